This design comes from an exercise in tuning for a short achievable clock period and few clock cycles per item on the open sky130 flow, not from production work. The RTL was checked by simulation tests, not by an equivalence proof against the original design. The runs stand in the order in which they began. Some may have run side by side, so a run need not build on the results above it, and the first need not be the original design. Not every run is shown, and edits may drop behaviour that the tests do not exercise. Power is estimated from default activity; no workload was simulated.

--- flow/run.sh ---
#!/bin/bash
# synth_recipe.tcl (not shown) runs the flow's synth.tcl, then flattens the netlist and writes it again
# the make line also repeats each setting of config.mk as NAME=value (left out here)
make -C /OpenROAD-flow-scripts/flow DESIGN_CONFIG=/design/flow/config.mk WORK_HOME=/design/flow/orfs CLKGATE_MAP_FILE= SYNTH_SCRIPT=/design/flow/synth_recipe.tcl finish
--- flow/config.mk ---
export PLATFORM = sky130hd
export DESIGN_NAME = mrv1_top
export DESIGN_NICKNAME = mrv1_top
export VERILOG_FILES = /design/flow/design.v
export SDC_FILE = /design/flow/constraint.sdc
export NUM_CORES = 4
export LEC_CHECK = 0
export CAP_MARGIN = 20
export CORE_MARGIN = 2
export CORE_UTILIZATION = 30
export PLACE_DENSITY = 0.5
export SLEW_MARGIN = 20
--- flow/constraint.sdc ---
create_clock -name core_clock -period 6.5 [get_ports {clk_i}]
set_input_delay 1.3000 -clock core_clock [delete_from_list [all_inputs] [get_ports {clk_i}]]
set_output_delay 1.3000 -clock core_clock [all_outputs]
set_load 0.01 [all_outputs]
--- flow/design.v ---
package mrv1_pkg;
    localparam int NUM_TW    = 4;
    localparam int TWID_W    = 2;
    localparam int DATA_W    = 32;
    localparam int RF_ADDR_W = 5;
    localparam int ITAG_W    = 3;
    localparam int IMM_W     = 16;
    localparam int CNT_W     = 16;
    typedef logic [TWID_W-1:0]    twid_t;
    typedef logic [DATA_W-1:0]    data_t;
    typedef logic [RF_ADDR_W-1:0] rf_addr_t;
    typedef logic [ITAG_W-1:0]    itag_t;
    typedef logic [IMM_W-1:0]     imm_t;
    typedef logic [CNT_W-1:0]     cnt_t;
    typedef enum logic [2:0] {
        ADD = 3'd0,
        SUB = 3'd1,
        AND = 3'd2,
        OR  = 3'd3,
        XOR = 3'd4,
        SLL = 3'd5,
        SRL = 3'd6,
        LDI = 3'd7
    } alu_op_e;
    typedef enum logic [1:0] {
        IDLE  = 2'd0,
        RUN   = 2'd1,
        STALL = 2'd2
    } issue_state_e;
    typedef struct packed {
        twid_t    twid;
        alu_op_e  op;
        rf_addr_t rd;
        rf_addr_t rs0;
        rf_addr_t rs1;
        imm_t     imm;
    } insn_t;
    typedef struct packed {
        logic     vld;
        twid_t    twid;
        alu_op_e  op;
        rf_addr_t rd;
        itag_t    itag;
        data_t    src0;
        data_t    src1;
    } exec_req_t;
    typedef struct packed {
        logic     vld;
        twid_t    twid;
        rf_addr_t rd;
        itag_t    itag;
        data_t    data;
    } retire_t;
endpackage
`timescale 1ns/1ps
module mrv1_tag_counter (
    input  logic            clk_i,
    input  logic            rst_down_w,
    input  logic            issue_i,
    input  logic            retire_i,
    output mrv1_pkg::itag_t itag_o,
    output mrv1_pkg::cnt_t  retire_cnt_o
);
    mrv1_pkg::itag_t itag_q;
    mrv1_pkg::cnt_t  cnt_q;
    always_ff @(posedge clk_i) begin
        if (rst_down_w) begin
            itag_q <= '0;
        end else if (issue_i) begin
            itag_q <= itag_q + mrv1_pkg::itag_t'(1);
        end
    end
    always_ff @(posedge clk_i) begin
        if (rst_down_w) begin
            cnt_q <= '0;
        end else if (retire_i && (cnt_q != '1)) begin
            cnt_q <= cnt_q + mrv1_pkg::cnt_t'(1);
        end
    end
    assign itag_o       = itag_q;
    assign retire_cnt_o = cnt_q;
endmodule
`timescale 1ns/1ps
module mrv1_issue_ctrl (
    input  logic                clk_i,
    input  logic                rst_down_w,
    input  logic                fetch_en_i,
    input  logic                insn_vld_i,
    input  mrv1_pkg::insn_t     insn_i,
    input  mrv1_pkg::itag_t     itag_i,
    input  mrv1_pkg::data_t     rf_rs0_data_i,
    input  mrv1_pkg::data_t     rf_rs1_data_i,
    input  mrv1_pkg::retire_t   alu_stage_i,
    input  mrv1_pkg::retire_t   ret_stage_i,
    output logic                insn_rdy_o,
    output logic                accept_o,
    output mrv1_pkg::twid_t     rf_twid_o,
    output mrv1_pkg::rf_addr_t  rf_rs0_addr_o,
    output mrv1_pkg::rf_addr_t  rf_rs1_addr_o,
    output mrv1_pkg::exec_req_t exec_req_o
);
    mrv1_pkg::issue_state_e state_q;
    mrv1_pkg::issue_state_e state_d;
    logic         src_vld;
    logic         hazard;
    mrv1_pkg::data_t        imm_ext;
    function automatic logic stage_match(input mrv1_pkg::retire_t stg, input mrv1_pkg::twid_t twid,
                                         input mrv1_pkg::rf_addr_t rs);
        stage_match = stg.vld && (stg.twid == twid) && (stg.rd != '0) && (stg.rd == rs);
    endfunction
    assign src_vld = (insn_i.op != mrv1_pkg::LDI);
    assign hazard = src_vld &&
                    (stage_match(alu_stage_i, insn_i.twid, insn_i.rs0) ||
                     stage_match(alu_stage_i, insn_i.twid, insn_i.rs1) ||
                     stage_match(ret_stage_i, insn_i.twid, insn_i.rs0) ||
                     stage_match(ret_stage_i, insn_i.twid, insn_i.rs1));
    always_comb begin
        state_d = state_q;
        case (state_q)
            mrv1_pkg::IDLE: begin
                if (fetch_en_i) begin
                    state_d = mrv1_pkg::RUN;
                end
            end
            mrv1_pkg::RUN: begin
                if (!fetch_en_i) begin
                    state_d = mrv1_pkg::IDLE;
                end else if (insn_vld_i && hazard) begin
                    state_d = mrv1_pkg::STALL;
                end
            end
            mrv1_pkg::STALL: begin
                if (!fetch_en_i) begin
                    state_d = mrv1_pkg::IDLE;
                end else if (!hazard) begin
                    state_d = mrv1_pkg::RUN;
                end
            end
            default: state_d = mrv1_pkg::IDLE;
        endcase
    end
    always_ff @(posedge clk_i) begin
        if (rst_down_w) begin
            state_q <= mrv1_pkg::IDLE;
        end else begin
            state_q <= state_d;
        end
    end
    assign insn_rdy_o = (state_q != mrv1_pkg::IDLE) && fetch_en_i && !hazard;
    assign accept_o   = insn_vld_i && insn_rdy_o;
    assign rf_twid_o     = insn_i.twid;
    assign rf_rs0_addr_o = insn_i.rs0;
    assign rf_rs1_addr_o = insn_i.rs1;
    assign imm_ext = {{(mrv1_pkg::DATA_W-mrv1_pkg::IMM_W){insn_i.imm[mrv1_pkg::IMM_W-1]}}, insn_i.imm};
    always_comb begin
        exec_req_o.vld  = accept_o;
        exec_req_o.twid = insn_i.twid;
        exec_req_o.op   = insn_i.op;
        exec_req_o.rd   = insn_i.rd;
        exec_req_o.itag = itag_i;
        exec_req_o.src0 = rf_rs0_data_i;
        exec_req_o.src1 = (insn_i.op == mrv1_pkg::LDI) ? imm_ext : rf_rs1_data_i;
    end
endmodule
`timescale 1ns/1ps
module mrv1_rf (
    input  logic               clk_i,
    input  logic               rst_down_w,
    input  mrv1_pkg::twid_t    rd_twid_i,
    input  mrv1_pkg::rf_addr_t rs0_addr_i,
    input  mrv1_pkg::rf_addr_t rs1_addr_i,
    input  logic               w_en_i,
    input  mrv1_pkg::twid_t    w_twid_i,
    input  mrv1_pkg::rf_addr_t w_addr_i,
    input  mrv1_pkg::data_t    w_data_i,
    output mrv1_pkg::data_t    rs0_data_o,
    output mrv1_pkg::data_t    rs1_data_o
);
    localparam int NUM_REGS = 2 ** mrv1_pkg::RF_ADDR_W;
    mrv1_pkg::data_t regs_q [mrv1_pkg::NUM_TW][NUM_REGS];
    always_ff @(posedge clk_i) begin
        if (rst_down_w) begin
            for (int t = 0; t < mrv1_pkg::NUM_TW; t++) begin
                for (int r = 0; r < NUM_REGS; r++) begin
                    regs_q[t][r] <= '0;
                end
            end
        end else if (w_en_i && (w_addr_i != '0)) begin
            regs_q[w_twid_i][w_addr_i] <= w_data_i;
        end
    end
    assign rs0_data_o = (rs0_addr_i == '0) ? '0 : regs_q[rd_twid_i][rs0_addr_i];
    assign rs1_data_o = (rs1_addr_i == '0) ? '0 : regs_q[rd_twid_i][rs1_addr_i];
endmodule
`timescale 1ns/1ps
module mrv1_alu (
    input  logic                clk_i,
    input  logic                rst_down_w,
    input  mrv1_pkg::exec_req_t exec_req_i,
    output mrv1_pkg::retire_t   alu_stage_o
);
    mrv1_pkg::exec_req_t req_q;
    mrv1_pkg::data_t     result;
    logic [4:0] shamt;
    always_ff @(posedge clk_i) begin
        if (rst_down_w) begin
            req_q.vld <= 1'b0;
        end else begin
            req_q.vld <= exec_req_i.vld;
        end
    end
    always_ff @(posedge clk_i) begin
        if (exec_req_i.vld) begin
            req_q.twid <= exec_req_i.twid;
            req_q.op   <= exec_req_i.op;
            req_q.rd   <= exec_req_i.rd;
            req_q.itag <= exec_req_i.itag;
            req_q.src0 <= exec_req_i.src0;
            req_q.src1 <= exec_req_i.src1;
        end
    end
    assign shamt = req_q.src1[4:0];
    always_comb begin
        case (req_q.op)
            mrv1_pkg::ADD:     result = req_q.src0 + req_q.src1;
            mrv1_pkg::SUB:     result = req_q.src0 - req_q.src1;
            mrv1_pkg::AND:     result = req_q.src0 & req_q.src1;
            mrv1_pkg::OR:      result = req_q.src0 | req_q.src1;
            mrv1_pkg::XOR:     result = req_q.src0 ^ req_q.src1;
            mrv1_pkg::SLL:     result = req_q.src0 << shamt;
            mrv1_pkg::SRL:     result = req_q.src0 >> shamt;
            mrv1_pkg::LDI:     result = req_q.src1;
            default: result = '0;
        endcase
    end
    always_comb begin
        alu_stage_o.vld  = req_q.vld;
        alu_stage_o.twid = req_q.twid;
        alu_stage_o.rd   = req_q.rd;
        alu_stage_o.itag = req_q.itag;
        alu_stage_o.data = result;
    end
endmodule
`timescale 1ns/1ps
module mrv1_retire (
    input  logic               clk_i,
    input  logic               rst_down_w,
    input  mrv1_pkg::retire_t  alu_stage_i,
    output mrv1_pkg::retire_t  retire_o,
    output logic               rf_w_en_o,
    output mrv1_pkg::twid_t    rf_w_twid_o,
    output mrv1_pkg::rf_addr_t rf_w_addr_o,
    output mrv1_pkg::data_t    rf_w_data_o
);
    mrv1_pkg::retire_t ret_q;
    always_ff @(posedge clk_i) begin
        if (rst_down_w) begin
            ret_q.vld <= 1'b0;
        end else begin
            ret_q.vld <= alu_stage_i.vld;
        end
    end
    always_ff @(posedge clk_i) begin
        if (alu_stage_i.vld) begin
            ret_q.twid <= alu_stage_i.twid;
            ret_q.rd   <= alu_stage_i.rd;
            ret_q.itag <= alu_stage_i.itag;
            ret_q.data <= alu_stage_i.data;
        end
    end
    assign retire_o = ret_q;
    assign rf_w_en_o   = ret_q.vld && (ret_q.rd != '0);
    assign rf_w_twid_o = ret_q.twid;
    assign rf_w_addr_o = ret_q.rd;
    assign rf_w_data_o = ret_q.data;
endmodule
`timescale 1ns/1ps
module mrv1_core (
    input  logic              clk_i,
    input  logic              rst_down_w,
    input  logic              fetch_en_i,
    input  logic              insn_vld_i,
    input  mrv1_pkg::insn_t   insn_i,
    output logic              insn_rdy_o,
    output mrv1_pkg::retire_t retire_o,
    output mrv1_pkg::cnt_t    retire_cnt_o
);
    logic      accept_w;
    mrv1_pkg::itag_t     itag_w;
    mrv1_pkg::twid_t     rf_twid_w;
    mrv1_pkg::rf_addr_t  rf_rs0_addr_w;
    mrv1_pkg::rf_addr_t  rf_rs1_addr_w;
    mrv1_pkg::data_t     rf_rs0_data_w;
    mrv1_pkg::data_t     rf_rs1_data_w;
    mrv1_pkg::exec_req_t exec_req_w;
    mrv1_pkg::retire_t   alu_stage_w;
    logic      rf_w_en_w;
    mrv1_pkg::twid_t     rf_w_twid_w;
    mrv1_pkg::rf_addr_t  rf_w_addr_w;
    mrv1_pkg::data_t     rf_w_data_w;
    mrv1_issue_ctrl issue0 (
        .clk_i         (clk_i),
        .rst_down_w    (rst_down_w),
        .fetch_en_i    (fetch_en_i),
        .insn_vld_i    (insn_vld_i),
        .insn_i        (insn_i),
        .itag_i        (itag_w),
        .rf_rs0_data_i (rf_rs0_data_w),
        .rf_rs1_data_i (rf_rs1_data_w),
        .alu_stage_i   (alu_stage_w),
        .ret_stage_i   (retire_o),
        .insn_rdy_o    (insn_rdy_o),
        .accept_o      (accept_w),
        .rf_twid_o     (rf_twid_w),
        .rf_rs0_addr_o (rf_rs0_addr_w),
        .rf_rs1_addr_o (rf_rs1_addr_w),
        .exec_req_o    (exec_req_w)
    );
    mrv1_tag_counter tag0 (
        .clk_i        (clk_i),
        .rst_down_w   (rst_down_w),
        .issue_i      (accept_w),
        .retire_i     (retire_o.vld),
        .itag_o       (itag_w),
        .retire_cnt_o (retire_cnt_o)
    );
    mrv1_rf rf0 (
        .clk_i      (clk_i),
        .rst_down_w (rst_down_w),
        .rd_twid_i  (rf_twid_w),
        .rs0_addr_i (rf_rs0_addr_w),
        .rs1_addr_i (rf_rs1_addr_w),
        .w_en_i     (rf_w_en_w),
        .w_twid_i   (rf_w_twid_w),
        .w_addr_i   (rf_w_addr_w),
        .w_data_i   (rf_w_data_w),
        .rs0_data_o (rf_rs0_data_w),
        .rs1_data_o (rf_rs1_data_w)
    );
    mrv1_alu alu0 (
        .clk_i       (clk_i),
        .rst_down_w  (rst_down_w),
        .exec_req_i  (exec_req_w),
        .alu_stage_o (alu_stage_w)
    );
    mrv1_retire ret0 (
        .clk_i       (clk_i),
        .rst_down_w  (rst_down_w),
        .alu_stage_i (alu_stage_w),
        .retire_o    (retire_o),
        .rf_w_en_o   (rf_w_en_w),
        .rf_w_twid_o (rf_w_twid_w),
        .rf_w_addr_o (rf_w_addr_w),
        .rf_w_data_o (rf_w_data_w)
    );
endmodule
`timescale 1ns/1ps
module mrv1_top (
    input  logic        clk_i,
    input  logic        rst_down_w,
    input  logic        fetch_en_i,
    input  logic        insn_vld_i,
    input  logic [1:0]  insn_twid_i,
    input  logic [2:0]  insn_op_i,
    input  logic [4:0]  insn_rd_i,
    input  logic [4:0]  insn_rs0_i,
    input  logic [4:0]  insn_rs1_i,
    input  logic [15:0] insn_imm_i,
    output logic        insn_rdy_o,
    output logic        retire_vld_o,
    output logic [1:0]  retire_twid_o,
    output logic [4:0]  retire_rd_o,
    output logic [2:0]  retire_itag_o,
    output logic [31:0] retire_data_o,
    output logic [15:0] retire_cnt_o
);
    mrv1_pkg::insn_t   insn_w;
    mrv1_pkg::retire_t retire_w;
    always_comb begin
        insn_w.twid = insn_twid_i;
        insn_w.op   = mrv1_pkg::alu_op_e'(insn_op_i);
        insn_w.rd   = insn_rd_i;
        insn_w.rs0  = insn_rs0_i;
        insn_w.rs1  = insn_rs1_i;
        insn_w.imm  = insn_imm_i;
    end
    mrv1_core core0 (
        .clk_i        (clk_i),
        .rst_down_w   (rst_down_w),
        .fetch_en_i   (fetch_en_i),
        .insn_vld_i   (insn_vld_i),
        .insn_i       (insn_w),
        .insn_rdy_o   (insn_rdy_o),
        .retire_o     (retire_w),
        .retire_cnt_o (retire_cnt_o)
    );
    assign retire_vld_o  = retire_w.vld;
    assign retire_twid_o = retire_w.twid;
    assign retire_rd_o   = retire_w.rd;
    assign retire_itag_o = retire_w.itag;
    assign retire_data_o = retire_w.data;
endmodule
==> results of run 1 <==
[stage by stage]
| stage | instances | instance area (um^2) |
|---|---|---|
| floorplan | 15800 | 231000 |
| global placement | 25200 | 247000 |
| detailed placement | 25200 | 247000 |
| CTS | 26100 | 262000 |
| global route | 26100 | 262000 |
| finish | 26100 | 262000 |
[logic make-up after synthesis]
family          count (synthesis)  share of synthesized area
compound gates               1454                     0.0434
xor+xnor                       83                    0.00315
fa+ha+maj                     100                    0.00545
buf+inv                      1744                     0.0312
flops                        4238                      0.550
mux                          2969                      0.237
other cells                     1                  0.0000162
simple gates                 5036                      0.129
[final cells by class]
| type | count | area (um^2) |
|---|---|---|
| multi-input combinational | 9770 | 98600 |
| inverter | 82 | 327 |
| fill | 73600 | 506000 |
| clock buffer | 585 | 12200 |
| sequential | 4238 | 127000 |
| timing repair buffer | 930 | 8700 |
| tap | 10200 | 12800 |
| antenna | 66 | 165 |
| clock inverter | 260 | 2580 |
[layer usage]
layer,track usage,up-vias,wire [um]
met5,0,-,221
met4,0.136,32,65100
met3,0.0614,1941,105000
met2,0.385,9122,449000
met1,0.331,80300,388000
li1,-,60000,-
[worst min-delay path by stage]
stage                                               from                             end  depth (start not counted)
after CTS                 core0.alu0.req_q[66]$_DFFE_PP_  core0.ret0.ret_q[34]$_DFFE_PP_                          0
after global placement    core0.alu0.req_q[66]$_DFFE_PP_  core0.ret0.ret_q[34]$_DFFE_PP_                          0
after detailed placement  core0.alu0.req_q[66]$_DFFE_PP_  core0.ret0.ret_q[34]$_DFFE_PP_                          0
final                     core0.alu0.req_q[66]$_DFFE_PP_  core0.ret0.ret_q[34]$_DFFE_PP_                          0
after global routing      core0.alu0.req_q[66]$_DFFE_PP_  core0.ret0.ret_q[34]$_DFFE_PP_                          0
after floorplan           core0.alu0.req_q[64]$_DFFE_PP_  core0.ret0.ret_q[32]$_DFFE_PP_                          0
[registers in the layout (all words and copies together) (netlist names)]
signal,flops
core0.tag0.cnt_q,16
core0.issue0.state_q,2
core0.rf0.regs_q,4096
core0.ret0.ret_q,43
core0.tag0.itag_q,3
core0.alu0.req_q,78
[layout by cell type, fill, tap and decap left out, types with 38 or more instances in the layout]
cell type        instances
nand3_1                 97
conb_1                 128
inv_1                   74
nor2_4                 125
nand2_1                193
a22oi_1                 58
a21oi_1                279
or2_2                  112
clkbuf_1               110
o221ai_1               277
o211ai_1                44
nor2_1                 233
clkinv_1               106
buf_4                  713
ha_1                    99
mux4_2                1993
diode_2                 66
bufinv_16               38
clkinv_2                76
buf_12                 110
a211oi_1                50
mux2i_1                890
a21o_1                  38
clkdlybuf4s50_1         87
mux2_2                  83
o22ai_1                241
and2_1                3989
xnor2_1                 66
nor3_1                 104
o21ai_0                181
edfxtp_1              4215
clkbuf_16              467
[critical path, stage by stage, from the launching register on]
cell and delay (ns):
edfxtp_1 0.57, or4_1 0.71, nor2_1 0.35, nand4b_1 0.20, nor2_1 0.36, a21oi_1 0.16
xnor2_1 0.16, ha_1 0.54, and3_1 0.29, nand4_1 0.12, a2111oi_0 0.91, o21ai_0 0.20
buf_4 0.20, and4_2 0.21, or4_1 0.52
[power groups by stage]
stage	Clock [W]	Combinational, W	Sequential, W
5_1_grt	0.0279	0.00789	0.0315
3_3_place_gp	0	0.00760	0.0319
2_1_floorplan	0	0.00410	0.0318
3_5_place_dp	0	0.00761	0.0320
6_report	0.0267	0.00782	0.0314
4_1_cts	0.0270	0.00763	0.0314
==> flow_summary.ini, run 1 <==
[timing]
finalCriticalPeriod_ns = 5.74
hold_violations = 0
rsz0062_at_grt = no
whs_ns = 0.426
tightest_slew_ns = 1.39
period_share = 0.883
fmax_mhz = 174
max_slew_margin = 0.0667
fin_setup_tns_ns = 0
fin_worst_skew_ns = 0.101
maxSlewViolCount = 0
setup_violations = 0
worst_slack_ns = 0.763

[synth]
synth_top_area_frac = 0.548
yosysMostFrequentCell = edfxtp_1
synthFlopType = edfxtp_1
ys_top_cells_by_count = edfxtp_1 (4215), and2_1 (3990), mux4_2 (1993)
synth_edf_count = 4215
ys_seq_area_frac = 0.550
synth_top_area_cell = edfxtp_1
syn_inst = 15600
syn_area_mm2 = 0.231
async_flop_share = 0
synth_seq_cells = 4238
yosys.cell_types.count = 83
synth_area_leaders = edfxtp_1 (55%), mux4_2 (19%), and2_1 (11%), mux2i_1 (3.9%), clkbuf_1 (2.0%)
yosys_warnings = 6
post_synth.cell_area_avg_um2 = 14.8

[power_and_ir_drop]
p_int_w = 0.0485
total_power_w = 0.0660
p_seq_frac = 0.476
power.share.clock = 0.406
powerDensity_mw_per_mm2 = 251
leakage_nw = 92.5
swShare = 0.265
p_switching_w = 0.0175
ir_drop_uv = 240
p_comb_frac = 0.119

[critical_path]
r2r_start = core0.alu0.req_q[5]$_DFFE_PP_
cp-end-kind = register
arrival_ns = 6.62
crit_fanout = 11
start_kind = register
crit_path_end = core0.ret0.ret_q[28]$_DFFE_PP_
startpoint = core0.alu0.req_q[5]$_DFFE_PP_
criticalPathCategory = register to register
required_ns = 7.38
reg2reg_depth = 14
reg2reg_slack_ns = 0.76
r2r-end = core0.ret0.ret_q[28]$_DFFE_PP_

[place]
place_congestion = 0.979
dpl_worst_slack_ns = 0.569
io_buffers = 99
dp_hpwl_um = 622000

[drt]
dr.pass1.iters = 6
routedWlPerCell_um = 38.5
post-route-drc-count = 0
routed_wl_um = 1010000
drt_iter0_drc = 23000
vias = 151000
viasPerCell = 5.79
antenna_left = 0

[grt]
grt_max_degree = 125
first_global_vias = 148000
track_usage = 0.252
grt_pass1_wl_um = 1350000
grt_overflow = 0
antenna_found_initial = 163

[floorplan]
die-area_mm2 = 0.777
die_w_um = 881
initial_core_util = 0.301
ios = 100
die_h_um = 881
num_rows = 322
core_area_mm2 = 0.768

[clock_tree]
clk_pin_slew_ns = 0.08
htreeDepth = 5
cts_setup_buffers = 0
clock_sinks = 4238
numCtsBuffers = 462
clock_latency_ns = 1.14
ctsLongestPathBuffers = 4
cts_tree = done
holdBufCountCts = 0
cts_resized = 0
cts_root_buf = clkbuf_16

[layout]
syn_to_final_growth_pct = 13.6
layout.nets = 15600
final_layout_size_suffix_gt1_frac = 0.246
fin_util = 0.342

[worst_hold_path]
min_path_type = register to register

[status]
status = finished clean

[flow_run]
max-cap-violations = 0
Testbench counts, summed over its fixed seeds: cycles 32,266, items 24,000.
==> inputs of run 2 (changes only) <==
==> flow/design.v (replaced) <==
package mrv1_pkg;
    localparam int NUM_TW    = 4;
    localparam int TWID_W    = 2;
    localparam int DATA_W    = 32;
    localparam int RF_ADDR_W = 5;
    localparam int ITAG_W    = 3;
    localparam int IMM_W     = 16;
    localparam int CNT_W     = 16;
    typedef logic [TWID_W-1:0]    twid_t;
    typedef logic [DATA_W-1:0]    data_t;
    typedef logic [RF_ADDR_W-1:0] rf_addr_t;
    typedef logic [ITAG_W-1:0]    itag_t;
    typedef logic [IMM_W-1:0]     imm_t;
    typedef logic [CNT_W-1:0]     cnt_t;
    typedef enum logic [2:0] {
        ADD = 3'd0,
        SUB = 3'd1,
        AND = 3'd2,
        OR  = 3'd3,
        XOR = 3'd4,
        SLL = 3'd5,
        SRL = 3'd6,
        LDI = 3'd7
    } alu_op_e;
    typedef enum logic [1:0] {
        IDLE  = 2'd0,
        RUN   = 2'd1,
        STALL = 2'd2
    } issue_state_e;
    typedef struct packed {
        twid_t    twid;
        alu_op_e  op;
        rf_addr_t rd;
        rf_addr_t rs0;
        rf_addr_t rs1;
        imm_t     imm;
    } insn_t;
    typedef struct packed {
        logic     vld;
        twid_t    twid;
        alu_op_e  op;
        rf_addr_t rd;
        itag_t    itag;
        data_t    src0;
        data_t    src1;
    } exec_req_t;
    typedef struct packed {
        logic     vld;
        twid_t    twid;
        rf_addr_t rd;
        itag_t    itag;
        data_t    data;
    } retire_t;
endpackage
`timescale 1ns/1ps
module mrv1_tag_counter (
    input  logic            clk_i,
    input  logic            rst_down_w,
    input  logic            issue_i,
    input  logic            retire_i,
    output mrv1_pkg::itag_t itag_o,
    output mrv1_pkg::cnt_t  retire_cnt_o
);
    mrv1_pkg::itag_t itag_q;
    mrv1_pkg::cnt_t  cnt_q;
    always_ff @(posedge clk_i) begin
        if (rst_down_w) begin
            itag_q <= '0;
        end else if (issue_i) begin
            itag_q <= itag_q + mrv1_pkg::itag_t'(1);
        end
    end
    always_ff @(posedge clk_i) begin
        if (rst_down_w) begin
            cnt_q <= '0;
        end else if (retire_i && (cnt_q != '1)) begin
            cnt_q <= cnt_q + mrv1_pkg::cnt_t'(1);
        end
    end
    assign itag_o       = itag_q;
    assign retire_cnt_o = cnt_q;
endmodule
`timescale 1ns/1ps
module mrv1_issue_ctrl (
    input  logic                clk_i,
    input  logic                rst_down_w,
    input  logic                fetch_en_i,
    input  logic                insn_vld_i,
    input  mrv1_pkg::insn_t     insn_i,
    input  mrv1_pkg::itag_t     itag_i,
    input  logic                e_vld_i,
    input  mrv1_pkg::twid_t     e_twid_i,
    input  mrv1_pkg::rf_addr_t  e_rd_i,
    output logic                insn_rdy_o,
    output logic                accept_o,
    output logic                d_vld_o,
    output mrv1_pkg::twid_t     d_twid_o,
    output logic [7:0]          d_op_o,       
    output mrv1_pkg::rf_addr_t  d_rd_o,
    output mrv1_pkg::rf_addr_t  d_rs0_o,
    output mrv1_pkg::rf_addr_t  d_rs1_o,
    output mrv1_pkg::data_t     d_imm_o,
    output mrv1_pkg::itag_t     d_itag_o,
    output logic                d_fe0_o,      
    output logic                d_fr0_o,      
    output logic                d_fe1_o,      
    output logic                d_fr1_o       
);
    logic            d_vld_q;
    mrv1_pkg::twid_t d_twid_q;
    mrv1_pkg::rf_addr_t d_rd_q;
    logic            src_vld;
    logic [7:0]      op_oh;
    function automatic logic src_match(input logic vld, input mrv1_pkg::twid_t twid,
                                       input mrv1_pkg::rf_addr_t rd,
                                       input mrv1_pkg::twid_t in_twid,
                                       input mrv1_pkg::rf_addr_t rs);
        src_match = vld && (twid == in_twid) && (rd != '0) && (rd == rs);
    endfunction
    assign insn_rdy_o = fetch_en_i;
    assign accept_o   = insn_vld_i && fetch_en_i && !rst_down_w;
    assign src_vld = (insn_i.op != mrv1_pkg::LDI);
    always_comb begin
        op_oh = '0;
        op_oh[insn_i.op] = 1'b1;
    end
    always_ff @(posedge clk_i) begin
        d_vld_q <= accept_o;
    end
    always_ff @(posedge clk_i) begin
        d_twid_q <= insn_i.twid;
        d_op_o   <= op_oh;
        d_rd_q   <= insn_i.rd;
        d_rs0_o  <= insn_i.rs0;
        d_rs1_o  <= insn_i.rs1;
        d_imm_o  <= {{(mrv1_pkg::DATA_W-mrv1_pkg::IMM_W){insn_i.imm[mrv1_pkg::IMM_W-1]}}, insn_i.imm};
        d_itag_o <= itag_i;
        d_fe0_o  <= src_vld && src_match(d_vld_q, d_twid_q, d_rd_q, insn_i.twid, insn_i.rs0);
        d_fr0_o  <= src_vld && src_match(e_vld_i, e_twid_i, e_rd_i, insn_i.twid, insn_i.rs0);
        d_fe1_o  <= src_vld && src_match(d_vld_q, d_twid_q, d_rd_q, insn_i.twid, insn_i.rs1);
        d_fr1_o  <= src_vld && src_match(e_vld_i, e_twid_i, e_rd_i, insn_i.twid, insn_i.rs1);
    end
    assign d_vld_o  = d_vld_q;
    assign d_twid_o = d_twid_q;
    assign d_rd_o   = d_rd_q;
endmodule
`timescale 1ns/1ps
module mrv1_rf (
    input  logic               clk_i,
    input  logic               clr_i,
    input  mrv1_pkg::twid_t    rd_twid_i,
    input  mrv1_pkg::rf_addr_t rs0_addr_i,
    input  mrv1_pkg::rf_addr_t rs1_addr_i,
    input  logic               w_en_i,
    input  mrv1_pkg::twid_t    w_twid_i,
    input  mrv1_pkg::rf_addr_t w_addr_i,
    input  mrv1_pkg::data_t    w_data_i,
    output mrv1_pkg::data_t    rs0_data_o,
    output mrv1_pkg::data_t    rs1_data_o
);
    localparam int NUM_REGS = 2 ** mrv1_pkg::RF_ADDR_W;
    localparam int NUM_ENT  = mrv1_pkg::NUM_TW * NUM_REGS;
    mrv1_pkg::data_t ent_w [NUM_ENT];
    for (genvar e = 0; e < NUM_ENT; e++) begin : g_ent
        if ((e % NUM_REGS) == 0) begin : g_zero
            assign ent_w[e] = '0;
        end else begin : g_reg
            mrv1_pkg::data_t regs_q;
            always_ff @(posedge clk_i) begin
                if (clr_i) begin
                    regs_q <= '0;
                end else if (w_en_i && ({w_twid_i, w_addr_i} == e)) begin
                    regs_q <= w_data_i;
                end
            end
            assign ent_w[e] = regs_q;
        end
    end
    assign rs0_data_o = ent_w[{rd_twid_i, rs0_addr_i}];
    assign rs1_data_o = ent_w[{rd_twid_i, rs1_addr_i}];
endmodule
`timescale 1ns/1ps
module mrv1_alu (
    input  logic                clk_i,
    input  logic                rst_down_w,
    input  logic                d_vld_i,
    input  mrv1_pkg::twid_t     d_twid_i,
    input  logic [7:0]          d_op_i,
    input  mrv1_pkg::rf_addr_t  d_rd_i,
    input  mrv1_pkg::data_t     d_imm_i,
    input  mrv1_pkg::itag_t     d_itag_i,
    input  logic                d_fe0_i,
    input  logic                d_fr0_i,
    input  logic                d_fe1_i,
    input  logic                d_fr1_i,
    input  mrv1_pkg::data_t     rf_rs0_data_i,
    input  mrv1_pkg::data_t     rf_rs1_data_i,
    input  mrv1_pkg::data_t     ret_data_i,
    output mrv1_pkg::retire_t   alu_stage_o
);
    logic               e_vld_q;
    mrv1_pkg::twid_t    e_twid_q;
    logic [7:0]         e_op_q;
    mrv1_pkg::rf_addr_t e_rd_q;
    mrv1_pkg::itag_t    e_itag_q;
    mrv1_pkg::data_t    e_a_q;
    mrv1_pkg::data_t    e_b_q;
    mrv1_pkg::data_t    a_old;
    mrv1_pkg::data_t    b_old;
    mrv1_pkg::data_t    result;
    logic [4:0]         shamt;
    assign a_old = d_fr0_i ? ret_data_i : rf_rs0_data_i;
    assign b_old = d_op_i[mrv1_pkg::LDI] ? d_imm_i :
                   d_fr1_i              ? ret_data_i : rf_rs1_data_i;
    always_ff @(posedge clk_i) begin
        if (rst_down_w) begin
            e_vld_q <= 1'b0;
        end else begin
            e_vld_q <= d_vld_i;
        end
    end
    always_ff @(posedge clk_i) begin
        e_twid_q <= d_twid_i;
        e_op_q   <= d_op_i;
        e_rd_q   <= d_rd_i;
        e_itag_q <= d_itag_i;
        e_a_q    <= d_fe0_i ? result : a_old;
        e_b_q    <= d_fe1_i ? result : b_old;
    end
    assign shamt = e_b_q[4:0];
    always_comb begin
        result = ({mrv1_pkg::DATA_W{e_op_q[mrv1_pkg::ADD]}} & (e_a_q + e_b_q))
               | ({mrv1_pkg::DATA_W{e_op_q[mrv1_pkg::SUB]}} & (e_a_q - e_b_q))
               | ({mrv1_pkg::DATA_W{e_op_q[mrv1_pkg::AND]}} & (e_a_q & e_b_q))
               | ({mrv1_pkg::DATA_W{e_op_q[mrv1_pkg::OR ]}} & (e_a_q | e_b_q))
               | ({mrv1_pkg::DATA_W{e_op_q[mrv1_pkg::XOR]}} & (e_a_q ^ e_b_q))
               | ({mrv1_pkg::DATA_W{e_op_q[mrv1_pkg::SLL]}} & (e_a_q << shamt))
               | ({mrv1_pkg::DATA_W{e_op_q[mrv1_pkg::SRL]}} & (e_a_q >> shamt))
               | ({mrv1_pkg::DATA_W{e_op_q[mrv1_pkg::LDI]}} & e_b_q);
    end
    always_comb begin
        alu_stage_o.vld  = e_vld_q;
        alu_stage_o.twid = e_twid_q;
        alu_stage_o.rd   = e_rd_q;
        alu_stage_o.itag = e_itag_q;
        alu_stage_o.data = result;
    end
endmodule
`timescale 1ns/1ps
module mrv1_retire (
    input  logic               clk_i,
    input  logic               rst_down_w,
    input  mrv1_pkg::retire_t  alu_stage_i,
    output mrv1_pkg::retire_t  retire_o,
    output logic               rf_w_en_o,
    output mrv1_pkg::twid_t    rf_w_twid_o,
    output mrv1_pkg::rf_addr_t rf_w_addr_o,
    output mrv1_pkg::data_t    rf_w_data_o
);
    mrv1_pkg::retire_t ret_q;
    always_ff @(posedge clk_i) begin
        if (rst_down_w) begin
            ret_q.vld <= 1'b0;
        end else begin
            ret_q.vld <= alu_stage_i.vld;
        end
    end
    always_ff @(posedge clk_i) begin
        ret_q.twid <= alu_stage_i.twid;
        ret_q.rd   <= alu_stage_i.rd;
        ret_q.itag <= alu_stage_i.itag;
        ret_q.data <= alu_stage_i.data;
    end
    assign retire_o = ret_q;
    assign rf_w_en_o   = ret_q.vld && (ret_q.rd != '0);
    assign rf_w_twid_o = ret_q.twid;
    assign rf_w_addr_o = ret_q.rd;
    assign rf_w_data_o = ret_q.data;
endmodule
`timescale 1ns/1ps
module mrv1_core (
    input  logic              clk_i,
    input  logic              rst_down_w,
    input  logic              fetch_en_i,
    input  logic              insn_vld_i,
    input  mrv1_pkg::insn_t   insn_i,
    output logic              insn_rdy_o,
    output mrv1_pkg::retire_t retire_o,
    output mrv1_pkg::cnt_t    retire_cnt_o
);
    logic               accept_w;
    mrv1_pkg::itag_t    itag_w;
    logic               d_vld_w;
    mrv1_pkg::twid_t    d_twid_w;
    logic [7:0]         d_op_w;
    mrv1_pkg::rf_addr_t d_rd_w;
    mrv1_pkg::rf_addr_t d_rs0_w;
    mrv1_pkg::rf_addr_t d_rs1_w;
    mrv1_pkg::data_t    d_imm_w;
    mrv1_pkg::itag_t    d_itag_w;
    logic               d_fe0_w, d_fr0_w, d_fe1_w, d_fr1_w;
    mrv1_pkg::data_t    rf_rs0_data_w;
    mrv1_pkg::data_t    rf_rs1_data_w;
    mrv1_pkg::retire_t  alu_stage_w;
    logic               rf_w_en_w;
    mrv1_pkg::twid_t    rf_w_twid_w;
    mrv1_pkg::rf_addr_t rf_w_addr_w;
    mrv1_pkg::data_t    rf_w_data_w;
    logic               rf_clr_q;
    always_ff @(posedge clk_i) begin
        rf_clr_q <= rst_down_w;
    end
    mrv1_issue_ctrl issue0 (
        .clk_i      (clk_i),
        .rst_down_w (rst_down_w),
        .fetch_en_i (fetch_en_i),
        .insn_vld_i (insn_vld_i),
        .insn_i     (insn_i),
        .itag_i     (itag_w),
        .e_vld_i    (alu_stage_w.vld),
        .e_twid_i   (alu_stage_w.twid),
        .e_rd_i     (alu_stage_w.rd),
        .insn_rdy_o (insn_rdy_o),
        .accept_o   (accept_w),
        .d_vld_o    (d_vld_w),
        .d_twid_o   (d_twid_w),
        .d_op_o     (d_op_w),
        .d_rd_o     (d_rd_w),
        .d_rs0_o    (d_rs0_w),
        .d_rs1_o    (d_rs1_w),
        .d_imm_o    (d_imm_w),
        .d_itag_o   (d_itag_w),
        .d_fe0_o    (d_fe0_w),
        .d_fr0_o    (d_fr0_w),
        .d_fe1_o    (d_fe1_w),
        .d_fr1_o    (d_fr1_w)
    );
    mrv1_tag_counter tag0 (
        .clk_i        (clk_i),
        .rst_down_w   (rst_down_w),
        .issue_i      (accept_w),
        .retire_i     (retire_o.vld),
        .itag_o       (itag_w),
        .retire_cnt_o (retire_cnt_o)
    );
    mrv1_rf rf0 (
        .clk_i      (clk_i),
        .clr_i      (rf_clr_q),
        .rd_twid_i  (d_twid_w),
        .rs0_addr_i (d_rs0_w),
        .rs1_addr_i (d_rs1_w),
        .w_en_i     (rf_w_en_w),
        .w_twid_i   (rf_w_twid_w),
        .w_addr_i   (rf_w_addr_w),
        .w_data_i   (rf_w_data_w),
        .rs0_data_o (rf_rs0_data_w),
        .rs1_data_o (rf_rs1_data_w)
    );
    mrv1_alu alu0 (
        .clk_i         (clk_i),
        .rst_down_w    (rst_down_w),
        .d_vld_i       (d_vld_w),
        .d_twid_i      (d_twid_w),
        .d_op_i        (d_op_w),
        .d_rd_i        (d_rd_w),
        .d_imm_i       (d_imm_w),
        .d_itag_i      (d_itag_w),
        .d_fe0_i       (d_fe0_w),
        .d_fr0_i       (d_fr0_w),
        .d_fe1_i       (d_fe1_w),
        .d_fr1_i       (d_fr1_w),
        .rf_rs0_data_i (rf_rs0_data_w),
        .rf_rs1_data_i (rf_rs1_data_w),
        .ret_data_i    (retire_o.data),
        .alu_stage_o   (alu_stage_w)
    );
    mrv1_retire ret0 (
        .clk_i       (clk_i),
        .rst_down_w  (rst_down_w),
        .alu_stage_i (alu_stage_w),
        .retire_o    (retire_o),
        .rf_w_en_o   (rf_w_en_w),
        .rf_w_twid_o (rf_w_twid_w),
        .rf_w_addr_o (rf_w_addr_w),
        .rf_w_data_o (rf_w_data_w)
    );
endmodule
`timescale 1ns/1ps
module mrv1_top (
    input  logic        clk_i,
    input  logic        rst_down_w,
    input  logic        fetch_en_i,
    input  logic        insn_vld_i,
    input  logic [1:0]  insn_twid_i,
    input  logic [2:0]  insn_op_i,
    input  logic [4:0]  insn_rd_i,
    input  logic [4:0]  insn_rs0_i,
    input  logic [4:0]  insn_rs1_i,
    input  logic [15:0] insn_imm_i,
    output logic        insn_rdy_o,
    output logic        retire_vld_o,
    output logic [1:0]  retire_twid_o,
    output logic [4:0]  retire_rd_o,
    output logic [2:0]  retire_itag_o,
    output logic [31:0] retire_data_o,
    output logic [15:0] retire_cnt_o
);
    mrv1_pkg::insn_t   insn_w;
    mrv1_pkg::retire_t retire_w;
    always_comb begin
        insn_w.twid = insn_twid_i;
        insn_w.op   = mrv1_pkg::alu_op_e'(insn_op_i);
        insn_w.rd   = insn_rd_i;
        insn_w.rs0  = insn_rs0_i;
        insn_w.rs1  = insn_rs1_i;
        insn_w.imm  = insn_imm_i;
    end
    mrv1_core core0 (
        .clk_i        (clk_i),
        .rst_down_w   (rst_down_w),
        .fetch_en_i   (fetch_en_i),
        .insn_vld_i   (insn_vld_i),
        .insn_i       (insn_w),
        .insn_rdy_o   (insn_rdy_o),
        .retire_o     (retire_w),
        .retire_cnt_o (retire_cnt_o)
    );
    assign retire_vld_o  = retire_w.vld;
    assign retire_twid_o = retire_w.twid;
    assign retire_rd_o   = retire_w.rd;
    assign retire_itag_o = retire_w.itag;
    assign retire_data_o = retire_w.data;
endmodule
==> run 2 against run 1 <==
The flow now stops in 5_1_grt. Synthesized cell count rose by 74%. Area after synthesis fell by 13%.
==> flow_summary.ini, run 2 <==
[place]
placed_area_mm2 = 0.226
placed_cells = 35400
dpl_worst_slack_ns = 0.237
dp_hpwl_um = 2070000
place_congestion = 1.32
io_buffers = 99

[clock_tree]
ctsLongestPathBuffers = 4
clock_sinks = 4163
holdBufCountCts = 0
numCtsBuffers = 530
htreeDepth = 6
cts_root_buf = clkbuf_16
cts_setup_buffers = 0
cts_resized = 0

[synth]
syn_inst = 27200
synth_seq_cells = 4163
synthFlopType = dfxtp_1
ys_seq_area_frac = 0.417
synth_area_leaders = dfxtp_1 (42%), nand2_1 (17%), a22oi_1 (12%), a21oi_1 (11%), clkbuf_1 (4.4%)
syn_area_mm2 = 0.200
yosys.cell_types.count = 97
yosysMostFrequentCell = nand2_1
synth_edf_count = 0
async_flop_share = 0
post_synth.cell_area_avg_um2 = 7.35
synth_top_area_frac = 0.417
synth_top_area_cell = dfxtp_1
ys_top_cells_by_count = nand2_1 (8866), a21oi_1 (4284), dfxtp_1 (4163)
yosys_warnings = 8

[floorplan]
num_rows = 299
die_h_um = 821
initial_core_util = 0.301
ios = 100
die_w_um = 821

[grt]
grt_overflow = 7229
grt_max_degree = 221
first_global_vias = 322000
track_usage = 0.943
grt_pass1_wl_um = 4270000

[status]
error = [ERROR GRT-0116] Global routing finished with congestion. Check the congestion regions in the DRC Viewer.
status = did not finish
stop_stage = 5_1_grt
==> run 2: cell types whose count changed after synthesis, sizes merged, moves of 260 or more <==
cell    delta
o221ai   -260
edfxtp  -4215
nand4    +330
and2    -3963
nand2   +8666
a22oi   +3024
a21oi   +4000
mux4    -1948
nor2     +314
mux2i    -814
clkbuf  +1126
a22o     +273
dfxtp   +4140
==> run 2: how the worst max path moves through the flow <==
stage	end	cells past startpoint
global placement	core0.alu0.e_a_q[1]$_DFF_P_	10
detailed placement	core0.alu0.e_b_q[7]$_DFF_P_	13
floorplan	core0.alu0.e_a_q[25]$_DFF_P_	14
CTS	core0.alu0.e_b_q[7]$_DFF_P_	13
==> run 2: routing by layer <==
metal  GRT overflow  track usage
met4           1683        0.903
met3           1518        0.918
met1           1275        0.951
met2           2542        0.983
met5            211        0.835
==> run 2: logic make-up after synthesis <==
kind of cell | after synthesis | share of synthesized area
xor gates and xnor gates | 58 | 0.00254
DFF | 4163 | 0.417
AOI/OAI and AO/OA | 9021 | 0.288
buffers and inverters | 2868 | 0.0559
muxes | 151 | 0.0105
adders and majority gates | 104 | 0.00658
and+or+nand+nor | 10800 | 0.220
==> run 2: per-stage QoR <==
step	hold WS [ns]	total power, W
2_1_floorplan	0.310	0.0290
4_1_cts	0.326	0.0645
3_5_place_dp	0.312	0.0331
3_3_place_gp	0.311	0.0331
==> run 2: power groups by stage <==
stage | Clock [W] | Sequential [W] | Combinational (W)
2_1_floorplan | 0 | 0.0263 | 0.00279
3_3_place_gp | 0 | 0.0271 | 0.00606
3_5_place_dp | 0 | 0.0271 | 0.00609
4_1_cts | 0.0319 | 0.0265 | 0.00609
Testbench counts for the RTL of run 2, summed over its fixed seeds: cycles 24,016, items 24,000.
==> inputs of run 3 (changes only) <==
--- a/flow/design.v
+++ b/flow/design.v
@@ -93,2 +93,5 @@
     input  mrv1_pkg::rf_addr_t  e_rd_i,
+    input  logic                r_vld_i,
+    input  mrv1_pkg::twid_t     r_twid_i,
+    input  mrv1_pkg::rf_addr_t  r_rd_i,
     output logic                insn_rdy_o,
@@ -99,16 +102,12 @@
     output mrv1_pkg::rf_addr_t  d_rd_o,
-    output mrv1_pkg::rf_addr_t  d_rs0_o,
-    output mrv1_pkg::rf_addr_t  d_rs1_o,
     output mrv1_pkg::data_t     d_imm_o,
     output mrv1_pkg::itag_t     d_itag_o,
-    output logic                d_fe0_o,      
-    output logic                d_fr0_o,      
-    output logic                d_fe1_o,      
-    output logic                d_fr1_o       
+    output logic [2:0]          d_fwd0_o,     
+    output logic [2:0]          d_fwd1_o      
 );
-    logic            d_vld_q;
-    mrv1_pkg::twid_t d_twid_q;
+    logic               d_vld_q;
+    mrv1_pkg::twid_t    d_twid_q;
     mrv1_pkg::rf_addr_t d_rd_q;
-    logic            src_vld;
-    logic [7:0]      op_oh;
+    logic               src_vld;
+    logic [7:0]         op_oh;
     function automatic logic src_match(input logic vld, input mrv1_pkg::twid_t twid,
@@ -130,13 +129,13 @@
     always_ff @(posedge clk_i) begin
-        d_twid_q <= insn_i.twid;
-        d_op_o   <= op_oh;
-        d_rd_q   <= insn_i.rd;
-        d_rs0_o  <= insn_i.rs0;
-        d_rs1_o  <= insn_i.rs1;
-        d_imm_o  <= {{(mrv1_pkg::DATA_W-mrv1_pkg::IMM_W){insn_i.imm[mrv1_pkg::IMM_W-1]}}, insn_i.imm};
-        d_itag_o <= itag_i;
-        d_fe0_o  <= src_vld && src_match(d_vld_q, d_twid_q, d_rd_q, insn_i.twid, insn_i.rs0);
-        d_fr0_o  <= src_vld && src_match(e_vld_i, e_twid_i, e_rd_i, insn_i.twid, insn_i.rs0);
-        d_fe1_o  <= src_vld && src_match(d_vld_q, d_twid_q, d_rd_q, insn_i.twid, insn_i.rs1);
-        d_fr1_o  <= src_vld && src_match(e_vld_i, e_twid_i, e_rd_i, insn_i.twid, insn_i.rs1);
+        d_twid_q    <= insn_i.twid;
+        d_op_o      <= op_oh;
+        d_rd_q      <= insn_i.rd;
+        d_imm_o     <= {{(mrv1_pkg::DATA_W-mrv1_pkg::IMM_W){insn_i.imm[mrv1_pkg::IMM_W-1]}}, insn_i.imm};
+        d_itag_o    <= itag_i;
+        d_fwd0_o[0] <= src_vld && src_match(d_vld_q, d_twid_q, d_rd_q, insn_i.twid, insn_i.rs0);
+        d_fwd0_o[1] <= src_vld && src_match(e_vld_i, e_twid_i, e_rd_i, insn_i.twid, insn_i.rs0);
+        d_fwd0_o[2] <= src_vld && src_match(r_vld_i, r_twid_i, r_rd_i, insn_i.twid, insn_i.rs0);
+        d_fwd1_o[0] <= src_vld && src_match(d_vld_q, d_twid_q, d_rd_q, insn_i.twid, insn_i.rs1);
+        d_fwd1_o[1] <= src_vld && src_match(e_vld_i, e_twid_i, e_rd_i, insn_i.twid, insn_i.rs1);
+        d_fwd1_o[2] <= src_vld && src_match(r_vld_i, r_twid_i, r_rd_i, insn_i.twid, insn_i.rs1);
     end
@@ -149,3 +148,3 @@
     input  logic               clk_i,
-    input  logic               clr_i,
+    input  logic               rst_down_w,
     input  mrv1_pkg::twid_t    rd_twid_i,
@@ -153,5 +152,3 @@
     input  mrv1_pkg::rf_addr_t rs1_addr_i,
-    input  logic               w_en_i,
-    input  mrv1_pkg::twid_t    w_twid_i,
-    input  mrv1_pkg::rf_addr_t w_addr_i,
+    input  logic [mrv1_pkg::NUM_TW*(2**mrv1_pkg::RF_ADDR_W)-1:0] w_en_i,   
     input  mrv1_pkg::data_t    w_data_i,
@@ -162,20 +159,62 @@
     localparam int NUM_ENT  = mrv1_pkg::NUM_TW * NUM_REGS;
-    mrv1_pkg::data_t ent_w [NUM_ENT];
-    for (genvar e = 0; e < NUM_ENT; e++) begin : g_ent
-        if ((e % NUM_REGS) == 0) begin : g_zero
-            assign ent_w[e] = '0;
-        end else begin : g_reg
-            mrv1_pkg::data_t regs_q;
-            always_ff @(posedge clk_i) begin
-                if (clr_i) begin
-                    regs_q <= '0;
-                end else if (w_en_i && ({w_twid_i, w_addr_i} == e)) begin
-                    regs_q <= w_data_i;
-                end
+    localparam int GRP_SZ   = 16;
+    localparam int NUM_GRP  = NUM_ENT / GRP_SZ;
+    mrv1_pkg::data_t regs_q [NUM_ENT];
+    mrv1_pkg::data_t w_data;
+    assign w_data = w_data_i & {mrv1_pkg::DATA_W{!rst_down_w}};
+    always_ff @(posedge clk_i) begin
+        for (int e = 0; e < NUM_ENT; e++) begin
+            if (w_en_i[e] || rst_down_w) begin
+                regs_q[e] <= w_data;
+            end
+        end
+    end
+    mrv1_pkg::data_t  grp0_q [NUM_GRP];
+    mrv1_pkg::data_t  grp1_q [NUM_GRP];
+    logic [2:0]         sel0_q, sel1_q;
+    for (genvar g = 0; g < NUM_GRP; g++) begin : g_grp
+        logic [GRP_SZ*mrv1_pkg::DATA_W-1:0] ent;
+        mrv1_pkg::data_t rd0, rd1;
+        for (genvar i = 0; i < GRP_SZ; i++) begin : g_e
+            assign ent[i*mrv1_pkg::DATA_W +: mrv1_pkg::DATA_W] = regs_q[g*GRP_SZ + i];
+        end
+        mrv1_rf_mux #(.SEL_W(4)) mux0 (.ent_i(ent), .sel_i(rs0_addr_i[3:0]), .data_o(rd0));
+        mrv1_rf_mux #(.SEL_W(4)) mux1 (.ent_i(ent), .sel_i(rs1_addr_i[3:0]), .data_o(rd1));
+        always_ff @(posedge clk_i) begin
+            grp0_q[g] <= rd0;
+            grp1_q[g] <= rd1;
+        end
+    end
+    always_ff @(posedge clk_i) begin
+        sel0_q <= {rd_twid_i, rs0_addr_i[4]};
+        sel1_q <= {rd_twid_i, rs1_addr_i[4]};
+    end
+    logic [NUM_GRP*mrv1_pkg::DATA_W-1:0] grp0_w, grp1_w;
+    for (genvar g = 0; g < NUM_GRP; g++) begin : g_gsel
+        assign grp0_w[g*mrv1_pkg::DATA_W +: mrv1_pkg::DATA_W] = grp0_q[g];
+        assign grp1_w[g*mrv1_pkg::DATA_W +: mrv1_pkg::DATA_W] = grp1_q[g];
+    end
+    mrv1_rf_mux #(.SEL_W(3)) gmux0 (.ent_i(grp0_w), .sel_i(sel0_q), .data_o(rs0_data_o));
+    mrv1_rf_mux #(.SEL_W(3)) gmux1 (.ent_i(grp1_w), .sel_i(sel1_q), .data_o(rs1_data_o));
+endmodule
+module mrv1_rf_mux #(
+    parameter int SEL_W = 4
+) (
+    input  logic [(2**SEL_W)*mrv1_pkg::DATA_W-1:0] ent_i,
+    input  logic [SEL_W-1:0]                        sel_i,
+    output mrv1_pkg::data_t                         data_o
+);
+    localparam int W = mrv1_pkg::DATA_W;
+    for (genvar l = 0; l <= SEL_W; l++) begin : g_lvl
+        logic [(2**(SEL_W-l))*W-1:0] v;
+        if (l == 0) begin : g_in
+            assign v = ent_i;
+        end else begin : g_sel
+            for (genvar i = 0; i < 2**(SEL_W-l); i++) begin : g_m
+                assign v[i*W +: W] = sel_i[l-1] ? g_lvl[l-1].v[(2*i+1)*W +: W]
+                                                : g_lvl[l-1].v[(2*i)*W +: W];
             end
-            assign ent_w[e] = regs_q;
         end
     end
-    assign rs0_data_o = ent_w[{rd_twid_i, rs0_addr_i}];
-    assign rs1_data_o = ent_w[{rd_twid_i, rs1_addr_i}];
+    assign data_o = g_lvl[SEL_W].v;
 endmodule
@@ -191,6 +230,4 @@
     input  mrv1_pkg::itag_t     d_itag_i,
-    input  logic                d_fe0_i,
-    input  logic                d_fr0_i,
-    input  logic                d_fe1_i,
-    input  logic                d_fr1_i,
+    input  logic [2:0]          d_fwd0_i,
+    input  logic [2:0]          d_fwd1_i,
     input  mrv1_pkg::data_t     rf_rs0_data_i,
@@ -198,18 +235,31 @@
     input  mrv1_pkg::data_t     ret_data_i,
+    input  mrv1_pkg::data_t     wb_data_i,
     output mrv1_pkg::retire_t   alu_stage_o
 );
+    localparam int W = mrv1_pkg::DATA_W;
     logic               e_vld_q;
     mrv1_pkg::twid_t    e_twid_q;
-    logic [7:0]         e_op_q;
     mrv1_pkg::rf_addr_t e_rd_q;
     mrv1_pkg::itag_t    e_itag_q;
-    mrv1_pkg::data_t    e_a_q;
-    mrv1_pkg::data_t    e_b_q;
-    mrv1_pkg::data_t    a_old;
-    mrv1_pkg::data_t    b_old;
+    mrv1_pkg::data_t    ar_a_q, ar_b_q;      
+    logic               ar_ci_q;
+    mrv1_pkg::data_t    lg_a_q, lg_b_q;      
+    logic [2:0]         lg_op_q;
+    mrv1_pkg::data_t    sl_a_q, sr_a_q;      
+    logic [4:0]         sl_sh_q, sr_sh_q;
+    mrv1_pkg::data_t    a_old, b_old;
     mrv1_pkg::data_t    result;
-    logic [4:0]         shamt;
-    assign a_old = d_fr0_i ? ret_data_i : rf_rs0_data_i;
-    assign b_old = d_op_i[mrv1_pkg::LDI] ? d_imm_i :
-                   d_fr1_i              ? ret_data_i : rf_rs1_data_i;
+    logic u_add, u_sub, u_ldi, u_lg, u_sl, u_sr, fe0, fe1;
+    assign a_old = d_fwd0_i[1] ? ret_data_i :
+                   d_fwd0_i[2] ? wb_data_i  : rf_rs0_data_i;
+    assign b_old = d_fwd1_i[1] ? ret_data_i :
+                   d_fwd1_i[2] ? wb_data_i  : rf_rs1_data_i;
+    assign u_add = d_op_i[mrv1_pkg::ADD];
+    assign u_sub = d_op_i[mrv1_pkg::SUB];
+    assign u_ldi = d_op_i[mrv1_pkg::LDI];
+    assign u_lg  = d_op_i[mrv1_pkg::AND] | d_op_i[mrv1_pkg::OR] | d_op_i[mrv1_pkg::XOR];
+    assign u_sl  = d_op_i[mrv1_pkg::SLL];
+    assign u_sr  = d_op_i[mrv1_pkg::SRL];
+    assign fe0   = d_fwd0_i[0];
+    assign fe1   = d_fwd1_i[0];
     always_ff @(posedge clk_i) begin
@@ -223,19 +273,27 @@
         e_twid_q <= d_twid_i;
-        e_op_q   <= d_op_i;
         e_rd_q   <= d_rd_i;
         e_itag_q <= d_itag_i;
-        e_a_q    <= d_fe0_i ? result : a_old;
-        e_b_q    <= d_fe1_i ? result : b_old;
-    end
-    assign shamt = e_b_q[4:0];
-    always_comb begin
-        result = ({mrv1_pkg::DATA_W{e_op_q[mrv1_pkg::ADD]}} & (e_a_q + e_b_q))
-               | ({mrv1_pkg::DATA_W{e_op_q[mrv1_pkg::SUB]}} & (e_a_q - e_b_q))
-               | ({mrv1_pkg::DATA_W{e_op_q[mrv1_pkg::AND]}} & (e_a_q & e_b_q))
-               | ({mrv1_pkg::DATA_W{e_op_q[mrv1_pkg::OR ]}} & (e_a_q | e_b_q))
-               | ({mrv1_pkg::DATA_W{e_op_q[mrv1_pkg::XOR]}} & (e_a_q ^ e_b_q))
-               | ({mrv1_pkg::DATA_W{e_op_q[mrv1_pkg::SLL]}} & (e_a_q << shamt))
-               | ({mrv1_pkg::DATA_W{e_op_q[mrv1_pkg::SRL]}} & (e_a_q >> shamt))
-               | ({mrv1_pkg::DATA_W{e_op_q[mrv1_pkg::LDI]}} & e_b_q);
-    end
+        ar_a_q  <= (fe0 && (u_add || u_sub)) ? result :
+                   (u_add || u_sub)          ? a_old  : '0;
+        ar_b_q  <= (fe1 && u_add) ? result  :
+                   (fe1 && u_sub) ? ~result :
+                   u_add          ? b_old   :
+                   u_sub          ? ~b_old  :
+                   u_ldi          ? d_imm_i : '0;
+        ar_ci_q <= u_sub;
+        lg_a_q  <= (fe0 && u_lg) ? result : u_lg ? a_old : '0;
+        lg_b_q  <= (fe1 && u_lg) ? result : u_lg ? b_old : '0;
+        lg_op_q <= {d_op_i[mrv1_pkg::XOR], d_op_i[mrv1_pkg::OR], d_op_i[mrv1_pkg::AND]};
+        sl_a_q  <= (fe0 && u_sl) ? result : u_sl ? a_old : '0;
+        sl_sh_q <= (fe1 && u_sl) ? result[4:0] : u_sl ? b_old[4:0] : '0;
+        sr_a_q  <= (fe0 && u_sr) ? result : u_sr ? a_old : '0;
+        sr_sh_q <= (fe1 && u_sr) ? result[4:0] : u_sr ? b_old[4:0] : '0;
+    end
+    logic [W:0]      ar_sum;
+    mrv1_pkg::data_t lg_res;
+    assign ar_sum = {ar_a_q, ar_ci_q} + {ar_b_q, ar_ci_q};
+    assign lg_res = ({W{lg_op_q[0]}} & (lg_a_q & lg_b_q))
+                  | ({W{lg_op_q[1]}} & (lg_a_q | lg_b_q))
+                  | ({W{lg_op_q[2]}} & (lg_a_q ^ lg_b_q));
+    assign result = ar_sum[W:1] | lg_res | (sl_a_q << sl_sh_q) | (sr_a_q >> sr_sh_q);
     always_comb begin
@@ -254,5 +312,4 @@
     output mrv1_pkg::retire_t  retire_o,
-    output logic               rf_w_en_o,
-    output mrv1_pkg::twid_t    rf_w_twid_o,
-    output mrv1_pkg::rf_addr_t rf_w_addr_o,
+    output mrv1_pkg::data_t    wb_data_o,
+    output logic [mrv1_pkg::NUM_TW*(2**mrv1_pkg::RF_ADDR_W)-1:0] rf_w_en_o,
     output mrv1_pkg::data_t    rf_w_data_o
@@ -260,2 +317,4 @@
     mrv1_pkg::retire_t ret_q;
+    mrv1_pkg::data_t   wb_data_q;
+    logic [mrv1_pkg::NUM_TW*(2**mrv1_pkg::RF_ADDR_W)-1:0] we_q;
     always_ff @(posedge clk_i) begin
@@ -263,4 +322,9 @@
             ret_q.vld <= 1'b0;
+            we_q      <= '0;
         end else begin
             ret_q.vld <= alu_stage_i.vld;
+            we_q      <= '0;
+            if (alu_stage_i.vld && (alu_stage_i.rd != '0)) begin
+                we_q[{alu_stage_i.twid, alu_stage_i.rd}] <= 1'b1;
+            end
         end
@@ -272,7 +336,7 @@
         ret_q.data <= alu_stage_i.data;
+        wb_data_q  <= ret_q.data;
     end
-    assign retire_o = ret_q;
-    assign rf_w_en_o   = ret_q.vld && (ret_q.rd != '0);
-    assign rf_w_twid_o = ret_q.twid;
-    assign rf_w_addr_o = ret_q.rd;
+    assign retire_o  = ret_q;
+    assign wb_data_o = wb_data_q;
+    assign rf_w_en_o   = we_q;
     assign rf_w_data_o = ret_q.data;
@@ -296,7 +360,5 @@
     mrv1_pkg::rf_addr_t d_rd_w;
-    mrv1_pkg::rf_addr_t d_rs0_w;
-    mrv1_pkg::rf_addr_t d_rs1_w;
     mrv1_pkg::data_t    d_imm_w;
     mrv1_pkg::itag_t    d_itag_w;
-    logic               d_fe0_w, d_fr0_w, d_fe1_w, d_fr1_w;
+    logic [2:0]         d_fwd0_w, d_fwd1_w;
     mrv1_pkg::data_t    rf_rs0_data_w;
@@ -304,10 +366,5 @@
     mrv1_pkg::retire_t  alu_stage_w;
-    logic               rf_w_en_w;
-    mrv1_pkg::twid_t    rf_w_twid_w;
-    mrv1_pkg::rf_addr_t rf_w_addr_w;
+    logic [mrv1_pkg::NUM_TW*(2**mrv1_pkg::RF_ADDR_W)-1:0] rf_w_en_w;
     mrv1_pkg::data_t    rf_w_data_w;
-    logic               rf_clr_q;
-    always_ff @(posedge clk_i) begin
-        rf_clr_q <= rst_down_w;
-    end
+    mrv1_pkg::data_t    wb_data_w;
     mrv1_issue_ctrl issue0 (
@@ -322,2 +379,5 @@
         .e_rd_i     (alu_stage_w.rd),
+        .r_vld_i    (retire_o.vld),
+        .r_twid_i   (retire_o.twid),
+        .r_rd_i     (retire_o.rd),
         .insn_rdy_o (insn_rdy_o),
@@ -328,10 +388,6 @@
         .d_rd_o     (d_rd_w),
-        .d_rs0_o    (d_rs0_w),
-        .d_rs1_o    (d_rs1_w),
         .d_imm_o    (d_imm_w),
         .d_itag_o   (d_itag_w),
-        .d_fe0_o    (d_fe0_w),
-        .d_fr0_o    (d_fr0_w),
-        .d_fe1_o    (d_fe1_w),
-        .d_fr1_o    (d_fr1_w)
+        .d_fwd0_o   (d_fwd0_w),
+        .d_fwd1_o   (d_fwd1_w)
     );
@@ -347,9 +403,7 @@
         .clk_i      (clk_i),
-        .clr_i      (rf_clr_q),
-        .rd_twid_i  (d_twid_w),
-        .rs0_addr_i (d_rs0_w),
-        .rs1_addr_i (d_rs1_w),
+        .rst_down_w (rst_down_w),
+        .rd_twid_i  (insn_i.twid),
+        .rs0_addr_i (insn_i.rs0),
+        .rs1_addr_i (insn_i.rs1),
         .w_en_i     (rf_w_en_w),
-        .w_twid_i   (rf_w_twid_w),
-        .w_addr_i   (rf_w_addr_w),
         .w_data_i   (rf_w_data_w),
@@ -367,6 +421,4 @@
         .d_itag_i      (d_itag_w),
-        .d_fe0_i       (d_fe0_w),
-        .d_fr0_i       (d_fr0_w),
-        .d_fe1_i       (d_fe1_w),
-        .d_fr1_i       (d_fr1_w),
+        .d_fwd0_i      (d_fwd0_w),
+        .d_fwd1_i      (d_fwd1_w),
         .rf_rs0_data_i (rf_rs0_data_w),
@@ -374,2 +426,3 @@
         .ret_data_i    (retire_o.data),
+        .wb_data_i     (wb_data_w),
         .alu_stage_o   (alu_stage_w)
@@ -381,5 +434,4 @@
         .retire_o    (retire_o),
+        .wb_data_o   (wb_data_w),
         .rf_w_en_o   (rf_w_en_w),
-        .rf_w_twid_o (rf_w_twid_w),
-        .rf_w_addr_o (rf_w_addr_w),
         .rf_w_data_o (rf_w_data_w)
--- a/flow/config.mk
+++ b/flow/config.mk
@@ -11,2 +11,3 @@
 export PLACE_DENSITY = 0.5
+export SETUP_SLACK_MARGIN = 3.6
 export SLEW_MARGIN = 20
==> run 3 against run 2 <==
The run now finishes clean. Area after synthesis up 11%. Synthesized cell count down 60%.
==> flow_summary.ini, run 3 <==
[clock_tree]
clock_latency_ns = 1.13
clock_sinks = 5090
ctsLongestPathBuffers = 4
cts_root_buf = clkbuf_16
cts_tree = done
htreeDepth = 6
clk_pin_slew_ns = 0.06
numCtsBuffers = 544

[timing]
tightest_slew_ns = 1.22
fin_setup_tns_ns = 0
fin_worst_skew_ns = 0.0517
finalCriticalPeriod_ns = 3.05
max_slew_margin = 0.186
hold_violations = 0
setup_violations = 0
fmax_mhz = 328
period_share = 0.469
maxSlewViolCount = 0
rsz0062_at_grt = yes
worst_slack_ns = 3.45

[grt]
grt_overflow = 0
first_global_vias = 126000
grt_max_degree = 129
antenna_found_initial = 100
grt_pass1_wl_um = 1080000
track_usage = 0.206

[floorplan]
num_rows = 315
die_w_um = 863
die-area_mm2 = 0.745
ios = 100
core_area_mm2 = 0.736
initial_core_util = 0.301
die_h_um = 863

[synth]
yosysMostFrequentCell = edfxtp_1
post_synth.cell_area_avg_um2 = 20.2
synth_top_area_cell = edfxtp_1
syn_inst = 11000
synth_edf_count = 4096
synthFlopType = edfxtp_1
yosys_warnings = 9
ys_top_cells_by_count = edfxtp_1 (4096), mux4_2 (2663), dfxtp_1 (994)
async_flop_share = 0
synth_seq_cells = 5090
ys_seq_area_frac = 0.645
synth_area_leaders = edfxtp_1 (56%), mux4_2 (27%), dfxtp_1 (9.0%), mux2i_1 (1.0%), clkbuf_1 (0.82%)
syn_area_mm2 = 0.221
yosys.cell_types.count = 89
synth_top_area_frac = 0.555

[layout]
top_regs = core0.rf0.regs_q (4096), core0.rf0.grp0_q (256), core0.rf0.grp1_q (256)
largest_register_ffs = 4096
regMostFlops = core0.rf0.regs_q
layout_common_cells = edfxtp_1 (4096), mux4_2 (2668), dfxtp_1 (916)
layout_commonest_cell = edfxtp_1
fin_area_mm2 = 0.259
final_layout_size_suffix_gt1_frac = 0.399
seq_area_mm2 = 0.143
syn_to_final_growth_pct = 16.9
multi_input_area_mm2 = 0.0771
layout.nets = 11600
fillCellCount = 67800

[drt]
viasPerCell = 5.64
dr.pass1.iters = 6
routed_wl_um = 792000
routedWlPerCell_um = 36.4
vias = 123000
post-route-drc-count = 0
drt_iter0_drc = 16200
antenna_left = 0

[place]
dp_hpwl_um = 495000
io_buffers = 99
place_congestion = 0.904
placed_area_mm2 = 0.236
dpl_worst_slack_ns = 2.22

[status]
status = finished clean

[critical_path]
reg2reg_slack_ns = 3.49
criticalPathCategory = primary input to register
cp-end-kind = register
arrival_ns = 3.83
crit_fanout = 44
start_kind = primary input
required_ns = 7.28

[power_and_ir_drop]
powerDensity_mw_per_mm2 = 346
ir_drop_uv = 251
leakage_nw = 87.6

[worst_hold_path]
min_path_type = register to register

[flow_run]
max-cap-violations = 0
==> run 3: worst max-delay path, cell delays in order <==
cell   delay (ns)
buf_6        0.53
buf_4        0.59
or2_2        0.80
buf_4        0.39
==> run 3: path summary, 6_finish.rpt <==
kind / start / to / cells after the start
worst max-delay path: rst_down_w / core0.rf0.regs_q[22][4]$_DFFE_PP_ / 4
worst min register to register: core0.alu0.e_itag_q[1]$_DFF_P_ / core0.ret0.ret_q[33]$_DFF_P_ / 0
worst min-delay path: core0.alu0.e_itag_q[1]$_DFF_P_ / core0.ret0.ret_q[33]$_DFF_P_ / 0
worst max register to register: core0.rf0.sel1_q[0]$_DFF_P_ / core0.alu0.ar_b_q[0]$_DFF_P_ / 10
==> run 3: cells by family (layout without fill, tap and decap cells) <==
logic type	after synthesis	in the layout	synth area share
AOI/OAI and AO/OA	693	693	0.0198
DFF	5090	5090	0.645
and+or+nand+nor	1147	1147	0.0255
adders and majority gates	105	105	0.00597
muxes	2942	2942	0.285
other	0	36	0
buffers and inverters	922	1855	0.0162
xor gates and xnor gates	69	69	0.00273
==> run 3: stage by stage <==
stage	hold slack [ns]	utilization	cells	total power (W)
floorplan	0.310	-	11000	0.0504
detailed placement	0.314	0.321	20500	0.0575
CTS	0.329	0.350	21600	0.0897
global route	0.331	0.352	21700	0.0920
finish	0.326	0.352	21800	0.0895
global placement	0.313	0.321	20500	0.0569
==> run 3: final cells by class <==
type,instances,share of cell area
antenna,36,0.000348
clock buffer,740,0.0585
clock inverter,263,0.0108
inverter,117,0.00175
multi-input combinational,4956,0.298
sequential,5090,0.553
tap,9827,0.0475
timing repair buffer,735,0.0308
==> run 3: power by group <==
| part | internal (W) | switching, W |
|---|---|---|
| clock | 0.0182 | 0.0135 |
| combinational | 0.00600 | 0.00766 |
| sequential | 0.0408 | 0.00328 |
| total | 0.0650 | 0.0245 |
==> run 3: timing repair <==
action / in CTS / in global routing
pin swaps: 34 / 57
resized for setup: 690 / 233
setup buffers: 131 / 79
cloned: 8 / 6
hold buffers: 0 / 0
setup endpoints to repair: 622 / 718
==> run 3: per-layer routing <==
layer,wire length [um],part of all wire,track usage
met5,252,0.00032,0
met4,35800,0.045,0.0779
met3,66900,0.084,0.0426
met2,372000,0.47,0.331
met1,318000,0.40,0.278
Testbench counts for the RTL of run 3, summed over its fixed seeds: cycles 24,016, items 24,000.
==> inputs of run 4 (changes only) <==
--- a/flow/design.v
+++ b/flow/design.v
@@ -104,4 +104,6 @@
     output mrv1_pkg::itag_t     d_itag_o,
-    output logic [2:0]          d_fwd0_o,     
-    output logic [2:0]          d_fwd1_o      
+    output logic                d_fe0_o,      
+    output logic                d_fe1_o,      
+    output logic [9:0]          d_src0_o,     
+    output logic [10:0]         d_src1_o      
 );
@@ -112,2 +114,4 @@
     logic [7:0]         op_oh;
+    logic               fr0, fw0, fr1, fw1;
+    logic [7:0]         grp0, grp1;
     function automatic logic src_match(input logic vld, input mrv1_pkg::twid_t twid,
@@ -125,2 +129,12 @@
     end
+    always_comb begin
+        grp0 = '0;
+        grp1 = '0;
+        grp0[{insn_i.twid, insn_i.rs0[4]}] = 1'b1;
+        grp1[{insn_i.twid, insn_i.rs1[4]}] = 1'b1;
+    end
+    assign fr0 = src_vld && src_match(e_vld_i, e_twid_i, e_rd_i, insn_i.twid, insn_i.rs0);
+    assign fw0 = src_vld && src_match(r_vld_i, r_twid_i, r_rd_i, insn_i.twid, insn_i.rs0);
+    assign fr1 = src_vld && src_match(e_vld_i, e_twid_i, e_rd_i, insn_i.twid, insn_i.rs1);
+    assign fw1 = src_vld && src_match(r_vld_i, r_twid_i, r_rd_i, insn_i.twid, insn_i.rs1);
     always_ff @(posedge clk_i) begin
@@ -134,8 +148,6 @@
         d_itag_o    <= itag_i;
-        d_fwd0_o[0] <= src_vld && src_match(d_vld_q, d_twid_q, d_rd_q, insn_i.twid, insn_i.rs0);
-        d_fwd0_o[1] <= src_vld && src_match(e_vld_i, e_twid_i, e_rd_i, insn_i.twid, insn_i.rs0);
-        d_fwd0_o[2] <= src_vld && src_match(r_vld_i, r_twid_i, r_rd_i, insn_i.twid, insn_i.rs0);
-        d_fwd1_o[0] <= src_vld && src_match(d_vld_q, d_twid_q, d_rd_q, insn_i.twid, insn_i.rs1);
-        d_fwd1_o[1] <= src_vld && src_match(e_vld_i, e_twid_i, e_rd_i, insn_i.twid, insn_i.rs1);
-        d_fwd1_o[2] <= src_vld && src_match(r_vld_i, r_twid_i, r_rd_i, insn_i.twid, insn_i.rs1);
+        d_fe0_o     <= src_vld && src_match(d_vld_q, d_twid_q, d_rd_q, insn_i.twid, insn_i.rs0);
+        d_fe1_o     <= src_vld && src_match(d_vld_q, d_twid_q, d_rd_q, insn_i.twid, insn_i.rs1);
+        d_src0_o    <= {fw0 && !fr0, fr0, (src_vld && !fr0 && !fw0) ? grp0 : 8'd0};
+        d_src1_o    <= {!src_vld, fw1 && !fr1, fr1, (src_vld && !fr1 && !fw1) ? grp1 : 8'd0};
     end
@@ -149,3 +161,2 @@
     input  logic               rst_down_w,
-    input  mrv1_pkg::twid_t    rd_twid_i,
     input  mrv1_pkg::rf_addr_t rs0_addr_i,
@@ -154,4 +165,4 @@
     input  mrv1_pkg::data_t    w_data_i,
-    output mrv1_pkg::data_t    rs0_data_o,
-    output mrv1_pkg::data_t    rs1_data_o
+    output logic [8*mrv1_pkg::DATA_W-1:0] grp0_o,   
+    output logic [8*mrv1_pkg::DATA_W-1:0] grp1_o
 );
@@ -173,3 +184,2 @@
     mrv1_pkg::data_t  grp1_q [NUM_GRP];
-    logic [2:0]         sel0_q, sel1_q;
     for (genvar g = 0; g < NUM_GRP; g++) begin : g_grp
@@ -187,13 +197,6 @@
     end
-    always_ff @(posedge clk_i) begin
-        sel0_q <= {rd_twid_i, rs0_addr_i[4]};
-        sel1_q <= {rd_twid_i, rs1_addr_i[4]};
-    end
-    logic [NUM_GRP*mrv1_pkg::DATA_W-1:0] grp0_w, grp1_w;
-    for (genvar g = 0; g < NUM_GRP; g++) begin : g_gsel
-        assign grp0_w[g*mrv1_pkg::DATA_W +: mrv1_pkg::DATA_W] = grp0_q[g];
-        assign grp1_w[g*mrv1_pkg::DATA_W +: mrv1_pkg::DATA_W] = grp1_q[g];
+    for (genvar g = 0; g < NUM_GRP; g++) begin : g_out
+        assign grp0_o[g*mrv1_pkg::DATA_W +: mrv1_pkg::DATA_W] = grp0_q[g];
+        assign grp1_o[g*mrv1_pkg::DATA_W +: mrv1_pkg::DATA_W] = grp1_q[g];
     end
-    mrv1_rf_mux #(.SEL_W(3)) gmux0 (.ent_i(grp0_w), .sel_i(sel0_q), .data_o(rs0_data_o));
-    mrv1_rf_mux #(.SEL_W(3)) gmux1 (.ent_i(grp1_w), .sel_i(sel1_q), .data_o(rs1_data_o));
 endmodule
@@ -230,6 +233,8 @@
     input  mrv1_pkg::itag_t     d_itag_i,
-    input  logic [2:0]          d_fwd0_i,
-    input  logic [2:0]          d_fwd1_i,
-    input  mrv1_pkg::data_t     rf_rs0_data_i,
-    input  mrv1_pkg::data_t     rf_rs1_data_i,
+    input  logic                d_fe0_i,
+    input  logic                d_fe1_i,
+    input  logic [9:0]          d_src0_i,
+    input  logic [10:0]         d_src1_i,
+    input  logic [8*mrv1_pkg::DATA_W-1:0] rf_grp0_i,
+    input  logic [8*mrv1_pkg::DATA_W-1:0] rf_grp1_i,
     input  mrv1_pkg::data_t     ret_data_i,
@@ -252,6 +257,11 @@
     logic u_add, u_sub, u_ldi, u_lg, u_sl, u_sr, fe0, fe1;
-    assign a_old = d_fwd0_i[1] ? ret_data_i :
-                   d_fwd0_i[2] ? wb_data_i  : rf_rs0_data_i;
-    assign b_old = d_fwd1_i[1] ? ret_data_i :
-                   d_fwd1_i[2] ? wb_data_i  : rf_rs1_data_i;
+    always_comb begin
+        a_old = ({W{d_src0_i[8]}} & ret_data_i) | ({W{d_src0_i[9]}} & wb_data_i);
+        b_old = ({W{d_src1_i[8]}} & ret_data_i) | ({W{d_src1_i[9]}} & wb_data_i)
+              | ({W{d_src1_i[10]}} & d_imm_i);
+        for (int g = 0; g < 8; g++) begin
+            a_old = a_old | ({W{d_src0_i[g]}} & rf_grp0_i[g*W +: W]);
+            b_old = b_old | ({W{d_src1_i[g]}} & rf_grp1_i[g*W +: W]);
+        end
+    end
     assign u_add = d_op_i[mrv1_pkg::ADD];
@@ -262,4 +272,4 @@
     assign u_sr  = d_op_i[mrv1_pkg::SRL];
-    assign fe0   = d_fwd0_i[0];
-    assign fe1   = d_fwd1_i[0];
+    assign fe0   = d_fe0_i;
+    assign fe1   = d_fe1_i;
     always_ff @(posedge clk_i) begin
@@ -281,3 +291,3 @@
                    u_sub          ? ~b_old  :
-                   u_ldi          ? d_imm_i : '0;
+                   u_ldi          ? b_old   : '0;
         ar_ci_q <= u_sub;
@@ -362,5 +372,7 @@
     mrv1_pkg::itag_t    d_itag_w;
-    logic [2:0]         d_fwd0_w, d_fwd1_w;
-    mrv1_pkg::data_t    rf_rs0_data_w;
-    mrv1_pkg::data_t    rf_rs1_data_w;
+    logic               d_fe0_w, d_fe1_w;
+    logic [9:0]         d_src0_w;
+    logic [10:0]        d_src1_w;
+    logic [8*mrv1_pkg::DATA_W-1:0] rf_grp0_w;
+    logic [8*mrv1_pkg::DATA_W-1:0] rf_grp1_w;
     mrv1_pkg::retire_t  alu_stage_w;
@@ -390,4 +402,6 @@
         .d_itag_o   (d_itag_w),
-        .d_fwd0_o   (d_fwd0_w),
-        .d_fwd1_o   (d_fwd1_w)
+        .d_fe0_o    (d_fe0_w),
+        .d_fe1_o    (d_fe1_w),
+        .d_src0_o   (d_src0_w),
+        .d_src1_o   (d_src1_w)
     );
@@ -404,3 +418,2 @@
         .rst_down_w (rst_down_w),
-        .rd_twid_i  (insn_i.twid),
         .rs0_addr_i (insn_i.rs0),
@@ -409,4 +422,4 @@
         .w_data_i   (rf_w_data_w),
-        .rs0_data_o (rf_rs0_data_w),
-        .rs1_data_o (rf_rs1_data_w)
+        .grp0_o     (rf_grp0_w),
+        .grp1_o     (rf_grp1_w)
     );
@@ -421,6 +434,8 @@
         .d_itag_i      (d_itag_w),
-        .d_fwd0_i      (d_fwd0_w),
-        .d_fwd1_i      (d_fwd1_w),
-        .rf_rs0_data_i (rf_rs0_data_w),
-        .rf_rs1_data_i (rf_rs1_data_w),
+        .d_fe0_i       (d_fe0_w),
+        .d_fe1_i       (d_fe1_w),
+        .d_src0_i      (d_src0_w),
+        .d_src1_i      (d_src1_w),
+        .rf_grp0_i     (rf_grp0_w),
+        .rf_grp1_i     (rf_grp1_w),
         .ret_data_i    (retire_o.data),
==> run 4 against run 3 <==
Still clean on timing, DRC and antenna. Hold slack got worse by 0.00052 ns. Die area fell by 0.40%. Setup slack got worse by 0.20 ns. Wire length rose by 4.2%. Via count rose by 1.7%. Global-route usage rose by 0.88 points. Sequential power fell by 2%. Critical path type unchanged. Critical endpoint is now core0.rf0.regs_q[64][30]$_DFFE_PP_. Highest routed layer unchanged.
==> flow_summary.ini, run 4 <==
[grt]
grt_overflow = 0
track_usage = 0.215
antenna_found_initial = 92
first_global_vias = 126000
grt_pass1_wl_um = 1100000
grt_max_degree = 129

[place]
dp_hpwl_um = 517000
place_congestion = 0.957
io_buffers = 99
placed_area_mm2 = 0.235

[drt]
post-route-drc-count = 0
dr.pass1.iters = 9
vias = 125000
routed_wl_um = 825000
drt_iter0_drc = 18100
routedWlPerCell_um = 37.8
viasPerCell = 5.71
antenna_left = 0

[critical_path]
required_ns = 7.27
arrival_ns = 4.01
criticalPathCategory = primary input to register
crit_fanout = 78
start_kind = primary input
cp-end-kind = register

[flow_run]
max-cap-violations = 0

[floorplan]
die-area_mm2 = 0.742
ios = 100
core_area_mm2 = 0.732
num_rows = 314
die_w_um = 861
initial_core_util = 0.301
die_h_um = 861

[clock_tree]
clock_sinks = 5105
htreeDepth = 6
ctsLongestPathBuffers = 4
numCtsBuffers = 568
cts_tree = done
holdBufCountCts = 0
clock_latency_ns = 1.16
clk_pin_slew_ns = 0.06
cts_root_buf = clkbuf_16

[synth]
syn_area_mm2 = 0.221
synth_edf_count = 4096
yosysMostFrequentCell = edfxtp_1
post_synth.cell_area_avg_um2 = 20.0
synth_top_area_frac = 0.558
synth_top_area_cell = edfxtp_1
synthFlopType = edfxtp_1
ys_seq_area_frac = 0.649
async_flop_share = 0
yosys_warnings = 9
syn_inst = 11000
synth_area_leaders = edfxtp_1 (56%), mux4_2 (26%), dfxtp_1 (9.2%), clkbuf_1 (0.89%), mux2i_1 (0.83%)
yosys.cell_types.count = 93
ys_top_cells_by_count = edfxtp_1 (4096), mux4_2 (2541), dfxtp_1 (1009)
synth_seq_cells = 5105

[power_and_ir_drop]
power.share.clock = 0.374
p_comb_frac = 0.131
ir_drop_uv = 283
p_int_w = 0.0640
p_seq_frac = 0.495
p_switching_w = 0.0235
powerDensity_mw_per_mm2 = 339
leakage_nw = 87.0
swShare = 0.269

[timing]
max_slew_margin = 0.0320
fmax_mhz = 308
rsz0062_at_grt = yes
period_share = 0.499
tightest_slew_ns = 1.45
fin_worst_skew_ns = 0.108
maxSlewViolCount = 0
fin_setup_tns_ns = 0
finalCriticalPeriod_ns = 3.25
hold_violations = 0
setup_violations = 0

[worst_hold_path]
min_path_type = register to register

[status]
status = finished clean

[layout]
fin_area_mm2 = 0.258
layout_common_cells = edfxtp_1 (4096), mux4_2 (2541), dfxtp_1 (918)
largest_register_ffs = 4096
regMostFlops = core0.rf0.regs_q
layout_commonest_cell = edfxtp_1
final_layout_size_suffix_gt1_frac = 0.380
layout.nets = 11600
syn_to_final_growth_pct = 16.9
top_regs = core0.rf0.regs_q (4096), core0.rf0.grp0_q (256), core0.rf0.grp1_q (256)
run 4: power groups by stage:
stage                     Combinational, W  Clock [W]  Sequential (W)
after floorplan                    0.00691          0          0.0418
after global placement              0.0106          0          0.0437
after detailed placement            0.0108          0          0.0440
after CTS                           0.0112     0.0332          0.0433
after global routing                0.0118     0.0344          0.0436
final                               0.0114     0.0327          0.0433
run 4: through the flow:
stage	utilization	std cells	total power [W]	setup WS [ns]	hold WS [ns]
final	0.352	21800	0.0875	3.25	0.326
after global routing	0.352	21800	0.0899	3.38	0.335
after CTS	0.350	21700	0.0877	3.36	0.325
after detailed placement	0.322	20500	0.0548	2.16	0.312
after global placement	0.322	20500	0.0544	2.20	0.311
after floorplan	-	11000	0.0487	3.38	0.310
run 4: cell type report:
cell class | count | area [um^2]
well taps | 9796 | 12300
repair buffers | 667 | 6740
clock buffers | 773 | 15800
fillers | 67300 | 474000
clock inverters | 274 | 3120
diodes | 113 | 283
inverters | 123 | 477
repair inverters | 2 | 12.5
multi-input cells | 4992 | 75700
flip-flops and latches | 5105 | 143000
run 4: kinds of logic after synthesis:
logic type                 after synthesis  share of synthesized area
buffers and inverters                  941                     0.0166
xor gates and xnor gates                83                    0.00330
muxes                                 2747                      0.269
and+or+nand+nor                       1143                     0.0265
adders and majority gates              112                    0.00639
AOI/OAI and AO/OA                      900                     0.0292
DFF                                   5105                      0.649
run 4: timing repair:
action                                  in CTS  in global routing
resized for setup                          623                152
setup buffers                              110                 31
pin swaps                                   37                 61
endpoints found under the setup margin     661               1226
cloned                                       7                  7
run 4: metal layers:
layer  GRT usage  up-vias  wire length (um)
li1            -    47900                 -
met4       0.110       12             49600
met1       0.282    68500            319000
met2       0.333     6914            376000
met3      0.0539     1506             81100
met5    0.000896        -                84
run 4: critical path: stages:
cell and delay (ns):
buf_6 0.23, buf_4 0.50, nor2b_4 0.91, buf_4 0.65
run 4: worst paths after layout:
path	start	to	slack [ns]	cells past startpoint
worst min-delay path	core0.issue0.d_itag_o[0]$_DFF_P_	core0.alu0.e_itag_q[0]$_DFF_P_	0.33	0
worst max register to register	core0.alu0.ar_a_q[0]$_DFF_P_	core0.alu0.sr_a_q[21]$_DFF_P_	3.49	12
worst max-delay path	rst_down_w	core0.rf0.regs_q[64][30]$_DFFE_PP_	3.25	4
worst min register to register	core0.issue0.d_itag_o[0]$_DFF_P_	core0.alu0.e_itag_q[0]$_DFF_P_	0.33	0
Testbench counts for the RTL of run 4, summed over its fixed seeds: cycles 24,016, items 24,000.
==> inputs of run 5 (changes only) <==
--- a/flow/design.v
+++ b/flow/design.v
@@ -90,2 +90,3 @@
     input  mrv1_pkg::itag_t     itag_i,
+    input  logic                rf_clr_i,     
     input  logic                e_vld_i,
@@ -150,4 +151,4 @@
         d_fe1_o     <= src_vld && src_match(d_vld_q, d_twid_q, d_rd_q, insn_i.twid, insn_i.rs1);
-        d_src0_o    <= {fw0 && !fr0, fr0, (src_vld && !fr0 && !fw0) ? grp0 : 8'd0};
-        d_src1_o    <= {!src_vld, fw1 && !fr1, fr1, (src_vld && !fr1 && !fw1) ? grp1 : 8'd0};
+        d_src0_o    <= {fw0 && !fr0, fr0, (src_vld && !fr0 && !fw0 && !rf_clr_i) ? grp0 : 8'd0};
+        d_src1_o    <= {!src_vld, fw1 && !fr1, fr1, (src_vld && !fr1 && !fw1 && !rf_clr_i) ? grp1 : 8'd0};
     end
@@ -160,3 +161,3 @@
     input  logic               clk_i,
-    input  logic               rst_down_w,
+    input  logic               clr_i,       
     input  mrv1_pkg::rf_addr_t rs0_addr_i,
@@ -174,6 +175,6 @@
     mrv1_pkg::data_t w_data;
-    assign w_data = w_data_i & {mrv1_pkg::DATA_W{!rst_down_w}};
+    assign w_data = w_data_i & {mrv1_pkg::DATA_W{!clr_i}};
     always_ff @(posedge clk_i) begin
         for (int e = 0; e < NUM_ENT; e++) begin
-            if (w_en_i[e] || rst_down_w) begin
+            if (w_en_i[e] || clr_i) begin
                 regs_q[e] <= w_data;
@@ -248,4 +249,4 @@
     mrv1_pkg::itag_t    e_itag_q;
-    mrv1_pkg::data_t    ar_a_q, ar_b_q;      
-    logic               ar_ci_q;
+    mrv1_pkg::data_t    ad_a_q, ad_b_q;      
+    mrv1_pkg::data_t    sb_a_q, sb_b_q;      
     mrv1_pkg::data_t    lg_a_q, lg_b_q;      
@@ -285,10 +286,6 @@
         e_itag_q <= d_itag_i;
-        ar_a_q  <= (fe0 && (u_add || u_sub)) ? result :
-                   (u_add || u_sub)          ? a_old  : '0;
-        ar_b_q  <= (fe1 && u_add) ? result  :
-                   (fe1 && u_sub) ? ~result :
-                   u_add          ? b_old   :
-                   u_sub          ? ~b_old  :
-                   u_ldi          ? b_old   : '0;
-        ar_ci_q <= u_sub;
+        ad_a_q  <= (fe0 && u_add) ? result : u_add ? a_old : '0;
+        ad_b_q  <= (fe1 && u_add) ? result : (u_add || u_ldi) ? b_old : '0;
+        sb_a_q  <= (fe0 && u_sub) ? result : u_sub ? a_old : '0;
+        sb_b_q  <= (fe1 && u_sub) ? result : u_sub ? b_old : '0;
         lg_a_q  <= (fe0 && u_lg) ? result : u_lg ? a_old : '0;
@@ -301,5 +298,3 @@
     end
-    logic [W:0]      ar_sum;
     mrv1_pkg::data_t lg_res;
-    assign ar_sum = {ar_a_q, ar_ci_q} + {ar_b_q, ar_ci_q};
     assign lg_res = ({W{lg_op_q[0]}} & (lg_a_q & lg_b_q))
@@ -307,3 +302,3 @@
                   | ({W{lg_op_q[2]}} & (lg_a_q ^ lg_b_q));
-    assign result = ar_sum[W:1] | lg_res | (sl_a_q << sl_sh_q) | (sr_a_q >> sr_sh_q);
+    assign result = (ad_a_q + ad_b_q) | (sb_a_q - sb_b_q) | lg_res | (sl_a_q << sl_sh_q) | (sr_a_q >> sr_sh_q);
     always_comb begin
@@ -381,2 +376,6 @@
     mrv1_pkg::data_t    wb_data_w;
+    logic               rf_clr_q;
+    always_ff @(posedge clk_i) begin
+        rf_clr_q <= rst_down_w;
+    end
     mrv1_issue_ctrl issue0 (
@@ -388,2 +387,3 @@
         .itag_i     (itag_w),
+        .rf_clr_i   (rf_clr_q),
         .e_vld_i    (alu_stage_w.vld),
@@ -417,3 +417,3 @@
         .clk_i      (clk_i),
-        .rst_down_w (rst_down_w),
+        .clr_i      (rf_clr_q),
         .rs0_addr_i (insn_i.rs0),
--- a/flow/config.mk
+++ b/flow/config.mk
@@ -11,3 +11,3 @@
 export PLACE_DENSITY = 0.5
-export SETUP_SLACK_MARGIN = 3.6
+export SETUP_SLACK_MARGIN = 3.8
 export SLEW_MARGIN = 20
==> run 5 against run 4 <==
Via count grew 2.5%. First-iteration DRC count up 2.0%. Core utilization is 0.39 points higher. Critical path depth increased by 2. Clock power grew 1%. Hold slack worse by 0.0012 ns. Die area increased by 1.4%.
==> flow_summary.ini, run 5 <==
[critical_path]
r2r_start = core0.issue0.d_src0_o[9]$_DFF_P_
crit_fanout = 22
criticalPathCategory = register to register
reg2reg_slack_ns = 3.35
required_ns = 7.48
cp-end-kind = register
arrival_ns = 4.13
reg2reg_depth = 6
start_kind = register
r2r-end = core0.alu0.sr_a_q[24]$_DFF_P_

[timing]
setup_violations = 0
maxSlewViolCount = 0
hold_violations = 0
finalCriticalPeriod_ns = 3.15
fmax_mhz = 317
period_share = 0.485
rsz0062_at_grt = yes
fin_worst_skew_ns = 0.0930
tightest_slew_ns = 1.28
fin_setup_tns_ns = 0
max_slew_margin = 0.146

[grt]
antenna_found_initial = 77
track_usage = 0.220
grt_max_degree = 129
grt_pass1_wl_um = 1140000
grt_overflow = 0
first_global_vias = 128000

[clock_tree]
clock_sinks = 5169
holdBufCountCts = 0
ctsLongestPathBuffers = 4
clock_latency_ns = 1.14
htreeDepth = 6
cts_root_buf = clkbuf_16
numCtsBuffers = 575
clk_pin_slew_ns = 0.06
cts_tree = done

[synth]
yosys_warnings = 10
yosysMostFrequentCell = edfxtp_1
synth_area_leaders = edfxtp_1 (55%), mux4_2 (26%), dfxtp_1 (9.6%), clkbuf_1 (0.89%), ha_1 (0.79%)
synth_top_area_cell = edfxtp_1
synthFlopType = edfxtp_1
synth_top_area_frac = 0.550
ys_top_cells_by_count = edfxtp_1 (4096), mux4_2 (2552), dfxtp_1 (1073)
ys_seq_area_frac = 0.646
syn_inst = 11400
post_synth.cell_area_avg_um2 = 19.7
synth_seq_cells = 5169
synth_edf_count = 4096
yosys.cell_types.count = 84
async_flop_share = 0
syn_area_mm2 = 0.224

[layout]
layout.nets = 12200
top_regs = core0.rf0.regs_q (4096), core0.rf0.grp0_q (256), core0.rf0.grp1_q (256)
regMostFlops = core0.rf0.regs_q
final_layout_size_suffix_gt1_frac = 0.406
layout_commonest_cell = edfxtp_1
fin_area_mm2 = 0.265
stdcell_count = 22400
layout_common_cells = edfxtp_1 (4096), mux4_2 (2552), dfxtp_1 (968)
syn_to_final_growth_pct = 18.5
fin_util = 0.356
largest_register_ffs = 4096

[floorplan]
ios = 100
die_w_um = 867
initial_core_util = 0.300
num_rows = 317
core_area_mm2 = 0.744
die-area_mm2 = 0.752
die_h_um = 867

[power_and_ir_drop]
p_seq_frac = 0.496
p_comb_frac = 0.157
leakage_nw = 89.9
p_int_w = 0.0687
p_switching_w = 0.0267
powerDensity_mw_per_mm2 = 360
power.share.clock = 0.347
ir_drop_uv = 290
swShare = 0.280

[place]
io_buffers = 99
placed_cells = 21000
place_congestion = 0.925
dp_hpwl_um = 526000
placed_area_mm2 = 0.239

[worst_hold_path]
hp-start = core0.alu0.e_itag_q[1]$_DFF_P_
min_path_type = register to register
hold_path_depth = 0
holdPathEnd = core0.ret0.ret_q[33]$_DFF_P_

[drt]
post-route-drc-count = 0
routedWlPerCell_um = 38.0
drt_iter0_drc = 18500
dr.pass1.iters = 8
vias = 128000
routed_wl_um = 852000
antenna_left = 0
viasPerCell = 5.70

[status]
status = finished clean

[flow_run]
max-cap-violations = 0
[run 5: how the worst max path moves through the flow]
| stage | from | cells after the start | to | slack [ns] |
|---|---|---|---|---|
| floorplan | core0.rf_clr_q$_DFF_P_ | 3 | core0.rf0.regs_q[0][0]$_DFFE_PP_ | 3.33 |
| CTS | core0.ret0.ret_q[13]$_DFF_P_ | 2 | retire_data_o[13] | 3.43 |
| finish | core0.issue0.d_src0_o[9]$_DFF_P_ | 6 | core0.alu0.sr_a_q[24]$_DFF_P_ | 3.35 |
| global route | core0.alu0.sb_b_q[19]$_DFF_P_ | 11 | core0.alu0.lg_b_q[24]$_DFF_P_ | 3.44 |
| detailed placement | insn_rs0_i[1] | 5 | core0.rf0.grp0_q[1][16]$_DFF_P_ | 2.42 |
| global placement | insn_op_i[0] | 10 | core0.issue0.d_src1_o[6]$_SDFF_PN0_ | 2.29 |
[run 5: per-stage QoR]
stage	hold slack (ns)	total power, W	setup WS (ns)
final	0.325	0.0954	3.35
after global routing	0.329	0.0981	3.44
after CTS	0.326	0.0954	3.43
after detailed placement	0.312	0.0614	2.42
after global placement	0.311	0.0613	2.29
after floorplan	0.310	0.0535	3.33
[run 5: area by class of cell]
type                       instances  area [um^2]
clock buffer                     828        16500
antenna                           36         90.1
timing repair inverter             1         5.00
fill                           69200       479000
inverter                         152          583
sequential                      5169       145000
clock inverter                   234         2470
multi-input combinational       5228        79000
timing repair buffer             889         9180
tap                             9889        12400
[run 5: worst max-delay path, stage by stage, from the launching register on]
cell and delay (ns):
dfxtp_2 0.51, buf_6 0.35, a222oi_1 0.96, nand3_1 0.46, nor2_2 0.31, a31oi_4 0.13, and2_1 0.27
[run 5: metal layers]
metal | GRT usage | vias up | share of wire
met2 | 0.337 | 6623 | 0.45
met3 | 0.0573 | 1363 | 0.10
met5 | 0 | - | 0.000099
met1 | 0.292 | 70300 | 0.39
met4 | 0.108 | 12 | 0.060
li1 | - | 49500 | -
[run 5: power groups by stage]
stage                     Sequential, W  Clock (W)  Combinational [W]
after floorplan                  0.0449          0            0.00863
after global placement           0.0479          0             0.0134
after detailed placement         0.0480          0             0.0135
after CTS                        0.0472     0.0336             0.0146
after global routing             0.0477     0.0349             0.0155
final                            0.0473     0.0331             0.0150
[run 5: logic make-up (layout without fill, tap and decap cells)]
logic type	count (synthesis)	in the layout	synth area share
compound gates	976	976	0.0310
mux	2735	2735	0.265
buf+inv	975	2104	0.0169
flops	5169	5169	0.646
xor+xnor	94	94	0.00368
other cells	0	36	0
simple gates	1267	1279	0.0286
fa+ha+maj	144	144	0.00813
[run 5: repair_timing]
item / in CTS / in global routing
gates resized for setup: 1040 / 294
setup buffers: 223 / 68
endpoints found under the setup margin: 4641 / 787
pin swaps: 192 / 141
cloned: 18 / 5
Testbench counts for the RTL of run 5, summed over its fixed seeds: cycles 24,016, items 24,000.
==> inputs of run 6 (changes only) <==
--- a/flow/design.v
+++ b/flow/design.v
@@ -90,3 +90,2 @@
     input  mrv1_pkg::itag_t     itag_i,
-    input  logic                rf_clr_i,     
     input  logic                e_vld_i,
@@ -99,2 +98,4 @@
     output logic                accept_o,
+    output mrv1_pkg::rf_addr_t  d1_rs0_o,
+    output mrv1_pkg::rf_addr_t  d1_rs1_o,
     output logic                d_vld_o,
@@ -110,2 +111,10 @@
 );
+    logic               d1_vld_q;
+    mrv1_pkg::twid_t    d1_twid_q;
+    mrv1_pkg::alu_op_e  d1_op_q;
+    mrv1_pkg::rf_addr_t d1_rd_q;
+    mrv1_pkg::rf_addr_t d1_rs0_q;
+    mrv1_pkg::rf_addr_t d1_rs1_q;
+    mrv1_pkg::imm_t     d1_imm_q;
+    mrv1_pkg::itag_t    d1_itag_q;
     logic               d_vld_q;
@@ -125,6 +134,20 @@
     assign accept_o   = insn_vld_i && fetch_en_i && !rst_down_w;
-    assign src_vld = (insn_i.op != mrv1_pkg::LDI);
+    always_ff @(posedge clk_i) begin
+        d1_vld_q <= accept_o;
+    end
+    always_ff @(posedge clk_i) begin
+        d1_twid_q <= insn_i.twid;
+        d1_op_q   <= insn_i.op;
+        d1_rd_q   <= insn_i.rd;
+        d1_rs0_q  <= insn_i.rs0;
+        d1_rs1_q  <= insn_i.rs1;
+        d1_imm_q  <= insn_i.imm;
+        d1_itag_q <= itag_i;
+    end
+    assign d1_rs0_o = d1_rs0_q;
+    assign d1_rs1_o = d1_rs1_q;
+    assign src_vld = (d1_op_q != mrv1_pkg::LDI);
     always_comb begin
         op_oh = '0;
-        op_oh[insn_i.op] = 1'b1;
+        op_oh[d1_op_q] = 1'b1;
     end
@@ -133,22 +156,26 @@
         grp1 = '0;
-        grp0[{insn_i.twid, insn_i.rs0[4]}] = 1'b1;
-        grp1[{insn_i.twid, insn_i.rs1[4]}] = 1'b1;
+        grp0[{d1_twid_q, d1_rs0_q[4]}] = 1'b1;
+        grp1[{d1_twid_q, d1_rs1_q[4]}] = 1'b1;
     end
-    assign fr0 = src_vld && src_match(e_vld_i, e_twid_i, e_rd_i, insn_i.twid, insn_i.rs0);
-    assign fw0 = src_vld && src_match(r_vld_i, r_twid_i, r_rd_i, insn_i.twid, insn_i.rs0);
-    assign fr1 = src_vld && src_match(e_vld_i, e_twid_i, e_rd_i, insn_i.twid, insn_i.rs1);
-    assign fw1 = src_vld && src_match(r_vld_i, r_twid_i, r_rd_i, insn_i.twid, insn_i.rs1);
+    assign fr0 = src_vld && src_match(e_vld_i, e_twid_i, e_rd_i, d1_twid_q, d1_rs0_q);
+    assign fw0 = src_vld && src_match(r_vld_i, r_twid_i, r_rd_i, d1_twid_q, d1_rs0_q);
+    assign fr1 = src_vld && src_match(e_vld_i, e_twid_i, e_rd_i, d1_twid_q, d1_rs1_q);
+    assign fw1 = src_vld && src_match(r_vld_i, r_twid_i, r_rd_i, d1_twid_q, d1_rs1_q);
     always_ff @(posedge clk_i) begin
-        d_vld_q <= accept_o;
+        if (rst_down_w) begin
+            d_vld_q <= 1'b0;
+        end else begin
+            d_vld_q <= d1_vld_q;
+        end
     end
     always_ff @(posedge clk_i) begin
-        d_twid_q    <= insn_i.twid;
-        d_op_o      <= op_oh;
-        d_rd_q      <= insn_i.rd;
-        d_imm_o     <= {{(mrv1_pkg::DATA_W-mrv1_pkg::IMM_W){insn_i.imm[mrv1_pkg::IMM_W-1]}}, insn_i.imm};
-        d_itag_o    <= itag_i;
-        d_fe0_o     <= src_vld && src_match(d_vld_q, d_twid_q, d_rd_q, insn_i.twid, insn_i.rs0);
-        d_fe1_o     <= src_vld && src_match(d_vld_q, d_twid_q, d_rd_q, insn_i.twid, insn_i.rs1);
-        d_src0_o    <= {fw0 && !fr0, fr0, (src_vld && !fr0 && !fw0 && !rf_clr_i) ? grp0 : 8'd0};
-        d_src1_o    <= {!src_vld, fw1 && !fr1, fr1, (src_vld && !fr1 && !fw1 && !rf_clr_i) ? grp1 : 8'd0};
+        d_twid_q <= d1_twid_q;
+        d_op_o   <= op_oh;
+        d_rd_q   <= d1_rd_q;
+        d_imm_o  <= {{(mrv1_pkg::DATA_W-mrv1_pkg::IMM_W){d1_imm_q[mrv1_pkg::IMM_W-1]}}, d1_imm_q};
+        d_itag_o <= d1_itag_q;
+        d_fe0_o  <= src_vld && src_match(d_vld_q, d_twid_q, d_rd_q, d1_twid_q, d1_rs0_q);
+        d_fe1_o  <= src_vld && src_match(d_vld_q, d_twid_q, d_rd_q, d1_twid_q, d1_rs1_q);
+        d_src0_o <= {fw0 && !fr0, fr0, (src_vld && !fr0 && !fw0) ? grp0 : 8'd0};
+        d_src1_o <= {!src_vld, fw1 && !fr1, fr1, (src_vld && !fr1 && !fw1) ? grp1 : 8'd0};
     end
@@ -361,2 +388,4 @@
     mrv1_pkg::itag_t    itag_w;
+    mrv1_pkg::rf_addr_t d1_rs0_w;
+    mrv1_pkg::rf_addr_t d1_rs1_w;
     logic               d_vld_w;
@@ -387,3 +416,2 @@
         .itag_i     (itag_w),
-        .rf_clr_i   (rf_clr_q),
         .e_vld_i    (alu_stage_w.vld),
@@ -396,2 +424,4 @@
         .accept_o   (accept_w),
+        .d1_rs0_o   (d1_rs0_w),
+        .d1_rs1_o   (d1_rs1_w),
         .d_vld_o    (d_vld_w),
@@ -418,4 +448,4 @@
         .clr_i      (rf_clr_q),
-        .rs0_addr_i (insn_i.rs0),
-        .rs1_addr_i (insn_i.rs1),
+        .rs0_addr_i (d1_rs0_w),
+        .rs1_addr_i (d1_rs1_w),
         .w_en_i     (rf_w_en_w),
--- a/flow/config.mk
+++ b/flow/config.mk
@@ -9,4 +9,4 @@
 export CORE_MARGIN = 2
-export CORE_UTILIZATION = 30
-export PLACE_DENSITY = 0.5
+export CORE_UTILIZATION = 45
+export PLACE_DENSITY = 0.6
 export SETUP_SLACK_MARGIN = 3.8
==> run 6 against run 5 <==
Count of clock-buffer cells in the layout decreased by 46. Sequential share of layout area up 0.63 points. Synthesized cell count grew 1.5%. Non-clock buffer count grew 3. Core utilization up 17 points. Final area down 0.56%. Die area is 33% lower. Sequential cell count increased by 40. Sequential power is 2% higher. Highest routed layer unchanged.
==> flow_summary.ini, run 6 <==
[critical_path]
startpoint = core0.issue0.d_src1_o[10]$_DFF_P_
arrival_ns = 4.12
cp-end-kind = register
start_kind = register
crit_fanout = 17
required_ns = 7.45
r2r_start = core0.issue0.d_src1_o[10]$_DFF_P_
criticalPathCategory = register to register

[power_and_ir_drop]
ir_drop_uv = 360
p_switching_w = 0.0281
p_seq_frac = 0.490
powerDensity_mw_per_mm2 = 372
p_comb_frac = 0.176
swShare = 0.287
power.share.clock = 0.334
leakage_nw = 90.6
p_int_w = 0.0700

[drt]
dr.pass1.iters = 13
drt_iter0_drc = 21300
post-route-drc-count = 0
routed_wl_um = 845000
vias = 132000
viasPerCell = 6.82
antenna_left = 0
routedWlPerCell_um = 43.6

[place]
place_congestion = 0.999
io_buffers = 99
dp_hpwl_um = 528000

[clock_tree]
htreeDepth = 6
clock_latency_ns = 1.14
ctsLongestPathBuffers = 4
clk_pin_slew_ns = 0.06
clock_sinks = 5209
cts_root_buf = clkbuf_16
numCtsBuffers = 567
holdBufCountCts = 0
cts_tree = done

[grt]
grt_overflow = 0
antenna_found_initial = 87
first_global_vias = 131000
grt_max_degree = 129
track_usage = 0.328
grt_pass1_wl_um = 1130000

[synth]
yosys_warnings = 10
post_synth.cell_area_avg_um2 = 19.5
ys_seq_area_frac = 0.646
ys_top_cells_by_count = edfxtp_1 (4096), mux4_2 (2535), dfxtp_1 (1113)
syn_inst = 11500
synth_top_area_cell = edfxtp_1
synthFlopType = edfxtp_1
synth_area_leaders = edfxtp_1 (55%), mux4_2 (25%), dfxtp_1 (9.9%), clkbuf_1 (0.89%), ha_1 (0.79%)
synth_edf_count = 4096
synth_seq_cells = 5209
async_flop_share = 0
yosysMostFrequentCell = edfxtp_1
yosys.cell_types.count = 94
synth_top_area_frac = 0.547
syn_area_mm2 = 0.225

[layout]
syn_to_final_growth_pct = 17.1
layout_common_cells = edfxtp_1 (4096), mux4_2 (2546), dfxtp_1 (994)
regMostFlops = core0.rf0.regs_q
top_regs = core0.rf0.regs_q (4096), core0.rf0.grp0_q (256), core0.rf0.grp1_q (256)
final_layout_size_suffix_gt1_frac = 0.408
largest_register_ffs = 4096
layout.nets = 12300
layout_commonest_cell = edfxtp_1

[timing]
fmax_mhz = 315
fin_worst_skew_ns = 0.0883
rsz0062_at_grt = yes
setup_violations = 0
maxSlewViolCount = 0
max_slew_margin = 0.149
tightest_slew_ns = 1.28
fin_setup_tns_ns = 0
finalCriticalPeriod_ns = 3.17
hold_violations = 0
period_share = 0.488
whs_ns = 0.308

[floorplan]
num_rows = 259
die-area_mm2 = 0.506
initial_core_util = 0.452
die_w_um = 711
die_h_um = 711
ios = 100
core_area_mm2 = 0.498

[status]
status = finished clean

[worst_hold_path]
hp-start = core0.issue0.d1_rd_q[1]$_DFF_P_
min_path_type = register to register

[flow_run]
max-cap-violations = 0
## run 6: cell count changes after synthesis, moves of 17 or more
cell / before / now
mux4_2: 2552 / 2535
nand3_1: 73 / 92
dfxtp_1: 1073 / 1113
a21oi_1: 197 / 225
nand2_1: 274 / 292
a22oi_1: 128 / 160
## run 6: cell type report
type	instances	area, um^2
Antenna cell	92	230
Clock buffer	782	16000
Clock inverter	268	2810
Fill cell	38700	234000
Inverter	159	626
Multi-Input combinational cell	5335	80100
Sequential cell	5209	146000
Tap cell	6655	8330
Timing Repair Buffer	892	9810
## run 6: what timing repair did
item	in CTS	in global routing
cloned	28	14
setup endpoints to repair	3589	696
pin swaps	201	176
endpoints found under the hold margin	0	0
setup buffers	252	86
resized for setup	1200	327
## run 6: worst paths after layout
kind | cells after the start | to | slack [ns]
worst max register to register | 8 | core0.alu0.sb_b_q[19]$_DFF_P_ | 3.33
worst min-delay path | 0 | core0.issue0.d_rd_q[1]$_DFF_P_ | 0.31
worst max-delay path | 8 | core0.alu0.sb_b_q[19]$_DFF_P_ | 3.33
worst min register to register | 0 | core0.issue0.d_rd_q[1]$_DFF_P_ | 0.31
## run 6: worst max-delay path: stages, from the launching register on
cell      delay [ns]
dfxtp_1         0.30
buf_4           0.26
nand2_1         0.12
buf_4           0.33
nand2_1         0.16
a221oi_2        0.63
nand3_1         0.58
nor2_1          0.46
a211oi_1        0.11
## run 6: power groups by stage
stage / clock network, W / logic, W / registers [W]
floorplan: 0 / 0.00899 / 0.0457
global placement: 0 / 0.0144 / 0.0482
detailed placement: 0 / 0.0147 / 0.0488
CTS: 0.0330 / 0.0166 / 0.0479
global route: 0.0343 / 0.0176 / 0.0484
finish: 0.0328 / 0.0173 / 0.0481
## run 6: metrics by stage
step / cell area (um^2) / cells / utilization / total power [W] / setup WS [ns]
4_1_cts: 261000 / 19200 / 0.524 / 0.0974 / 3.35
6_report: 263000 / 19400 / 0.529 / 0.0981 / 3.33
2_1_floorplan: 225000 / 11500 / - / 0.0547 / 3.43
5_1_grt: 263000 / 19300 / 0.529 / 0.100 / 3.41
3_3_place_gp: 235000 / 17900 / 0.473 / 0.0626 / 2.18
3_5_place_dp: 236000 / 17900 / 0.473 / 0.0635 / 2.23
## run 6: routing by layer
metal	share of wire	GRT usage	routed length [um]
met3	0.13	0.108	107000
met1	0.36	0.432	305000
met5	0.00094	0.00368	793
met2	0.44	0.483	373000
met4	0.069	0.184	58300
## run 6: logic make-up (layout without fill, tap and decap cells)
kind of cell / after synthesis / in the layout / synth area share
compound gates: 1021 / 1021 / 0.0322
fa+ha+maj: 144 / 144 / 0.00807
flops: 5209 / 5209 / 0.646
other cells: 0 / 92 / 0
mux: 2710 / 2710 / 0.262
buf+inv: 994 / 2101 / 0.0173
xor+xnor: 100 / 100 / 0.00389
simple gates: 1352 / 1360 / 0.0306
Testbench counts for the RTL of run 6, summed over its fixed seeds: cycles 24,024, items 24,000.
==> inputs of run 7 (changes only) <==
--- a/flow/design.v
+++ b/flow/design.v
@@ -100,2 +100,4 @@
     output mrv1_pkg::rf_addr_t  d1_rs1_o,
+    output logic [7:0]          d1_gsel0_o,
+    output logic [7:0]          d1_gsel1_o,
     output logic                d_vld_o,
@@ -104,8 +106,10 @@
     output mrv1_pkg::rf_addr_t  d_rd_o,
-    output mrv1_pkg::data_t     d_imm_o,
+    output mrv1_pkg::data_t     d_imm_o,      
     output mrv1_pkg::itag_t     d_itag_o,
-    output logic                d_fe0_o,      
-    output logic                d_fe1_o,      
-    output logic [9:0]          d_src0_o,     
-    output logic [10:0]         d_src1_o      
+    output logic [4:0]          d_ares_o,
+    output logic [4:0]          d_aold_o,
+    output logic [4:0]          d_bres_o,
+    output logic [4:0]          d_bold_o,
+    output logic [1:0]          d_src0_o,     
+    output logic [1:0]          d_src1_o      
 );
@@ -126,2 +130,4 @@
     logic [7:0]         grp0, grp1;
+    logic               fe0, fe1;
+    logic [4:0]         ua, ub;
     function automatic logic src_match(input logic vld, input mrv1_pkg::twid_t twid,
@@ -159,2 +165,8 @@
     end
+    assign ua = {op_oh[mrv1_pkg::SRL], op_oh[mrv1_pkg::SLL],
+                 op_oh[mrv1_pkg::AND] | op_oh[mrv1_pkg::OR] | op_oh[mrv1_pkg::XOR],
+                 op_oh[mrv1_pkg::SUB], op_oh[mrv1_pkg::ADD]};
+    assign ub = {ua[4:1], op_oh[mrv1_pkg::ADD] | op_oh[mrv1_pkg::LDI]};
+    assign fe0 = src_vld && src_match(d_vld_q, d_twid_q, d_rd_q, d1_twid_q, d1_rs0_q);
+    assign fe1 = src_vld && src_match(d_vld_q, d_twid_q, d_rd_q, d1_twid_q, d1_rs1_q);
     assign fr0 = src_vld && src_match(e_vld_i, e_twid_i, e_rd_i, d1_twid_q, d1_rs0_q);
@@ -163,2 +175,4 @@
     assign fw1 = src_vld && src_match(r_vld_i, r_twid_i, r_rd_i, d1_twid_q, d1_rs1_q);
+    assign d1_gsel0_o = (src_vld && !fr0 && !fw0) ? grp0 : 8'd0;
+    assign d1_gsel1_o = (src_vld && !fr1 && !fw1) ? grp1 : 8'd0;
     always_ff @(posedge clk_i) begin
@@ -174,8 +188,11 @@
         d_rd_q   <= d1_rd_q;
-        d_imm_o  <= {{(mrv1_pkg::DATA_W-mrv1_pkg::IMM_W){d1_imm_q[mrv1_pkg::IMM_W-1]}}, d1_imm_q};
+        d_imm_o  <= src_vld ? '0 :
+                    {{(mrv1_pkg::DATA_W-mrv1_pkg::IMM_W){d1_imm_q[mrv1_pkg::IMM_W-1]}}, d1_imm_q};
         d_itag_o <= d1_itag_q;
-        d_fe0_o  <= src_vld && src_match(d_vld_q, d_twid_q, d_rd_q, d1_twid_q, d1_rs0_q);
-        d_fe1_o  <= src_vld && src_match(d_vld_q, d_twid_q, d_rd_q, d1_twid_q, d1_rs1_q);
-        d_src0_o <= {fw0 && !fr0, fr0, (src_vld && !fr0 && !fw0) ? grp0 : 8'd0};
-        d_src1_o <= {!src_vld, fw1 && !fr1, fr1, (src_vld && !fr1 && !fw1) ? grp1 : 8'd0};
+        d_ares_o <= ua & {5{fe0}};
+        d_aold_o <= ua & {5{!fe0}};
+        d_bres_o <= ub & {5{fe1}};
+        d_bold_o <= ub & {5{!fe1}};
+        d_src0_o <= {fw0 && !fr0, fr0};
+        d_src1_o <= {fw1 && !fr1, fr1};
     end
@@ -191,6 +208,8 @@
     input  mrv1_pkg::rf_addr_t rs1_addr_i,
+    input  logic [7:0]         gsel0_i,
+    input  logic [7:0]         gsel1_i,
     input  logic [mrv1_pkg::NUM_TW*(2**mrv1_pkg::RF_ADDR_W)-1:0] w_en_i,   
     input  mrv1_pkg::data_t    w_data_i,
-    output logic [8*mrv1_pkg::DATA_W-1:0] grp0_o,   
-    output logic [8*mrv1_pkg::DATA_W-1:0] grp1_o
+    output mrv1_pkg::data_t    rs0_data_o,
+    output mrv1_pkg::data_t    rs1_data_o
 );
@@ -221,9 +240,13 @@
         always_ff @(posedge clk_i) begin
-            grp0_q[g] <= rd0;
-            grp1_q[g] <= rd1;
+            grp0_q[g] <= gsel0_i[g] ? rd0 : '0;
+            grp1_q[g] <= gsel1_i[g] ? rd1 : '0;
         end
     end
-    for (genvar g = 0; g < NUM_GRP; g++) begin : g_out
-        assign grp0_o[g*mrv1_pkg::DATA_W +: mrv1_pkg::DATA_W] = grp0_q[g];
-        assign grp1_o[g*mrv1_pkg::DATA_W +: mrv1_pkg::DATA_W] = grp1_q[g];
+    always_comb begin
+        rs0_data_o = '0;
+        rs1_data_o = '0;
+        for (int g = 0; g < NUM_GRP; g++) begin
+            rs0_data_o = rs0_data_o | grp0_q[g];
+            rs1_data_o = rs1_data_o | grp1_q[g];
+        end
     end
@@ -261,8 +284,10 @@
     input  mrv1_pkg::itag_t     d_itag_i,
-    input  logic                d_fe0_i,
-    input  logic                d_fe1_i,
-    input  logic [9:0]          d_src0_i,
-    input  logic [10:0]         d_src1_i,
-    input  logic [8*mrv1_pkg::DATA_W-1:0] rf_grp0_i,
-    input  logic [8*mrv1_pkg::DATA_W-1:0] rf_grp1_i,
+    input  logic [4:0]          d_ares_i,
+    input  logic [4:0]          d_aold_i,
+    input  logic [4:0]          d_bres_i,
+    input  logic [4:0]          d_bold_i,
+    input  logic [1:0]          d_src0_i,
+    input  logic [1:0]          d_src1_i,
+    input  mrv1_pkg::data_t     rf_rs0_data_i,
+    input  mrv1_pkg::data_t     rf_rs1_data_i,
     input  mrv1_pkg::data_t     ret_data_i,
@@ -272,2 +297,7 @@
     localparam int W = mrv1_pkg::DATA_W;
+    localparam int U_AD = 0;     
+    localparam int U_SB = 1;     
+    localparam int U_LG = 2;     
+    localparam int U_SL = 3;     
+    localparam int U_SR = 4;     
     logic               e_vld_q;
@@ -276,7 +306,7 @@
     mrv1_pkg::itag_t    e_itag_q;
-    mrv1_pkg::data_t    ad_a_q, ad_b_q;      
-    mrv1_pkg::data_t    sb_a_q, sb_b_q;      
-    mrv1_pkg::data_t    lg_a_q, lg_b_q;      
+    mrv1_pkg::data_t    ad_a_q, ad_b_q;
+    mrv1_pkg::data_t    sb_a_q, sb_b_q;
+    mrv1_pkg::data_t    lg_a_q, lg_b_q;
     logic [2:0]         lg_op_q;
-    mrv1_pkg::data_t    sl_a_q, sr_a_q;      
+    mrv1_pkg::data_t    sl_a_q, sr_a_q;
     logic [4:0]         sl_sh_q, sr_sh_q;
@@ -284,20 +314,11 @@
     mrv1_pkg::data_t    result;
-    logic u_add, u_sub, u_ldi, u_lg, u_sl, u_sr, fe0, fe1;
-    always_comb begin
-        a_old = ({W{d_src0_i[8]}} & ret_data_i) | ({W{d_src0_i[9]}} & wb_data_i);
-        b_old = ({W{d_src1_i[8]}} & ret_data_i) | ({W{d_src1_i[9]}} & wb_data_i)
-              | ({W{d_src1_i[10]}} & d_imm_i);
-        for (int g = 0; g < 8; g++) begin
-            a_old = a_old | ({W{d_src0_i[g]}} & rf_grp0_i[g*W +: W]);
-            b_old = b_old | ({W{d_src1_i[g]}} & rf_grp1_i[g*W +: W]);
-        end
-    end
-    assign u_add = d_op_i[mrv1_pkg::ADD];
-    assign u_sub = d_op_i[mrv1_pkg::SUB];
-    assign u_ldi = d_op_i[mrv1_pkg::LDI];
-    assign u_lg  = d_op_i[mrv1_pkg::AND] | d_op_i[mrv1_pkg::OR] | d_op_i[mrv1_pkg::XOR];
-    assign u_sl  = d_op_i[mrv1_pkg::SLL];
-    assign u_sr  = d_op_i[mrv1_pkg::SRL];
-    assign fe0   = d_fe0_i;
-    assign fe1   = d_fe1_i;
+    assign a_old = ({W{d_src0_i[0]}} & ret_data_i) | ({W{d_src0_i[1]}} & wb_data_i)
+                 | rf_rs0_data_i;
+    assign b_old = ({W{d_src1_i[0]}} & ret_data_i) | ({W{d_src1_i[1]}} & wb_data_i)
+                 | rf_rs1_data_i | d_imm_i;
+    function automatic mrv1_pkg::data_t opnd(input logic res, input logic old,
+                                             input mrv1_pkg::data_t r,
+                                             input mrv1_pkg::data_t o);
+        opnd = ({W{res}} & r) | ({W{old}} & o);
+    endfunction
     always_ff @(posedge clk_i) begin
@@ -313,13 +334,13 @@
         e_itag_q <= d_itag_i;
-        ad_a_q  <= (fe0 && u_add) ? result : u_add ? a_old : '0;
-        ad_b_q  <= (fe1 && u_add) ? result : (u_add || u_ldi) ? b_old : '0;
-        sb_a_q  <= (fe0 && u_sub) ? result : u_sub ? a_old : '0;
-        sb_b_q  <= (fe1 && u_sub) ? result : u_sub ? b_old : '0;
-        lg_a_q  <= (fe0 && u_lg) ? result : u_lg ? a_old : '0;
-        lg_b_q  <= (fe1 && u_lg) ? result : u_lg ? b_old : '0;
+        ad_a_q  <= opnd(d_ares_i[U_AD], d_aold_i[U_AD], result, a_old);
+        ad_b_q  <= opnd(d_bres_i[U_AD], d_bold_i[U_AD], result, b_old);
+        sb_a_q  <= opnd(d_ares_i[U_SB], d_aold_i[U_SB], result, a_old);
+        sb_b_q  <= opnd(d_bres_i[U_SB], d_bold_i[U_SB], result, b_old);
+        lg_a_q  <= opnd(d_ares_i[U_LG], d_aold_i[U_LG], result, a_old);
+        lg_b_q  <= opnd(d_bres_i[U_LG], d_bold_i[U_LG], result, b_old);
         lg_op_q <= {d_op_i[mrv1_pkg::XOR], d_op_i[mrv1_pkg::OR], d_op_i[mrv1_pkg::AND]};
-        sl_a_q  <= (fe0 && u_sl) ? result : u_sl ? a_old : '0;
-        sl_sh_q <= (fe1 && u_sl) ? result[4:0] : u_sl ? b_old[4:0] : '0;
-        sr_a_q  <= (fe0 && u_sr) ? result : u_sr ? a_old : '0;
-        sr_sh_q <= (fe1 && u_sr) ? result[4:0] : u_sr ? b_old[4:0] : '0;
+        sl_a_q  <= opnd(d_ares_i[U_SL], d_aold_i[U_SL], result, a_old);
+        sl_sh_q <= 5'(opnd(d_bres_i[U_SL], d_bold_i[U_SL], result, b_old));
+        sr_a_q  <= opnd(d_ares_i[U_SR], d_aold_i[U_SR], result, a_old);
+        sr_sh_q <= 5'(opnd(d_bres_i[U_SR], d_bold_i[U_SR], result, b_old));
     end
@@ -329,3 +350,4 @@
                   | ({W{lg_op_q[2]}} & (lg_a_q ^ lg_b_q));
-    assign result = (ad_a_q + ad_b_q) | (sb_a_q - sb_b_q) | lg_res | (sl_a_q << sl_sh_q) | (sr_a_q >> sr_sh_q);
+    assign result = (ad_a_q + ad_b_q) | (sb_a_q - sb_b_q) | lg_res
+                  | (sl_a_q << sl_sh_q) | (sr_a_q >> sr_sh_q);
     always_comb begin
@@ -344,2 +366,6 @@
     output mrv1_pkg::retire_t  retire_o,
+    output logic               r_wr_o,
+    output mrv1_pkg::twid_t    r_twid_o,
+    output mrv1_pkg::rf_addr_t r_rd_o,
+    output mrv1_pkg::data_t    r_data_o,
     output mrv1_pkg::data_t    wb_data_o,
@@ -348,4 +374,8 @@
 );
-    mrv1_pkg::retire_t ret_q;
-    mrv1_pkg::data_t   wb_data_q;
+    mrv1_pkg::retire_t  ret_q;
+    logic               r_wr_q;
+    mrv1_pkg::twid_t    r_twid_q;
+    mrv1_pkg::rf_addr_t r_rd_q;
+    mrv1_pkg::data_t    r_data_q;
+    mrv1_pkg::data_t    wb_data_q;
     logic [mrv1_pkg::NUM_TW*(2**mrv1_pkg::RF_ADDR_W)-1:0] we_q;
@@ -354,2 +384,3 @@
             ret_q.vld <= 1'b0;
+            r_wr_q    <= 1'b0;
             we_q      <= '0;
@@ -357,2 +388,3 @@
             ret_q.vld <= alu_stage_i.vld;
+            r_wr_q    <= alu_stage_i.vld && (alu_stage_i.rd != '0);
             we_q      <= '0;
@@ -364,12 +396,23 @@
     always_ff @(posedge clk_i) begin
-        ret_q.twid <= alu_stage_i.twid;
-        ret_q.rd   <= alu_stage_i.rd;
-        ret_q.itag <= alu_stage_i.itag;
-        ret_q.data <= alu_stage_i.data;
-        wb_data_q  <= ret_q.data;
+        if (alu_stage_i.vld) begin
+            ret_q.twid <= alu_stage_i.twid;
+            ret_q.rd   <= alu_stage_i.rd;
+            ret_q.itag <= alu_stage_i.itag;
+            ret_q.data <= alu_stage_i.data;
+        end
+    end
+    always_ff @(posedge clk_i) begin
+        r_twid_q  <= alu_stage_i.twid;
+        r_rd_q    <= alu_stage_i.rd;
+        r_data_q  <= alu_stage_i.data;
+        wb_data_q <= r_data_q;
     end
     assign retire_o  = ret_q;
+    assign r_wr_o    = r_wr_q;
+    assign r_twid_o  = r_twid_q;
+    assign r_rd_o    = r_rd_q;
+    assign r_data_o  = r_data_q;
     assign wb_data_o = wb_data_q;
     assign rf_w_en_o   = we_q;
-    assign rf_w_data_o = ret_q.data;
+    assign rf_w_data_o = r_data_q;
 endmodule
@@ -396,7 +439,8 @@
     mrv1_pkg::itag_t    d_itag_w;
-    logic               d_fe0_w, d_fe1_w;
-    logic [9:0]         d_src0_w;
-    logic [10:0]        d_src1_w;
-    logic [8*mrv1_pkg::DATA_W-1:0] rf_grp0_w;
-    logic [8*mrv1_pkg::DATA_W-1:0] rf_grp1_w;
+    logic [4:0]         d_ares_w, d_aold_w, d_bres_w, d_bold_w;
+    logic [1:0]         d_src0_w;
+    logic [1:0]         d_src1_w;
+    logic [7:0]         d1_gsel0_w, d1_gsel1_w;
+    mrv1_pkg::data_t    rf_rs0_data_w;
+    mrv1_pkg::data_t    rf_rs1_data_w;
     mrv1_pkg::retire_t  alu_stage_w;
@@ -405,2 +449,6 @@
     mrv1_pkg::data_t    wb_data_w;
+    logic               r_wr_w;
+    mrv1_pkg::twid_t    r_twid_w;
+    mrv1_pkg::rf_addr_t r_rd_w;
+    mrv1_pkg::data_t    r_data_w;
     logic               rf_clr_q;
@@ -419,5 +467,5 @@
         .e_rd_i     (alu_stage_w.rd),
-        .r_vld_i    (retire_o.vld),
-        .r_twid_i   (retire_o.twid),
-        .r_rd_i     (retire_o.rd),
+        .r_vld_i    (r_wr_w),
+        .r_twid_i   (r_twid_w),
+        .r_rd_i     (r_rd_w),
         .insn_rdy_o (insn_rdy_o),
@@ -426,2 +474,4 @@
         .d1_rs1_o   (d1_rs1_w),
+        .d1_gsel0_o (d1_gsel0_w),
+        .d1_gsel1_o (d1_gsel1_w),
         .d_vld_o    (d_vld_w),
@@ -432,4 +482,6 @@
         .d_itag_o   (d_itag_w),
-        .d_fe0_o    (d_fe0_w),
-        .d_fe1_o    (d_fe1_w),
+        .d_ares_o   (d_ares_w),
+        .d_aold_o   (d_aold_w),
+        .d_bres_o   (d_bres_w),
+        .d_bold_o   (d_bold_w),
         .d_src0_o   (d_src0_w),
@@ -450,6 +502,8 @@
         .rs1_addr_i (d1_rs1_w),
+        .gsel0_i    (d1_gsel0_w),
+        .gsel1_i    (d1_gsel1_w),
         .w_en_i     (rf_w_en_w),
         .w_data_i   (rf_w_data_w),
-        .grp0_o     (rf_grp0_w),
-        .grp1_o     (rf_grp1_w)
+        .rs0_data_o (rf_rs0_data_w),
+        .rs1_data_o (rf_rs1_data_w)
     );
@@ -464,9 +518,11 @@
         .d_itag_i      (d_itag_w),
-        .d_fe0_i       (d_fe0_w),
-        .d_fe1_i       (d_fe1_w),
+        .d_ares_i      (d_ares_w),
+        .d_aold_i      (d_aold_w),
+        .d_bres_i      (d_bres_w),
+        .d_bold_i      (d_bold_w),
         .d_src0_i      (d_src0_w),
         .d_src1_i      (d_src1_w),
-        .rf_grp0_i     (rf_grp0_w),
-        .rf_grp1_i     (rf_grp1_w),
-        .ret_data_i    (retire_o.data),
+        .rf_rs0_data_i (rf_rs0_data_w),
+        .rf_rs1_data_i (rf_rs1_data_w),
+        .ret_data_i    (r_data_w),
         .wb_data_i     (wb_data_w),
@@ -479,2 +535,6 @@
         .retire_o    (retire_o),
+        .r_wr_o      (r_wr_w),
+        .r_twid_o    (r_twid_w),
+        .r_rd_o      (r_rd_w),
+        .r_data_o    (r_data_w),
         .wb_data_o   (wb_data_w),
--- a/flow/config.mk
+++ b/flow/config.mk
@@ -9,4 +9,4 @@
 export CORE_MARGIN = 2
-export CORE_UTILIZATION = 45
-export PLACE_DENSITY = 0.6
+export CORE_UTILIZATION = 30
+export PLACE_DENSITY = 0.5
 export SETUP_SLACK_MARGIN = 3.8
==> run 7 against run 6 <==
Still clean. Non-clock buffer count grew 169. Sequential share of layout area down 1.9 points. Core utilization fell by 17 points. Total power decreased by 0.62%. First-iteration DRC count is 17% lower. Clock power rose by 1%. Wire length is 4.6% higher. Setup slack got worse by 0.24 ns. Via count down 0.94%. Critical path depth down 7. Sequential cell count up 36. Die area increased by 51%. Critical endpoint is now retire_rd_o[1]. Largest power group unchanged.
==> flow_summary.ini, run 7 <==
[drt]
post-route-drc-count = 0
viasPerCell = 5.71
routedWlPerCell_um = 38.5
vias = 131000
dr.pass1.iters = 5
antenna_left = 0
routed_wl_um = 884000
drt_iter0_drc = 17700

[critical_path]
cpPeakStageDelay_ns = 0.75
path_delay_family = flip-flops
arrival_ns = 2.11
required_ns = 5.20
cp-end-kind = output pin
criticalPathCategory = register to output pin
critPathSlowestCell = edfxtp_1
path_cells = buf_2
reg2reg_depth = 10
cp_num_cells = 1
crit_fanout = 4
critPathBufInv = 1
start_kind = register

[grt]
track_usage = 0.223
grt_overflow = 0
first_global_vias = 129000
grt_max_degree = 129
grt_pass1_wl_um = 1170000
antenna_found_initial = 91

[synth]
yosys_warnings = 10
ys_top_cells_by_count = edfxtp_1 (4138), mux4_2 (2602), dfxtp_1 (1107)
yosysMostFrequentCell = edfxtp_1
synth_area_leaders = edfxtp_1 (55%), mux4_2 (26%), dfxtp_1 (9.8%), and3_1 (1.1%), clkbuf_1 (1.0%)
post_synth.cell_area_avg_um2 = 19.7
syn_area_mm2 = 0.227
synth_edf_count = 4138
synth_top_area_frac = 0.548
async_flop_share = 0
ys_seq_area_frac = 0.646
synth_top_area_cell = edfxtp_1
yosys.cell_types.count = 88
synthFlopType = edfxtp_1
synth_seq_cells = 5245
syn_inst = 11500

[power_and_ir_drop]
power.share.clock = 0.340
swShare = 0.281
p_switching_w = 0.0274
p_int_w = 0.0701
p_seq_frac = 0.467
ir_drop_uv = 279
leakage_nw = 94.6
p_comb_frac = 0.192
powerDensity_mw_per_mm2 = 355

[timing]
finalCriticalPeriod_ns = 3.41
hold_violations = 0
fin_setup_tns_ns = 0
rsz0062_at_grt = yes
tightest_slew_ns = 1.34
max_slew_margin = 0.0971
setup_violations = 0
period_share = 0.525
fmax_mhz = 293
maxSlewViolCount = 0
worst_slack_ns = 3.09
fin_worst_skew_ns = 0.0748

[floorplan]
die-area_mm2 = 0.763
die_h_um = 874
ios = 100
initial_core_util = 0.301
die_w_um = 874
core_area_mm2 = 0.754
num_rows = 319

[place]
dpl_worst_slack_ns = 2.01
place_congestion = 0.925
dp_hpwl_um = 506000
io_buffers = 99

[layout]
top_regs = core0.rf0.regs_q (4096), core0.rf0.grp0_q (256), core0.rf0.grp1_q (256)
fillCellCount = 69000
layout.nets = 12500
regMostFlops = core0.rf0.regs_q
layout_common_cells = edfxtp_1 (4138), mux4_2 (2606), dfxtp_1 (1048)
seq_area_mm2 = 0.147
largest_register_ffs = 4096
layout_commonest_cell = edfxtp_1
multi_input_area_mm2 = 0.0802
syn_to_final_growth_pct = 21.0
final_layout_size_suffix_gt1_frac = 0.410

[status]
status = finished clean

[clock_tree]
clk_pin_slew_ns = 0.07
cts_tree = done
htreeDepth = 6
ctsLongestPathBuffers = 4
clock_latency_ns = 1.12
clock_sinks = 5245
holdBufCountCts = 0
cts_root_buf = clkbuf_16
numCtsBuffers = 584

[worst_hold_path]
hold_path_depth = 0
min_path_type = register to register

[flow_run]
max-cap-violations = 0
-- run 7: what timing repair did --
item,in CTS,in global routing
gates resized for setup,1055,439
cloned,166,53
pin swaps,167,245
setup buffers,260,98
endpoints found under the setup margin,1953,1288
-- run 7: logic make-up after synthesis --
family	Yosys count	synth area share
compound gates	738	0.0236
xor+xnor	105	0.00405
fa+ha+maj	145	0.00806
buf+inv	1012	0.0176
flops	5245	0.646
mux	2702	0.263
simple gates	1578	0.0379
-- run 7: cell type report --
| type | count | area share |
|---|---|---|
| flip-flops and latches | 5245 | 0.534 |
| multi-input cells | 5294 | 0.292 |
| clock buffers | 808 | 0.0601 |
| repair buffers | 1061 | 0.0562 |
| well taps | 9951 | 0.0453 |
| clock inverters | 265 | 0.00886 |
| inverters | 145 | 0.00205 |
| diodes | 164 | 0.00149 |
| repair inverters | 1 | 0.0000182 |
-- run 7: layer usage --
metal  track usage  share of wire  wire length, um  vias to the layer above
li1              -              -                -                    50700
met1         0.296           0.39           345000                    72100
met2         0.350           0.46           408000                     6760
met3        0.0465          0.090            79600                     1405
met4         0.109          0.058            51000                       14
met5             0        0.00014              126                        -
-- run 7: path summary, 6_finish.rpt --
check                                                  startpoint                                to  slack (ns)
worst max-delay path               core0.ret0.ret_q[36]$_DFFE_PP_                    retire_rd_o[1]        3.09
worst min-delay path            core0.issue0.d1_itag_q[1]$_DFF_P_  core0.issue0.d_itag_o[1]$_DFF_P_        0.32
worst max register to register      core0.alu0.ad_b_q[23]$_DFF_P_     core0.alu0.lg_a_q[29]$_DFF_P_        3.45
worst min register to register  core0.issue0.d1_itag_q[1]$_DFF_P_  core0.issue0.d_itag_o[1]$_DFF_P_        0.32
-- run 7: metrics by stage --
step | std cells | hold WS [ns] | util | instance area (um^2) | total power [W]
2_1_floorplan | 11500 | 0.310 | - | 227000 | 0.0544
3_3_place_gp | 21100 | 0.310 | 0.320 | 241000 | 0.0619
3_5_place_dp | 21100 | 0.312 | 0.320 | 241000 | 0.0621
4_1_cts | 22600 | 0.326 | 0.358 | 270000 | 0.0969
5_1_grt | 22900 | 0.327 | 0.364 | 275000 | 0.100
6_report | 22900 | 0.324 | 0.364 | 275000 | 0.0975
-- run 7: power by group through the flow --
stage | sequential, W | combinational [W] | clock (W)
floorplan | 0.0452 | 0.00921 | 0
global placement | 0.0460 | 0.0159 | 0
detailed placement | 0.0462 | 0.0160 | 0
CTS | 0.0455 | 0.0179 | 0.0336
global route | 0.0461 | 0.0191 | 0.0350
finish | 0.0455 | 0.0188 | 0.0332
Testbench counts for the RTL of run 7, summed over its fixed seeds: cycles 24,024, items 24,000.
==> inputs of run 8 (changes only) <==
--- a/flow/design.v
+++ b/flow/design.v
@@ -224,3 +224,3 @@
         for (int e = 0; e < NUM_ENT; e++) begin
-            if (w_en_i[e] || clr_i) begin
+            if (((e % NUM_REGS) != 0) && (w_en_i[e] || clr_i)) begin
                 regs_q[e] <= w_data;
@@ -235,3 +235,7 @@
         for (genvar i = 0; i < GRP_SZ; i++) begin : g_e
-            assign ent[i*mrv1_pkg::DATA_W +: mrv1_pkg::DATA_W] = regs_q[g*GRP_SZ + i];
+            if (((g*GRP_SZ + i) % NUM_REGS) == 0) begin : g_x0
+                assign ent[i*mrv1_pkg::DATA_W +: mrv1_pkg::DATA_W] = '0;
+            end else begin : g_reg
+                assign ent[i*mrv1_pkg::DATA_W +: mrv1_pkg::DATA_W] = regs_q[g*GRP_SZ + i];
+            end
         end
@@ -401,2 +405,7 @@
             ret_q.data <= alu_stage_i.data;
+        end else begin
+            ret_q.twid <= '0;
+            ret_q.rd   <= '0;
+            ret_q.itag <= '0;
+            ret_q.data <= '0;
         end
==> run 8 against run 7 <==
Still clean. Non-clock buffer count rose by 12. Hold slack barely moved. Synthesized cell count rose by 1.4%. Final area fell by 2.3%. Sequential power fell by 2%. Global-route usage rose by 0.20 points. Combinational power fell by 4%. Total power fell by 2.6%. Sequential share of layout area fell by 0.35 points. Core utilization barely moved. Sequential cell count fell by 132. Critical endpoint is now core0.alu0.lg_a_q[27]$_DFF_P_. Largest power group unchanged.
==> flow_summary.ini, run 8 <==
[synth]
synthFlopType = edfxtp_1
ys_seq_area_frac = 0.641
yosysMostFrequentCell = edfxtp_1
async_flop_share = 0
syn_area_mm2 = 0.222
synth_top_area_frac = 0.538
post_synth.cell_area_avg_um2 = 19.0
ys_top_cells_by_count = edfxtp_1 (3968), mux4_2 (2335), dfxtp_1 (1145)
synth_top_area_cell = edfxtp_1
yosys.cell_types.count = 78
synth_edf_count = 3968
syn_inst = 11700
synth_seq_cells = 5113
synth_area_leaders = edfxtp_1 (54%), mux4_2 (24%), dfxtp_1 (10%), a22o_1 (2.1%), mux2_2 (1.4%)
yosys_warnings = 10

[critical_path]
criticalPathCategory = register to register
reg2reg_depth = 16
r2r_start = core0.alu0.sb_b_q[5]$_DFF_P_
arrival_ns = 4.20
crit_fanout = 5
reg2reg_slack_ns = 3.26
start_kind = register
cp-end-kind = register
required_ns = 7.46
r2r-end = core0.alu0.lg_a_q[27]$_DFF_P_

[floorplan]
num_rows = 315
core_area_mm2 = 0.736
die-area_mm2 = 0.746
ios = 100
die_h_um = 863
initial_core_util = 0.301
die_w_um = 863

[clock_tree]
clock_latency_ns = 1.11
htreeDepth = 6
numCtsBuffers = 565
clk_pin_slew_ns = 0.06
holdBufCountCts = 0
cts_root_buf = clkbuf_16
ctsLongestPathBuffers = 4
cts_tree = done
clock_sinks = 5113

[drt]
dr.pass1.iters = 6
routed_wl_um = 883000
antenna_left = 0
drt_iter0_drc = 18600
routedWlPerCell_um = 38.7
post-route-drc-count = 0
vias = 132000
viasPerCell = 5.77

[layout]
layout_common_cells = edfxtp_1 (3968), mux4_2 (2335), dfxtp_1 (1065)
final_layout_size_suffix_gt1_frac = 0.399
largest_register_ffs = 3968
fin_util = 0.365
fillCellCount = 67600
syn_to_final_growth_pct = 21.1
regMostFlops = core0.rf0.regs_q
fin_area_mm2 = 0.268
layout_commonest_cell = edfxtp_1
stdcell_count = 22800
top_regs = core0.rf0.regs_q (3968), core0.rf0.grp0_q (256), core0.rf0.grp1_q (256)
layout.nets = 12700

[place]
placed_cells = 21100
place_congestion = 0.900
dp_hpwl_um = 488000
placed_area_mm2 = 0.236
io_buffers = 99

[flow_run]
max-cap-violations = 0

[grt]
grt_pass1_wl_um = 1150000
first_global_vias = 128000
grt_overflow = 0
track_usage = 0.225
grt_max_degree = 125
antenna_found_initial = 90

[timing]
fin_setup_tns_ns = 0
tightest_slew_ns = 1.28
whs_ns = 0.325
period_share = 0.498
finalCriticalPeriod_ns = 3.24
rsz0062_at_grt = yes
hold_violations = 0
fin_worst_skew_ns = 0.0611
setup_violations = 0
maxSlewViolCount = 0
fmax_mhz = 309
max_slew_margin = 0.137

[worst_hold_path]
hold_path_depth = 0
hp-start = core0.issue0.d1_itag_q[2]$_DFF_P_
min_path_type = register to register
holdPathEnd = core0.issue0.d_itag_o[2]$_DFF_P_

[status]
status = finished clean

[power_and_ir_drop]
leakage_nw = 93.6
ir_drop_uv = 347
powerDensity_mw_per_mm2 = 354
run 8: changes by cell type after synthesis, sizes merged, moves of 28 or more:
cell and delta:
a22o +282, mux4 -271, mux2 +247, edfxtp -170
and2 +72, dfxtp +38, buf +31, nor2b -28
run 8: power breakdown:
part / switching, W / internal [W] / leakage (nW)
logic: 0.0104 / 0.00774 / 34.9
clock network: 0.0139 / 0.0185 / 9.07
registers: 0.00254 / 0.0419 / 49.6
total: 0.0268 / 0.0682 / 93.6
run 8: kinds of logic after synthesis:
group,count (synthesis),share of synthesized area
buffers and inverters,1018,0.0175
AO/OA/AOI/OAI,1015,0.0350
XOR/XNOR,109,0.00431
multiplexers,2678,0.254
flip-flops,5113,0.641
adder cells (fa/ha/maj),145,0.00825
AND/OR/NAND/NOR,1606,0.0394
run 8: layout make-up:
type / count / area [um^2] / area share
diodes: 48 / 120 / 0.000448
repair buffers: 1073 / 15700 / 0.0584
clock buffers: 793 / 15900 / 0.0594
clock inverters: 251 / 2570 / 0.00959
repair inverters: 2 / 15.0 / 0.0000560
multi-input cells: 5586 / 78900 / 0.294
flip-flops and latches: 5113 / 142000 / 0.530
well taps: 9827 / 12300 / 0.0458
inverters: 126 / 500 / 0.00187
run 8: worst max path at each step:
| stage | from | to | slack [ns] | cells past startpoint |
|---|---|---|---|---|
| after floorplan | core0.rf_clr_q$_DFF_P_ | core0.rf0.regs_q[100][15]$_DFFE_PP_ | 3.35 | 3 |
| after global placement | rst_down_w | core0.ret0.we_q[112]$_SDFF_PP0_ | 1.54 | 9 |
| after detailed placement | rst_down_w | core0.ret0.we_q[110]$_SDFF_PP0_ | 1.62 | 9 |
| after CTS | core0.alu0.sb_b_q[1]$_DFF_P_ | core0.alu0.sr_a_q[29]$_DFF_P_ | 3.27 | 13 |
| after global routing | core0.alu0.sb_b_q[1]$_DFF_P_ | core0.ret0.ret_q[15]$_SDFF_PN0_ | 3.20 | 19 |
| final | core0.alu0.sb_b_q[5]$_DFF_P_ | core0.alu0.lg_a_q[27]$_DFF_P_ | 3.26 | 16 |
run 8: critical path, cell delays in order (launching register included):
cell and delay, ns:
dfxtp_1 0.31, inv_1 0.04, ha_1 0.43, o21a_1 0.18
o31a_1 0.28, buf_6 0.16, buf_6 0.10, a22oi_2 0.06
buf_4 0.15, buf_6 0.10, a22o_4 0.25, buf_6 0.13
o311ai_4 0.24, xnor2_2 0.16, buf_4 0.15, nand3_4 0.13
a22o_1 0.26
run 8: routing by layer:
metal,vias up,wire length [um],global-route usage
met3,1421,90400,0.0557
li1,50800,-,-
met4,12,48900,0.0984
met5,-,344,0
met2,7271,404000,0.354
met1,72100,340000,0.297
run 8: per-stage QoR:
stage | power [W] | worst slack, ns
3_3_place_gp | 0.0601 | 1.54
3_5_place_dp | 0.0603 | 1.62
6_report | 0.0950 | 3.26
2_1_floorplan | 0.0530 | 3.35
5_1_grt | 0.0975 | 3.20
4_1_cts | 0.0943 | 3.27
run 8: timing repair:
action	CTS	global route
resized for setup	1065	315
cloned	148	63
hold endpoints to repair	0	0
setup buffers	282	112
pin swaps	197	133
endpoints found under the setup margin	3475	2004
Testbench counts for the RTL of run 8, summed over its fixed seeds: cycles 24,024, items 24,000.
==> inputs of run 9 (changes only) <==
--- a/flow/config.mk
+++ b/flow/config.mk
@@ -11,3 +11,3 @@
 export PLACE_DENSITY = 0.5
-export SETUP_SLACK_MARGIN = 3.8
+export SETUP_SLACK_MARGIN = 3.6
 export SLEW_MARGIN = 20
==> run 9 against run 8 <==
Hold slack improved by 0.0011 ns. Largest power group unchanged. First-iteration DRC count increased by 1.4%. Sequential power about the same. Maximum frequency increased by 2.7%. Sequential cell count unchanged. Via count decreased by 1.9%. Still clean on timing, DRC and antenna. Critical path type unchanged. Critical path depth decreased by 5. Die area unchanged. Combinational power decreased by 3%.
==> flow_summary.ini, run 9 <==
[status]
status = finished clean

[timing]
rsz0062_at_grt = yes
fin_worst_skew_ns = 0.0874
max_slew_margin = 0.0540
hold_violations = 0
fin_setup_tns_ns = 0
maxSlewViolCount = 0
finalCriticalPeriod_ns = 3.16
period_share = 0.485
whs_ns = 0.326
tightest_slew_ns = 1.41
setup_violations = 0
worst_slack_ns = 3.34
fmax_mhz = 317

[layout]
seq_area_mm2 = 0.142
layout_commonest_cell = edfxtp_1
largest_register_ffs = 3968
multi_input_area_mm2 = 0.0781
syn_to_final_growth_pct = 17.9
stdcell_count = 22600
layout_common_cells = edfxtp_1 (3968), mux4_2 (2335), dfxtp_1 (1067)
fillCellCount = 68400
fin_util = 0.355
final_layout_size_suffix_gt1_frac = 0.371
layout.nets = 12300
top_regs = core0.rf0.regs_q (3968), core0.rf0.grp0_q (256), core0.rf0.grp1_q (256)
regMostFlops = core0.rf0.regs_q

[floorplan]
die_h_um = 863
num_rows = 315
initial_core_util = 0.301
die-area_mm2 = 0.746
die_w_um = 863
ios = 100
core_area_mm2 = 0.736

[synth]
synth_top_area_frac = 0.538
syn_inst = 11700
syn_area_mm2 = 0.222
async_flop_share = 0
synth_edf_count = 3968
yosys_warnings = 10
yosysMostFrequentCell = edfxtp_1
post_synth.cell_area_avg_um2 = 19.0
synth_area_leaders = edfxtp_1 (54%), mux4_2 (24%), dfxtp_1 (10%), a22o_1 (2.1%), mux2_2 (1.4%)
ys_top_cells_by_count = edfxtp_1 (3968), mux4_2 (2335), dfxtp_1 (1145)
yosys.cell_types.count = 78
synth_top_area_cell = edfxtp_1
synth_seq_cells = 5113
synthFlopType = edfxtp_1
ys_seq_area_frac = 0.641

[critical_path]
critPathBufInv = 1
cp-end-kind = register
criticalPathCategory = register to register
crit_path_end = core0.alu0.lg_b_q[29]$_DFF_P_
crit_fanout = 5
path_common_cell = o31a_1
reg2reg_depth = 11
reg2reg_slack_ns = 3.34
cpPeakStageDelay_ns = 0.65
path_cells = inv_2 > ha_4 > nor2b_4 > o31a_1 > o31a_1 > a22o_4 > a31oi_4 > o311ai_4 > xor2_2 > or4_4 > a22o_1
path_delay_family = compound AO/OA/AOI/OAI gates
arrival_ns = 4.14
critPathSlowestCell = or4_4
startpoint = core0.alu0.sb_b_q[1]$_DFF_P_
r2r_start = core0.alu0.sb_b_q[1]$_DFF_P_
start_kind = register
required_ns = 7.49
r2r-end = core0.alu0.lg_b_q[29]$_DFF_P_
cp_num_cells = 11

[drt]
drt_iter0_drc = 18900
vias = 129000
viasPerCell = 5.71
antenna_left = 0
dr.pass1.iters = 6
routed_wl_um = 849000
routedWlPerCell_um = 37.5
post-route-drc-count = 0

[place]
dpl_worst_slack_ns = 1.69
io_buffers = 99
dp_hpwl_um = 498000
placed_cells = 21100
place_congestion = 0.927

[clock_tree]
clk_pin_slew_ns = 0.06
cts_root_buf = clkbuf_16
clock_sinks = 5113
cts_tree = done
numCtsBuffers = 570
clock_latency_ns = 1.12
htreeDepth = 6
holdBufCountCts = 0
ctsLongestPathBuffers = 4

[grt]
track_usage = 0.218
grt_max_degree = 109
grt_overflow = 0
antenna_found_initial = 151
first_global_vias = 127000
grt_pass1_wl_um = 1130000

[power_and_ir_drop]
powerDensity_mw_per_mm2 = 363
ir_drop_uv = 308
leakage_nw = 90.5

[flow_run]
max-cap-violations = 0

[worst_hold_path]
min_path_type = register to register
==> run 9: cell types whose count changed in the layout (fill, tap and decap cells not counted), sizes merged, moves of 3 or more <==
| cell | before | now |
|---|---|---|
| nor2b | 165 | 153 |
| clkinv | 183 | 176 |
| clkbuf | 844 | 813 |
| diode | 48 | 196 |
| clkinvlp | 19 | 22 |
| buf | 953 | 659 |
| bufinv | 32 | 39 |
| bufbuf | 31 | 26 |
| inv | 145 | 137 |
==> run 9: area by class of cell <==
class,instances,area share
Timing Repair inverter,2,0.0000383
Timing Repair Buffer,738,0.0329
Multi-Input combinational cell,5574,0.299
Clock buffer,798,0.0616
Antenna cell,196,0.00188
Inverter,126,0.00188
Sequential cell,5113,0.544
Clock inverter,246,0.0111
Tap cell,9827,0.0471
==> run 9: cells by family (layout without fill, tap and decap cells) <==
logic type | Yosys count | count (layout) | share of synthesized area
xor+xnor | 109 | 109 | 0.00431
other cells | 0 | 196 | 0
buf+inv | 1018 | 1910 | 0.0175
simple gates | 1606 | 1627 | 0.0394
flops | 5113 | 5113 | 0.641
fa+ha+maj | 145 | 145 | 0.00825
mux | 2678 | 2678 | 0.254
compound gates | 1015 | 1015 | 0.0350
==> run 9: how the worst min path moves through the flow <==
| stage | slack [ns] | start | to | cells after the start |
|---|---|---|---|---|
| finish | 0.33 | core0.issue0.d_itag_o[0]$_DFF_P_ | core0.alu0.e_itag_q[0]$_DFF_P_ | 0 |
| CTS | 0.33 | core0.issue0.d1_itag_q[0]$_DFF_P_ | core0.issue0.d_itag_o[0]$_DFF_P_ | 0 |
| floorplan | 0.31 | core0.issue0.d_itag_o[0]$_DFF_P_ | core0.alu0.e_itag_q[0]$_DFF_P_ | 0 |
| global placement | 0.31 | core0.issue0.d_itag_o[2]$_DFF_P_ | core0.alu0.e_itag_q[2]$_DFF_P_ | 0 |
| global route | 0.33 | core0.issue0.d_op_o[4]$_DFF_P_ | core0.alu0.lg_op_q[2]$_DFF_P_ | 0 |
| detailed placement | 0.31 | core0.issue0.d_itag_o[2]$_DFF_P_ | core0.alu0.e_itag_q[2]$_DFF_P_ | 0 |
==> run 9: per-layer routing <==
layer / global-route usage / wire length [um] / up-vias
li1: - / - / 50200
met1: 0.293 / 333000 / 70500
met2: 0.345 / 395000 / 7039
met3: 0.0441 / 79600 / 1447
met4: 0.0952 / 40200 / 16
met5: 0 / 377 / -
==> run 9: repair_timing <==
item	in CTS	in global routing
cloned	53	20
pin swaps	85	105
setup buffers	139	35
gates resized for setup	667	168
endpoints found under the setup margin	1296	744
==> run 9: through the flow <==
| stage | instance area, um^2 | power [W] |
|---|---|---|
| 2_1_floorplan | 222000 | 0.0530 |
| 3_3_place_gp | 236000 | 0.0605 |
| 3_5_place_dp | 236000 | 0.0608 |
| 4_1_cts | 259000 | 0.0946 |
| 5_1_grt | 261000 | 0.0974 |
| 6_report | 261000 | 0.0948 |
==> run 9: power breakdown <==
part           total (W)  switching [W]  internal, W
clock             0.0329         0.0140       0.0190
sequential        0.0443        0.00239       0.0419
combinational     0.0175         0.0104      0.00709
==> inputs of run 10 (changes only) <==
--- a/flow/design.v
+++ b/flow/design.v
@@ -98,6 +98,2 @@
     output logic                accept_o,
-    output mrv1_pkg::rf_addr_t  d1_rs0_o,
-    output mrv1_pkg::rf_addr_t  d1_rs1_o,
-    output logic [7:0]          d1_gsel0_o,
-    output logic [7:0]          d1_gsel1_o,
     output logic                d_vld_o,
@@ -106,19 +102,7 @@
     output mrv1_pkg::rf_addr_t  d_rd_o,
-    output mrv1_pkg::data_t     d_imm_o,      
+    output mrv1_pkg::data_t     d_imm_o,
     output mrv1_pkg::itag_t     d_itag_o,
-    output logic [4:0]          d_ares_o,
-    output logic [4:0]          d_aold_o,
-    output logic [4:0]          d_bres_o,
-    output logic [4:0]          d_bold_o,
-    output logic [1:0]          d_src0_o,     
-    output logic [1:0]          d_src1_o      
+    output logic [2:0]          d_fwd0_o,     
+    output logic [2:0]          d_fwd1_o      
 );
-    logic               d1_vld_q;
-    mrv1_pkg::twid_t    d1_twid_q;
-    mrv1_pkg::alu_op_e  d1_op_q;
-    mrv1_pkg::rf_addr_t d1_rd_q;
-    mrv1_pkg::rf_addr_t d1_rs0_q;
-    mrv1_pkg::rf_addr_t d1_rs1_q;
-    mrv1_pkg::imm_t     d1_imm_q;
-    mrv1_pkg::itag_t    d1_itag_q;
     logic               d_vld_q;
@@ -128,6 +112,2 @@
     logic [7:0]         op_oh;
-    logic               fr0, fw0, fr1, fw1;
-    logic [7:0]         grp0, grp1;
-    logic               fe0, fe1;
-    logic [4:0]         ua, ub;
     function automatic logic src_match(input logic vld, input mrv1_pkg::twid_t twid,
@@ -140,59 +120,22 @@
     assign accept_o   = insn_vld_i && fetch_en_i && !rst_down_w;
-    always_ff @(posedge clk_i) begin
-        d1_vld_q <= accept_o;
-    end
-    always_ff @(posedge clk_i) begin
-        d1_twid_q <= insn_i.twid;
-        d1_op_q   <= insn_i.op;
-        d1_rd_q   <= insn_i.rd;
-        d1_rs0_q  <= insn_i.rs0;
-        d1_rs1_q  <= insn_i.rs1;
-        d1_imm_q  <= insn_i.imm;
-        d1_itag_q <= itag_i;
-    end
-    assign d1_rs0_o = d1_rs0_q;
-    assign d1_rs1_o = d1_rs1_q;
-    assign src_vld = (d1_op_q != mrv1_pkg::LDI);
+    assign src_vld = (insn_i.op != mrv1_pkg::LDI);
     always_comb begin
         op_oh = '0;
-        op_oh[d1_op_q] = 1'b1;
+        op_oh[insn_i.op] = 1'b1;
     end
-    always_comb begin
-        grp0 = '0;
-        grp1 = '0;
-        grp0[{d1_twid_q, d1_rs0_q[4]}] = 1'b1;
-        grp1[{d1_twid_q, d1_rs1_q[4]}] = 1'b1;
-    end
-    assign ua = {op_oh[mrv1_pkg::SRL], op_oh[mrv1_pkg::SLL],
-                 op_oh[mrv1_pkg::AND] | op_oh[mrv1_pkg::OR] | op_oh[mrv1_pkg::XOR],
-                 op_oh[mrv1_pkg::SUB], op_oh[mrv1_pkg::ADD]};
-    assign ub = {ua[4:1], op_oh[mrv1_pkg::ADD] | op_oh[mrv1_pkg::LDI]};
-    assign fe0 = src_vld && src_match(d_vld_q, d_twid_q, d_rd_q, d1_twid_q, d1_rs0_q);
-    assign fe1 = src_vld && src_match(d_vld_q, d_twid_q, d_rd_q, d1_twid_q, d1_rs1_q);
-    assign fr0 = src_vld && src_match(e_vld_i, e_twid_i, e_rd_i, d1_twid_q, d1_rs0_q);
-    assign fw0 = src_vld && src_match(r_vld_i, r_twid_i, r_rd_i, d1_twid_q, d1_rs0_q);
-    assign fr1 = src_vld && src_match(e_vld_i, e_twid_i, e_rd_i, d1_twid_q, d1_rs1_q);
-    assign fw1 = src_vld && src_match(r_vld_i, r_twid_i, r_rd_i, d1_twid_q, d1_rs1_q);
-    assign d1_gsel0_o = (src_vld && !fr0 && !fw0) ? grp0 : 8'd0;
-    assign d1_gsel1_o = (src_vld && !fr1 && !fw1) ? grp1 : 8'd0;
     always_ff @(posedge clk_i) begin
-        if (rst_down_w) begin
-            d_vld_q <= 1'b0;
-        end else begin
-            d_vld_q <= d1_vld_q;
-        end
+        d_vld_q <= accept_o;
     end
     always_ff @(posedge clk_i) begin
-        d_twid_q <= d1_twid_q;
-        d_op_o   <= op_oh;
-        d_rd_q   <= d1_rd_q;
-        d_imm_o  <= src_vld ? '0 :
-                    {{(mrv1_pkg::DATA_W-mrv1_pkg::IMM_W){d1_imm_q[mrv1_pkg::IMM_W-1]}}, d1_imm_q};
-        d_itag_o <= d1_itag_q;
-        d_ares_o <= ua & {5{fe0}};
-        d_aold_o <= ua & {5{!fe0}};
-        d_bres_o <= ub & {5{fe1}};
-        d_bold_o <= ub & {5{!fe1}};
-        d_src0_o <= {fw0 && !fr0, fr0};
-        d_src1_o <= {fw1 && !fr1, fr1};
+        d_twid_q    <= insn_i.twid;
+        d_op_o      <= op_oh;
+        d_rd_q      <= insn_i.rd;
+        d_imm_o     <= {{(mrv1_pkg::DATA_W-mrv1_pkg::IMM_W){insn_i.imm[mrv1_pkg::IMM_W-1]}}, insn_i.imm};
+        d_itag_o    <= itag_i;
+        d_fwd0_o[0] <= src_vld && src_match(d_vld_q, d_twid_q, d_rd_q, insn_i.twid, insn_i.rs0);
+        d_fwd0_o[1] <= src_vld && src_match(e_vld_i, e_twid_i, e_rd_i, insn_i.twid, insn_i.rs0);
+        d_fwd0_o[2] <= src_vld && src_match(r_vld_i, r_twid_i, r_rd_i, insn_i.twid, insn_i.rs0);
+        d_fwd1_o[0] <= src_vld && src_match(d_vld_q, d_twid_q, d_rd_q, insn_i.twid, insn_i.rs1);
+        d_fwd1_o[1] <= src_vld && src_match(e_vld_i, e_twid_i, e_rd_i, insn_i.twid, insn_i.rs1);
+        d_fwd1_o[2] <= src_vld && src_match(r_vld_i, r_twid_i, r_rd_i, insn_i.twid, insn_i.rs1);
     end
@@ -206,6 +149,5 @@
     input  logic               clr_i,       
+    input  mrv1_pkg::twid_t    rd_twid_i,
     input  mrv1_pkg::rf_addr_t rs0_addr_i,
     input  mrv1_pkg::rf_addr_t rs1_addr_i,
-    input  logic [7:0]         gsel0_i,
-    input  logic [7:0]         gsel1_i,
     input  logic [mrv1_pkg::NUM_TW*(2**mrv1_pkg::RF_ADDR_W)-1:0] w_en_i,   
@@ -224,3 +166,3 @@
         for (int e = 0; e < NUM_ENT; e++) begin
-            if (((e % NUM_REGS) != 0) && (w_en_i[e] || clr_i)) begin
+            if (w_en_i[e] || clr_i) begin
                 regs_q[e] <= w_data;
@@ -231,2 +173,3 @@
     mrv1_pkg::data_t  grp1_q [NUM_GRP];
+    logic [2:0]         sel0_q, sel1_q;
     for (genvar g = 0; g < NUM_GRP; g++) begin : g_grp
@@ -235,7 +178,3 @@
         for (genvar i = 0; i < GRP_SZ; i++) begin : g_e
-            if (((g*GRP_SZ + i) % NUM_REGS) == 0) begin : g_x0
-                assign ent[i*mrv1_pkg::DATA_W +: mrv1_pkg::DATA_W] = '0;
-            end else begin : g_reg
-                assign ent[i*mrv1_pkg::DATA_W +: mrv1_pkg::DATA_W] = regs_q[g*GRP_SZ + i];
-            end
+            assign ent[i*mrv1_pkg::DATA_W +: mrv1_pkg::DATA_W] = regs_q[g*GRP_SZ + i];
         end
@@ -244,14 +183,17 @@
         always_ff @(posedge clk_i) begin
-            grp0_q[g] <= gsel0_i[g] ? rd0 : '0;
-            grp1_q[g] <= gsel1_i[g] ? rd1 : '0;
+            grp0_q[g] <= rd0;
+            grp1_q[g] <= rd1;
         end
     end
-    always_comb begin
-        rs0_data_o = '0;
-        rs1_data_o = '0;
-        for (int g = 0; g < NUM_GRP; g++) begin
-            rs0_data_o = rs0_data_o | grp0_q[g];
-            rs1_data_o = rs1_data_o | grp1_q[g];
-        end
+    always_ff @(posedge clk_i) begin
+        sel0_q <= {rd_twid_i, rs0_addr_i[4]};
+        sel1_q <= {rd_twid_i, rs1_addr_i[4]};
     end
+    logic [NUM_GRP*mrv1_pkg::DATA_W-1:0] grp0_w, grp1_w;
+    for (genvar g = 0; g < NUM_GRP; g++) begin : g_gsel
+        assign grp0_w[g*mrv1_pkg::DATA_W +: mrv1_pkg::DATA_W] = grp0_q[g];
+        assign grp1_w[g*mrv1_pkg::DATA_W +: mrv1_pkg::DATA_W] = grp1_q[g];
+    end
+    mrv1_rf_mux #(.SEL_W(3)) gmux0 (.ent_i(grp0_w), .sel_i(sel0_q), .data_o(rs0_data_o));
+    mrv1_rf_mux #(.SEL_W(3)) gmux1 (.ent_i(grp1_w), .sel_i(sel1_q), .data_o(rs1_data_o));
 endmodule
@@ -288,8 +230,5 @@
     input  mrv1_pkg::itag_t     d_itag_i,
-    input  logic [4:0]          d_ares_i,
-    input  logic [4:0]          d_aold_i,
-    input  logic [4:0]          d_bres_i,
-    input  logic [4:0]          d_bold_i,
-    input  logic [1:0]          d_src0_i,
-    input  logic [1:0]          d_src1_i,
+    input  logic [2:0]          d_fwd0_i,
+    input  logic [2:0]          d_fwd1_i,
+    input  logic                d_stale_i,    
     input  mrv1_pkg::data_t     rf_rs0_data_i,
@@ -301,7 +240,2 @@
     localparam int W = mrv1_pkg::DATA_W;
-    localparam int U_AD = 0;     
-    localparam int U_SB = 1;     
-    localparam int U_LG = 2;     
-    localparam int U_SL = 3;     
-    localparam int U_SR = 4;     
     logic               e_vld_q;
@@ -310,7 +244,7 @@
     mrv1_pkg::itag_t    e_itag_q;
-    mrv1_pkg::data_t    ad_a_q, ad_b_q;
-    mrv1_pkg::data_t    sb_a_q, sb_b_q;
-    mrv1_pkg::data_t    lg_a_q, lg_b_q;
+    mrv1_pkg::data_t    ar_a_q, ar_b_q;      
+    logic               ar_ci_q;
+    mrv1_pkg::data_t    lg_a_q, lg_b_q;      
     logic [2:0]         lg_op_q;
-    mrv1_pkg::data_t    sl_a_q, sr_a_q;
+    mrv1_pkg::data_t    sl_a_q, sr_a_q;      
     logic [4:0]         sl_sh_q, sr_sh_q;
@@ -318,11 +252,16 @@
     mrv1_pkg::data_t    result;
-    assign a_old = ({W{d_src0_i[0]}} & ret_data_i) | ({W{d_src0_i[1]}} & wb_data_i)
-                 | rf_rs0_data_i;
-    assign b_old = ({W{d_src1_i[0]}} & ret_data_i) | ({W{d_src1_i[1]}} & wb_data_i)
-                 | rf_rs1_data_i | d_imm_i;
-    function automatic mrv1_pkg::data_t opnd(input logic res, input logic old,
-                                             input mrv1_pkg::data_t r,
-                                             input mrv1_pkg::data_t o);
-        opnd = ({W{res}} & r) | ({W{old}} & o);
-    endfunction
+    logic u_add, u_sub, u_ldi, u_lg, u_sl, u_sr, fe0, fe1, ok;
+    assign a_old = d_fwd0_i[1] ? ret_data_i :
+                   d_fwd0_i[2] ? wb_data_i  : rf_rs0_data_i;
+    assign b_old = d_fwd1_i[1] ? ret_data_i :
+                   d_fwd1_i[2] ? wb_data_i  : rf_rs1_data_i;
+    assign u_add = d_op_i[mrv1_pkg::ADD];
+    assign u_sub = d_op_i[mrv1_pkg::SUB];
+    assign u_ldi = d_op_i[mrv1_pkg::LDI];
+    assign u_lg  = d_op_i[mrv1_pkg::AND] | d_op_i[mrv1_pkg::OR] | d_op_i[mrv1_pkg::XOR];
+    assign u_sl  = d_op_i[mrv1_pkg::SLL];
+    assign u_sr  = d_op_i[mrv1_pkg::SRL];
+    assign fe0   = d_fwd0_i[0];
+    assign fe1   = d_fwd1_i[0];
+    assign ok    = !d_stale_i;
     always_ff @(posedge clk_i) begin
@@ -338,15 +277,22 @@
         e_itag_q <= d_itag_i;
-        ad_a_q  <= opnd(d_ares_i[U_AD], d_aold_i[U_AD], result, a_old);
-        ad_b_q  <= opnd(d_bres_i[U_AD], d_bold_i[U_AD], result, b_old);
-        sb_a_q  <= opnd(d_ares_i[U_SB], d_aold_i[U_SB], result, a_old);
-        sb_b_q  <= opnd(d_bres_i[U_SB], d_bold_i[U_SB], result, b_old);
-        lg_a_q  <= opnd(d_ares_i[U_LG], d_aold_i[U_LG], result, a_old);
-        lg_b_q  <= opnd(d_bres_i[U_LG], d_bold_i[U_LG], result, b_old);
+        ar_a_q  <= (fe0 && (u_add || u_sub))    ? result :
+                   ((u_add || u_sub) && ok)     ? a_old  : '0;
+        ar_b_q  <= (fe1 && u_add)  ? result  :
+                   (fe1 && u_sub)  ? ~result :
+                   (u_add && ok)   ? b_old   :
+                   (u_sub && ok)   ? ~b_old  :
+                   u_sub           ? '1      :
+                   u_ldi           ? d_imm_i : '0;
+        ar_ci_q <= u_sub;
+        lg_a_q  <= (fe0 && u_lg) ? result : (u_lg && ok) ? a_old : '0;
+        lg_b_q  <= (fe1 && u_lg) ? result : (u_lg && ok) ? b_old : '0;
         lg_op_q <= {d_op_i[mrv1_pkg::XOR], d_op_i[mrv1_pkg::OR], d_op_i[mrv1_pkg::AND]};
-        sl_a_q  <= opnd(d_ares_i[U_SL], d_aold_i[U_SL], result, a_old);
-        sl_sh_q <= 5'(opnd(d_bres_i[U_SL], d_bold_i[U_SL], result, b_old));
-        sr_a_q  <= opnd(d_ares_i[U_SR], d_aold_i[U_SR], result, a_old);
-        sr_sh_q <= 5'(opnd(d_bres_i[U_SR], d_bold_i[U_SR], result, b_old));
+        sl_a_q  <= (fe0 && u_sl) ? result : (u_sl && ok) ? a_old : '0;
+        sl_sh_q <= (fe1 && u_sl) ? result[4:0] : (u_sl && ok) ? b_old[4:0] : '0;
+        sr_a_q  <= (fe0 && u_sr) ? result : (u_sr && ok) ? a_old : '0;
+        sr_sh_q <= (fe1 && u_sr) ? result[4:0] : (u_sr && ok) ? b_old[4:0] : '0;
     end
+    logic [W:0]      ar_sum;
     mrv1_pkg::data_t lg_res;
+    assign ar_sum = {ar_a_q, ar_ci_q} + {ar_b_q, ar_ci_q};
     assign lg_res = ({W{lg_op_q[0]}} & (lg_a_q & lg_b_q))
@@ -354,4 +300,3 @@
                   | ({W{lg_op_q[2]}} & (lg_a_q ^ lg_b_q));
-    assign result = (ad_a_q + ad_b_q) | (sb_a_q - sb_b_q) | lg_res
-                  | (sl_a_q << sl_sh_q) | (sr_a_q >> sr_sh_q);
+    assign result = ar_sum[W:1] | lg_res | (sl_a_q << sl_sh_q) | (sr_a_q >> sr_sh_q);
     always_comb begin
@@ -370,6 +315,2 @@
     output mrv1_pkg::retire_t  retire_o,
-    output logic               r_wr_o,
-    output mrv1_pkg::twid_t    r_twid_o,
-    output mrv1_pkg::rf_addr_t r_rd_o,
-    output mrv1_pkg::data_t    r_data_o,
     output mrv1_pkg::data_t    wb_data_o,
@@ -378,8 +319,4 @@
 );
-    mrv1_pkg::retire_t  ret_q;
-    logic               r_wr_q;
-    mrv1_pkg::twid_t    r_twid_q;
-    mrv1_pkg::rf_addr_t r_rd_q;
-    mrv1_pkg::data_t    r_data_q;
-    mrv1_pkg::data_t    wb_data_q;
+    mrv1_pkg::retire_t ret_q;
+    mrv1_pkg::data_t   wb_data_q;
     logic [mrv1_pkg::NUM_TW*(2**mrv1_pkg::RF_ADDR_W)-1:0] we_q;
@@ -388,3 +325,2 @@
             ret_q.vld <= 1'b0;
-            r_wr_q    <= 1'b0;
             we_q      <= '0;
@@ -392,3 +328,2 @@
             ret_q.vld <= alu_stage_i.vld;
-            r_wr_q    <= alu_stage_i.vld && (alu_stage_i.rd != '0);
             we_q      <= '0;
@@ -400,28 +335,12 @@
     always_ff @(posedge clk_i) begin
-        if (alu_stage_i.vld) begin
-            ret_q.twid <= alu_stage_i.twid;
-            ret_q.rd   <= alu_stage_i.rd;
-            ret_q.itag <= alu_stage_i.itag;
-            ret_q.data <= alu_stage_i.data;
-        end else begin
-            ret_q.twid <= '0;
-            ret_q.rd   <= '0;
-            ret_q.itag <= '0;
-            ret_q.data <= '0;
-        end
-    end
-    always_ff @(posedge clk_i) begin
-        r_twid_q  <= alu_stage_i.twid;
-        r_rd_q    <= alu_stage_i.rd;
-        r_data_q  <= alu_stage_i.data;
-        wb_data_q <= r_data_q;
+        ret_q.twid <= alu_stage_i.twid;
+        ret_q.rd   <= alu_stage_i.rd;
+        ret_q.itag <= alu_stage_i.itag;
+        ret_q.data <= alu_stage_i.data;
+        wb_data_q  <= ret_q.data;
     end
     assign retire_o  = ret_q;
-    assign r_wr_o    = r_wr_q;
-    assign r_twid_o  = r_twid_q;
-    assign r_rd_o    = r_rd_q;
-    assign r_data_o  = r_data_q;
     assign wb_data_o = wb_data_q;
     assign rf_w_en_o   = we_q;
-    assign rf_w_data_o = r_data_q;
+    assign rf_w_data_o = ret_q.data;
 endmodule
@@ -440,4 +359,2 @@
     mrv1_pkg::itag_t    itag_w;
-    mrv1_pkg::rf_addr_t d1_rs0_w;
-    mrv1_pkg::rf_addr_t d1_rs1_w;
     logic               d_vld_w;
@@ -448,6 +365,3 @@
     mrv1_pkg::itag_t    d_itag_w;
-    logic [4:0]         d_ares_w, d_aold_w, d_bres_w, d_bold_w;
-    logic [1:0]         d_src0_w;
-    logic [1:0]         d_src1_w;
-    logic [7:0]         d1_gsel0_w, d1_gsel1_w;
+    logic [2:0]         d_fwd0_w, d_fwd1_w;
     mrv1_pkg::data_t    rf_rs0_data_w;
@@ -458,9 +372,7 @@
     mrv1_pkg::data_t    wb_data_w;
-    logic               r_wr_w;
-    mrv1_pkg::twid_t    r_twid_w;
-    mrv1_pkg::rf_addr_t r_rd_w;
-    mrv1_pkg::data_t    r_data_w;
     logic               rf_clr_q;
+    logic               d_stale_q;
     always_ff @(posedge clk_i) begin
-        rf_clr_q <= rst_down_w;
+        rf_clr_q  <= rst_down_w;
+        d_stale_q <= rf_clr_q;
     end
@@ -476,11 +388,7 @@
         .e_rd_i     (alu_stage_w.rd),
-        .r_vld_i    (r_wr_w),
-        .r_twid_i   (r_twid_w),
-        .r_rd_i     (r_rd_w),
+        .r_vld_i    (retire_o.vld),
+        .r_twid_i   (retire_o.twid),
+        .r_rd_i     (retire_o.rd),
         .insn_rdy_o (insn_rdy_o),
         .accept_o   (accept_w),
-        .d1_rs0_o   (d1_rs0_w),
-        .d1_rs1_o   (d1_rs1_w),
-        .d1_gsel0_o (d1_gsel0_w),
-        .d1_gsel1_o (d1_gsel1_w),
         .d_vld_o    (d_vld_w),
@@ -491,8 +399,4 @@
         .d_itag_o   (d_itag_w),
-        .d_ares_o   (d_ares_w),
-        .d_aold_o   (d_aold_w),
-        .d_bres_o   (d_bres_w),
-        .d_bold_o   (d_bold_w),
-        .d_src0_o   (d_src0_w),
-        .d_src1_o   (d_src1_w)
+        .d_fwd0_o   (d_fwd0_w),
+        .d_fwd1_o   (d_fwd1_w)
     );
@@ -509,6 +413,5 @@
         .clr_i      (rf_clr_q),
-        .rs0_addr_i (d1_rs0_w),
-        .rs1_addr_i (d1_rs1_w),
-        .gsel0_i    (d1_gsel0_w),
-        .gsel1_i    (d1_gsel1_w),
+        .rd_twid_i  (insn_i.twid),
+        .rs0_addr_i (insn_i.rs0),
+        .rs1_addr_i (insn_i.rs1),
         .w_en_i     (rf_w_en_w),
@@ -527,11 +430,8 @@
         .d_itag_i      (d_itag_w),
-        .d_ares_i      (d_ares_w),
-        .d_aold_i      (d_aold_w),
-        .d_bres_i      (d_bres_w),
-        .d_bold_i      (d_bold_w),
-        .d_src0_i      (d_src0_w),
-        .d_src1_i      (d_src1_w),
+        .d_fwd0_i      (d_fwd0_w),
+        .d_fwd1_i      (d_fwd1_w),
+        .d_stale_i     (d_stale_q),
         .rf_rs0_data_i (rf_rs0_data_w),
         .rf_rs1_data_i (rf_rs1_data_w),
-        .ret_data_i    (r_data_w),
+        .ret_data_i    (retire_o.data),
         .wb_data_i     (wb_data_w),
@@ -544,6 +444,2 @@
         .retire_o    (retire_o),
-        .r_wr_o      (r_wr_w),
-        .r_twid_o    (r_twid_w),
-        .r_rd_o      (r_rd_w),
-        .r_data_o    (r_data_w),
         .wb_data_o   (wb_data_w),
==> run 10 against run 9 <==
Register-to-register slack gained 0.02 ns. Synthesized cell count shrank 5.7%. Largest power group unchanged. Sequential power shrank 4%. Critical path type unchanged. First-iteration DRC count shrank 10%. Hold slack is essentially flat.
==> flow_summary.ini, run 10 <==
[floorplan]
num_rows = 315
ios = 100
core_area_mm2 = 0.735
die_h_um = 863
die_w_um = 863
die-area_mm2 = 0.744
initial_core_util = 0.301

[power_and_ir_drop]
p_seq_frac = 0.492
ir_drop_uv = 241
p_switching_w = 0.0231
total_power_w = 0.0868
p_comb_frac = 0.138
powerDensity_mw_per_mm2 = 336
p_int_w = 0.0637
swShare = 0.266
leakage_nw = 87.4
power.share.clock = 0.370

[drt]
antenna_left = 0
routed_wl_um = 791000
wl_met1_um = 320000
dr_wl_met2_um = 368000
viasPerCell = 5.68
dr.pass1.iters = 6
routedWlPerCell_um = 36.3
post-route-drc-count = 0
met3WireLength_um = 70100
vias = 124000
dr.max_layer_used = met5
drt_iter0_drc = 17000

[synth]
synth_seq_cells = 5092
ys_top_cells_by_count = edfxtp_1 (4096), mux4_2 (2647), dfxtp_1 (996)
syn_inst = 11000
syn_area_mm2 = 0.221
post_synth.cell_area_avg_um2 = 20.1
synth-simple-area-share = 0.0218
synthFlopType = edfxtp_1
yosysMostFrequentCell = edfxtp_1
synthAdderAreaFrac = 0.00597
yosys.cell_types.count = 81
synth_top_area_frac = 0.556
yosys-mux-area-fraction = 0.281
synth_edf_count = 4096
ys_seq_area_frac = 0.646
async_flop_share = 0
synth_xor_area_frac = 0.00305
synth_area_leaders = edfxtp_1 (56%), mux4_2 (27%), dfxtp_1 (9.0%), mux2i_1 (1.0%), clkbuf_1 (0.89%)
synth_comb_area_leader = multiplexers
yosys_warnings = 10
synth_top_area_cell = edfxtp_1
synth_compound_area_frac = 0.0253

[worst_hold_path]
hp-start = core0.alu0.e_itag_q[2]$_DFF_P_
holdPathEnd = core0.ret0.ret_q[34]$_DFF_P_
min_path_type = register to register
hold_path_depth = 0

[layout]
stdcell_count = 21800
top_regs = core0.rf0.regs_q (4096), core0.rf0.grp0_q (256), core0.rf0.grp1_q (256)
largest_register_ffs = 4096
layout_common_cells = edfxtp_1 (4096), mux4_2 (2647), dfxtp_1 (919)
layout.nets = 11600
regMostFlops = core0.rf0.regs_q
syn_to_final_growth_pct = 16.9
final_layout_size_suffix_gt1_frac = 0.396
fillCellCount = 67800
layout_commonest_cell = edfxtp_1

[place]
dp_hpwl_um = 473000
placed_cells = 20500
place_congestion = 0.914
io_buffers = 99

[clock_tree]
ctsLongestPathBuffers = 4
clock_sinks = 5092
clock_latency_ns = 1.13
numCtsBuffers = 551
htreeDepth = 6
cts_tree = done
cts_root_buf = clkbuf_16
clk_pin_slew_ns = 0.07

[grt]
first_global_vias = 126000
track_usage = 0.206
grt_max_degree = 129
grt_overflow = 0
grt_pass1_wl_um = 1070000
antenna_found_initial = 90

[critical_path]
start_kind = register
reg2reg_depth = 12
crit_fanout = 4
r2r-end = core0.alu0.ar_b_q[29]$_DFF_P_
criticalPathCategory = register to register
cp-end-kind = register
arrival_ns = 4.16
reg2reg_slack_ns = 3.37
required_ns = 7.53
r2r_start = core0.alu0.ar_b_q[0]$_DFF_P_

[timing]
finalCriticalPeriod_ns = 3.13
max_slew_margin = 0.176
fin_setup_tns_ns = 0
whs_ns = 0.326
maxSlewViolCount = 0
fin_worst_skew_ns = 0.0407
tightest_slew_ns = 1.24
period_share = 0.482
hold_violations = 0
setup_violations = 0
rsz0062_at_grt = yes
fmax_mhz = 319

[flow_run]
max-cap-violations = 0

[status]
status = finished clean
==> run 10: worst max-delay path by stage <==
| stage | from | endpoint |
|---|---|---|
| 4_1_cts | core0.alu0.ar_a_q[0]$_DFF_P_ | core0.alu0.ar_b_q[29]$_DFF_P_ |
| 3_3_place_gp | core0.rf0.sel1_q[0]$_DFF_P_ | core0.alu0.sr_sh_q[3]$_DFF_P_ |
| 3_5_place_dp | core0.rf0.sel1_q[0]$_DFF_P_ | core0.alu0.sl_sh_q[3]$_DFF_P_ |
| 6_report | core0.alu0.ar_b_q[0]$_DFF_P_ | core0.alu0.ar_b_q[29]$_DFF_P_ |
| 5_1_grt | core0.alu0.ar_ci_q$_DFF_P_ | core0.alu0.ar_b_q[29]$_DFF_P_ |
| 2_1_floorplan | core0.rf_clr_q$_DFF_P_ | core0.rf0.regs_q[0][0]$_DFFE_PP_ |
==> run 10: kinds of logic after synthesis <==
| logic type | Yosys count |
|---|---|
| DFF | 5092 |
| muxes | 2902 |
| and+or+nand+nor | 1000 |
| buffers and inverters | 955 |
| AOI/OAI and AO/OA | 885 |
| adders and majority gates | 105 |
| xor gates and xnor gates | 77 |
==> run 10: worst max-delay path, stage by stage, from the launching register on <==
cell,delay [ns]
dfxtp_1,0.33
fa_2,0.37
a21o_1,0.24
a311o_2,0.43
a41oi_4,0.17
buf_12,0.15
nor3b_4,0.05
o2111a_1,0.28
or3_4,0.35
a211oi_4,0.27
buf_6,0.17
nor2_4,0.04
a221oi_2,0.18
==> run 10: metal layers <==
metal / up-vias / GRT usage
met4: 18 / 0.0737
met3: 1125 / 0.0364
met2: 6601 / 0.326
met5: - / 0
li1: 47700 / -
met1: 68100 / 0.285
==> run 10: layout make-up <==
cell class	instances	area, um^2	area share
clock buffer	756	15500	0.0601
inverter	130	510	0.00197
multi-input combinational	4971	76900	0.297
clock inverter	256	2740	0.0106
timing repair inverter	1	7.51	0.0000290
timing repair buffer	708	7350	0.0284
sequential	5092	143000	0.554
antenna	27	67.6	0.000261
tap	9827	12300	0.0476
==> run 10: repair_timing <==
item / in CTS / in global routing
resized for setup: 720 / 198
setup endpoints to repair: 2996 / 1054
cloned: 5 / 6
hold buffers: 0 / 0
pin swaps: 41 / 46
setup buffers: 135 / 76
==> run 10: power groups by stage <==
stage | Clock, W | Sequential (W) | Combinational, W
after floorplan | 0 | 0.0414 | 0.00706
after CTS | 0.0326 | 0.0426 | 0.0117
after global placement | 0 | 0.0431 | 0.0109
final | 0.0321 | 0.0427 | 0.0120
after global routing | 0.0338 | 0.0430 | 0.0124
after detailed placement | 0 | 0.0434 | 0.0111
==> run 10: through the flow <==
step | setup slack [ns] | area (um^2) | util
after floorplan | 3.42 | 224000 | -
after global placement | 2.31 | 236000 | 0.321
after detailed placement | 2.30 | 236000 | 0.321
after CTS | 3.34 | 257000 | 0.349
after global routing | 3.28 | 259000 | 0.352
final | 3.37 | 259000 | 0.352
Testbench counts for the RTL of run 10, summed over its fixed seeds: cycles 24,016, items 24,000.

static timing again, ports no longer ideal:
The flow's constraints put no driver on any port. The routed layouts listed below were extracted and timed again, unchanged, in two steps. Step 1 assumes that a clkbuf_16 drives the clock port and a buf_2 every other input. Step 2 moves the port delays by t, midway between the first and last clock arrival at a register: inputs arrive t later, outputs are due t later. That takes back most of the time a late clock gives input paths. a / b / c = no drivers / after step 1 / after step 2; a / b = the first two.
| run | t, ns | setup WS [ns] | worst setup path at the end | clock arrival spread, ns | cell pins on the clock port's net |
|---|---|---|---|---|---|
| run 1 | 1.235 | 0.763 / 0.763 / -0.042 | input to register | 0.103 / 0.104 | 1 |
| run 3 | 1.246 | 3.451 / 3.394 / 2.176 | input to register | 0.053 / 0.053 | 1 |
| run 4 | 1.242 | 3.254 / 3.281 / 2.116 | input to register | 0.108 / 0.109 | 1 |
| run 5 | 1.219 | 3.348 / 3.346 / 2.385 | input to register | 0.102 / 0.102 | 1 |
| run 6 | 1.220 | 3.326 / 3.297 / 2.937 | input to register | 0.101 / 0.101 | 1 |
| run 7 | 1.230 | 3.089 / 2.946 / 2.795 | input to register | 0.089 / 0.089 | 1 |
| run 8 | 1.200 | 3.261 / 3.261 / 2.588 | input to register | 0.068 / 0.067 | 1 |
| run 9 | 1.218 | 3.345 / 3.345 / 2.477 | input to register | 0.089 / 0.089 | 1 |
| run 10 | 1.236 | 3.369 / 3.369 / 2.306 | input to register | 0.050 / 0.050 | 1 |
With both steps, setup timing fails in run 1, where it was met with ideal ports. For run 3, which loses most, drivers alone change the setup slack by -0.057 ns; drivers and shift together by -1.275 ns.
